From an optimization exercise on the open Yosys and OpenROAD flow, aimed at small area and a short achievable clock period; shortcuts taken in it are not production practice. Where RTL was checked, it was by simulation tests only, not by an equivalence proof against the original. Runs are listed by start time; runs that overlapped did not see each other's results, and the first one shown may already differ from the original design. Not every run is shown, and edits may drop behaviour that the tests do not exercise. The RTL of runs 2 to 4, 7, 10, 11, 13, 14 and 18 was laid out without a check of its function.

## flow/config.mk

```make
export PLATFORM = sky130hd
export DESIGN_NAME = melody_player
export DESIGN_NICKNAME = melody_player
export VERILOG_FILES = /design/flow/design.v
export SDC_FILE = /design/flow/constraint.sdc
export NUM_CORES = 4
export LEC_CHECK = 0
export CAP_MARGIN = 20
export CORE_MARGIN = 2
export CORE_UTILIZATION = 40
export SLEW_MARGIN = 20
```

## flow/constraint.sdc

```tcl
create_clock -name core_clock -period 6.0 [get_ports {clk}]
set_input_delay 1.2000 -clock core_clock [delete_from_list [all_inputs] [get_ports {clk}]]
set_output_delay 1.2000 -clock core_clock [all_outputs]
set_load 0.01 [all_outputs]
```

## flow/design.v

```verilog
module melody_player #(
    parameter int  NOTES    = 32,
    parameter int  HP_W     = 20,
    parameter int  DUR_W    = 16,
    parameter int  TICK_DIV = 16,
    parameter int  GAP_W    = 16,
    localparam int AW       = $clog2(NOTES)
) (
    input  logic             clk,
    input  logic             rst_n,
    input  logic             enable,
    input  logic             mode_loop,
    input  logic             octave_down,
    input  logic [AW:0]      seq_len,
    input  logic [GAP_W-1:0] gap_ticks,
    input  logic             wr_en,
    input  logic [AW-1:0]    wr_addr,
    input  logic [HP_W-1:0]  wr_half,
    input  logic [DUR_W-1:0] wr_dur,
    output logic             tone,
    output logic             busy,
    output logic [AW-1:0]    step,
    output logic             done
);
    localparam int PW = $clog2(TICK_DIV);
    typedef enum logic [1:0] {IDLE, PLAY, GAP, HOLD} state_t;
    state_t state, state_n;
    logic [HP_W+DUR_W-1:0] mem [NOTES];
    logic [AW-1:0]    step_r, step_n;
    logic [HP_W:0]    cur_half, cur_half_n;
    logic [HP_W:0]    half_cnt, half_cnt_n;
    logic [DUR_W-1:0] cur_dur, cur_dur_n;
    logic [DUR_W-1:0] dur_cnt, dur_cnt_n;
    logic [GAP_W-1:0] gap_cnt, gap_cnt_n;
    logic [PW-1:0]    presc, presc_n;
    logic             tone_r, tone_n;
    logic             done_r, done_n;
    logic             tick;
    logic             enter;
    logic [AW-1:0]    enter_idx;
    logic [AW:0]      eff_len;
    logic [AW:0]      last_idx;
    logic [HP_W-1:0]  rd_half;
    logic [DUR_W-1:0] rd_dur;
    always_ff @(posedge clk) begin
        if (wr_en) mem[wr_addr] <= {wr_half, wr_dur};
    end
    assign {rd_half, rd_dur} = mem[enter_idx];
    assign tick = (presc == PW'(TICK_DIV - 1));
    always_comb begin
        if (seq_len == '0)
            eff_len = (AW+1)'(1);
        else if (seq_len > (AW+1)'(NOTES))
            eff_len = (AW+1)'(NOTES);
        else
            eff_len = seq_len;
        last_idx = eff_len - (AW+1)'(1);
    end
    always_comb begin
        state_n    = state;
        step_n     = step_r;
        cur_half_n = cur_half;
        cur_dur_n  = cur_dur;
        half_cnt_n = half_cnt;
        dur_cnt_n  = dur_cnt;
        gap_cnt_n  = gap_cnt;
        presc_n    = presc;
        tone_n     = tone_r;
        done_n     = 1'b0;
        enter      = 1'b0;
        enter_idx  = '0;
        if (!enable) begin
            state_n    = IDLE;
            step_n     = '0;
            cur_half_n = '0;
            cur_dur_n  = '0;
            half_cnt_n = '0;
            dur_cnt_n  = '0;
            gap_cnt_n  = '0;
            presc_n    = '0;
            tone_n     = 1'b0;
        end else begin
            unique case (state)
                IDLE: begin
                    enter = 1'b1;
                end
                PLAY: begin
                    presc_n = tick ? '0 : presc + PW'(1);
                    if (cur_half == '0) begin
                        tone_n     = 1'b0;
                        half_cnt_n = '0;
                    end else if (half_cnt == cur_half - (HP_W+1)'(1)) begin
                        half_cnt_n = '0;
                        tone_n     = ~tone_r;
                    end else begin
                        half_cnt_n = half_cnt + (HP_W+1)'(1);
                    end
                    if (tick) begin
                        if (dur_cnt + DUR_W'(1) >= cur_dur) begin
                            if (step_r < last_idx[AW-1:0]) begin
                                enter     = 1'b1;
                                enter_idx = step_r + AW'(1);
                            end else if (!mode_loop) begin
                                state_n    = HOLD;
                                done_n     = 1'b1;
                                tone_n     = 1'b0;
                                half_cnt_n = '0;
                                dur_cnt_n  = '0;
                                presc_n    = '0;
                            end else if (gap_ticks == '0) begin
                                enter = 1'b1;
                            end else begin
                                state_n    = GAP;
                                tone_n     = 1'b0;
                                half_cnt_n = '0;
                                dur_cnt_n  = '0;
                                gap_cnt_n  = '0;
                                presc_n    = '0;
                            end
                        end else begin
                            dur_cnt_n = dur_cnt + DUR_W'(1);
                        end
                    end
                end
                GAP: begin
                    presc_n = tick ? '0 : presc + PW'(1);
                    tone_n  = 1'b0;
                    if (tick) begin
                        if (gap_cnt + GAP_W'(1) >= gap_ticks)
                            enter = 1'b1;
                        else
                            gap_cnt_n = gap_cnt + GAP_W'(1);
                    end
                end
                HOLD: begin
                    tone_n = 1'b0;
                end
            endcase
        end
        if (enter) begin
            state_n    = PLAY;
            step_n     = enter_idx;
            cur_half_n = octave_down ? {rd_half, 1'b0} : {1'b0, rd_half};
            cur_dur_n  = (rd_dur == '0) ? DUR_W'(1) : rd_dur;
            half_cnt_n = '0;
            dur_cnt_n  = '0;
            gap_cnt_n  = '0;
            presc_n    = '0;
            tone_n     = 1'b0;
        end
    end
    always_ff @(posedge clk or negedge rst_n) begin
        if (!rst_n) begin
            state    <= IDLE;
            step_r   <= '0;
            cur_half <= '0;
            cur_dur  <= '0;
            half_cnt <= '0;
            dur_cnt  <= '0;
            gap_cnt  <= '0;
            presc    <= '0;
            tone_r   <= 1'b0;
            done_r   <= 1'b0;
        end else begin
            state    <= state_n;
            step_r   <= step_n;
            cur_half <= cur_half_n;
            cur_dur  <= cur_dur_n;
            half_cnt <= half_cnt_n;
            dur_cnt  <= dur_cnt_n;
            gap_cnt  <= gap_cnt_n;
            presc    <= presc_n;
            tone_r   <= tone_n;
            done_r   <= done_n;
        end
    end
    assign tone = tone_r;
    assign busy = (state == PLAY) || (state == GAP);
    assign step = step_r;
    assign done = done_r;
endmodule
```

## flow/run.sh

```bash
#!/bin/bash
# synth_recipe.tcl (not shown) runs the flow's synth.tcl, then flattens the netlist and writes it again
# the make line also repeats each setting of config.mk as NAME=value (left out here)
make -C /OpenROAD-flow-scripts/flow DESIGN_CONFIG=/design/flow/config.mk WORK_HOME=/design/flow/orfs CLKGATE_MAP_FILE= SYNTH_SCRIPT=/design/flow/synth_recipe.tcl finish
```

==> impl_metrics.env, run 1 <==
export IMPL_cp_endpoint="cur_half[17]"
export IMPL_area_growth_pct=18.12
export IMPL_synth_adder_area_share=0.01134
export IMPL_initial_utilization=0.4029
export IMPL_status="timing/DRC/antenna clean"
export IMPL_hold_viol_final=0
export IMPL_drc_errors=0
export IMPL_synth_async_sr_flop_share=0.08207
export IMPL_cts_sinks=1255
export IMPL_worstSetupStartpointType="flip-flop"
export IMPL_synth_mux_area_frac=0.03773
export IMPL_vias=36230
export IMPL_port_buffers=76
export IMPL_nets=4309
export IMPL_worstSetupPathType="reg2reg"
export IMPL_first_pass_iters=5
export IMPL_ys_types=84
export IMPL_cts_tree="built"
export IMPL_synth_area_leaders="edfxtp_1 (65%), dfrtp_1 (4.9%), nand2_1 (4.7%), mux2i_1 (2.1%), a21oi_1 (1.9%)"
export IMPL_synth_warnings=1
export IMPL_cts_clk_slew_worst_paths_ns=0.06
export IMPL_maxCapViolCount=0
export IMPL_cp_max_fo=20
export IMPL_detail_route_vias_per_cell=5.990
export IMPL_filler_cell_count=11410
export IMPL_yosysTopAreaCell="edfxtp_1"
export IMPL_fmax_mhz=176.3
export IMPL_final_layout_size_suffix_gt1_frac=0.1551
export IMPL_reg2reg_slack_ns=0.33
export IMPL_cts_root_buf="clkbuf_16"
export IMPL_grt_ovfl_total=0
export IMPL_finalCritPeriodShare=0.9455
export IMPL_cts_buffer_depth=3
export IMPL_worst_endpoint_required_ns=6.65
export IMPL_synth_comb_area_leader="simple AND/OR/NAND/NOR gates"
export IMPL_synth_simple_gate_area_frac=0.1081
export IMPL_worstSetupStartpoint="dur_cnt[0]"
export IMPL_avgSynthCellArea_um2=13.60
export IMPL_first_global_vias=34730
export IMPL_setup_violations=0
export IMPL_seq_area_frac_synth=0.7018
export IMPL_tightest_slew_ns=1.134
export IMPL_syn_nets=4011
export IMPL_finalClockSkew_ns=0.01824
export IMPL_grt_max_degree=99
export IMPL_die_area_um2=135300
export IMPL_clk_insertion_delay_late_ns=0.77
export IMPL_ys_ff_latch=1255
export IMPL_die_y_um=367.9
export IMPL_finalSetupTns_ns=0
export IMPL_cp_end_kind="flip-flop"
export IMPL_reg2reg_from="dur_cnt[0]"
export IMPL_period_needed_ns=5.673
export IMPL_syn_inst=3894
export IMPL_gp_congestion=0.8789
export IMPL_drt_iter0_markers=4709
export IMPL_synthXorXnorAreaFrac=0.01042
export IMPL_diodes=0
export IMPL_r2r_end="cur_half[17]"
export IMPL_synth_top_cell_area_share=0.6532
export IMPL_grt_antenna_before_repair=6
export IMPL_yosys_most_used_dff="edfxtp_1"
export IMPL_cts_inserted_buffers=131
export IMPL_die_x_um=367.9
export IMPL_synth_compound_area_frac=0.1074
export IMPL_rsz0062_at_grt="false"
export IMPL_drtAntennaViolNets=0
export IMPL_wl_per_cell_um=28.20
export IMPL_synth_edf_count=1152
export IMPL_cp_arrival_ns=6.32
export IMPL_core_um2=131500
export IMPL_hpwl_um=98940
export IMPL_hold_class="in2async"
export IMPL_grt_usage=0.2482
export IMPL_grt_pass1_wl_um=245400
export IMPL_post_cts_buffers=0
export IMPL_wirelength_um=170600
export IMPL_worstRegToRegCells=22
export IMPL_htree_levels=4
export IMPL_synth_area_um2=52960
export IMPL_rows=133
export IMPL_io_pins=77
export IMPL_slew_headroom=0.2422
export IMPL_maxSlewViolCount=0
==> repair_timing <==
item | CTS | global route
gates resized for setup | 0 | 9
setup endpoints to repair | 0 | 16
hold buffers | 0 | 0
==> per-layer routing <==
layer | share of wire | GRT usage | up-vias | wire, µm
li1 | - | - | 15640 | -
met1 | 0.42 | 0.3598 | 18360 | 71610
met2 | 0.45 | 0.3780 | 1917 | 76550
met3 | 0.10 | 0.05104 | 312 | 17600
met4 | 0.028 | 0.07049 | 8 | 4780
met5 | 0.00033 | 0 | - | 56
==> worst max-delay path, stage by stage (launching register included) <==
cell	delay, ns
dfrtp_1	0.42
ha_1	0.26
and3_1	0.19
and3_1	0.24
and3_1	0.26
and3_1	0.26
xor2_1	0.21
ha_1	0.27
and3_1	0.17
a221o_1	0.32
a211oi_1	0.28
buf_4	0.18
o21a_2	0.28
buf_4	0.20
nor2_4	0.08
buf_12	0.18
buf_4	0.20
buf_4	0.17
a311oi_1	0.25
a211oi_1	0.08
or4_1	0.55
buf_4	0.19
a221oi_1	0.29
==> registers in the layout (all words and copies together) (netlist names), 2 cells and up <==
register  count
cur_dur      16
mem        1152
half_cnt     21
presc         4
gap_cnt      16
state         2
cur_half     21
step_r        5
dur_cnt      16
==> placed cells by master, fill, tap and decap left out, types with 22 or more instances in the layout <==
master,synthesis,layout
a211oi_1,100,99
a21oi_1,197,196
a221oi_1,22,22
a22oi_1,35,35
a311oi_1,93,93
a31oi_1,72,72
and3_1,95,95
buf_12,0,59
buf_4,7,272
clkbuf_1,117,27
clkbuf_16,0,133
clkdlybuf4s50_1,0,55
clkinv_1,1,31
dfrtp_1,103,102
edfxtp_1,1152,1152
ha_1,48,47
inv_1,51,51
mux2_2,24,24
mux2i_1,113,113
mux4_2,26,26
nand2_1,665,662
nand3_1,139,139
nor2_1,131,93
nor2_4,0,36
nor3_1,58,56
o21ai_0,85,84
o22ai_1,29,29
or4_1,24,22
xnor2_1,33,32
xor2_1,30,29
==> synth_stat cells (10+ instances only) <==
| library cell | instances |
|---|---|
| a2111oi_0 | 10 |
| a211oi_1 | 100 |
| a21o_1 | 21 |
| a21oi_1 | 197 |
| a221oi_1 | 22 |
| a22o_1 | 17 |
| a22oi_1 | 35 |
| a311oi_1 | 93 |
| a31oi_1 | 72 |
| a41oi_1 | 17 |
| and3_1 | 95 |
| buf_1 | 35 |
| buf_2 | 82 |
| clkbuf_1 | 117 |
| dfrtp_1 | 103 |
| edfxtp_1 | 1152 |
| ha_1 | 48 |
| inv_1 | 51 |
| mux2_2 | 24 |
| mux2i_1 | 113 |
| mux4_2 | 26 |
| nand2_1 | 665 |
| nand3_1 | 139 |
| nand4_1 | 20 |
| nor2_1 | 131 |
| nor2b_1 | 19 |
| nor3_1 | 58 |
| nor4_1 | 22 |
| o211a_1 | 16 |
| o211ai_1 | 15 |
| o21ai_0 | 85 |
| o22ai_1 | 29 |
| or3_1 | 19 |
| or4_1 | 24 |
| xnor2_1 | 33 |
| xor2_1 | 30 |
==> how the worst min path moves through the flow <==
stage,slack [ns],to,from,depth (start not counted)
finish,0.52,dur_cnt[12],rst_n,1
global route,0.54,cur_dur[11],cur_dur[11],2
CTS,0.51,dur_cnt[12],rst_n,1
detailed placement,0.52,cur_dur[11],cur_dur[11],2
global placement,0.51,cur_dur[15],cur_dur[15],2
floorplan,0.49,gap_cnt[15],gap_cnt[15],1
==> final cells by class <==
type	count	area, µm²	share of cell area
inverters	52	195.2	0.003120
repair buffers	406	3874	0.06192
flip-flops and latches	1255	37170	0.5942
well taps	1755	2196	0.03510
clock buffers	163	3471	0.05548
clock inverters	72	661.9	0.01058
multi-input cells	2346	14990	0.2396
==> kinds of logic after synthesis <==
logic type | count (synthesis)
flip-flops | 1255
AND/OR/NAND/NOR | 1251
AO/OA/AOI/OAI | 820
buffers and inverters | 293
multiplexers | 164
XOR/XNOR | 63
adder cells (fa/ha/maj) | 48
==> per-stage QoR <==
| stage | cells | cell area (µm²) | hold WS, ns | utilization | worst slack, ns |
|---|---|---|---|---|---|
| 2_1_floorplan | 3894 | 52960 | 0.4939 | - | 1.059 |
| 3_3_place_gp | 5814 | 58490 | 0.5087 | 0.4450 | -0.2528 |
| 3_5_place_dp | 5814 | 58490 | 0.5158 | 0.4450 | -0.2405 |
| 4_1_cts | 6049 | 62630 | 0.5097 | 0.4764 | 0.1224 |
| 5_1_grt | 6049 | 62560 | 0.5388 | 0.4759 | 0.01043 |
| 6_report | 6049 | 62560 | 0.5152 | 0.4759 | 0.3269 |
Power of run 1 is not shown: the default activity estimate is doubtful for this run.
==> run 2, diff against run 1 <==
==> flow/design.v (replaced) <==
module melody_player_rcell (
    input  logic s,
    input  logic sn,
    input  logic a,
    input  logic b,
    output logic y
);
    assign y = ~((sn | a) & (s | b));
endmodule
module melody_player #(
    parameter int  NOTES    = 32,
    parameter int  HP_W     = 20,
    parameter int  DUR_W    = 16,
    parameter int  TICK_DIV = 16,
    parameter int  GAP_W    = 16,
    localparam int AW       = $clog2(NOTES)
) (
    input  logic             clk,
    input  logic             rst_n,
    input  logic             enable,
    input  logic             mode_loop,
    input  logic             octave_down,
    input  logic [AW:0]      seq_len,
    input  logic [GAP_W-1:0] gap_ticks,
    input  logic             wr_en,
    input  logic [AW-1:0]    wr_addr,
    input  logic [HP_W-1:0]  wr_half,
    input  logic [DUR_W-1:0] wr_dur,
    output logic             tone,
    output logic             busy,
    output logic [AW-1:0]    step,
    output logic             done
);
    localparam int PW = $clog2(TICK_DIV);
    localparam int MW = HP_W + DUR_W;
    localparam int RL = 15;
    logic [HP_W-1:0] hm_in;
    always_comb begin
        for (int i = 0; i < HP_W; i++)
            hm_in[i] = wr_half[i] ^ ~(|(wr_half & HP_W'((1 << i) - 1)));
    end
    logic [MW-1:0] wd;
    assign wd = {hm_in, wr_dur};
    logic [MW-1:0] mem0, mem16;
    always_ff @(posedge clk) begin
        if (wr_en && wr_addr == 5'd0)  mem0  <= wd;
        if (wr_en && wr_addr == 5'd16) mem16 <= wd;
    end
    logic [RL-1:0][MW-1:0] ra;
    logic [RL-1:0][MW-1:0] rb;
    logic [3:0]    q;         
    logic [3:0] wpos;
    always_comb begin
        case ({wr_addr[3:0], q})
            8'h00: wpos = 4'd1;
            8'h01: wpos = 4'd2;
            8'h02: wpos = 4'd3;
            8'h03: wpos = 4'd4;
            8'h04: wpos = 4'd5;
            8'h05: wpos = 4'd6;
            8'h06: wpos = 4'd7;
            8'h07: wpos = 4'd8;
            8'h08: wpos = 4'd9;
            8'h09: wpos = 4'd10;
            8'h0a: wpos = 4'd11;
            8'h0b: wpos = 4'd12;
            8'h0c: wpos = 4'd13;
            8'h0d: wpos = 4'd14;
            8'h0e: wpos = 4'd0;
            8'h0f: wpos = 4'd1;
            8'h10: wpos = 4'd2;
            8'h11: wpos = 4'd3;
            8'h12: wpos = 4'd4;
            8'h13: wpos = 4'd5;
            8'h14: wpos = 4'd6;
            8'h15: wpos = 4'd7;
            8'h16: wpos = 4'd8;
            8'h17: wpos = 4'd9;
            8'h18: wpos = 4'd10;
            8'h19: wpos = 4'd11;
            8'h1a: wpos = 4'd12;
            8'h1b: wpos = 4'd13;
            8'h1c: wpos = 4'd14;
            8'h1d: wpos = 4'd0;
            8'h1e: wpos = 4'd1;
            8'h1f: wpos = 4'd2;
            8'h20: wpos = 4'd3;
            8'h21: wpos = 4'd4;
            8'h22: wpos = 4'd5;
            8'h23: wpos = 4'd6;
            8'h24: wpos = 4'd7;
            8'h25: wpos = 4'd8;
            8'h26: wpos = 4'd9;
            8'h27: wpos = 4'd10;
            8'h28: wpos = 4'd11;
            8'h29: wpos = 4'd12;
            8'h2a: wpos = 4'd13;
            8'h2b: wpos = 4'd14;
            8'h2c: wpos = 4'd0;
            8'h2d: wpos = 4'd1;
            8'h2e: wpos = 4'd2;
            8'h2f: wpos = 4'd3;
            8'h30: wpos = 4'd4;
            8'h31: wpos = 4'd5;
            8'h32: wpos = 4'd6;
            8'h33: wpos = 4'd7;
            8'h34: wpos = 4'd8;
            8'h35: wpos = 4'd9;
            8'h36: wpos = 4'd10;
            8'h37: wpos = 4'd11;
            8'h38: wpos = 4'd12;
            8'h39: wpos = 4'd13;
            8'h3a: wpos = 4'd14;
            8'h3b: wpos = 4'd0;
            8'h3c: wpos = 4'd1;
            8'h3d: wpos = 4'd2;
            8'h3e: wpos = 4'd3;
            8'h3f: wpos = 4'd4;
            8'h40: wpos = 4'd5;
            8'h41: wpos = 4'd6;
            8'h42: wpos = 4'd7;
            8'h43: wpos = 4'd8;
            8'h44: wpos = 4'd9;
            8'h45: wpos = 4'd10;
            8'h46: wpos = 4'd11;
            8'h47: wpos = 4'd12;
            8'h48: wpos = 4'd13;
            8'h49: wpos = 4'd14;
            8'h4a: wpos = 4'd0;
            8'h4b: wpos = 4'd1;
            8'h4c: wpos = 4'd2;
            8'h4d: wpos = 4'd3;
            8'h4e: wpos = 4'd4;
            8'h4f: wpos = 4'd5;
            8'h50: wpos = 4'd6;
            8'h51: wpos = 4'd7;
            8'h52: wpos = 4'd8;
            8'h53: wpos = 4'd9;
            8'h54: wpos = 4'd10;
            8'h55: wpos = 4'd11;
            8'h56: wpos = 4'd12;
            8'h57: wpos = 4'd13;
            8'h58: wpos = 4'd14;
            8'h59: wpos = 4'd0;
            8'h5a: wpos = 4'd1;
            8'h5b: wpos = 4'd2;
            8'h5c: wpos = 4'd3;
            8'h5d: wpos = 4'd4;
            8'h5e: wpos = 4'd5;
            8'h5f: wpos = 4'd6;
            8'h60: wpos = 4'd7;
            8'h61: wpos = 4'd8;
            8'h62: wpos = 4'd9;
            8'h63: wpos = 4'd10;
            8'h64: wpos = 4'd11;
            8'h65: wpos = 4'd12;
            8'h66: wpos = 4'd13;
            8'h67: wpos = 4'd14;
            8'h68: wpos = 4'd0;
            8'h69: wpos = 4'd1;
            8'h6a: wpos = 4'd2;
            8'h6b: wpos = 4'd3;
            8'h6c: wpos = 4'd4;
            8'h6d: wpos = 4'd5;
            8'h6e: wpos = 4'd6;
            8'h6f: wpos = 4'd7;
            8'h70: wpos = 4'd8;
            8'h71: wpos = 4'd9;
            8'h72: wpos = 4'd10;
            8'h73: wpos = 4'd11;
            8'h74: wpos = 4'd12;
            8'h75: wpos = 4'd13;
            8'h76: wpos = 4'd14;
            8'h77: wpos = 4'd0;
            8'h78: wpos = 4'd1;
            8'h79: wpos = 4'd2;
            8'h7a: wpos = 4'd3;
            8'h7b: wpos = 4'd4;
            8'h7c: wpos = 4'd5;
            8'h7d: wpos = 4'd6;
            8'h7e: wpos = 4'd7;
            8'h7f: wpos = 4'd8;
            8'h80: wpos = 4'd9;
            8'h81: wpos = 4'd10;
            8'h82: wpos = 4'd11;
            8'h83: wpos = 4'd12;
            8'h84: wpos = 4'd13;
            8'h85: wpos = 4'd14;
            8'h86: wpos = 4'd0;
            8'h87: wpos = 4'd1;
            8'h88: wpos = 4'd2;
            8'h89: wpos = 4'd3;
            8'h8a: wpos = 4'd4;
            8'h8b: wpos = 4'd5;
            8'h8c: wpos = 4'd6;
            8'h8d: wpos = 4'd7;
            8'h8e: wpos = 4'd8;
            8'h8f: wpos = 4'd9;
            8'h90: wpos = 4'd10;
            8'h91: wpos = 4'd11;
            8'h92: wpos = 4'd12;
            8'h93: wpos = 4'd13;
            8'h94: wpos = 4'd14;
            8'h95: wpos = 4'd0;
            8'h96: wpos = 4'd1;
            8'h97: wpos = 4'd2;
            8'h98: wpos = 4'd3;
            8'h99: wpos = 4'd4;
            8'h9a: wpos = 4'd5;
            8'h9b: wpos = 4'd6;
            8'h9c: wpos = 4'd7;
            8'h9d: wpos = 4'd8;
            8'h9e: wpos = 4'd9;
            8'h9f: wpos = 4'd10;
            8'ha0: wpos = 4'd11;
            8'ha1: wpos = 4'd12;
            8'ha2: wpos = 4'd13;
            8'ha3: wpos = 4'd14;
            8'ha4: wpos = 4'd0;
            8'ha5: wpos = 4'd1;
            8'ha6: wpos = 4'd2;
            8'ha7: wpos = 4'd3;
            8'ha8: wpos = 4'd4;
            8'ha9: wpos = 4'd5;
            8'haa: wpos = 4'd6;
            8'hab: wpos = 4'd7;
            8'hac: wpos = 4'd8;
            8'had: wpos = 4'd9;
            8'hae: wpos = 4'd10;
            8'haf: wpos = 4'd11;
            8'hb0: wpos = 4'd12;
            8'hb1: wpos = 4'd13;
            8'hb2: wpos = 4'd14;
            8'hb3: wpos = 4'd0;
            8'hb4: wpos = 4'd1;
            8'hb5: wpos = 4'd2;
            8'hb6: wpos = 4'd3;
            8'hb7: wpos = 4'd4;
            8'hb8: wpos = 4'd5;
            8'hb9: wpos = 4'd6;
            8'hba: wpos = 4'd7;
            8'hbb: wpos = 4'd8;
            8'hbc: wpos = 4'd9;
            8'hbd: wpos = 4'd10;
            8'hbe: wpos = 4'd11;
            8'hbf: wpos = 4'd12;
            8'hc0: wpos = 4'd13;
            8'hc1: wpos = 4'd14;
            8'hc2: wpos = 4'd0;
            8'hc3: wpos = 4'd1;
            8'hc4: wpos = 4'd2;
            8'hc5: wpos = 4'd3;
            8'hc6: wpos = 4'd4;
            8'hc7: wpos = 4'd5;
            8'hc8: wpos = 4'd6;
            8'hc9: wpos = 4'd7;
            8'hca: wpos = 4'd8;
            8'hcb: wpos = 4'd9;
            8'hcc: wpos = 4'd10;
            8'hcd: wpos = 4'd11;
            8'hce: wpos = 4'd12;
            8'hcf: wpos = 4'd13;
            8'hd0: wpos = 4'd14;
            8'hd1: wpos = 4'd0;
            8'hd2: wpos = 4'd1;
            8'hd3: wpos = 4'd2;
            8'hd4: wpos = 4'd3;
            8'hd5: wpos = 4'd4;
            8'hd6: wpos = 4'd5;
            8'hd7: wpos = 4'd6;
            8'hd8: wpos = 4'd7;
            8'hd9: wpos = 4'd8;
            8'hda: wpos = 4'd9;
            8'hdb: wpos = 4'd10;
            8'hdc: wpos = 4'd11;
            8'hdd: wpos = 4'd12;
            8'hde: wpos = 4'd13;
            8'hdf: wpos = 4'd14;
            8'he0: wpos = 4'd0;
            8'he1: wpos = 4'd1;
            8'he2: wpos = 4'd2;
            8'he3: wpos = 4'd3;
            8'he4: wpos = 4'd4;
            8'he5: wpos = 4'd5;
            8'he6: wpos = 4'd6;
            8'he7: wpos = 4'd7;
            8'he8: wpos = 4'd8;
            8'he9: wpos = 4'd9;
            8'hea: wpos = 4'd10;
            8'heb: wpos = 4'd11;
            8'hec: wpos = 4'd12;
            8'hed: wpos = 4'd13;
            8'hee: wpos = 4'd14;
            8'hef: wpos = 4'd0;
            8'hf0: wpos = 4'd1;
            8'hf1: wpos = 4'd2;
            8'hf2: wpos = 4'd3;
            8'hf3: wpos = 4'd4;
            8'hf4: wpos = 4'd5;
            8'hf5: wpos = 4'd6;
            8'hf6: wpos = 4'd7;
            8'hf7: wpos = 4'd8;
            8'hf8: wpos = 4'd9;
            8'hf9: wpos = 4'd10;
            8'hfa: wpos = 4'd11;
            8'hfb: wpos = 4'd12;
            8'hfc: wpos = 4'd13;
            8'hfd: wpos = 4'd14;
            8'hfe: wpos = 4'd0;
            8'hff: wpos = 4'd1;
            default: wpos = 4'd0;
        endcase
    end
    logic          pv;
    logic [AW-1:0] pa;
    logic [MW-1:0] pd;
    logic [RL-1:0] hit_a, hit_b;
    always_ff @(posedge clk) begin
        pv <= wr_en && (wr_addr[3:0] != 4'd0);
        pa <= wr_addr;
        pd <= wd;
        for (int p = 0; p < RL; p++) begin
            hit_a[p] <= wr_en && (wr_addr[3:0] != 4'd0) && !wr_addr[4] && (wpos == 4'(p));
            hit_b[p] <= wr_en && (wr_addr[3:0] != 4'd0) &&  wr_addr[4] && (wpos == 4'(p));
        end
    end
    logic [RL-1:0][MW-1:0] na;
    logic [RL-1:0][MW-1:0] nb;
    assign na[0] = hit_a[0] ? pd : ra[RL-1];
    assign nb[0] = hit_b[0] ? pd : rb[RL-1];
    for (genvar gp = 1; gp < RL; gp++) begin : g_pos
        for (genvar gi = 0; gi < MW; gi++) begin : g_bit
            logic wi, ba, bb, ya, yb;
            assign wi = (gp % 2) ? pd[gi] : !pd[gi];
            assign ba = ra[gp-1][gi];
            assign bb = rb[gp-1][gi];
            melody_player_rcell ca (.s(hit_a[gp]), .sn(!hit_a[gp]), .a(wi), .b(ba), .y(ya));
            melody_player_rcell cb (.s(hit_b[gp]), .sn(!hit_b[gp]), .a(wi), .b(bb), .y(yb));
            assign na[gp][gi] = ya;
            assign nb[gp][gi] = yb;
        end
    end
    always_ff @(posedge clk) begin
        q <= (q >= 4'd14) ? 4'd0 : q + 4'd1;
        ra <= na;
        rb <= nb;
    end
    logic [3:0] tap_l;
    assign tap_l = ~q;
    logic             busy_r, gap_r, hold_r;
    logic [AW-1:0]    step_r;
    logic             tone_r, done_r;
    logic [PW-1:0]    presc;
    logic [HP_W:0]    hreload;   
    logic [HP_W:0]    hcnt;      
    logic             rest;      
    logic [DUR_W-1:0] cnt;       
    logic [MW-1:0]    pn;        
    logic [AW-1:0] tgt;
    assign tgt = step_r + AW'(1);
    always_ff @(posedge clk) begin
        if (wr_en && wr_addr == tgt)
            pn <= wd;
        else if (pv && pa == tgt)
            pn <= pd;
        else if (tgt[3:0] == 4'd0)
            pn <= mem16;
        else if (tgt[3:0] == tap_l)
            pn <= tgt[4] ? rb[RL-1] : ra[RL-1];
    end
    logic playing, idle, tick, last, step_end, adv, gap_nz, gap_done;
    assign playing  = busy_r && !gap_r;
    assign idle     = !busy_r && !hold_r;
    assign tick     = (presc == PW'(TICK_DIV - 1));
    assign last     = (cnt[DUR_W-1:1] == '0);
    assign step_end = playing && tick && last;
    assign adv      = !(&step_r) && ({1'b0, tgt} < seq_len);
    assign gap_nz   = (gap_ticks != '0);
    assign gap_done = (cnt >= gap_ticks);
    logic [MW-1:0]    ent;
    logic [HP_W-1:0]  ent_hm;
    logic [DUR_W-1:0] ent_dur;
    logic [HP_W:0]    ent_h;
    assign ent     = (playing && adv) ? pn : mem0;
    assign ent_hm  = ent[MW-1:DUR_W];
    assign ent_dur = ent[DUR_W-1:0];
    assign ent_h   = octave_down ? {ent_hm, 1'b1} : {1'b0, ent_hm};
    logic load;
    assign load = !playing || step_end;
    logic hz;
    assign hz = (hcnt == '0);
    always_ff @(posedge clk) begin
        presc <= busy_r ? presc + PW'(1) : '0;
        if (load) begin
            hreload <= ent_h;
            hcnt    <= ent_h;
            rest    <= &ent_hm;
        end else begin
            hcnt    <= hz ? hreload : hcnt - (HP_W+1)'(1);
        end
        if (playing) begin
            if (step_end)
                cnt <= (!adv && mode_loop && gap_nz) ? DUR_W'(1) : ent_dur;
            else if (tick)
                cnt <= cnt - DUR_W'(1);
        end else if (gap_r && busy_r) begin
            if (tick)
                cnt <= gap_done ? ent_dur : cnt + DUR_W'(1);
        end else begin
            cnt <= ent_dur;
        end
        gap_r <= busy_r ? (gap_r ? !(tick && gap_done) : (step_end && !adv && mode_loop && gap_nz))
                        : 1'b0;
    end
    always_ff @(posedge clk or negedge rst_n) begin
        if (!rst_n) begin
            busy_r <= 1'b0;
            hold_r <= 1'b0;
            step_r <= '0;
            tone_r <= 1'b0;
            done_r <= 1'b0;
        end else if (!enable) begin
            busy_r <= 1'b0;
            hold_r <= 1'b0;
            step_r <= '0;
            tone_r <= 1'b0;
            done_r <= 1'b0;
        end else begin
            done_r <= step_end && !adv && !mode_loop;
            if (idle) begin
                busy_r <= 1'b1;
                step_r <= '0;
                tone_r <= 1'b0;
            end else if (playing) begin
                tone_r <= !step_end && !rest && (tone_r ^ hz);
                if (step_end) begin
                    if (adv)
                        step_r <= tgt;
                    else if (!mode_loop) begin
                        busy_r <= 1'b0;
                        hold_r <= 1'b1;
                    end else if (!gap_nz)
                        step_r <= '0;
                end
            end else if (busy_r) begin
                tone_r <= 1'b0;
                if (tick && gap_done)
                    step_r <= '0;
            end
        end
    end
    assign tone = tone_r;
    assign busy = busy_r;
    assign step = step_r;
    assign done = done_r;
endmodule
--- a/flow/config.mk
+++ b/flow/config.mk
@@ -9,3 +9,5 @@
 export CORE_MARGIN = 2
 export CORE_UTILIZATION = 40
 export SLEW_MARGIN = 20
+export SYNTH_HIERARCHICAL = 1
+export SYNTH_MINIMUM_KEEP_SIZE = 0
==> run 2 against run 1 <==
  * Still clean on timing, DRC and antenna
  * Area after synthesis decreased by 20%
  * Synthesized cell count decreased by 8.2%
  * Fmax increased by 42%
  * Hold slack lost 0.11 ns
  * Sequential share of layout area fell by 2.7 points
  * Wire length shrank 20%
  * Design area shrank 20%
  * Non-clock buffer count down 234
==> impl_metrics.env, run 2 <==
export IMPL_status="timing/DRC/antenna clean"
export IMPL_slew_headroom=0.2200
export IMPL_cp_arrival_ns=4.45
export IMPL_htree_levels=4
export IMPL_io_pins=77
export IMPL_slowest_stage="nor3_2"
export IMPL_syn_nets=3689
export IMPL_finalClockSkew_ns=0.01956
export IMPL_worstSetupPathType="reg2reg"
export IMPL_path_buf_inv=1
export IMPL_cp_top_family="simple AND/OR/NAND/NOR gates"
export IMPL_die_x_um=329.9
export IMPL_die_area_um2=108900
export IMPL_drc_errors=0
export IMPL_detail_route_vias_per_cell=5.937
export IMPL_drt_iter0_markers=3050
export IMPL_period_needed_ns=4.004
export IMPL_hpwl_um=75320
export IMPL_wirelength_um=136200
export IMPL_hold_class="reg2reg"
export IMPL_finalCritPeriodShare=0.6673
export IMPL_cts_tree="built"
export IMPL_cts_resized=0
export IMPL_cp_end_kind="flip-flop"
export IMPL_ys_types=68
export IMPL_maxSlewViolCount=0
export IMPL_worst_endpoint_required_ns=6.44
export IMPL_avgSynthCellArea_um2=11.89
export IMPL_ys_ff_latch=1337
export IMPL_drtAntennaViolNets=0
export IMPL_wl_per_cell_um=25.78
export IMPL_ctsHoldBuffers=0
export IMPL_grt_pass1_wl_um=199100
export IMPL_synth_area_leaders="dfxtp_1 (56%), o22ai_1 (15%), edfxtp_1 (10%), mux2i_1 (2.2%), mux2_2 (2.1%)"
export IMPL_synth_edf_count=146
export IMPL_grt_antenna_before_repair=1
export IMPL_nets=3902
export IMPL_critPathMaxStageDelay_ns=0.79
export IMPL_vias=31360
export IMPL_first_global_vias=30280
export IMPL_die_y_um=329.9
export IMPL_finalSetupTns_ns=0
export IMPL_synthTopCellsByCount="dfxtp_1 (1182), o22ai_1 (1009), nor2_1 (164), edfxtp_1 (146), inv_1 (129)"
export IMPL_filler_cell_count=9391
export IMPL_synth_async_sr_flop_share=0.006731
export IMPL_post_cts_buffers=0
export IMPL_core_um2=105300
export IMPL_yosys_most_used_dff="dfxtp_1"
export IMPL_cts_inserted_buffers=131
export IMPL_clk_insertion_delay_late_ns=0.74
export IMPL_final_layout_size_suffix_gt1_frac=0.1139
export IMPL_cts_root_buf="clkbuf_16"
export IMPL_tightest_slew_ns=1.163
export IMPL_hold_viol_final=0
export IMPL_yosysTopAreaCell="dfxtp_1"
export IMPL_cts_sinks=1337
export IMPL_maxCapViolCount=0
export IMPL_final_common_cell="dfxtp_1"
export IMPL_synth_top_cell_area_share=0.5569
export IMPL_grt_ovfl_total=0
export IMPL_cp_max_fo=64
export IMPL_diodes=0
export IMPL_layout_common_cells="dfxtp_1 (1151), o22ai_1 (1009), nor2_1 (162)"
export IMPL_cts_clk_slew_worst_paths_ns=0.06
export IMPL_cts_buffer_depth=3
export IMPL_fmax_mhz=249.8
export IMPL_grt_usage=0.2447
export IMPL_crit_chain="ha_1 > and3_1 > ha_4 > xnor2_1 > nand4_1 > nor3_2 > buf_12 > a211oi_1 > a21oi_1 > a21oi_1"
export IMPL_seq_area_frac_synth=0.6653
export IMPL_synth_warnings=7
export IMPL_syn_inst=3575
export IMPL_initial_utilization=0.4037
export IMPL_gp_congestion=0.8613
export IMPL_worstSetupStartpointType="flip-flop"
export IMPL_yosysMostFrequentCell="dfxtp_1"
export IMPL_grt_max_degree=70
export IMPL_largestRegisters="ra (540), rb (540)"
export IMPL_port_buffers=76
export IMPL_synth_area_um2=42490
export IMPL_rows=119
export IMPL_first_pass_iters=7
export IMPL_rsz0062_at_grt="false"
export IMPL_area_growth_pct=17.36
export IMPL_setup_violations=0
export IMPL_crit_top_cell="a21oi_1"
[run 2: changes by cell type in the layout (fill, tap and decap cells not counted), moves of 62 or more]
cell,previous run,this run
a21oi_1,196,98
a311oi_1,93,3
a31oi_1,72,10
and3_1,95,12
buf_4,272,93
dfrtp_1,102,9
dfxtp_1,0,1151
edfxtp_1,1152,146
nand2_1,662,82
nand3_1,139,25
nor2_1,93,162
o22ai_1,29,1009
[run 2: logic make-up (layout without fill, tap and decap cells)]
logic type               after synthesis  after routing  share of synthesized area
AO/OA/AOI/OAI                       1304           1304                     0.1939
XOR/XNOR                              78             78                    0.01608
adder cells (fa/ha/maj)               45             45                    0.01325
buffers and inverters                222            538                    0.02040
flip-flops                          1337           1337                     0.6653
multiplexers                         177            177                    0.04526
AND/OR/NAND/NOR                      412            412                    0.04576
[run 2: per-stage QoR]
step	hold slack (ns)	setup WS [ns]	instances	util	cell area, µm²
2_1_floorplan	0.4024	1.240	3575	-	42490
3_3_place_gp	0.4025	1.406	5044	0.4314	45420
3_5_place_dp	0.4074	1.355	5045	0.4317	45450
4_1_cts	0.3972	2.037	5281	0.4736	49860
5_1_grt	0.4030	1.803	5282	0.4738	49870
6_report	0.4079	1.996	5282	0.4738	49870
[run 2: final cells by class]
class                           count  area, µm²  share of cell area
Clock buffer                      192       3908             0.07835
Clock inverter                     44      499.2             0.01001
Inverter                          130      488.0            0.009785
Multi-Input combinational cell   2016      13400              0.2688
Sequential cell                  1337      28310              0.5677
Tap cell                         1391       1740             0.03490
Timing Repair Buffer              172       1521             0.03051
[run 2: final timing paths]
kind                       startpoint   endpoint  slack, ns  cells after the start
setup / recovery            step_r[0]     pn[21]       2.00                     10
hold / removal                rb[221]    rb[257]       0.41                      1
setup reg to reg            step_r[0]     pn[21]       2.00                     10
hold reg to reg               rb[221]    rb[257]       0.41                      1
max in group asynchronous       rst_n  step_r[3]       4.91                      1
min in group asynchronous       rst_n     tone_r       0.78                      1
[run 2: per-module statistics from Yosys (local to each module, per instance)]
module	flops+latches	times used
melody_player	1337	1
melody_player_rcell	0	1008
[run 2: metal layers]
layer,vias to the layer above,GRT usage,part of all wire
li1,14200,-,-
met3,315,0.05393,0.084
met4,0,0.08597,0.032
met2,1333,0.3947,0.46
met5,-,0,0
met1,15520,0.3239,0.42
Power of run 2 is not shown: the default activity estimate is doubtful for this run.
==> run 3, diff against run 2 <==
--- a/flow/config.mk
+++ b/flow/config.mk
@@ -8,6 +8,7 @@
 export CAP_MARGIN = 20
 export CORE_MARGIN = 2
 export CORE_UTILIZATION = 40
+export SETUP_SLACK_MARGIN = 3.0
 export SLEW_MARGIN = 20
 export SYNTH_HIERARCHICAL = 1
 export SYNTH_MINIMUM_KEEP_SIZE = 0
==> run 3 against run 2 <==
  * Global-route usage grew 0.87 points
  * Setup slack gained 1.0 ns
  * Flip-flop and latch count is the same
  * Wire length grew 5.3%
  * Critical path type is now reg2out
  * Highest routed layer unchanged
==> impl_metrics.env, run 3 <==
export IMPL_die_x_um=329.9
export IMPL_drt_iter0_markers=3076
export IMPL_final_layout_size_suffix_gt1_frac=0.1504
export IMPL_layout_common_cells="dfxtp_1 (1148), o22ai_1 (1009), nor2_1 (158)"
export IMPL_rows=119
export IMPL_syn_inst=3575
export IMPL_synth_area_leaders="dfxtp_1 (56%), o22ai_1 (15%), edfxtp_1 (10%), mux2i_1 (2.2%), mux2_2 (2.1%)"
export IMPL_worstSetupStartpointType="flip-flop"
export IMPL_finalCritPeriodShare=0.4948
export IMPL_gp_congestion=0.8612
export IMPL_first_global_vias=30480
export IMPL_cts_root_buf="clkbuf_16"
export IMPL_initial_utilization=0.4037
export IMPL_detail_route_vias_per_cell=6.021
export IMPL_synth_async_sr_flop_share=0.006731
export IMPL_grt_antenna_before_repair=0
export IMPL_period_needed_ns=2.969
export IMPL_hold_ws_ns=0.3945
export IMPL_nets=3958
export IMPL_synth_comb_area_leader="compound AO/OA/AOI/OAI gates"
export IMPL_yosysTopAreaCell="dfxtp_1"
export IMPL_cp_top_family="buffers and inverters"
export IMPL_clk_insertion_delay_late_ns=0.75
export IMPL_slowest_stage="clkdlybuf4s50_1"
export IMPL_maxCapViolCount=0
export IMPL_synth_edf_count=146
export IMPL_path_buf_inv=1
export IMPL_hold_depth=1
export IMPL_slew_headroom=0.3728
export IMPL_setup_ws_ns=3.031
export IMPL_first_pass_iters=6
export IMPL_fmax_mhz=336.8
export IMPL_avgSynthCellArea_um2=11.89
export IMPL_drtAntennaViolNets=0
export IMPL_grt_ovfl_total=0
export IMPL_synth_warnings=7
export IMPL_final_common_cell="dfxtp_1"
export IMPL_synth_area_um2=42490
export IMPL_io_pins=77
export IMPL_yosys_most_used_dff="dfxtp_1"
export IMPL_ys_ff_latch=1337
export IMPL_drc_errors=0
export IMPL_worstRegToRegCells=11
export IMPL_seq_area_frac_synth=0.6653
export IMPL_worstSetupPathType="reg2out"
export IMPL_die_y_um=329.9
export IMPL_yosysMostFrequentCell="dfxtp_1"
export IMPL_port_buffers=76
export IMPL_hold_class="reg2reg"
export IMPL_synth_top_cell_area_share=0.5569
export IMPL_ys_types=68
export IMPL_core_um2=105300
export IMPL_grt_max_degree=70
export IMPL_synthXorXnorAreaFrac=0.01608
export IMPL_htree_levels=4
export IMPL_utilization=0.4872
export IMPL_synth_compound_area_frac=0.1939
export IMPL_wl_per_cell_um=26.85
export IMPL_cts_tree="built"
export IMPL_finalSetupTns_ns=0
export IMPL_vias=32150
export IMPL_synth_adder_area_share=0.01325
export IMPL_tightest_slew_ns=0.9398
export IMPL_cts_inserted_buffers=133
export IMPL_worst_endpoint_required_ns=4.80
export IMPL_dp_slack_ns=1.537
export IMPL_cp_max_fo=3
export IMPL_cts_buffer_depth=3
export IMPL_cts_clk_slew_worst_paths_ns=0.06
export IMPL_area_growth_pct=20.69
export IMPL_maxSlewViolCount=0
export IMPL_worst_path_stages=1
export IMPL_finalClockSkew_ns=0.02818
export IMPL_critPathMaxStageDelay_ns=0.59
export IMPL_hpwl_um=79380
export IMPL_syn_nets=3689
export IMPL_status="timing/DRC/antenna clean"
export IMPL_cp_end_kind="primary output"
export IMPL_die_area_um2=108900
export IMPL_synthTopCellsByCount="dfxtp_1 (1182), o22ai_1 (1009), nor2_1 (164), edfxtp_1 (146), inv_1 (129)"
export IMPL_synth_mux_area_frac=0.04526
export IMPL_synth_simple_gate_area_frac=0.04576
export IMPL_filler_cell_count=9305
export IMPL_rsz0062_at_grt="true"
export IMPL_grt_pass1_wl_um=204700
export IMPL_cp_arrival_ns=1.77
export IMPL_setup_violations=0
export IMPL_worstSetupStartpoint="step_r[4]"
export IMPL_reg2reg_from="step_r[0]"
export IMPL_wirelength_um=143400
export IMPL_hold_viol_final=0
export IMPL_crit_chain="clkdlybuf4s50_1"
export IMPL_cts_sinks=1337
export IMPL_largestRegisters="ra (540), rb (540)"
export IMPL_diodes=0
export IMPL_grt_usage=0.2534
export IMPL_hold_path_startpoint="ra[156]"
==> run 3: per-layer routing <==
metal  vias up  track usage  share of wire
met5         -            0              0
met4         0      0.09437          0.041
met3       329      0.04276          0.076
met2      1461       0.4018           0.45
met1     16060       0.3477           0.43
li1      14300            -              -
==> run 3: per-stage QoR <==
step | cells | cell area (µm²)
after global routing | 5340 | 51290
final | 5340 | 51290
after detailed placement | 5048 | 45700
after global placement | 5048 | 45700
after floorplan | 3575 | 42950
after CTS | 5321 | 50800
==> run 3: area by class of cell <==
| type | count | area, µm² | area share |
|---|---|---|---|
| Sequential cell | 1337 | 28330 | 0.5524 |
| Clock buffer | 202 | 4005 | 0.07809 |
| Timing Repair Buffer | 225 | 2205 | 0.04299 |
| Tap cell | 1391 | 1740 | 0.03394 |
| Multi-Input combinational cell | 2017 | 14050 | 0.2739 |
| Inverter | 130 | 515.5 | 0.01005 |
| Clock inverter | 38 | 444.2 | 0.008661 |
==> run 3: path summary, 6_finish.rpt <==
| kind | endpoint | slack, ns |
|---|---|---|
| max in group asynchronous | step_r[1] | 4.89 |
| worst min-delay path | ra[192] | 0.39 |
| worst max register to register | pn[2] | 3.05 |
| min in group asynchronous | done_r | 0.77 |
| worst min register to register | ra[192] | 0.39 |
| worst max-delay path | step[4] | 3.03 |
==> run 3: logic make-up after synthesis <==
logic type / after synthesis
xor gates and xnor gates: 78
buffers and inverters: 222
muxes: 177
adders and majority gates: 45
AOI/OAI and AO/OA: 1304
and+or+nand+nor: 412
DFF: 1337
==> run 3: timing repair <==
| action | in CTS | in global routing |
|---|---|---|
| resized for setup | 85 | 60 |
| gates cloned | 4 | 5 |
| setup buffers | 29 | 14 |
| pin swaps | 16 | 18 |
| hold buffers | 0 | 0 |
| endpoints found under the setup margin | 233 | 194 |
==> run 3: Yosys stat by module, one instance, submodules excluded <==
module / flip-flops and latches / area (µm²) / copies in the design / cells inside
melody_player: 1337 / 36190 / 1 / 2567
melody_player_rcell: 0 / 6.256 / 1008 / 1
Power of run 3 is not shown: the default activity estimate is doubtful for this run.
==> run 4, diff against run 3 <==
==> flow/flow/run.sh (new file) <==
#!/bin/bash
# Layout flow: the standard ORFS flow (standard.sh), with the port
# buffers that buffer_ports inserts made of plain buffers (buf_2) rather than
# the delay cells it picks by default. Everything else is the standard flow.
set -euo pipefail
export BUFFER_PORTS_ARGS="-buffer_cell sky130_fd_sc_hd__buf_2"
bash standard.sh > flow_standard.log 2>&1
==> flow/standard.sh (new file) <==
#!/bin/bash
# synth_recipe.tcl (not shown) runs the flow's synth.tcl, then flattens the netlist and writes it again
# the make line also repeats each setting of config.mk as NAME=value (left out here)
make -C /OpenROAD-flow-scripts/flow DESIGN_CONFIG=/design/flow/config.mk WORK_HOME=/design/flow/orfs CLKGATE_MAP_FILE= SYNTH_SCRIPT=/design/flow/synth_recipe.tcl "${@:-finish}"
--- a/flow/config.mk
+++ b/flow/config.mk
@@ -8,7 +8,7 @@
 export CAP_MARGIN = 20
 export CORE_MARGIN = 2
 export CORE_UTILIZATION = 40
-export SETUP_SLACK_MARGIN = 3.0
+export SETUP_SLACK_MARGIN = 3.4
 export SLEW_MARGIN = 20
 export SYNTH_HIERARCHICAL = 1
 export SYNTH_MINIMUM_KEEP_SIZE = 0
removed: flow/run.sh
==> run 4 against run 3 <==
  * Setup slack improved by 0.14 ns
  * Design area increased by 3.9%
  * Final cell count increased by 1.9%
  * Area after synthesis unchanged
  * Fmax increased by 5.0%
  * Largest cell class unchanged
  * Wire length increased by 2.9%
==> impl_metrics.env, run 4 <==
export IMPL_status="timing/DRC/antenna clean"
export IMPL_port_buffers=76
export IMPL_vias=32750
export IMPL_cts_inserted_buffers=131
export IMPL_dp_slack_ns=1.950
export IMPL_finalCritPeriodShare=0.4713
export IMPL_slew_headroom=0.2626
export IMPL_wl_per_cell_um=27.11
export IMPL_ys_types=68
export IMPL_synth_warnings=7
export IMPL_grt_usage=0.2559
export IMPL_final_layout_size_suffix_gt1_frac=0.2286
export IMPL_worst_endpoint_required_ns=6.44
export IMPL_drtAntennaViolNets=0
export IMPL_yosysTopAreaCell="dfxtp_1"
export IMPL_period_needed_ns=2.828
export IMPL_grt_ovfl_total=0
export IMPL_synth_top_cell_area_share=0.5569
export IMPL_worstSetupStartpointType="flip-flop"
export IMPL_rows=119
export IMPL_reg2reg_slack_ns=3.17
export IMPL_avgSynthCellArea_um2=11.89
export IMPL_synth_edf_count=146
export IMPL_cts_sinks=1337
export IMPL_cts_buffer_depth=3
export IMPL_tightest_slew_ns=1.105
export IMPL_grt_pass1_wl_um=206900
export IMPL_layout_common_cells="dfxtp_1 (1143), o22ai_1 (1009), buf_4 (168)"
export IMPL_syn_nets=3689
export IMPL_final_common_cell="dfxtp_1"
export IMPL_finalClockSkew_ns=0.02906
export IMPL_die_x_um=329.9
export IMPL_finalSetupTns_ns=0
export IMPL_nets=4055
export IMPL_detail_route_vias_per_cell=6.022
export IMPL_yosysMostFrequentCell="dfxtp_1"
export IMPL_rsz0062_at_grt="true"
export IMPL_synthTopCellsByCount="dfxtp_1 (1182), o22ai_1 (1009), nor2_1 (164), edfxtp_1 (146), inv_1 (129)"
export IMPL_worstSetupStartpoint="step_r[0]"
export IMPL_area_growth_pct=25.36
export IMPL_setup_ws_ns=3.172
export IMPL_largestRegisters="ra (540), rb (540)"
export IMPL_yosys_most_used_dff="dfxtp_1"
export IMPL_drc_errors=0
export IMPL_htree_levels=4
export IMPL_fmax_mhz=353.6
export IMPL_grt_antenna_before_repair=3
export IMPL_setup_violations=0
export IMPL_syn_inst=3575
export IMPL_grt_max_degree=70
export IMPL_clk_insertion_delay_late_ns=0.72
export IMPL_die_y_um=329.9
export IMPL_synth_area_leaders="dfxtp_1 (56%), o22ai_1 (15%), edfxtp_1 (10%), mux2i_1 (2.2%), mux2_2 (2.1%)"
export IMPL_drt_iter0_markers=3260
export IMPL_hold_class="in2async"
export IMPL_cts_root_buf="clkbuf_16"
export IMPL_utilization=0.5060
export IMPL_first_pass_iters=7
export IMPL_hpwl_um=76470
export IMPL_maxSlewViolCount=0
export IMPL_wirelength_um=147400
export IMPL_reg2reg_from="step_r[0]"
export IMPL_cp_arrival_ns=3.27
export IMPL_die_area_um2=108900
export IMPL_filler_cell_count=9072
export IMPL_cts_tree="built"
export IMPL_ys_ff_latch=1337
export IMPL_cts_clk_slew_worst_paths_ns=0.06
export IMPL_hold_viol_final=0
export IMPL_synth_async_sr_flop_share=0.006731
export IMPL_cp_max_fo=5
export IMPL_worstSetupPathType="reg2reg"
export IMPL_seq_area_frac_synth=0.6653
export IMPL_cp_end_kind="flip-flop"
export IMPL_core_um2=105300
export IMPL_maxCapViolCount=0
export IMPL_gp_congestion=0.8467
export IMPL_synth_area_um2=42490
export IMPL_first_global_vias=30820
export IMPL_io_pins=77
export IMPL_initial_utilization=0.4037
[run 4: cell counts after synthesis]
No cell type changed its count.
[run 4: through the flow]
step	instance area (µm²)	hold WS, ns	instances
CTS	51460	0.2766	5361
finish	53270	0.3176	5439
global route	53270	0.3095	5438
detailed placement	45560	0.4071	5045
floorplan	43210	0.4024	3575
global placement	45470	0.4028	5042
[run 4: layer usage]
| metal | share of wire | GRT usage |
|---|---|---|
| met1 | 0.41 | 0.3453 |
| met2 | 0.47 | 0.4143 |
| met3 | 0.081 | 0.04606 |
| met4 | 0.036 | 0.08617 |
| met5 | 0.000061 | 0 |
[run 4: logic make-up after synthesis]
family,after synthesis,synth area share
flip-flops,1337,0.6653
AO/OA/AOI/OAI,1304,0.1939
AND/OR/NAND/NOR,412,0.04576
buffers and inverters,222,0.02040
multiplexers,177,0.04526
XOR/XNOR,78,0.01608
adder cells (fa/ha/maj),45,0.01325
[run 4: worst max-delay path, cell delays in order, from the launching register on]
cell	delay [ns]
dfrtp_2	0.42
ha_4	0.17
and3_4	0.15
ha_4	0.22
buf_12	0.13
ha_4	0.25
o21ai_2	0.06
o211ai_1	0.30
buf_4	0.19
clkbuf_16	0.17
mux2i_4	0.31
o221ai_1	0.17
[run 4: layout make-up]
cell class / count / area, µm² / share of cell area
Clock inverter: 42 / 496.7 / 0.009325
Sequential cell: 1337 / 28340 / 0.5319
Inverter: 130 / 549.3 / 0.01031
Clock buffer: 197 / 3869 / 0.07263
Antenna cell: 1 / 2.502 / 0.00004698
Timing Repair Buffer: 322 / 3055 / 0.05736
Multi-Input combinational cell: 2019 / 15220 / 0.2857
Tap cell: 1391 / 1740 / 0.03267
[run 4: final timing paths]
path,end,depth (start not counted)
worst max-delay path,cnt[15],11
min in group core_clock,ra[511],1
max in group asynchronous,step_r[2],1
worst min register to register,ra[511],1
worst max register to register,cnt[15],11
worst min-delay path,done_r,1
[run 4: timing repair]
action,CTS,global route
gates resized for setup,164,236
setup buffers,65,61
pin swaps,37,71
hold endpoints to repair,0,0
hold buffers,0,0
cloned,12,16
setup endpoints to repair,234,190
[run 4: per-module statistics from Yosys (local to each module, per instance)]
module	times used	cell area (µm²)
melody_player	1	36190
melody_player_rcell	1008	6.256
Power of run 4 is not shown: the default activity estimate is doubtful for this run.
==> run 5, diff against run 4 <==
--- a/flow/design.v
+++ b/flow/design.v
@@ -7,6 +7,15 @@
 );
     assign y = ~((sn | a) & (s | b));
 endmodule
+module melody_player_rcell0 (
+    input  logic s,
+    input  logic sn,
+    input  logic a,
+    input  logic b,
+    output logic y
+);
+    assign y = (sn | a) & (s | b);
+endmodule
 module melody_player #(
     parameter int  NOTES    = 32,
     parameter int  HP_W     = 20,
@@ -326,8 +335,15 @@
     end
     logic [RL-1:0][MW-1:0] na;
     logic [RL-1:0][MW-1:0] nb;
-    assign na[0] = hit_a[0] ? pd : ra[RL-1];
-    assign nb[0] = hit_b[0] ? pd : rb[RL-1];
+    for (genvar gi = 0; gi < MW; gi++) begin : g_bit0
+        logic ba, bb, ya, yb;
+        assign ba = ra[RL-1][gi];
+        assign bb = rb[RL-1][gi];
+        melody_player_rcell0 ca (.s(hit_a[0]), .sn(!hit_a[0]), .a(pd[gi]), .b(ba), .y(ya));
+        melody_player_rcell0 cb (.s(hit_b[0]), .sn(!hit_b[0]), .a(pd[gi]), .b(bb), .y(yb));
+        assign na[0][gi] = ya;
+        assign nb[0][gi] = yb;
+    end
     for (genvar gp = 1; gp < RL; gp++) begin : g_pos
         for (genvar gi = 0; gi < MW; gi++) begin : g_bit
             logic wi, ba, bb, ya, yb;
@@ -356,8 +372,7 @@
     logic             rest;      
     logic [DUR_W-1:0] cnt;       
     logic [MW-1:0]    pn;        
-    logic [AW-1:0] tgt;
-    assign tgt = step_r + AW'(1);
+    logic [AW-1:0] tgt;       
     always_ff @(posedge clk) begin
         if (wr_en && wr_addr == tgt)
             pn <= wd;
@@ -368,10 +383,11 @@
         else if (tgt[3:0] == tap_l)
             pn <= tgt[4] ? rb[RL-1] : ra[RL-1];
     end
+    logic tick_r;              
     logic playing, idle, tick, last, step_end, adv, gap_nz, gap_done;
     assign playing  = busy_r && !gap_r;
     assign idle     = !busy_r && !hold_r;
-    assign tick     = (presc == PW'(TICK_DIV - 1));
+    assign tick     = tick_r;
     assign last     = (cnt[DUR_W-1:1] == '0);
     assign step_end = playing && tick && last;
     assign adv      = !(&step_r) && ({1'b0, tgt} < seq_len);
@@ -391,6 +407,7 @@
     assign hz = (hcnt == '0);
     always_ff @(posedge clk) begin
         presc <= busy_r ? presc + PW'(1) : '0;
+        tick_r <= busy_r && (presc == PW'(TICK_DIV - 2));
         if (load) begin
             hreload <= ent_h;
             hcnt    <= ent_h;
@@ -417,12 +434,14 @@
             busy_r <= 1'b0;
             hold_r <= 1'b0;
             step_r <= '0;
+            tgt    <= AW'(1);
             tone_r <= 1'b0;
             done_r <= 1'b0;
         end else if (!enable) begin
             busy_r <= 1'b0;
             hold_r <= 1'b0;
             step_r <= '0;
+            tgt    <= AW'(1);
             tone_r <= 1'b0;
             done_r <= 1'b0;
         end else begin
@@ -430,22 +449,29 @@
             if (idle) begin
                 busy_r <= 1'b1;
                 step_r <= '0;
+                tgt    <= AW'(1);
                 tone_r <= 1'b0;
             end else if (playing) begin
                 tone_r <= !step_end && !rest && (tone_r ^ hz);
                 if (step_end) begin
-                    if (adv)
+                    if (adv) begin
                         step_r <= tgt;
+                        tgt    <= tgt + AW'(1);
+                    end
                     else if (!mode_loop) begin
                         busy_r <= 1'b0;
                         hold_r <= 1'b1;
-                    end else if (!gap_nz)
+                    end else if (!gap_nz) begin
                         step_r <= '0;
+                        tgt    <= AW'(1);
+                    end
                 end
             end else if (busy_r) begin
                 tone_r <= 1'b0;
-                if (tick && gap_done)
+                if (tick && gap_done) begin
                     step_r <= '0;
+                    tgt    <= AW'(1);
+                end
             end
         end
     end
==> flow/flow/run.sh (replaced) <==
#!/bin/bash
# Layout flow: the standard ORFS flow (standard.sh) with two changes:
#  - buffer_ports makes the port buffers of plain buffers (buf_2) rather than
#    the delay cells it picks by default;
#  - half and full adder cells are not used, so synthesis leaves adders as
#    plain gates for abc (as ORFS does when those cells are on DONT_USE_CELLS).
# The make output goes to flow_standard.log; ORFS's own logs are under orfs/logs.
set -euo pipefail
export BUFFER_PORTS_ARGS="-buffer_cell sky130_fd_sc_hd__buf_2"
export DONT_USE_CELLS="sky130_fd_sc_hd__ha_1 sky130_fd_sc_hd__ha_2 sky130_fd_sc_hd__ha_4 sky130_fd_sc_hd__fa_1 sky130_fd_sc_hd__fa_2 sky130_fd_sc_hd__fa_4"
bash standard.sh > flow_standard.log 2>&1
--- a/flow/config.mk
+++ b/flow/config.mk
@@ -7,8 +7,10 @@
 export LEC_CHECK = 0
 export CAP_MARGIN = 20
 export CORE_MARGIN = 2
-export CORE_UTILIZATION = 40
-export SETUP_SLACK_MARGIN = 3.4
+export CORE_UTILIZATION = 60
+export CTS_CLUSTER_DIAMETER = 80
+export CTS_CLUSTER_SIZE = 24
+export SETUP_SLACK_MARGIN = 3.5
 export SLEW_MARGIN = 20
 export SYNTH_HIERARCHICAL = 1
 export SYNTH_MINIMUM_KEEP_SIZE = 0
==> run 5 against run 4 <==
  * Count of clock-buffer cells in the layout decreased by 119
  * Fmax decreased by 5.4%
  * Register-to-register slack worse by 0.11 ns
  * Hold slack improved by 0.085 ns
  * Still clean on timing, DRC and antenna
  * Die area decreased by 33%
  * Design area shrank 5.8%
  * Largest cell class unchanged
  * Core utilization up 21 points
==> impl_metrics.env, run 5 <==
export IMPL_status="timing/DRC/antenna clean"
export IMPL_worstSetupPathType="in2reg"
export IMPL_cts_root_buf="clkbuf_16"
export IMPL_detail_route_vias_per_cell=6.892
export IMPL_area_growth_pct=17.35
export IMPL_grt_max_degree=73
export IMPL_cp_arrival_ns=3.52
export IMPL_worstSetupStartpointType="primary input"
export IMPL_synth_async_sr_flop_share=0.01042
export IMPL_synth_top_cell_area_share=0.5536
export IMPL_core_um2=70270
export IMPL_maxSlewViolCount=0
export IMPL_wl_per_cell_um=29.05
export IMPL_final_common_cell="dfxtp_1"
export IMPL_ys_ff_latch=1343
export IMPL_grt_ovfl_total=0
export IMPL_period_needed_ns=2.990
export IMPL_hold_depth=1
export IMPL_wirelength_um=140600
export IMPL_seq_area_frac_synth=0.6643
export IMPL_synth_edf_count=146
export IMPL_syn_nets=3697
export IMPL_hold_viol_final=0
export IMPL_nets=3994
export IMPL_finalSetupTns_ns=0
export IMPL_first_global_vias=32290
export IMPL_critPathMaxStageDelay_ns=0.51
export IMPL_avgSynthCellArea_um2=11.94
export IMPL_die_x_um=271.0
export IMPL_first_pass_iters=5
export IMPL_initial_utilization=0.6088
export IMPL_hpwl_um=76340
export IMPL_io_pins=77
export IMPL_setup_ws_ns=3.010
export IMPL_ys_types=75
export IMPL_fmax_mhz=334.4
export IMPL_synthTopCellsByCount="dfxtp_1 (1183), o22ai_1 (1013), edfxtp_1 (146), inv_1 (134), nor2_1 (103)"
export IMPL_maxCapViolCount=0
export IMPL_grt_usage=0.3633
export IMPL_cts_clk_slew_worst_paths_ns=0.09
export IMPL_tightest_slew_ns=1.136
export IMPL_port_buffers=76
export IMPL_worstRegToRegCells=9
export IMPL_syn_inst=3582
export IMPL_worst_endpoint_required_ns=6.53
export IMPL_clk_insertion_delay_late_ns=0.65
export IMPL_crit_chain="buf_2 > inv_1 > ha_2 > o21ai_0 > nor2_2 > o221a_4 > nor2_4 > buf_12 > buf_16 > mux4_2 > a21bo_2"
export IMPL_layout_common_cells="dfxtp_1 (1155), o22ai_1 (1013), buf_4 (179)"
export IMPL_cts_buffer_depth=3
export IMPL_drc_errors=0
export IMPL_finalCritPeriodShare=0.4984
export IMPL_finalClockSkew_ns=0.04271
export IMPL_synth_area_um2=42780
export IMPL_path_buf_inv=4
export IMPL_slowest_stage="mux4_2"
export IMPL_vias=33360
export IMPL_final_layout_size_suffix_gt1_frac=0.1757
export IMPL_htree_levels=3
export IMPL_cp_max_fo=5
export IMPL_grt_antenna_before_repair=3
export IMPL_cp_end_kind="flip-flop"
export IMPL_yosys_most_used_dff="dfxtp_1"
export IMPL_slew_headroom=0.2421
export IMPL_worst_path_stages=11
export IMPL_synth_warnings=7
export IMPL_setup_violations=0
export IMPL_yosysTopAreaCell="dfxtp_1"
export IMPL_cp_top_family="compound AO/OA/AOI/OAI gates"
export IMPL_synth_area_leaders="dfxtp_1 (55%), o22ai_1 (15%), edfxtp_1 (10%), o22a_1 (1.5%), ha_1 (1.3%)"
export IMPL_die_area_um2=73450
export IMPL_cts_inserted_buffers=68
export IMPL_drtAntennaViolNets=0
export IMPL_hold_class="reg2reg"
export IMPL_drt_iter0_markers=3507
export IMPL_grt_pass1_wl_um=203500
export IMPL_gp_congestion=0.8951
export IMPL_cts_sinks=1343
export IMPL_die_y_um=271.0
export IMPL_rsz0062_at_grt="true"
export IMPL_cts_tree="built"
export IMPL_yosysMostFrequentCell="dfxtp_1"
export IMPL_largestRegisters="ra (540), rb (540)"
export IMPL_dp_slack_ns=1.808
export IMPL_rows=97
==> run 5: cell families after synthesis <==
| kind of cell | Yosys count | share of synthesized area |
|---|---|---|
| compound gates | 1398 | 0.2120 |
| flops | 1343 | 0.6643 |
| simple gates | 412 | 0.04849 |
| buf+inv | 225 | 0.02012 |
| mux | 91 | 0.02799 |
| xor+xnor | 67 | 0.01372 |
| fa+ha+maj | 46 | 0.01345 |
==> run 5: layout make-up <==
type / count / area [µm²]
Timing Repair Buffer: 309 / 2716
Multi-Input combinational cell: 2023 / 15330
Clock buffer: 78 / 1770
Sequential cell: 1343 / 28470
Fill cell: 4938 / 20070
Clock inverter: 11 / 141.4
Antenna cell: 3 / 7.507
Tap cell: 940 / 1176
Inverter: 134 / 591.8
==> run 5: through the flow <==
stage                     hold slack [ns]  std cells    util  cell area, µm²
after floorplan                    0.4024       3582       -           43520
after CTS                          0.4036       4783  0.6966           48950
after global routing               0.4229       4840  0.7144           50200
after detailed placement           0.4074       4596  0.6428           45170
after global placement             0.4036       4596  0.6428           45170
final                              0.4021       4841  0.7144           50200
==> run 5: routing by layer <==
layer / wire [µm] / share of wire / track usage / vias to the layer above
li1: - / - / - / 14530
met1: 54530 / 0.39 / 0.4689 / 16570
met2: 66580 / 0.47 / 0.5932 / 1849
met3: 13760 / 0.098 / 0.08405 / 421
met4: 5740 / 0.041 / 0.1439 / 2
met5: 15 / 0.00011 / 0 / -
==> run 5: per-module statistics from Yosys (local to each module, per instance) <==
| module | cells | times used | flops+latches |
|---|---|---|---|
| melody_player_rcell0 | 1 | 72 | 0 |
| melody_player_rcell | 1 | 1008 | 0 |
| melody_player | 2502 | 1 | 1343 |
==> run 5: worst paths after layout <==
path,from,slack (ns),endpoint
min in group asynchronous,rst_n,0.47,step_r[0]
setup reg to reg,tgt[3],3.06,hcnt[4]
setup / recovery,seq_len[3],3.01,hcnt[4]
hold reg to reg,ra[396],0.40,ra[432]
max in group asynchronous,rst_n,5.24,tgt[0]
hold / removal,ra[396],0.40,ra[432]
==> run 5: what timing repair did <==
item | CTS | global route
resized for setup | 205 | 130
pin swaps | 58 | 69
endpoints found under the hold margin | 0 | 0
endpoints found under the setup margin | 253 | 201
gates cloned | 10 | 7
hold buffers | 0 | 0
setup buffers | 88 | 47
Power of run 5 is not shown: the default activity estimate is doubtful for this run.
==> run 6, diff against run 5 <==
--- a/flow/config.mk
+++ b/flow/config.mk
@@ -7,7 +7,7 @@
 export LEC_CHECK = 0
 export CAP_MARGIN = 20
 export CORE_MARGIN = 2
-export CORE_UTILIZATION = 60
+export CORE_UTILIZATION = 40
 export CTS_CLUSTER_DIAMETER = 80
 export CTS_CLUSTER_SIZE = 24
 export SETUP_SLACK_MARGIN = 3.5
==> run 6 against run 5 <==
  * Design area increased by 1.4%
  * Area after synthesis did not move
  * Critical endpoint unchanged
  * Highest routed layer is now met4
  * Global-route usage down 12 points
  * Via count fell by 3.0%
==> impl_metrics.env, run 6 <==
export IMPL_status="timing/DRC/antenna clean"
export IMPL_synth_async_sr_flop_share=0.01042
export IMPL_nets=4005
export IMPL_worstSetupPathType="in2reg"
export IMPL_ys_types=75
export IMPL_tightest_slew_ns=1.170
export IMPL_slowest_stage="or4_4"
export IMPL_area_growth_pct=18.93
export IMPL_wirelength_um=140200
export IMPL_synth_area_um2=42780
export IMPL_first_global_vias=30170
export IMPL_synth_mux_area_frac=0.02799
export IMPL_slew_headroom=0.2198
export IMPL_hpwl_um=78400
export IMPL_finalClockSkew_ns=0.03116
export IMPL_die_area_um2=109600
export IMPL_first_pass_iters=6
export IMPL_grt_max_degree=74
export IMPL_initial_utilization=0.4047
export IMPL_finalCritPeriodShare=0.4883
export IMPL_worst_endpoint_required_ns=6.54
export IMPL_maxSlewViolCount=0
export IMPL_synthTopCellsByCount="dfxtp_1 (1183), o22ai_1 (1013), edfxtp_1 (146), inv_1 (134), nor2_1 (103)"
export IMPL_detail_route_vias_per_cell=6.101
export IMPL_wl_per_cell_um=26.43
export IMPL_hold_viol_final=0
export IMPL_cts_sinks=1343
export IMPL_io_pins=77
export IMPL_cp_arrival_ns=3.47
export IMPL_cts_buffer_depth=3
export IMPL_largestRegisters="ra (540), rb (540)"
export IMPL_cts_tree="built"
export IMPL_vias=32360
export IMPL_avgSynthCellArea_um2=11.94
export IMPL_drt_iter0_markers=3018
export IMPL_die_x_um=331.0
export IMPL_filler_cell_count=9328
export IMPL_cp_end_kind="flip-flop"
export IMPL_met3_length_um=9333
export IMPL_grt_antenna_before_repair=3
export IMPL_seq_area_frac_synth=0.6643
export IMPL_synthXorXnorAreaFrac=0.01372
export IMPL_critPathMaxStageDelay_ns=0.53
export IMPL_synth_simple_gate_area_frac=0.04849
export IMPL_die_y_um=331.0
export IMPL_synth_compound_area_frac=0.2120
export IMPL_layout_area_seq_um2=28480
export IMPL_yosys_most_used_dff="dfxtp_1"
export IMPL_period_needed_ns=2.930
export IMPL_yosysMostFrequentCell="dfxtp_1"
export IMPL_ys_ff_latch=1343
export IMPL_maxCapViolCount=0
export IMPL_final_layout_size_suffix_gt1_frac=0.1793
export IMPL_cts_inserted_buffers=69
export IMPL_synth_comb_area_leader="compound AO/OA/AOI/OAI gates"
export IMPL_met2WireLength_um=68410
export IMPL_drt_met1_wl_um=58650
export IMPL_drtAntennaViolNets=0
export IMPL_synth_edf_count=146
export IMPL_synth_adder_area_share=0.01345
export IMPL_cp_max_fo=5
export IMPL_grt_pass1_wl_um=201200
export IMPL_finalSetupTns_ns=0
export IMPL_port_buffers=76
export IMPL_multi_input_area_um2=15130
export IMPL_clk_insertion_delay_late_ns=0.66
export IMPL_top_layer="met4"
export IMPL_fmax_mhz=341.3
export IMPL_grt_ovfl_total=0
export IMPL_core_um2=105700
export IMPL_ctsHoldBuffers=0
export IMPL_hold_class="reg2reg"
export IMPL_final_common_cell="dfxtp_1"
export IMPL_setup_violations=0
export IMPL_yosysTopAreaCell="dfxtp_1"
export IMPL_htree_levels=3
export IMPL_layout_common_cells="dfxtp_1 (1147), o22ai_1 (1013), buf_4 (185)"
export IMPL_grt_usage=0.2443
export IMPL_syn_nets=3697
export IMPL_rsz0062_at_grt="true"
export IMPL_cts_root_buf="clkbuf_16"
export IMPL_synth_area_leaders="dfxtp_1 (55%), o22ai_1 (15%), edfxtp_1 (10%), o22a_1 (1.5%), ha_1 (1.3%)"
export IMPL_rows=119
export IMPL_drc_errors=0
export IMPL_cts_clk_slew_worst_paths_ns=0.09
export IMPL_worstSetupStartpointType="primary input"
export IMPL_syn_inst=3582
export IMPL_synth_warnings=7
export IMPL_synth_top_cell_area_share=0.5536
export IMPL_gp_congestion=0.8491
export IMPL_crit_chain="buf_8 > inv_6 > ha_4 > or4_4 > o221a_4 > nor2_4 > buf_12 > buf_16 > mux4_2 > a21bo_2"
## run 6: worst max-delay path, delay by kind of cell
family	cells	cell delay (ns)
AOI/OAI and AO/OA	2	0.49
adders and majority gates	1	0.14
buffers and inverters	4	0.37
muxes	1	0.50
and+or+nand+nor	2	0.76
## run 6: Yosys stat by module, one instance, submodules excluded
module                flip-flops and latches  times used  cells
melody_player_rcell                        0        1008      1
melody_player                           1343           1   2502
melody_player_rcell0                       0          72      1
## run 6: path summary, 6_finish.rpt
kind	from	endpoint	slack, ns	depth (start not counted)
hold / removal	ra[265]	ra[301]	0.39	1
min in group asynchronous	rst_n	tgt[2]	0.45	1
setup / recovery	seq_len[4]	hcnt[4]	3.07	10
max in group asynchronous	rst_n	tgt[0]	5.24	1
setup reg to reg	hcnt[6]	hcnt[11]	3.11	6
hold reg to reg	ra[265]	ra[301]	0.39	1
## run 6: routing by layer
layer	GRT usage	up-vias
met3	0.03273	231
met4	0.07031	0
met2	0.4171	1248
li1	-	14570
met5	0	-
met1	0.3241	16320
## run 6: cells by family (layout without fill, tap and decap cells)
| family | count (synthesis) | after routing |
|---|---|---|
| mux | 91 | 91 |
| fa+ha+maj | 46 | 46 |
| other cells | 0 | 3 |
| compound gates | 1398 | 1402 |
| flops | 1343 | 1343 |
| xor+xnor | 67 | 67 |
| buf+inv | 225 | 543 |
| simple gates | 412 | 418 |
## run 6: repair_timing
| action | CTS | global route |
|---|---|---|
| gates cloned | 14 | 7 |
| pin swaps | 67 | 61 |
| resized for setup | 199 | 120 |
| setup buffers | 79 | 52 |
| setup endpoints to repair | 375 | 207 |
## run 6: final cells by class
type / count / area share
antenna: 3 / 0.0001475
clock buffer: 81 / 0.03607
clock inverter: 10 / 0.002312
inverter: 134 / 0.01190
multi-input combinational: 2024 / 0.2974
sequential: 1343 / 0.5598
tap: 1391 / 0.03421
timing repair buffer: 318 / 0.05811
## run 6: per-stage QoR
stage               instances  cell area, µm²  worst slack [ns]    util  hold slack, ns
CTS                      5242           49680             3.077  0.4700          0.3846
global placement         5057           45840             1.747  0.4337          0.4027
finish                   5304           50880             3.070  0.4813          0.3887
global route             5304           50880             3.024  0.4813          0.3863
floorplan                3582           43520             2.659       -          0.4024
detailed placement       5058           45870             1.774  0.4339          0.4066
Power of run 6 is not shown: the default activity estimate is doubtful for this run.
==> run 7, diff against run 6 <==
--- a/flow/design.v
+++ b/flow/design.v
@@ -404,16 +404,19 @@
     logic load;
     assign load = !playing || step_end;
     logic hz;
-    assign hz = (hcnt == '0);
+    assign hz = (hcnt == hreload);
+    logic pn_rest, m0_rest;
+    assign pn_rest = &pn[MW-1:DUR_W];
+    assign m0_rest = &mem0[MW-1:DUR_W];
     always_ff @(posedge clk) begin
         presc <= busy_r ? presc + PW'(1) : '0;
         tick_r <= busy_r && (presc == PW'(TICK_DIV - 2));
         if (load) begin
             hreload <= ent_h;
-            hcnt    <= ent_h;
-            rest    <= &ent_hm;
+            hcnt    <= '0;
+            rest    <= (playing && adv) ? pn_rest : m0_rest;
         end else begin
-            hcnt    <= hz ? hreload : hcnt - (HP_W+1)'(1);
+            hcnt    <= hz ? '0 : hcnt + (HP_W+1)'(1);
         end
         if (playing) begin
             if (step_end)
==> flow/flow/run.sh (replaced) <==
#!/bin/bash
# Layout flow: the standard ORFS flow (standard.sh) with two changes:
#  - buffer_ports makes the port buffers of plain buffers (buf_2) rather than
#    the delay cells it picks by default;
#  - the half and full adder cells join the platform's DONT_USE_CELLS, so
#    synthesis leaves adders as plain gates for abc (ORFS's own behaviour when
#    those cells are on the list) and no later step places them.
# The make output goes to flow_standard.log; ORFS's own logs are under orfs/logs.
set -euo pipefail
export BUFFER_PORTS_ARGS="-buffer_cell sky130_fd_sc_hd__buf_2"
PLATFORM_DONT_USE="sky130_fd_sc_hd__probe_p_8 sky130_fd_sc_hd__probec_p_8 sky130_fd_sc_hd__lpflow_bleeder_1 sky130_fd_sc_hd__lpflow_clkbufkapwr_1 sky130_fd_sc_hd__lpflow_clkbufkapwr_16 sky130_fd_sc_hd__lpflow_clkbufkapwr_2 sky130_fd_sc_hd__lpflow_clkbufkapwr_4 sky130_fd_sc_hd__lpflow_clkbufkapwr_8 sky130_fd_sc_hd__lpflow_clkinvkapwr_1 sky130_fd_sc_hd__lpflow_clkinvkapwr_16 sky130_fd_sc_hd__lpflow_clkinvkapwr_2 sky130_fd_sc_hd__lpflow_clkinvkapwr_4 sky130_fd_sc_hd__lpflow_clkinvkapwr_8 sky130_fd_sc_hd__lpflow_decapkapwr_12 sky130_fd_sc_hd__lpflow_decapkapwr_3 sky130_fd_sc_hd__lpflow_decapkapwr_4 sky130_fd_sc_hd__lpflow_decapkapwr_6 sky130_fd_sc_hd__lpflow_decapkapwr_8 sky130_fd_sc_hd__lpflow_inputiso0n_1 sky130_fd_sc_hd__lpflow_inputiso0p_1 sky130_fd_sc_hd__lpflow_inputiso1n_1 sky130_fd_sc_hd__lpflow_inputiso1p_1 sky130_fd_sc_hd__lpflow_inputisolatch_1 sky130_fd_sc_hd__lpflow_isobufsrc_1 sky130_fd_sc_hd__lpflow_isobufsrc_16 sky130_fd_sc_hd__lpflow_isobufsrc_2 sky130_fd_sc_hd__lpflow_isobufsrc_4 sky130_fd_sc_hd__lpflow_isobufsrc_8 sky130_fd_sc_hd__lpflow_isobufsrckapwr_16 sky130_fd_sc_hd__lpflow_lsbuf_lh_hl_isowell_tap_1 sky130_fd_sc_hd__lpflow_lsbuf_lh_hl_isowell_tap_2 sky130_fd_sc_hd__lpflow_lsbuf_lh_hl_isowell_tap_4 sky130_fd_sc_hd__lpflow_lsbuf_lh_isowell_4 sky130_fd_sc_hd__lpflow_lsbuf_lh_isowell_tap_1 sky130_fd_sc_hd__lpflow_lsbuf_lh_isowell_tap_2 sky130_fd_sc_hd__lpflow_lsbuf_lh_isowell_tap_4"
ADDERS="sky130_fd_sc_hd__ha_1 sky130_fd_sc_hd__ha_2 sky130_fd_sc_hd__ha_4 sky130_fd_sc_hd__fa_1 sky130_fd_sc_hd__fa_2 sky130_fd_sc_hd__fa_4"
bash standard.sh "DONT_USE_CELLS=$PLATFORM_DONT_USE $ADDERS" finish > flow_standard.log 2>&1
==> run 7 against run 6 <==
  * Final cell count decreased by 2.7%
  * Setup slack got worse by 0.22 ns
  * Sequential share of layout area increased by 2.9 points
  * Critical path depth increased by 4
  * Clock skew about the same
  * Area after synthesis decreased by 2.0%
  * Hold slack improved by 0.016 ns
  * Non-clock buffer count decreased by 68
  * Register-to-register slack improved by 0.20 ns
  * Flip-flop and latch count unchanged
  * Core utilization decreased by 1.6 points
  * Global-route usage decreased by 0.60 points
  * Critical endpoint is now pn[30]
==> impl_metrics.env, run 7 <==
export IMPL_cts_sinks=1343
export IMPL_worstSetupStartpointType="primary input"
export IMPL_port_buffers=76
export IMPL_first_pass_iters=5
export IMPL_finalSetupTns_ns=0
export IMPL_hpwl_um=74640
export IMPL_initial_utilization=0.4039
export IMPL_cp_arrival_ns=3.65
export IMPL_syn_inst=3516
export IMPL_finalCritPeriodShare=0.5250
export IMPL_seq_area_frac_synth=0.6780
export IMPL_detail_route_vias_per_cell=6.009
export IMPL_ys_types=73
export IMPL_yosysTopAreaCell="dfxtp_1"
export IMPL_final_cell_area_um2=48320
export IMPL_die_y_um=327.7
export IMPL_cts_tree="built"
export IMPL_grt_max_degree=74
export IMPL_reg2reg_from="cnt[12]"
export IMPL_core_um2=103800
export IMPL_placed_cell_area_um2=44600
export IMPL_hold_ws_ns=0.4043
export IMPL_diodes=0
export IMPL_cts_clk_slew_worst_paths_ns=0.10
export IMPL_final_layout_size_suffix_gt1_frac=0.1418
export IMPL_crit_top_cell="buf_6"
export IMPL_grt_usage=0.2383
export IMPL_layout_common_cells="dfxtp_1 (1152), o22ai_1 (1013), edfxtp_1 (146)"
export IMPL_synth_top_cell_area_share=0.5650
export IMPL_yosys_most_used_dff="dfxtp_1"
export IMPL_cp_max_fo=2
export IMPL_dp_slack_ns=1.919
export IMPL_finalClockSkew_ns=0.03141
export IMPL_grt_ovfl_total=0
export IMPL_yosysMostFrequentCell="dfxtp_1"
export IMPL_cp_end_kind="flip-flop"
export IMPL_maxCapViolCount=0
export IMPL_io_pins=77
export IMPL_r2r_end="cnt[11]"
export IMPL_drc_errors=0
export IMPL_synth_async_sr_flop_share=0.01042
export IMPL_status="timing/DRC/antenna clean"
export IMPL_wl_per_cell_um=26.11
export IMPL_synth_edf_count=146
export IMPL_vias=31010
export IMPL_cp_top_family="simple AND/OR/NAND/NOR gates"
export IMPL_hold_path_startpoint="ra[322]"
export IMPL_reg2reg_slack_ns=3.31
export IMPL_first_global_vias=29330
export IMPL_rsz0062_at_grt="true"
export IMPL_path_buf_inv=7
export IMPL_synth_warnings=7
export IMPL_cts_buffer_depth=3
export IMPL_clk_insertion_delay_late_ns=0.67
export IMPL_worstRegToRegCells=9
export IMPL_crit_chain="buf_6 > or4_4 > nor4_4 > or4b_4 > buf_4 > buf_6 > buf_6 > buf_6 > buf_6 > buf_6 > nor2_4 > xor2_2 > nand2_1 > o21ai_1"
export IMPL_synth_area_leaders="dfxtp_1 (56%), o22ai_1 (15%), edfxtp_1 (10%), mux2i_1 (2.2%), o22a_1 (1.5%)"
export IMPL_final_common_cell="dfxtp_1"
export IMPL_synthTopCellsByCount="dfxtp_1 (1183), o22ai_1 (1014), edfxtp_1 (146), nor2_1 (140), nand2_1 (94)"
export IMPL_met3_usage=0.03708
export IMPL_setup_ws_ns=2.850
export IMPL_grt_antenna_before_repair=1
export IMPL_critPathMaxStageDelay_ns=0.55
export IMPL_drt_iter0_markers=3029
export IMPL_synth_area_um2=41920
export IMPL_die_area_um2=107400
export IMPL_worstSetupPathType="in2reg"
export IMPL_syn_nets=3585
export IMPL_setup_violations=0
export IMPL_holdPathEnd="ra[358]"
export IMPL_layout_area_seq_um2=28470
export IMPL_fmax_mhz=317.5
export IMPL_area_growth_pct=15.28
export IMPL_worst_endpoint_required_ns=6.50
export IMPL_hold_depth=1
export IMPL_hold_viol_final=0
export IMPL_cts_root_buf="clkbuf_16"
export IMPL_slew_headroom=0.3208
export IMPL_gr_usage_met1=0.3186
export IMPL_cts_inserted_buffers=69
export IMPL_period_needed_ns=3.150
export IMPL_tightest_slew_ns=1.017
export IMPL_met2_usage=0.3966
export IMPL_rows=118
export IMPL_slowest_stage="or4_4"
export IMPL_ys_ff_latch=1343
export IMPL_htree_levels=3
export IMPL_filler_cell_count=9410
export IMPL_die_x_um=327.7
export IMPL_worst_path_stages=14
export IMPL_multi_input_area_um2=13700
export IMPL_grt_busiest_layer="met2"
export IMPL_wirelength_um=134800
export IMPL_hold_class="reg2reg"
export IMPL_nets=3824
export IMPL_grt_pass1_wl_um=193500
export IMPL_drtAntennaViolNets=0
export IMPL_avgSynthCellArea_um2=11.92
export IMPL_maxSlewViolCount=0
export IMPL_gp_congestion=0.8512
export IMPL_largestRegisters="ra (540), rb (540)"
==> run 7: changes by cell type after synthesis, moves of 16 or more <==
cell	previous run	this run
nor4_1	48	13
inv_1	134	91
nor2_1	103	140
xnor2_1	32	55
xor2_1	35	51
mux2i_1	57	92
mux4_2	21	0
ha_1	46	0
==> run 7: cells by family after synthesis <==
logic type                 count (synthesis)  synth area share
AOI/OAI and AO/OA                       1356            0.2077
xor gates and xnor gates                 107           0.02254
adders and majority gates                  5          0.001194
buffers and inverters                    187           0.01701
DFF                                     1343            0.6780
muxes                                    103           0.02492
and+or+nand+nor                          415           0.04863
==> run 7: worst reg2reg max path, stage by stage (launching register included) <==
cell and delay (ns):
edfxtp_1 0.59, nand2b_4 0.07, maj3_2 0.30, maj3_2 0.30, maj3_2 0.33, and4bb_4 0.24
buf_12 0.13, buf_4 0.13, mux2i_1 0.11, a211o_1 0.25
==> run 7: routing by layer <==
metal  share of wire  vias to the layer above
li1                -                    14040
met3           0.065                      248
met1            0.43                    15530
met2            0.48                     1198
met4           0.029                        0
met5               0                        -
==> run 7: layout make-up <==
class / count / area share
sequential: 1343 / 0.5891
clock buffer: 82 / 0.03718
timing repair buffer: 250 / 0.04236
clock inverter: 15 / 0.004350
inverter: 95 / 0.007742
multi-input combinational: 1996 / 0.2835
tap: 1380 / 0.03573
==> run 7: how the worst max path moves through the flow <==
| stage | start | endpoint |
|---|---|---|
| 6_report | wr_half[2] | pn[30] |
| 5_1_grt | wr_half[2] | pn[35] |
| 4_1_cts | wr_half[2] | pn[35] |
| 3_5_place_dp | seq_len[0] | cnt[11] |
| 3_3_place_gp | seq_len[0] | cnt[11] |
| 2_1_floorplan | wr_half[2] | pn[35] |
==> run 7: stage by stage <==
step,instances,utilization
6_report,5161,0.4655
5_1_grt,5161,0.4655
4_1_cts,5114,0.4569
3_5_place_dp,4970,0.4297
3_3_place_gp,4970,0.4297
2_1_floorplan,3516,-
==> run 7: modules after synthesis (local to each module, per instance) <==
| module | cells | flip-flops and latches | area, µm² | copies in the design |
|---|---|---|---|---|
| melody_player | 2436 | 1343 | 34980 | 1 |
| melody_player_rcell0 | 1 | 0 | 8.758 | 72 |
| melody_player_rcell | 1 | 0 | 6.256 | 1008 |
==> run 7: repair_timing <==
item | 4_1_cts | 5_1_grt
gates resized for setup | 101 | 112
hold buffers | 0 | 0
setup buffers | 41 | 40
setup endpoints to repair | 314 | 201
cloned | 6 | 7
pin swaps | 32 | 27
Power of run 7 is not shown: the default activity estimate is doubtful for this run.
==> run 8, diff against run 7 <==
--- a/flow/design.v
+++ b/flow/design.v
@@ -404,19 +404,16 @@
     logic load;
     assign load = !playing || step_end;
     logic hz;
-    assign hz = (hcnt == hreload);
-    logic pn_rest, m0_rest;
-    assign pn_rest = &pn[MW-1:DUR_W];
-    assign m0_rest = &mem0[MW-1:DUR_W];
+    assign hz = (hcnt == '0);
     always_ff @(posedge clk) begin
         presc <= busy_r ? presc + PW'(1) : '0;
         tick_r <= busy_r && (presc == PW'(TICK_DIV - 2));
         if (load) begin
             hreload <= ent_h;
-            hcnt    <= '0;
-            rest    <= (playing && adv) ? pn_rest : m0_rest;
+            hcnt    <= ent_h;
+            rest    <= &ent_hm;
         end else begin
-            hcnt    <= hz ? '0 : hcnt + (HP_W+1)'(1);
+            hcnt    <= hz ? hreload : hcnt - (HP_W+1)'(1);
         end
         if (playing) begin
             if (step_end)
==> run 8 against run 7 <==
  * Still clean
  * Fmax rose by 17%
  * Wire length is 0.65% lower
  * Synthesized cell count rose by 0.51%
  * Hold slack better by 0.0032 ns
  * Final cell count up 0.99%
  * Critical endpoint is now step_r[4]
  * Largest cell class unchanged
==> impl_metrics.env, run 8 <==
export IMPL_period_needed_ns=2.693
export IMPL_dp_slack_ns=2.315
export IMPL_core_um2=103800
export IMPL_wirelength_um=133900
export IMPL_hold_class="reg2reg"
export IMPL_fmax_mhz=371.3
export IMPL_cts_root_buf="clkbuf_16"
export IMPL_worstRegToRegCells=10
export IMPL_grt_ovfl_total=0
export IMPL_seq_area_frac_synth=0.6765
export IMPL_diodes=0
export IMPL_first_pass_iters=5
export IMPL_worst_endpoint_required_ns=6.54
export IMPL_filler_cell_count=9276
export IMPL_synth_top_cell_area_share=0.5638
export IMPL_gp_congestion=0.8740
export IMPL_hold_viol_final=0
export IMPL_cp_arrival_ns=3.23
export IMPL_r2r_end="cnt[6]"
export IMPL_reg2reg_from="cnt[13]"
export IMPL_final_layout_size_suffix_gt1_frac=0.1592
export IMPL_synth_warnings=7
export IMPL_wl_per_cell_um=25.69
export IMPL_htree_levels=3
export IMPL_critPathMaxStageDelay_ns=0.34
export IMPL_holdPathEnd="ra[474]"
export IMPL_hold_path_startpoint="ra[438]"
export IMPL_syn_nets=3603
export IMPL_final_cell_area_um2=49210
export IMPL_multi_input_area_um2=14160
export IMPL_crit_top_cell="maj3_2"
export IMPL_utilization=0.4742
export IMPL_drc_errors=0
export IMPL_yosys_most_used_dff="dfxtp_1"
export IMPL_slew_headroom=0.3248
export IMPL_rows=118
export IMPL_avgSynthCellArea_um2=11.89
export IMPL_first_global_vias=29420
export IMPL_area_growth_pct=17.16
export IMPL_layout_area_seq_um2=28470
export IMPL_placed_cell_area_um2=44920
export IMPL_rsz0062_at_grt="true"
export IMPL_port_buffers=76
export IMPL_layout_common_cells="dfxtp_1 (1148), o22ai_1 (1017), buf_4 (174)"
export IMPL_worstSetupStartpointType="primary input"
export IMPL_setup_ws_ns=3.307
export IMPL_grt_max_degree=74
export IMPL_finalClockSkew_ns=0.01884
export IMPL_grt_usage=0.2390
export IMPL_cts_inserted_buffers=66
export IMPL_io_pins=77
export IMPL_syn_inst=3534
export IMPL_setup_violations=0
export IMPL_crit_chain="buf_12 > nor3b_4 > o2bb2ai_2 > maj3_2 > maj3_2 > a41o_1 > nor3_4 > buf_6 > buf_16 > mux2i_1 > nor2b_1"
export IMPL_maxCapViolCount=0
export IMPL_synth_async_sr_flop_share=0.01042
export IMPL_grt_pass1_wl_um=195000
export IMPL_die_area_um2=107600
export IMPL_reg2reg_slack_ns=3.33
export IMPL_final_common_cell="dfxtp_1"
export IMPL_hold_depth=1
export IMPL_largestRegisters="ra (540), rb (540)"
export IMPL_tightest_slew_ns=1.007
export IMPL_finalCritPeriodShare=0.4488
export IMPL_cts_clk_slew_worst_paths_ns=0.09
export IMPL_cts_buffer_depth=3
export IMPL_die_y_um=328.1
export IMPL_slowest_stage="maj3_2"
export IMPL_cts_tree="built"
export IMPL_synth_area_um2=42010
export IMPL_hpwl_um=77880
export IMPL_nets=3881
export IMPL_cp_max_fo=5
export IMPL_ys_ff_latch=1343
export IMPL_drtAntennaViolNets=0
export IMPL_cp_end_kind="flip-flop"
export IMPL_vias=31280
export IMPL_synth_area_leaders="dfxtp_1 (56%), o22ai_1 (15%), edfxtp_1 (10%), mux2i_1 (2.3%), o22a_1 (1.5%)"
export IMPL_ys_types=81
export IMPL_yosysMostFrequentCell="dfxtp_1"
export IMPL_synthTopCellsByCount="dfxtp_1 (1183), o22ai_1 (1021), edfxtp_1 (146), nor2_1 (114), nand2_1 (100)"
export IMPL_maxSlewViolCount=0
export IMPL_cts_sinks=1343
export IMPL_detail_route_vias_per_cell=6.002
export IMPL_die_x_um=328.1
export IMPL_worstSetupPathType="in2reg"
export IMPL_yosysTopAreaCell="dfxtp_1"
export IMPL_drt_iter0_markers=2791
export IMPL_initial_utilization=0.4047
export IMPL_clk_insertion_delay_late_ns=0.65
export IMPL_synth_edf_count=146
export IMPL_grt_antenna_before_repair=4
export IMPL_status="timing/DRC/antenna clean"
export IMPL_finalSetupTns_ns=0
[run 8: timing repair]
action / in CTS / in global routing
resized for setup: 150 / 144
pin swaps: 51 / 61
hold buffers: 0 / 0
endpoints found under the setup margin: 241 / 215
setup buffers: 54 / 52
cloned: 14 / 5
[run 8: worst max path at each step]
stage / slack, ns / start / endpoint
finish: 3.31 / gap_ticks[13] / step_r[4]
global route: 3.21 / gap_ticks[13] / step_r[4]
CTS: 3.25 / wr_half[3] / pn[35]
detailed placement: 2.31 / wr_half[2] / pn[35]
global placement: 2.37 / wr_half[2] / pn[35]
floorplan: 2.77 / wr_half[2] / pn[35]
[run 8: cell families (layout without fill, tap and decap cells)]
kind of cell,count (synthesis),in the layout,share of synthesized area
buf+inv,187,478,0.01751
flops,1343,1343,0.6765
compound gates,1412,1413,0.2170
simple gates,423,429,0.05031
xor+xnor,68,68,0.01418
fa+ha+maj,2,2,0.0004766
mux,99,99,0.02398
[run 8: area by class of cell]
type | count | share of cell area
clock buffers | 84 | 0.03686
clock inverters | 4 | 0.0007881
inverters | 91 | 0.007780
multi-input cells | 2011 | 0.2876
flip-flops and latches | 1343 | 0.5786
well taps | 1380 | 0.03509
repair buffers | 295 | 0.05194
repair inverters | 4 | 0.001322
[run 8: modules after synthesis, one instance, submodules excluded]
module	flops+latches	copies in the design	cell area (µm²)
melody_player	1343	1	35070
melody_player_rcell	0	1008	6.256
melody_player_rcell0	0	72	8.758
[run 8: metal layers]
metal | share of wire | global-route usage
met5 | 0.00024 | 0
met4 | 0.021 | 0.05884
met3 | 0.066 | 0.03460
met2 | 0.48 | 0.4041
met1 | 0.43 | 0.3217
[run 8: stage by stage]
step / cells / hold WS [ns]
floorplan: 3534 / 0.4024
global placement: 4999 / 0.4027
detailed placement: 4999 / 0.4074
CTS: 5155 / 0.4078
global route: 5212 / 0.4138
finish: 5212 / 0.4074
[run 8: critical path, delay by kind of cell]
family / cells / cell delay, ns
compound gates: 2 / 0.37
fa+ha+maj: 2 / 0.63
buf+inv: 3 / 0.36
mux: 1 / 0.17
simple gates: 3 / 0.50
Power of run 8 is not shown: the default activity estimate is doubtful for this run.
==> run 9, diff against run 8 <==
--- a/flow/design.v
+++ b/flow/design.v
@@ -43,13 +43,8 @@
     localparam int PW = $clog2(TICK_DIV);
     localparam int MW = HP_W + DUR_W;
     localparam int RL = 15;
-    logic [HP_W-1:0] hm_in;
-    always_comb begin
-        for (int i = 0; i < HP_W; i++)
-            hm_in[i] = wr_half[i] ^ ~(|(wr_half & HP_W'((1 << i) - 1)));
-    end
     logic [MW-1:0] wd;
-    assign wd = {hm_in, wr_dur};
+    assign wd = {wr_half, wr_dur};
     logic [MW-1:0] mem0, mem16;
     always_ff @(posedge clk) begin
         if (wr_en && wr_addr == 5'd0)  mem0  <= wd;
@@ -400,20 +395,23 @@
     assign ent     = (playing && adv) ? pn : mem0;
     assign ent_hm  = ent[MW-1:DUR_W];
     assign ent_dur = ent[DUR_W-1:0];
-    assign ent_h   = octave_down ? {ent_hm, 1'b1} : {1'b0, ent_hm};
+    assign ent_h   = octave_down ? {ent_hm, 1'b0} : {1'b0, ent_hm};
     logic load;
     assign load = !playing || step_end;
     logic hz;
-    assign hz = (hcnt == '0);
+    assign hz = (hcnt == hreload);
+    logic pn_rest, m0_rest;
+    assign pn_rest = ~|pn[MW-1:DUR_W];
+    assign m0_rest = ~|mem0[MW-1:DUR_W];
     always_ff @(posedge clk) begin
         presc <= busy_r ? presc + PW'(1) : '0;
         tick_r <= busy_r && (presc == PW'(TICK_DIV - 2));
         if (load) begin
             hreload <= ent_h;
-            hcnt    <= ent_h;
-            rest    <= &ent_hm;
+            hcnt    <= (HP_W+1)'(1);
+            rest    <= (playing && adv) ? pn_rest : m0_rest;
         end else begin
-            hcnt    <= hz ? hreload : hcnt - (HP_W+1)'(1);
+            hcnt    <= hz ? (HP_W+1)'(1) : hcnt + (HP_W+1)'(1);
         end
         if (playing) begin
             if (step_end)
==> run 9 against run 8 <==
  * Hold slack got worse by 0.0060 ns
  * Setup slack worse by 0.0041 ns
  * Die area decreased by 0.48%
  * Global-route usage increased by 0.30 points
  * Area after synthesis is 0.49% lower
  * First-iteration DRC count rose by 4.8%
  * Sequential share of layout area is 2.1 points higher
  * Via count shrank 0.96%
  * Synthesized cell count decreased by 1.3%
  * Critical path depth decreased by 1
  * Non-clock buffer count fell by 73
  * Critical path type unchanged
  * Largest cell class unchanged
==> impl_metrics.env, run 9 <==
export IMPL_hold_path_startpoint="rb[10]"
export IMPL_vias=30980
export IMPL_detail_route_vias_per_cell=6.077
export IMPL_tightest_slew_ns=1.121
export IMPL_status="timing/DRC/antenna clean"
export IMPL_gp_congestion=0.8597
export IMPL_hold_ws_ns=0.4015
export IMPL_ys_types=94
export IMPL_cts_sinks=1343
export IMPL_rsz0062_at_grt="true"
export IMPL_die_area_um2=107100
export IMPL_crit_top_cell="buf_4"
export IMPL_layout_area_seq_um2=28460
export IMPL_setup_violations=0
export IMPL_drc_errors=0
export IMPL_stdcell_count=5098
export IMPL_synth_async_sr_flop_share=0.01042
export IMPL_cp_arrival_ns=3.09
export IMPL_cp_max_fo=6
export IMPL_cts_inserted_buffers=67
export IMPL_drt_iter0_markers=2924
export IMPL_io_pins=77
export IMPL_final_layout_size_suffix_gt1_frac=0.1294
export IMPL_ys_ff_latch=1343
export IMPL_wirelength_um=135400
export IMPL_worst_endpoint_required_ns=6.39
export IMPL_worstSetupStartpointType="primary input"
export IMPL_first_global_vias=29380
export IMPL_hold_depth=1
export IMPL_wl_per_cell_um=26.55
export IMPL_grt_pass1_wl_um=195400
export IMPL_cts_tree="built"
export IMPL_maxCapViolCount=0
export IMPL_htree_levels=3
export IMPL_slowest_stage="a2111oi_4"
export IMPL_final_common_cell="dfxtp_1"
export IMPL_r2r_end="cnt[5]"
export IMPL_critPathMaxStageDelay_ns=0.41
export IMPL_yosysTopAreaCell="dfxtp_1"
export IMPL_synth_edf_count=146
export IMPL_cp_top_family="compound AO/OA/AOI/OAI gates"
export IMPL_largestRegisters="ra (540), rb (540)"
export IMPL_synth_warnings=7
export IMPL_area_growth_pct=13.62
export IMPL_synth_area_leaders="dfxtp_1 (57%), o22ai_1 (15%), edfxtp_1 (10%), mux2i_1 (2.2%), o22a_1 (1.5%)"
export IMPL_rows=118
export IMPL_first_pass_iters=5
export IMPL_grt_antenna_before_repair=0
export IMPL_finalCritPeriodShare=0.4495
export IMPL_finalSetupTns_ns=0
export IMPL_layout_common_cells="dfxtp_1 (1153), o22ai_1 (1017), edfxtp_1 (146)"
export IMPL_drtAntennaViolNets=0
export IMPL_yosys_most_used_dff="dfxtp_1"
export IMPL_period_needed_ns=2.697
export IMPL_worstRegToRegCells=9
export IMPL_port_buffers=76
export IMPL_grt_max_degree=74
export IMPL_die_y_um=327.3
export IMPL_reg2reg_slack_ns=3.33
export IMPL_initial_utilization=0.4033
export IMPL_fmax_mhz=370.8
export IMPL_slew_headroom=0.2517
export IMPL_hold_viol_final=0
export IMPL_diodes=0
export IMPL_grt_usage=0.2420
export IMPL_synthTopCellsByCount="dfxtp_1 (1183), o22ai_1 (1018), edfxtp_1 (146), nor2_1 (127)"
export IMPL_avgSynthCellArea_um2=11.98
export IMPL_grt_ovfl_total=0
export IMPL_cts_root_buf="clkbuf_16"
export IMPL_hpwl_um=73640
export IMPL_worstSetupPathType="in2reg"
export IMPL_core_um2=103600
export IMPL_maxSlewViolCount=0
export IMPL_synth_top_cell_area_share=0.5666
export IMPL_cp_end_kind="flip-flop"
export IMPL_nets=3763
export IMPL_synth_area_um2=41800
export IMPL_filler_cell_count=9398
export IMPL_reg2reg_from="cnt[11]"
export IMPL_path_buf_inv=3
export IMPL_die_x_um=327.3
export IMPL_multi_input_area_um2=13340
export IMPL_clk_insertion_delay_late_ns=0.66
export IMPL_crit_chain="buf_2 > xor2_2 > nor3_2 > a2111oi_4 > buf_4 > nor3b_2 > a311oi_2 > buf_4 > nor2b_4 > o22ai_2"
export IMPL_finalClockSkew_ns=0.02559
export IMPL_seq_area_frac_synth=0.6799
export IMPL_holdPathEnd="rb[46]"
export IMPL_cts_buffer_depth=3
export IMPL_syn_nets=3557
export IMPL_cts_clk_slew_worst_paths_ns=0.10
export IMPL_yosysMostFrequentCell="dfxtp_1"
export IMPL_syn_inst=3488
export IMPL_hold_class="reg2reg"
export IMPL_dpl_cell_count=4938
## run 9: cell count changes in the layout (fill, tap and decap cells not counted), sizes merged, moves of 11 or more
cell    delta
o21a      -11
buf       -71
inv       +28
clkinv    -19
nor3      -24
nor2      +13
nand3     +23
a21o      -17
nand2b    -15
## run 9: per-module statistics from Yosys (local to each module, per instance)
module	area, µm²	copies in the design	cells inside	flops+latches
melody_player_rcell	6.256	1008	1	0
melody_player_rcell0	8.758	72	1	0
melody_player	34860	1	2408	1343
## run 9: area by class of cell
class                           count  area share
Multi-Input combinational cell   1963      0.2808
Timing Repair Buffer              222     0.03570
Clock buffer                       82     0.03715
Sequential cell                  1343      0.5993
Clock inverter                     11    0.002608
Tap cell                         1380     0.03636
Inverter                           97    0.008009
## run 9: kinds of logic (layout without fill, tap and decap cells)
group / Yosys count / in the layout / share of synthesized area
buf+inv: 187 / 412 / 0.01877
simple gates: 409 / 413 / 0.04846
fa+ha+maj: 5 / 5 / 0.001257
flops: 1343 / 1343 / 0.6799
compound gates: 1375 / 1376 / 0.2129
xor+xnor: 71 / 71 / 0.01488
mux: 98 / 98 / 0.02389
## run 9: routing by layer
metal | routed length, µm | track usage | up-vias
met2 | 63920 | 0.3969 | 1277
met1 | 56970 | 0.3276 | 15550
li1 | - | - | 13920
met3 | 10820 | 0.04293 | 239
met5 | 0 | 0 | -
met4 | 3650 | 0.07000 | 0
## run 9: how the worst max path moves through the flow
stage	start	endpoint	slack, ns	cells past startpoint
after floorplan	gap_ticks[0]	cnt[12]	2.96	8
after global placement	seq_len[0]	hreload[1]	2.07	8
after detailed placement	seq_len[0]	hreload[5]	2.09	8
after CTS	gap_ticks[6]	cnt[9]	3.39	9
after global routing	gap_ticks[11]	cnt[5]	3.23	10
final	gap_ticks[11]	cnt[5]	3.30	10
## run 9: metrics by stage
| step | instance area [µm²] | utilization | worst slack, ns |
|---|---|---|---|
| final | 47490 | 0.4582 | 3.303 |
| after global routing | 47490 | 0.4582 | 3.231 |
| after CTS | 46890 | 0.4524 | 3.388 |
| after detailed placement | 44320 | 0.4276 | 2.088 |
| after global placement | 44320 | 0.4276 | 2.074 |
| after floorplan | 42060 | - | 2.959 |
## run 9: repair_timing
| action | CTS | global route |
|---|---|---|
| setup endpoints to repair | 289 | 222 |
| pin swaps | 23 | 24 |
| hold buffers | 0 | 0 |
| gates cloned | 5 | 2 |
| gates resized for setup | 81 | 82 |
| setup buffers | 31 | 29 |
Power of run 9 is not shown: the default activity estimate is doubtful for this run.
==> run 10, diff against run 9 <==
--- a/flow/design.v
+++ b/flow/design.v
@@ -366,6 +366,7 @@
     logic [HP_W:0]    hcnt;      
     logic             rest;      
     logic [DUR_W-1:0] cnt;       
+    logic [GAP_W-1:0] gcnt;      
     logic [MW-1:0]    pn;        
     logic [AW-1:0] tgt;       
     always_ff @(posedge clk) begin
@@ -387,7 +388,7 @@
     assign step_end = playing && tick && last;
     assign adv      = !(&step_r) && ({1'b0, tgt} < seq_len);
     assign gap_nz   = (gap_ticks != '0);
-    assign gap_done = (cnt >= gap_ticks);
+    assign gap_done = (gcnt >= gap_ticks);
     logic [MW-1:0]    ent;
     logic [HP_W-1:0]  ent_hm;
     logic [DUR_W-1:0] ent_dur;
@@ -413,17 +414,14 @@
         end else begin
             hcnt    <= hz ? (HP_W+1)'(1) : hcnt + (HP_W+1)'(1);
         end
-        if (playing) begin
-            if (step_end)
-                cnt <= (!adv && mode_loop && gap_nz) ? DUR_W'(1) : ent_dur;
-            else if (tick)
-                cnt <= cnt - DUR_W'(1);
-        end else if (gap_r && busy_r) begin
-            if (tick)
-                cnt <= gap_done ? ent_dur : cnt + DUR_W'(1);
-        end else begin
+        if (load)
             cnt <= ent_dur;
-        end
+        else if (tick)
+            cnt <= cnt - DUR_W'(1);
+        if (!gap_r)
+            gcnt <= GAP_W'(1);
+        else if (tick)
+            gcnt <= gcnt + GAP_W'(1);
         gap_r <= busy_r ? (gap_r ? !(tick && gap_done) : (step_end && !adv && mode_loop && gap_nz))
                         : 1'b0;
     end
==> run 10 against run 9 <==
  * Clock skew grew 0.0029 ns
  * Die area shrank 0.15%
  * Core utilization hardly changed
  * Sequential share of layout area rose by 0.73 points
  * Register-to-register slack lost 0.20 ns
  * Non-clock buffer count fell by 23
  * Final cell count down 0.84%
  * Critical path depth increased by 1
  * Fmax decreased by 7.8%
  * Count of clock-buffer cells in the layout increased by 3
  * Hold slack gained 0.0011 ns
  * Area after synthesis decreased by 0.15%
==> impl_metrics.env, run 10 <==
export IMPL_tightest_slew_ns=1.194
export IMPL_yosysTopAreaCell="dfxtp_1"
export IMPL_worst_endpoint_required_ns=6.37
export IMPL_first_pass_iters=6
export IMPL_hold_depth=1
export IMPL_finalClockSkew_ns=0.02852
export IMPL_rows=118
export IMPL_holdPathEnd="rb[456]"
export IMPL_wirelength_um=132100
export IMPL_worstSetupPathType="in2reg"
export IMPL_crit_chain="buf_8 > nand2b_4 > maj3_2 > maj3_2 > maj3_2 > a211oi_4 > buf_6 > buf_12 > buf_16 > mux2i_4 > mux2i_1"
export IMPL_core_um2=103500
export IMPL_io_pins=77
export IMPL_synth_area_um2=41740
export IMPL_r2r_end="hreload[16]"
export IMPL_synth_area_leaders="dfxtp_1 (58%), o22ai_1 (15%), edfxtp_1 (11%), mux2i_1 (2.3%), o22a_1 (1.5%)"
export IMPL_grt_antenna_before_repair=3
export IMPL_period_needed_ns=2.924
export IMPL_syn_nets=3525
export IMPL_slowest_stage="maj3_2"
export IMPL_reg2reg_slack_ns=3.13
export IMPL_layout_common_cells="dfxtp_1 (1168), o22ai_1 (1015), edfxtp_1 (146)"
export IMPL_seq_area_frac_synth=0.6886
export IMPL_synth_warnings=7
export IMPL_htree_levels=3
export IMPL_first_global_vias=28680
export IMPL_syn_inst=3456
export IMPL_cts_clk_slew_worst_paths_ns=0.09
export IMPL_port_buffers=76
export IMPL_setup_violations=0
export IMPL_yosysMostFrequentCell="dfxtp_1"
export IMPL_cp_max_fo=6
export IMPL_cp_arrival_ns=3.29
export IMPL_cts_inserted_buffers=68
export IMPL_crit_top_cell="maj3_2"
export IMPL_finalCritPeriodShare=0.4874
export IMPL_cp_end_kind="flip-flop"
export IMPL_fmax_mhz=342.0
export IMPL_detail_route_vias_per_cell=5.972
export IMPL_yosys_most_used_dff="dfxtp_1"
export IMPL_vias=30190
export IMPL_final_layout_size_suffix_gt1_frac=0.1132
export IMPL_hold_path_startpoint="rb[420]"
export IMPL_synth_async_sr_flop_share=0.01030
export IMPL_nets=3719
export IMPL_critPathMaxStageDelay_ns=0.35
export IMPL_synth_edf_count=146
export IMPL_worstSetupStartpointType="primary input"
export IMPL_status="timing/DRC/antenna clean"
export IMPL_grt_pass1_wl_um=192100
export IMPL_die_x_um=327.0
export IMPL_maxCapViolCount=0
export IMPL_grt_usage=0.2378
export IMPL_largestRegisters="ra (540), rb (540)"
export IMPL_cts_root_buf="clkbuf_16"
export IMPL_drtAntennaViolNets=0
export IMPL_hold_viol_final=0
export IMPL_hpwl_um=73820
export IMPL_grt_ovfl_total=0
export IMPL_rsz0062_at_grt="true"
export IMPL_synthTopCellsByCount="dfxtp_1 (1199), o22ai_1 (1015), edfxtp_1 (146), nor2_1 (123), mux2i_1 (97)"
export IMPL_area_growth_pct=13.69
export IMPL_gp_congestion=0.8295
export IMPL_ys_ff_latch=1359
export IMPL_drc_errors=0
export IMPL_cts_tree="built"
export IMPL_reg2reg_from="tgt[0]"
export IMPL_synth_top_cell_area_share=0.5751
export IMPL_drt_iter0_markers=2840
export IMPL_avgSynthCellArea_um2=12.08
export IMPL_die_y_um=327.0
export IMPL_wl_per_cell_um=26.14
export IMPL_slew_headroom=0.2039
export IMPL_die_area_um2=106900
export IMPL_ctsHoldBuffers=0
export IMPL_maxSlewViolCount=0
export IMPL_grt_max_degree=75
export IMPL_cts_sinks=1359
export IMPL_cts_buffer_depth=3
export IMPL_clk_insertion_delay_late_ns=0.66
export IMPL_ys_types=71
export IMPL_final_common_cell="dfxtp_1"
export IMPL_initial_utilization=0.4033
export IMPL_finalSetupTns_ns=0
export IMPL_worstRegToRegCells=10
export IMPL_hold_class="reg2reg"
run 10: cell count changes in the layout (fill, tap and decap cells not counted), moves of 9 or more:
cell	delta
buf_4	-26
xnor2_1	+21
and2_1	+17
o21ai_0	-17
dfxtp_1	+15
nor3_1	+14
a21oi_1	+11
nand2_1	-10
buf_6	-9
mux2i_1	-9
nand2b_1	+9
run 10: how the worst max path moves through the flow:
stage / from / to / slack (ns)
floorplan: seq_len[0] / cnt[10] / 2.75
global placement: seq_len[0] / cnt[0] / 2.11
detailed placement: seq_len[0] / cnt[0] / 2.11
CTS: seq_len[0] / hreload[16] / 3.09
global route: seq_len[0] / hreload[16] / 3.02
finish: seq_len[0] / hreload[16] / 3.08
run 10: stage by stage:
step | area (µm²) | std cells | setup slack [ns] | hold slack [ns] | util
4_1_cts | 46950 | 5038 | 3.094 | 0.3942 | 0.4536
2_1_floorplan | 42070 | 3456 | 2.755 | 0.4024 | -
6_report | 47450 | 5055 | 3.076 | 0.4026 | 0.4585
5_1_grt | 47450 | 5055 | 3.019 | 0.4042 | 0.4585
3_5_place_dp | 44510 | 4929 | 2.112 | 0.4055 | 0.4301
3_3_place_gp | 44480 | 4928 | 2.106 | 0.4011 | 0.4298
run 10: cells by family after synthesis:
logic type | after synthesis | synth area share
DFF | 1359 | 0.6886
AOI/OAI and AO/OA | 1321 | 0.2024
and+or+nand+nor | 406 | 0.04752
buffers and inverters | 171 | 0.01643
muxes | 99 | 0.02380
xor gates and xnor gates | 93 | 0.01952
adders and majority gates | 7 | 0.001769
run 10: what timing repair did:
action / 4_1_cts / 5_1_grt
endpoints found under the setup margin: 230 / 178
hold endpoints to repair: 0 / 0
pin swaps: 6 / 18
gates cloned: 7 / 4
resized for setup: 48 / 67
setup buffers: 8 / 12
run 10: critical path: cells and delay by family:
kind	cells	cell delay [ns]
fa+ha+maj	3	0.93
buf+inv	4	0.48
mux	2	0.35
compound gates	1	0.28
simple gates	1	0.04
run 10: per-module statistics from Yosys (local to each module, per instance):
module / cells / area (µm²)
melody_player: 2376 / 34800
melody_player_rcell: 1 / 6.256
melody_player_rcell0: 1 / 8.758
run 10: routing by layer:
metal / vias up / track usage / wire length (µm)
li1: 13710 / - / -
met1: 15030 / 0.3136 / 55100
met2: 1194 / 0.4006 / 63520
met3: 252 / 0.03524 / 9371
met4: 0 / 0.07858 / 4141
met5: - / 0 / 0
run 10: final cells by class:
type,instances,area [µm²]
inverters,93,356.6
well taps,1380,1727
clock inverters,9,101.3
repair buffers,199,1652
clock buffers,85,1902
multi-input cells,1929,12930
diodes,1,2.502
flip-flops and latches,1359,28790
fillers,9439,56050
Power of run 10 is not shown: the default activity estimate is doubtful for this run.
==> run 11, diff against run 10 <==
--- a/flow/design.v
+++ b/flow/design.v
@@ -318,7 +318,8 @@
     logic          pv;
     logic [AW-1:0] pa;
     logic [MW-1:0] pd;
-    logic [RL-1:0] hit_a, hit_b;
+    logic [RL-1:0] hit_a, hit_b;    
+    logic [RL-1:0] nhit_a, nhit_b;
     always_ff @(posedge clk) begin
         pv <= wr_en && (wr_addr[3:0] != 4'd0);
         pa <= wr_addr;
@@ -326,6 +327,8 @@
         for (int p = 0; p < RL; p++) begin
             hit_a[p] <= wr_en && (wr_addr[3:0] != 4'd0) && !wr_addr[4] && (wpos == 4'(p));
             hit_b[p] <= wr_en && (wr_addr[3:0] != 4'd0) &&  wr_addr[4] && (wpos == 4'(p));
+            nhit_a[p] <= !(wr_en && (wr_addr[3:0] != 4'd0) && !wr_addr[4] && (wpos == 4'(p)));
+            nhit_b[p] <= !(wr_en && (wr_addr[3:0] != 4'd0) &&  wr_addr[4] && (wpos == 4'(p)));
         end
     end
     logic [RL-1:0][MW-1:0] na;
@@ -334,8 +337,8 @@
         logic ba, bb, ya, yb;
         assign ba = ra[RL-1][gi];
         assign bb = rb[RL-1][gi];
-        melody_player_rcell0 ca (.s(hit_a[0]), .sn(!hit_a[0]), .a(pd[gi]), .b(ba), .y(ya));
-        melody_player_rcell0 cb (.s(hit_b[0]), .sn(!hit_b[0]), .a(pd[gi]), .b(bb), .y(yb));
+        melody_player_rcell0 ca (.s(hit_a[0]), .sn(nhit_a[0]), .a(pd[gi]), .b(ba), .y(ya));
+        melody_player_rcell0 cb (.s(hit_b[0]), .sn(nhit_b[0]), .a(pd[gi]), .b(bb), .y(yb));
         assign na[0][gi] = ya;
         assign nb[0][gi] = yb;
     end
@@ -345,8 +348,8 @@
             assign wi = (gp % 2) ? pd[gi] : !pd[gi];
             assign ba = ra[gp-1][gi];
             assign bb = rb[gp-1][gi];
-            melody_player_rcell ca (.s(hit_a[gp]), .sn(!hit_a[gp]), .a(wi), .b(ba), .y(ya));
-            melody_player_rcell cb (.s(hit_b[gp]), .sn(!hit_b[gp]), .a(wi), .b(bb), .y(yb));
+            melody_player_rcell ca (.s(hit_a[gp]), .sn(nhit_a[gp]), .a(wi), .b(ba), .y(ya));
+            melody_player_rcell cb (.s(hit_b[gp]), .sn(nhit_b[gp]), .a(wi), .b(bb), .y(yb));
             assign na[gp][gi] = ya;
             assign nb[gp][gi] = yb;
         end
@@ -369,6 +372,23 @@
     logic [GAP_W-1:0] gcnt;      
     logic [MW-1:0]    pn;        
     logic [AW-1:0] tgt;       
+    function automatic logic [16:0] advvec(input logic [4:0] t, input logic ok);
+        logic [3:0] gth, eqh;
+        logic [7:0] gtl;
+        for (int h = 0; h < 4; h++) begin
+            gth[h] = ok && (2'(h) > t[4:3]);
+            eqh[h] = ok && (2'(h) == t[4:3]);
+        end
+        for (int l = 0; l < 8; l++)
+            gtl[l] = (3'(l) > t[2:0]);
+        advvec = {ok, gth, eqh, gtl};
+    endfunction
+    logic       av_s5;
+    logic [3:0] av_gth, av_eqh;
+    logic [7:0] av_gtl;
+    logic [16:0] av_one, av_inc;
+    assign av_one = advvec(AW'(1), 1'b1);
+    assign av_inc = advvec(tgt + AW'(1), tgt != AW'(NOTES - 1));
     always_ff @(posedge clk) begin
         if (wr_en && wr_addr == tgt)
             pn <= wd;
@@ -386,7 +406,8 @@
     assign tick     = tick_r;
     assign last     = (cnt[DUR_W-1:1] == '0);
     assign step_end = playing && tick && last;
-    assign adv      = !(&step_r) && ({1'b0, tgt} < seq_len);
+    assign adv      = (seq_len[5] & av_s5) | av_gth[seq_len[4:3]]
+                    | (av_eqh[seq_len[4:3]] & av_gtl[seq_len[2:0]]);
     assign gap_nz   = (gap_ticks != '0);
     assign gap_done = (gcnt >= gap_ticks);
     logic [MW-1:0]    ent;
@@ -431,6 +452,7 @@
             hold_r <= 1'b0;
             step_r <= '0;
             tgt    <= AW'(1);
+            {av_s5, av_gth, av_eqh, av_gtl} <= av_one;
             tone_r <= 1'b0;
             done_r <= 1'b0;
         end else if (!enable) begin
@@ -438,6 +460,7 @@
             hold_r <= 1'b0;
             step_r <= '0;
             tgt    <= AW'(1);
+            {av_s5, av_gth, av_eqh, av_gtl} <= av_one;
             tone_r <= 1'b0;
             done_r <= 1'b0;
         end else begin
@@ -446,6 +469,7 @@
                 busy_r <= 1'b1;
                 step_r <= '0;
                 tgt    <= AW'(1);
+                {av_s5, av_gth, av_eqh, av_gtl} <= av_one;
                 tone_r <= 1'b0;
             end else if (playing) begin
                 tone_r <= !step_end && !rest && (tone_r ^ hz);
@@ -453,6 +477,7 @@
                     if (adv) begin
                         step_r <= tgt;
                         tgt    <= tgt + AW'(1);
+                        {av_s5, av_gth, av_eqh, av_gtl} <= av_inc;
                     end
                     else if (!mode_loop) begin
                         busy_r <= 1'b0;
@@ -460,14 +485,15 @@
                     end else if (!gap_nz) begin
                         step_r <= '0;
                         tgt    <= AW'(1);
+                        {av_s5, av_gth, av_eqh, av_gtl} <= av_one;
                     end
                 end
             end else if (busy_r) begin
                 tone_r <= 1'b0;
-                if (tick && gap_done) begin
+                tgt    <= AW'(1);
+                {av_s5, av_gth, av_eqh, av_gtl} <= av_one;
+                if (tick && gap_done)
                     step_r <= '0;
-                    tgt    <= AW'(1);
-                end
             end
         end
     end
==> run 11 against run 10 <==
  * Still clean on timing, DRC and antenna
  * Sequential share of layout area down 0.83 points
  * Final cell count is 2.8% higher
  * Count of clock-buffer cells in the layout rose by 2
  * Highest routed layer unchanged
==> impl_metrics.env, run 11 <==
export IMPL_setup_violations=0
export IMPL_grt_pass1_wl_um=200500
export IMPL_avgSynthCellArea_um2=12.18
export IMPL_first_global_vias=30110
export IMPL_hold_depth=1
export IMPL_syn_inst=3570
export IMPL_cts_clk_slew_worst_paths_ns=0.10
export IMPL_yosysTopAreaCell="dfxtp_1"
export IMPL_critPathMaxStageDelay_ns=0.52
export IMPL_yosysMostFrequentCell="dfxtp_1"
export IMPL_die_x_um=333.6
export IMPL_vias=31740
export IMPL_cp_max_fo=32
export IMPL_drt_iter0_markers=2906
export IMPL_slew_headroom=0.1932
export IMPL_hold_ws_ns=0.4087
export IMPL_hold_class="reg2reg"
export IMPL_rsz0062_at_grt="true"
export IMPL_nets=3837
export IMPL_initial_utilization=0.4049
export IMPL_grt_antenna_before_repair=3
export IMPL_final_layout_size_suffix_gt1_frac=0.1382
export IMPL_synth_area_leaders="dfxtp_1 (57%), o22ai_1 (15%), edfxtp_1 (10%), mux2i_1 (2.2%), o22a_1 (1.5%)"
export IMPL_port_buffers=76
export IMPL_ys_ff_latch=1404
export IMPL_layout_common_cells="dfxtp_1 (1165), o22ai_1 (1009), edfxtp_1 (146)"
export IMPL_synth_warnings=7
export IMPL_worst_endpoint_required_ns=6.54
export IMPL_cp_arrival_ns=3.13
export IMPL_finalClockSkew_ns=0.02046
export IMPL_clk_insertion_delay_late_ns=0.66
export IMPL_htree_levels=3
export IMPL_maxSlewViolCount=0
export IMPL_largestRegisters="ra (540), rb (540)"
export IMPL_syn_nets=3639
export IMPL_die_y_um=333.6
export IMPL_status="timing/DRC/antenna clean"
export IMPL_drtAntennaViolNets=0
export IMPL_gp_congestion=0.8636
export IMPL_wl_per_cell_um=26.73
export IMPL_cts_tree="built"
export IMPL_worstSetupPathType="in2reg"
export IMPL_maxCapViolCount=0
export IMPL_cp_top_family="compound AO/OA/AOI/OAI gates"
export IMPL_cts_sinks=1404
export IMPL_detail_route_vias_per_cell=6.106
export IMPL_path_buf_inv=2
export IMPL_final_common_cell="dfxtp_1"
export IMPL_cts_buffer_depth=3
export IMPL_seq_area_frac_synth=0.6839
export IMPL_grt_max_degree=74
export IMPL_cts_inserted_buffers=69
export IMPL_wirelength_um=139000
export IMPL_tightest_slew_ns=1.210
export IMPL_synth_area_um2=43470
export IMPL_core_um2=107400
export IMPL_worst_path_stages=8
export IMPL_drc_errors=0
export IMPL_cp_end_kind="flip-flop"
export IMPL_synthTopCellsByCount="dfxtp_1 (1229), o22ai_1 (1009), edfxtp_1 (146), nor2_1 (96), mux2i_1 (94)"
export IMPL_io_pins=77
export IMPL_yosys_most_used_dff="dfxtp_1"
export IMPL_period_needed_ns=2.593
export IMPL_crit_chain="buf_16 > nand2_4 > mux4_2 > o31ai_2 > a31o_4 > o311ai_4 > buf_8 > or3_1"
export IMPL_rows=120
export IMPL_worstRegToRegCells=7
export IMPL_synth_async_sr_flop_share=0.02066
export IMPL_slowest_stage="mux4_2"
export IMPL_worstSetupStartpointType="primary input"
export IMPL_first_pass_iters=6
export IMPL_hpwl_um=70970
export IMPL_grt_ovfl_total=0
export IMPL_hold_viol_final=0
export IMPL_finalSetupTns_ns=0
export IMPL_synth_edf_count=146
export IMPL_grt_usage=0.2384
export IMPL_finalCritPeriodShare=0.4322
export IMPL_utilization=0.4643
export IMPL_synth_top_cell_area_share=0.5660
export IMPL_fmax_mhz=385.6
export IMPL_area_growth_pct=14.68
export IMPL_ys_types=83
export IMPL_cts_root_buf="clkbuf_16"
export IMPL_die_area_um2=111300
==> run 11: cell types whose count changed after synthesis, sizes merged, moves of 10 or more <==
| cell | previous run | this run |
|---|---|---|
| clkbuf | 55 | 43 |
| dfxtp | 1199 | 1229 |
| inv | 91 | 56 |
| or3 | 5 | 25 |
| dfstp | 1 | 11 |
| nor3 | 29 | 46 |
| buf | 23 | 55 |
| nor2 | 123 | 97 |
==> run 11: cell type report <==
class	count	area, µm²
inverter	56	212.7
timing repair buffer	218	2011
fill	9620	57510
clock inverter	7	76.32
antenna	4	10.01
tap	1403	1755
sequential	1404	29820
multi-input combinational	2019	14040
clock buffer	87	1921
==> run 11: Yosys stat by module, one instance, submodules excluded <==
module | flip-flops and latches | cells | copies in the design | cell area, µm²
melody_player | 1404 | 2490 | 1 | 36530
melody_player_rcell | 0 | 1 | 1008 | 6.256
melody_player_rcell0 | 0 | 1 | 72 | 8.758
==> run 11: kinds of logic (layout without fill, tap and decap cells) <==
kind of cell               count (synthesis)  count (layout)  synth area share
and+or+nand+nor                          463             465           0.05602
other                                      0               4                 0
adders and majority gates                  2               2         0.0004606
muxes                                    104             104           0.02527
buffers and inverters                    154             368           0.01543
xor gates and xnor gates                  89              89           0.01811
AOI/OAI and AO/OA                       1354            1359            0.2008
DFF                                     1404            1404            0.6839
==> run 11: what timing repair did <==
| item | CTS | global route |
|---|---|---|
| setup endpoints to repair | 307 | 197 |
| pin swaps | 33 | 38 |
| resized for setup | 103 | 106 |
| setup buffers | 26 | 14 |
| gates cloned | 13 | 13 |
| hold buffers | 0 | 0 |
==> run 11: through the flow <==
stage               std cells  area (µm²)  worst slack (ns)
detailed placement       5032       45980             1.959
CTS                      5165       48930             3.419
finish                   5198       49850             3.407
floorplan                3570       43770             2.874
global route             5196       49840             3.367
global placement         5031       45960             2.026
==> run 11: final timing paths <==
path	from	end	slack [ns]
worst max-delay path	wr_addr[0]	nhit_b[2]	3.41
worst min-delay path	ra[374]	ra[410]	0.41
worst max register to register	q[3]	nhit_b[3]	3.41
worst min register to register	ra[374]	ra[410]	0.41
max in group asynchronous	rst_n	tgt[1]	4.97
min in group asynchronous	rst_n	step_r[4]	0.56
==> run 11: per-layer routing <==
layer	vias up	GRT usage	part of all wire
li1	14280	-	-
met1	15770	0.2961	0.40
met2	1320	0.4133	0.49
met3	366	0.03779	0.068
met4	0	0.09483	0.041
met5	-	0	0
Power of run 11 is not shown: the default activity estimate is doubtful for this run.
==> run 12, diff against run 11 <==
--- a/flow/design.v
+++ b/flow/design.v
@@ -318,8 +318,7 @@
     logic          pv;
     logic [AW-1:0] pa;
     logic [MW-1:0] pd;
-    logic [RL-1:0] hit_a, hit_b;    
-    logic [RL-1:0] nhit_a, nhit_b;
+    logic [RL-1:0] hit_a, hit_b;
     always_ff @(posedge clk) begin
         pv <= wr_en && (wr_addr[3:0] != 4'd0);
         pa <= wr_addr;
@@ -327,8 +326,6 @@
         for (int p = 0; p < RL; p++) begin
             hit_a[p] <= wr_en && (wr_addr[3:0] != 4'd0) && !wr_addr[4] && (wpos == 4'(p));
             hit_b[p] <= wr_en && (wr_addr[3:0] != 4'd0) &&  wr_addr[4] && (wpos == 4'(p));
-            nhit_a[p] <= !(wr_en && (wr_addr[3:0] != 4'd0) && !wr_addr[4] && (wpos == 4'(p)));
-            nhit_b[p] <= !(wr_en && (wr_addr[3:0] != 4'd0) &&  wr_addr[4] && (wpos == 4'(p)));
         end
     end
     logic [RL-1:0][MW-1:0] na;
@@ -337,8 +334,8 @@
         logic ba, bb, ya, yb;
         assign ba = ra[RL-1][gi];
         assign bb = rb[RL-1][gi];
-        melody_player_rcell0 ca (.s(hit_a[0]), .sn(nhit_a[0]), .a(pd[gi]), .b(ba), .y(ya));
-        melody_player_rcell0 cb (.s(hit_b[0]), .sn(nhit_b[0]), .a(pd[gi]), .b(bb), .y(yb));
+        melody_player_rcell0 ca (.s(hit_a[0]), .sn(!hit_a[0]), .a(pd[gi]), .b(ba), .y(ya));
+        melody_player_rcell0 cb (.s(hit_b[0]), .sn(!hit_b[0]), .a(pd[gi]), .b(bb), .y(yb));
         assign na[0][gi] = ya;
         assign nb[0][gi] = yb;
     end
@@ -348,8 +345,8 @@
             assign wi = (gp % 2) ? pd[gi] : !pd[gi];
             assign ba = ra[gp-1][gi];
             assign bb = rb[gp-1][gi];
-            melody_player_rcell ca (.s(hit_a[gp]), .sn(nhit_a[gp]), .a(wi), .b(ba), .y(ya));
-            melody_player_rcell cb (.s(hit_b[gp]), .sn(nhit_b[gp]), .a(wi), .b(bb), .y(yb));
+            melody_player_rcell ca (.s(hit_a[gp]), .sn(!hit_a[gp]), .a(wi), .b(ba), .y(ya));
+            melody_player_rcell cb (.s(hit_b[gp]), .sn(!hit_b[gp]), .a(wi), .b(bb), .y(yb));
             assign na[gp][gi] = ya;
             assign nb[gp][gi] = yb;
         end
@@ -490,10 +487,11 @@
                 end
             end else if (busy_r) begin
                 tone_r <= 1'b0;
-                tgt    <= AW'(1);
-                {av_s5, av_gth, av_eqh, av_gtl} <= av_one;
-                if (tick && gap_done)
+                if (tick && gap_done) begin
                     step_r <= '0;
+                    tgt    <= AW'(1);
+                    {av_s5, av_gth, av_eqh, av_gtl} <= av_one;
+                end
             end
         end
     end
==> run 12 against run 11 <==
  * Still clean on timing, DRC and antenna
  * Flip-flop and latch count shrank 30
  * Die area shrank 1.5%
  * Sequential share of layout area grew 0.76 points
  * Critical endpoint is now av_gtl[0]
  * Largest cell class unchanged
==> impl_metrics.env, run 12 <==
export IMPL_status="timing/DRC/antenna clean"
export IMPL_area_growth_pct=12.45
export IMPL_die_y_um=331.2
export IMPL_final_layout_size_suffix_gt1_frac=0.1155
export IMPL_setup_violations=0
export IMPL_ys_types=83
export IMPL_setup_ws_ns=3.401
export IMPL_finalCritPeriodShare=0.4332
export IMPL_grt_pass1_wl_um=195700
export IMPL_initial_utilization=0.4016
export IMPL_nets=3776
export IMPL_cts_buffer_depth=3
export IMPL_cp_max_fo=7
export IMPL_cp_end_kind="flip-flop"
export IMPL_grt_usage=0.2387
export IMPL_cts_inserted_buffers=69
export IMPL_grt_max_degree=74
export IMPL_slew_headroom=0.1896
export IMPL_ys_ff_latch=1374
export IMPL_met3_usage=0.03822
export IMPL_gp_congestion=0.8027
export IMPL_synthTopCellsByCount="dfxtp_1 (1199), o22ai_1 (1014), edfxtp_1 (146), mux2i_1 (105), nor2_1 (102)"
export IMPL_yosysMostFrequentCell="dfxtp_1"
export IMPL_gr_usage_met1=0.3055
export IMPL_synth_top_cell_area_share=0.5606
export IMPL_worst_endpoint_required_ns=6.53
export IMPL_utilization=0.4517
export IMPL_worstSetupStartpointType="primary input"
export IMPL_largestRegisters="ra (540), rb (540)"
export IMPL_syn_nets=3624
export IMPL_layout_common_cells="dfxtp_1 (1167), o22ai_1 (1012), edfxtp_1 (146)"
export IMPL_hold_viol_final=0
export IMPL_grt_ovfl_total=0
export IMPL_port_buffers=76
export IMPL_avgSynthCellArea_um2=12.04
export IMPL_clk_insertion_delay_late_ns=0.66
export IMPL_synth_warnings=7
export IMPL_cp_endpoint="av_gtl[0]"
export IMPL_seq_area_frac_synth=0.6803
export IMPL_fmax_mhz=384.8
export IMPL_worstSetupStartpoint="gap_ticks[12]"
export IMPL_tightest_slew_ns=1.214
export IMPL_htree_levels=3
export IMPL_synth_area_um2=42820
export IMPL_hpwl_um=70370
export IMPL_cp_arrival_ns=3.13
export IMPL_first_global_vias=29590
export IMPL_maxSlewViolCount=0
export IMPL_synth_edf_count=146
export IMPL_first_pass_iters=7
export IMPL_finalSetupTns_ns=0
export IMPL_grt_antenna_before_repair=5
export IMPL_drt_iter0_markers=2766
export IMPL_finalClockSkew_ns=0.03635
export IMPL_wirelength_um=135400
export IMPL_dp_slack_ns=2.151
export IMPL_synth_async_sr_flop_share=0.02111
export IMPL_grt_busiest_layer="met2"
export IMPL_core_um2=106600
export IMPL_maxCapViolCount=0
export IMPL_hold_class="reg2reg"
export IMPL_cts_tree="built"
export IMPL_met2_usage=0.4033
export IMPL_wl_per_cell_um=26.37
export IMPL_drtAntennaViolNets=0
export IMPL_r2r_end="ra[305]"
export IMPL_die_area_um2=109700
export IMPL_drc_errors=0
export IMPL_yosysTopAreaCell="dfxtp_1"
export IMPL_cts_sinks=1374
export IMPL_yosys_most_used_dff="dfxtp_1"
export IMPL_die_x_um=331.2
export IMPL_worstSetupPathType="in2reg"
export IMPL_reg2reg_slack_ns=3.48
export IMPL_vias=31320
export IMPL_io_pins=77
export IMPL_reg2reg_from="hit_a[8]"
export IMPL_synth_area_leaders="dfxtp_1 (56%), o22ai_1 (15%), edfxtp_1 (10%), mux2i_1 (2.5%), o22a_1 (1.5%)"
export IMPL_rows=120
export IMPL_final_common_cell="dfxtp_1"
export IMPL_rsz0062_at_grt="true"
export IMPL_detail_route_vias_per_cell=6.101
export IMPL_worstRegToRegCells=4
export IMPL_cts_root_buf="clkbuf_16"
export IMPL_syn_inst=3555
export IMPL_filler_cell_count=9799
export IMPL_period_needed_ns=2.599
export IMPL_cts_clk_slew_worst_paths_ns=0.09
run 12: cell types whose count changed after synthesis, moves of 10 or more:
cell / previous run / this run
nand2_1: 85 / 100
inv_1: 55 / 86
dfxtp_1: 1229 / 1199
mux2i_1: 94 / 105
clkbuf_1: 43 / 56
buf_2: 32 / 16
or3_1: 24 / 5
o2111ai_1: 10 / 0
run 12: what timing repair did:
item | CTS | global route
cloned | 5 | 1
hold buffers | 0 | 0
endpoints found under the setup margin | 166 | 189
pin swaps | 11 | 10
setup buffers | 18 | 7
resized for setup | 56 | 24
run 12: routing by layer:
metal	vias up	part of all wire
met3	349	0.066
met4	6	0.040
met2	1208	0.48
met5	-	0.00027
li1	14030	-
met1	15730	0.41
run 12: Yosys stat by module (local to each module, per instance):
module                cell area (µm²)  cells
melody_player_rcell             6.256      1
melody_player_rcell0            8.758      1
melody_player                   35880   2475
run 12: how the worst min path moves through the flow:
stage | start | endpoint | slack [ns] | cells past startpoint
CTS | rb[289] | rb[325] | 0.40 | 1
detailed placement | ra[317] | ra[353] | 0.41 | 1
global route | rb[1] | rb[37] | 0.42 | 1
floorplan | ra[64] | ra[100] | 0.40 | 1
global placement | rb[278] | rb[314] | 0.40 | 1
finish | rb[289] | rb[325] | 0.40 | 1
run 12: final cells by class:
class	instances	area [µm²]	area share
inverter	87	341.6	0.007094
sequential	1374	29170	0.6059
tap	1403	1755	0.03646
clock buffer	83	1896	0.03937
antenna	1	2.502	0.00005197
timing repair buffer	166	1259	0.02614
clock inverter	11	138.9	0.002885
multi-input combinational	2009	13580	0.2821
run 12: through the flow:
step,instance area [µm²],hold WS (ns),cells
after global routing,48150,0.4231,5134
after detailed placement,45430,0.4074,5008
final,48150,0.4033,5134
after global placement,45430,0.4025,5008
after CTS,47920,0.4024,5125
after floorplan,43290,0.4024,3555
run 12: logic make-up (layout without fill, tap and decap cells):
group                      Yosys count  after routing  synth area share
DFF                               1374           1374            0.6803
AOI/OAI and AO/OA                 1358           1358            0.2048
and+or+nand+nor                    440            444           0.05263
buffers and inverters              176            347           0.01625
muxes                              111            111           0.02639
xor gates and xnor gates            94             94           0.01923
adders and majority gates            2              2         0.0004676
other                                0              1                 0
run 12: critical path, stage by stage:
cell and delay, ns:
buf_8 0.10, nor2b_4 0.11, or4b_4 0.53, nor4b_4 0.27
o211ai_1 0.13, buf_4 0.17, a31o_4 0.32, buf_12 0.16
and3_4 0.14
Power of run 12 is not shown: the default activity estimate is doubtful for this run.
==> run 13, diff against run 12 <==
--- a/flow/design.v
+++ b/flow/design.v
@@ -397,11 +397,12 @@
             pn <= tgt[4] ? rb[RL-1] : ra[RL-1];
     end
     logic tick_r;              
+    logic last_r;              
     logic playing, idle, tick, last, step_end, adv, gap_nz, gap_done;
     assign playing  = busy_r && !gap_r;
     assign idle     = !busy_r && !hold_r;
     assign tick     = tick_r;
-    assign last     = (cnt[DUR_W-1:1] == '0);
+    assign last     = last_r;
     assign step_end = playing && tick && last;
     assign adv      = (seq_len[5] & av_s5) | av_gth[seq_len[4:3]]
                     | (av_eqh[seq_len[4:3]] & av_gtl[seq_len[2:0]]);
@@ -425,6 +426,7 @@
     always_ff @(posedge clk) begin
         presc <= busy_r ? presc + PW'(1) : '0;
         tick_r <= busy_r && (presc == PW'(TICK_DIV - 2));
+        last_r <= (cnt[DUR_W-1:1] == '0);
         if (load) begin
             hreload <= ent_h;
             hcnt    <= (HP_W+1)'(1);
@@ -487,11 +489,10 @@
                 end
             end else if (busy_r) begin
                 tone_r <= 1'b0;
-                if (tick && gap_done) begin
+                tgt    <= AW'(1);
+                {av_s5, av_gth, av_eqh, av_gtl} <= av_one;
+                if (tick && gap_done)
                     step_r <= '0;
-                    tgt    <= AW'(1);
-                    {av_s5, av_gth, av_eqh, av_gtl} <= av_one;
-                end
             end
         end
     end
--- a/flow/config.mk
+++ b/flow/config.mk
@@ -7,7 +7,7 @@
 export LEC_CHECK = 0
 export CAP_MARGIN = 20
 export CORE_MARGIN = 2
-export CORE_UTILIZATION = 40
+export CORE_UTILIZATION = 50
 export CTS_CLUSTER_DIAMETER = 80
 export CTS_CLUSTER_SIZE = 24
 export SETUP_SLACK_MARGIN = 3.5
==> run 13 against run 12 <==
  * Clock skew shrank 0.0084 ns
  * Design area shrank 0.73%
  * Synthesized cell count shrank 1.3%
  * Flip-flop and latch count grew 1
  * Still clean
  * Core utilization grew 12 points
  * Register-to-register slack gained 0.06 ns
==> impl_metrics.env, run 13 <==
export IMPL_status="timing/DRC/antenna clean"
export IMPL_synth_simple_gate_area_frac=0.04871
export IMPL_hold_viol_final=0
export IMPL_maxCapViolCount=0
export IMPL_yosysMostFrequentCell="dfxtp_1"
export IMPL_synthTopCellsByCount="dfxtp_1 (1200), o22ai_1 (1013), edfxtp_1 (146), nor2_1 (126), mux2i_1 (92)"
export IMPL_tightest_slew_ns=1.073
export IMPL_grt_antenna_before_repair=8
export IMPL_cp_arrival_ns=3.26
export IMPL_wirelength_um=131200
export IMPL_rsz0062_at_grt="true"
export IMPL_reg2reg_slack_ns=3.54
export IMPL_synth_warnings=7
export IMPL_synthXorXnorAreaFrac=0.01978
export IMPL_worstSetupStartpointType="primary input"
export IMPL_maxSlewViolCount=0
export IMPL_worst_endpoint_required_ns=6.56
export IMPL_ys_ff_latch=1375
export IMPL_largestRegisters="ra (540), rb (540)"
export IMPL_first_global_vias=29450
export IMPL_path_buf_inv=2
export IMPL_finalCritPeriodShare=0.4495
export IMPL_drt_iter0_markers=3210
export IMPL_port_buffers=76
export IMPL_syn_inst=3508
export IMPL_synth_compound_area_frac=0.2031
export IMPL_fmax_mhz=370.8
export IMPL_wl_per_cell_um=26.88
export IMPL_area_growth_pct=12.42
export IMPL_initial_utilization=0.5064
export IMPL_grt_usage=0.2929
export IMPL_grt_ovfl_total=0
export IMPL_layout_common_cells="dfxtp_1 (1170), o22ai_1 (1013), edfxtp_1 (146)"
export IMPL_cp_end_kind="flip-flop"
export IMPL_hold_class="reg2reg"
export IMPL_clk_insertion_delay_late_ns=0.65
export IMPL_ctsHoldBuffers=0
export IMPL_cp_top_family="compound AO/OA/AOI/OAI gates"
export IMPL_grt_pass1_wl_um=194000
export IMPL_detail_route_vias_per_cell=6.298
export IMPL_synth_area_leaders="dfxtp_1 (57%), o22ai_1 (15%), edfxtp_1 (10%), mux2i_1 (2.2%), o22a_1 (1.5%)"
export IMPL_slew_headroom=0.2831
export IMPL_yosys_most_used_dff="dfxtp_1"
export IMPL_core_um2=83950
export IMPL_cts_inserted_buffers=68
export IMPL_cts_buffer_depth=3
export IMPL_cts_tree="built"
export IMPL_cts_sinks=1375
export IMPL_worst_path_stages=9
export IMPL_slowest_stage="or3b_4"
export IMPL_cts_clk_slew_worst_paths_ns=0.09
export IMPL_die_x_um=295.6
export IMPL_filler_cell_count=7009
export IMPL_finalClockSkew_ns=0.02796
export IMPL_first_pass_iters=5
export IMPL_setup_violations=0
export IMPL_worstSetupPathType="in2reg"
export IMPL_synth_edf_count=146
export IMPL_gp_congestion=0.8391
export IMPL_synth_top_cell_area_share=0.5651
export IMPL_cts_root_buf="clkbuf_16"
export IMPL_final_common_cell="dfxtp_1"
export IMPL_grt_max_degree=75
export IMPL_die_y_um=295.6
export IMPL_critPathMaxStageDelay_ns=0.41
export IMPL_synth_adder_area_share=0.001177
export IMPL_period_needed_ns=2.697
export IMPL_ys_types=82
export IMPL_nets=3787
export IMPL_synth_mux_area_frac=0.02387
export IMPL_syn_nets=3577
export IMPL_vias=30740
export IMPL_final_layout_size_suffix_gt1_frac=0.1217
export IMPL_crit_chain="buf_8 > mux2_4 > a221o_1 > a31o_4 > or3b_4 > buf_6 > a311o_2 > nor2_2 > a21oi_2"
export IMPL_seq_area_frac_synth=0.6856
export IMPL_hpwl_um=81890
export IMPL_finalSetupTns_ns=0
export IMPL_worstRegToRegCells=6
export IMPL_drc_errors=0
export IMPL_synth_comb_area_leader="compound AO/OA/AOI/OAI gates"
export IMPL_synth_async_sr_flop_share=0.02109
export IMPL_cp_max_fo=6
export IMPL_rows=106
export IMPL_io_pins=77
export IMPL_synth_area_um2=42510
export IMPL_die_area_um2=87380
export IMPL_drtAntennaViolNets=0
export IMPL_yosysTopAreaCell="dfxtp_1"
export IMPL_avgSynthCellArea_um2=12.12
export IMPL_hold_depth=1
export IMPL_htree_levels=3
==> run 13: cell count changes after synthesis, sizes merged, moves of 9 or more <==
cell   previous run  this run
nor2b            27        17
mux2i           105        92
xor2             43        52
nand3            28        17
nor2            102       126
nand2           100        91
nor3             52        19
==> run 13: final cells by class <==
type,instances,area [µm²],share of cell area
inverters,89,337.8,0.007068
well taps,1134,1419,0.02969
repair buffers,210,1642,0.03435
clock buffers,83,1842,0.03853
flip-flops and latches,1375,29190,0.6107
clock inverters,9,121.4,0.002539
diodes,7,17.52,0.0003665
multi-input cells,1974,13230,0.2767
==> run 13: layer usage <==
layer / global-route usage / wire length [µm] / vias to the layer above
met5: 0 / 45 / -
met4: 0.08171 / 3055 / 6
met3: 0.04518 / 10490 / 167
met2: 0.4395 / 57600 / 1368
met1: 0.4383 / 60010 / 15270
li1: - / - / 13930
==> run 13: modules after synthesis, one instance, submodules excluded <==
| module | times used | flip-flops and latches | cells |
|---|---|---|---|
| melody_player | 1 | 1375 | 2428 |
| melody_player_rcell0 | 72 | 0 | 1 |
| melody_player_rcell | 1008 | 0 | 1 |
==> run 13: path summary, 6_finish.rpt <==
path | startpoint | to
min reg2reg | ra[278] | ra[314]
min | ra[278] | ra[314]
max in group asynchronous | rst_n | tgt[4]
max reg2reg | gap_r | hcnt[0]
min in group asynchronous | rst_n | tgt[3]
max | seq_len[4] | tgt[0]
==> run 13: what timing repair did <==
| item | in CTS | in global routing |
|---|---|---|
| pin swaps | 13 | 11 |
| gates cloned | 13 | 6 |
| endpoints found under the setup margin | 203 | 204 |
| setup buffers | 13 | 12 |
| gates resized for setup | 69 | 58 |
==> run 13: cell families after synthesis <==
kind of cell    count (synthesis)
flops                        1375
compound gates               1345
simple gates                  414
buf+inv                       174
mux                            99
xor+xnor                       96
fa+ha+maj                       5
==> run 13: metrics by stage <==
step / area [µm²] / util / hold slack (ns) / worst slack [ns] / cells
2_1_floorplan: 42920 / - / 0.4024 / 2.884 / 3508
3_3_place_gp: 44900 / 0.5348 / 0.4036 / 1.982 / 4738
3_5_place_dp: 44900 / 0.5348 / 0.4074 / 1.922 / 4738
4_1_cts: 47390 / 0.5645 / 0.4005 / 3.313 / 4856
5_1_grt: 47780 / 0.5691 / 0.4196 / 3.278 / 4875
6_report: 47800 / 0.5693 / 0.4081 / 3.303 / 4881
Power of run 13 is not shown: the default activity estimate is doubtful for this run.
==> run 14, diff against run 13 <==
--- a/flow/design.v
+++ b/flow/design.v
@@ -16,6 +16,16 @@
 );
     assign y = (sn | a) & (s | b);
 endmodule
+module melody_player_lmux #(
+    parameter int W = 1
+) (
+    input  logic         s,
+    input  logic [W-1:0] a,
+    input  logic [W-1:0] b,
+    output logic [W-1:0] y
+);
+    assign y = s ? a : b;
+endmodule
 module melody_player #(
     parameter int  NOTES    = 32,
     parameter int  HP_W     = 20,
@@ -408,94 +418,128 @@
                     | (av_eqh[seq_len[4:3]] & av_gtl[seq_len[2:0]]);
     assign gap_nz   = (gap_ticks != '0);
     assign gap_done = (gcnt >= gap_ticks);
-    logic [MW-1:0]    ent;
-    logic [HP_W-1:0]  ent_hm;
-    logic [DUR_W-1:0] ent_dur;
-    logic [HP_W:0]    ent_h;
-    assign ent     = (playing && adv) ? pn : mem0;
-    assign ent_hm  = ent[MW-1:DUR_W];
-    assign ent_dur = ent[DUR_W-1:0];
-    assign ent_h   = octave_down ? {ent_hm, 1'b0} : {1'b0, ent_hm};
+    logic [HP_W:0] pn_h, m0_h, h_pick;
+    assign pn_h = octave_down ? {pn[MW-1:DUR_W], 1'b0} : {1'b0, pn[MW-1:DUR_W]};
+    assign m0_h = octave_down ? {mem0[MW-1:DUR_W], 1'b0} : {1'b0, mem0[MW-1:DUR_W]};
+    melody_player_lmux #(.W(HP_W+1)) u_h (.s(adv), .a(playing ? pn_h : m0_h), .b(m0_h), .y(h_pick));
     logic load;
     assign load = !playing || step_end;
     logic hz;
     assign hz = (hcnt == hreload);
-    logic pn_rest, m0_rest;
+    logic pn_rest, m0_rest, rest_pick;
     assign pn_rest = ~|pn[MW-1:DUR_W];
     assign m0_rest = ~|mem0[MW-1:DUR_W];
+    melody_player_lmux #(.W(1)) u_rest (.s(adv), .a(playing ? pn_rest : m0_rest), .b(m0_rest), .y(rest_pick));
+    logic [DUR_W-1:0] cnt_dec, cnt_pick;
+    assign cnt_dec = cnt - DUR_W'(1);
+    melody_player_lmux #(.W(DUR_W)) u_cnt (
+        .s(adv),
+        .a(load ? (playing ? pn[DUR_W-1:0] : mem0[DUR_W-1:0]) : cnt_dec),
+        .b(load ? mem0[DUR_W-1:0] : cnt_dec),
+        .y(cnt_pick)
+    );
     always_ff @(posedge clk) begin
         presc <= busy_r ? presc + PW'(1) : '0;
         tick_r <= busy_r && (presc == PW'(TICK_DIV - 2));
         last_r <= (cnt[DUR_W-1:1] == '0);
         if (load) begin
-            hreload <= ent_h;
+            hreload <= h_pick;
             hcnt    <= (HP_W+1)'(1);
-            rest    <= (playing && adv) ? pn_rest : m0_rest;
+            rest    <= rest_pick;
         end else begin
             hcnt    <= hz ? (HP_W+1)'(1) : hcnt + (HP_W+1)'(1);
         end
-        if (load)
-            cnt <= ent_dur;
-        else if (tick)
-            cnt <= cnt - DUR_W'(1);
+        if (load || tick)
+            cnt <= cnt_pick;
         if (!gap_r)
             gcnt <= GAP_W'(1);
         else if (tick)
             gcnt <= gcnt + GAP_W'(1);
-        gap_r <= busy_r ? (gap_r ? !(tick && gap_done) : (step_end && !adv && mode_loop && gap_nz))
-                        : 1'b0;
+    end
+    localparam int CW = 4 + 2 * AW + 17;
+    logic [CW-1:0] ctl_n [2];
+    logic [CW-1:0] ctl_pick;
+    for (genvar A = 0; A < 2; A++) begin : g_ctl
+        always_comb begin
+            logic          b_n, h_n, d_n, g_n;
+            logic [AW-1:0] s_n, t_n;
+            logic [16:0]   v_n;
+            b_n = busy_r;
+            h_n = hold_r;
+            d_n = 1'b0;
+            g_n = busy_r ? (gap_r ? !(tick && gap_done)
+                                  : (step_end && !A[0] && mode_loop && gap_nz))
+                         : 1'b0;
+            s_n = step_r;
+            t_n = tgt;
+            v_n = {av_s5, av_gth, av_eqh, av_gtl};
+            if (!enable) begin
+                b_n = 1'b0;
+                h_n = 1'b0;
+                s_n = '0;
+                t_n = AW'(1);
+                v_n = av_one;
+            end else begin
+                d_n = step_end && !A[0] && !mode_loop;
+                if (idle) begin
+                    b_n = 1'b1;
+                    s_n = '0;
+                    t_n = AW'(1);
+                    v_n = av_one;
+                end else if (playing) begin
+                    if (step_end) begin
+                        if (A[0]) begin
+                            s_n = tgt;
+                            t_n = tgt + AW'(1);
+                            v_n = av_inc;
+                        end else if (!mode_loop) begin
+                            b_n = 1'b0;
+                            h_n = 1'b1;
+                        end else if (!gap_nz) begin
+                            s_n = '0;
+                            t_n = AW'(1);
+                            v_n = av_one;
+                        end
+                    end
+                end else if (busy_r) begin
+                    t_n = AW'(1);
+                    v_n = av_one;
+                    if (tick && gap_done)
+                        s_n = '0;
+                end
+            end
+            ctl_n[A] = {b_n, h_n, d_n, g_n, s_n, t_n, v_n};
+        end
+    end
+    melody_player_lmux #(.W(CW)) u_ctl (.s(adv), .a(ctl_n[1]), .b(ctl_n[0]), .y(ctl_pick));
+    always_ff @(posedge clk) begin
+        gap_r <= ctl_pick[CW-4];
     end
     always_ff @(posedge clk or negedge rst_n) begin
         if (!rst_n) begin
             busy_r <= 1'b0;
             hold_r <= 1'b0;
-            step_r <= '0;
-            tgt    <= AW'(1);
-            {av_s5, av_gth, av_eqh, av_gtl} <= av_one;
-            tone_r <= 1'b0;
             done_r <= 1'b0;
-        end else if (!enable) begin
-            busy_r <= 1'b0;
-            hold_r <= 1'b0;
             step_r <= '0;
             tgt    <= AW'(1);
             {av_s5, av_gth, av_eqh, av_gtl} <= av_one;
-            tone_r <= 1'b0;
-            done_r <= 1'b0;
         end else begin
-            done_r <= step_end && !adv && !mode_loop;
-            if (idle) begin
-                busy_r <= 1'b1;
-                step_r <= '0;
-                tgt    <= AW'(1);
-                {av_s5, av_gth, av_eqh, av_gtl} <= av_one;
-                tone_r <= 1'b0;
-            end else if (playing) begin
-                tone_r <= !step_end && !rest && (tone_r ^ hz);
-                if (step_end) begin
-                    if (adv) begin
-                        step_r <= tgt;
-                        tgt    <= tgt + AW'(1);
-                        {av_s5, av_gth, av_eqh, av_gtl} <= av_inc;
-                    end
-                    else if (!mode_loop) begin
-                        busy_r <= 1'b0;
-                        hold_r <= 1'b1;
-                    end else if (!gap_nz) begin
-                        step_r <= '0;
-                        tgt    <= AW'(1);
-                        {av_s5, av_gth, av_eqh, av_gtl} <= av_one;
-                    end
-                end
-            end else if (busy_r) begin
-                tone_r <= 1'b0;
-                tgt    <= AW'(1);
-                {av_s5, av_gth, av_eqh, av_gtl} <= av_one;
-                if (tick && gap_done)
-                    step_r <= '0;
-            end
+            busy_r <= ctl_pick[CW-1];
+            hold_r <= ctl_pick[CW-2];
+            done_r <= ctl_pick[CW-3];
+            step_r <= ctl_pick[2*AW+16:AW+17];
+            tgt    <= ctl_pick[AW+16:17];
+            {av_s5, av_gth, av_eqh, av_gtl} <= ctl_pick[16:0];
         end
     end
+    always_ff @(posedge clk or negedge rst_n) begin
+        if (!rst_n)
+            tone_r <= 1'b0;
+        else if (!enable || !playing)
+            tone_r <= 1'b0;
+        else
+            tone_r <= !step_end && !rest && (tone_r ^ hz);
+    end
     assign tone = tone_r;
     assign busy = busy_r;
     assign step = step_r;
--- a/flow/config.mk
+++ b/flow/config.mk
@@ -7,7 +7,7 @@
 export LEC_CHECK = 0
 export CAP_MARGIN = 20
 export CORE_MARGIN = 2
-export CORE_UTILIZATION = 50
+export CORE_UTILIZATION = 40
 export CTS_CLUSTER_DIAMETER = 80
 export CTS_CLUSTER_SIZE = 24
 export SETUP_SLACK_MARGIN = 3.5
==> run 14 against run 13 <==
  * Still clean on timing, DRC and antenna
  * Global-route usage down 5.0 points
  * First-iteration DRC count about the same
  * Setup slack worse by 0.0091 ns
  * Critical path depth down 2
  * Count of clock-buffer cells in the layout up 7
  * Critical path type unchanged
  * Critical endpoint is now cnt[8]
  * Largest cell class unchanged
==> impl_metrics.env, run 14 <==
export IMPL_worstSetupStartpoint="seq_len[0]"
export IMPL_final_layout_size_suffix_gt1_frac=0.1370
export IMPL_grt_ovfl_total=0
export IMPL_hold_viol_final=0
export IMPL_tightest_slew_ns=1.036
export IMPL_finalClockSkew_ns=0.03272
export IMPL_die_y_um=336.7
export IMPL_cp_end_kind="flip-flop"
export IMPL_final_common_cell="dfxtp_1"
export IMPL_maxSlewViolCount=0
export IMPL_layout_common_cells="dfxtp_1 (1168), o22ai_1 (1015), edfxtp_1 (146)"
export IMPL_core_um2=110200
export IMPL_rsz0062_at_grt="true"
export IMPL_vias=32640
export IMPL_yosysMostFrequentCell="dfxtp_1"
export IMPL_gp_congestion=0.8331
export IMPL_io_pins=77
export IMPL_die_area_um2=113400
export IMPL_status="timing/DRC/antenna clean"
export IMPL_cts_buffer_depth=3
export IMPL_wl_per_cell_um=26.09
export IMPL_cp_arrival_ns=3.12
export IMPL_seq_area_frac_synth=0.6593
export IMPL_grt_max_degree=73
export IMPL_setup_violations=0
export IMPL_reg2reg_slack_ns=3.48
export IMPL_area_growth_pct=13.08
export IMPL_cts_tree="built"
export IMPL_hpwl_um=77320
export IMPL_rows=122
export IMPL_initial_utilization=0.4018
export IMPL_drc_errors=0
export IMPL_r2r_end="cnt[14]"
export IMPL_synth_warnings=9
export IMPL_avgSynthCellArea_um2=11.81
export IMPL_die_x_um=336.7
export IMPL_slew_headroom=0.3089
export IMPL_grt_usage=0.2428
export IMPL_synth_async_sr_flop_share=0.02251
export IMPL_finalCritPeriodShare=0.4510
export IMPL_cts_inserted_buffers=69
export IMPL_drt_iter0_markers=3207
export IMPL_grt_pass1_wl_um=207000
export IMPL_cp_endpoint="cnt[8]"
export IMPL_first_pass_iters=6
export IMPL_grt_antenna_before_repair=6
export IMPL_syn_inst=3751
export IMPL_worst_endpoint_required_ns=6.41
export IMPL_worstSetupStartpointType="primary input"
export IMPL_nets=3997
export IMPL_largestRegisters="ra (540), rb (540)"
export IMPL_port_buffers=76
export IMPL_htree_levels=3
export IMPL_cts_root_buf="clkbuf_16"
export IMPL_stdcell_count=5448
export IMPL_dpl_cell_count=5294
export IMPL_synthTopCellsByCount="dfxtp_1 (1200), o22ai_1 (1015), edfxtp_1 (146), nand2_1 (142), nor2_1 (135)"
export IMPL_first_global_vias=30750
export IMPL_cts_clk_slew_worst_paths_ns=0.10
export IMPL_wirelength_um=142200
export IMPL_maxCapViolCount=0
export IMPL_cts_sinks=1377
export IMPL_synth_edf_count=146
export IMPL_finalSetupTns_ns=0
export IMPL_ys_ff_latch=1377
export IMPL_yosys_most_used_dff="dfxtp_1"
export IMPL_detail_route_vias_per_cell=5.991
export IMPL_worstSetupPathType="in2reg"
export IMPL_cp_max_fo=8
export IMPL_synth_area_um2=44290
export IMPL_drtAntennaViolNets=0
export IMPL_syn_nets=3820
export IMPL_yosysTopAreaCell="dfxtp_1"
export IMPL_worstRegToRegCells=8
export IMPL_ys_types=85
export IMPL_reg2reg_from="cnt[2]"
export IMPL_period_needed_ns=2.706
export IMPL_synth_top_cell_area_share=0.5424
export IMPL_hold_class="reg2reg"
export IMPL_clk_insertion_delay_late_ns=0.67
export IMPL_hold_path_startpoint="rb[440]"
export IMPL_fmax_mhz=369.5
export IMPL_synth_area_leaders="dfxtp_1 (54%), o22ai_1 (14%), edfxtp_1 (9.9%), mux2_2 (1.5%), o22a_1 (1.4%)"
[run 14: how the worst min path moves through the flow]
stage,to,depth (start not counted)
4_1_cts,rb[476],1
3_5_place_dp,ra[174],1
2_1_floorplan,tone_r,1
6_report,rb[476],1
5_1_grt,rb[404],1
3_3_place_gp,rb[280],1
[run 14: critical path, cell delays in order]
cell and delay, ns:
buf_8 0.08, mux4_2 0.49, mux2_4 0.29, a221o_4 0.43
buf_12 0.17, buf_16 0.15, mux2_4 0.30
[run 14: cells by family after synthesis]
| logic type | count (synthesis) | share of synthesized area |
|---|---|---|
| other | 1 | 0.00008467 |
| DFF | 1377 | 0.6593 |
| muxes | 150 | 0.04020 |
| and+or+nand+nor | 502 | 0.05464 |
| adders and majority gates | 4 | 0.0009041 |
| AOI/OAI and AO/OA | 1423 | 0.2068 |
| xor gates and xnor gates | 95 | 0.01879 |
| buffers and inverters | 199 | 0.01927 |
[run 14: per-stage QoR]
step / setup slack (ns) / instance area (µm²) / utilization / hold WS, ns
after detailed placement: 2.201 / 46930 / 0.4258 / 0.4071
after floorplan: 2.786 / 44640 / - / 0.3842
after CTS: 3.296 / 49770 / 0.4516 / 0.3978
after global placement: 2.225 / 46930 / 0.4258 / 0.4032
after global routing: 3.297 / 50080 / 0.4544 / 0.4086
final: 3.294 / 50080 / 0.4544 / 0.3989
[run 14: timing repair]
action                     CTS  global route
hold buffers                 0             0
gates resized for setup     79            42
setup buffers               28             8
setup endpoints to repair  387           133
cloned                      12             2
pin swaps                   11            12
[run 14: layout make-up]
type | instances | area, µm²
antenna | 3 | 7.507
clock buffer | 90 | 1868
clock inverter | 10 | 176.4
fill | 10140 | 60130
inverter | 88 | 361.6
multi-input combinational | 2181 | 14730
sequential | 1377 | 29260
tap | 1488 | 1862
timing repair buffer | 211 | 1815
[run 14: per-module statistics from Yosys, one instance, submodules excluded, excerpt]
module / copies in the design / cell area [µm²] / flip-flops and latches
melody_player: 1 / 36370 / 1377
melody_player_rcell0: 72 / 8.758 / 0
melody_player_rcell: 1008 / 6.256 / 0
[run 14: metal layers]
layer  global-route usage  routed length (µm)  vias to the layer above
met3              0.03508               10640                      239
met1               0.3355               61820                    16310
li1                     -                   -                    14750
met4              0.07827                4130                        2
met2               0.3914               65550                     1332
met5                    0                  12                        -
Power of run 14 is not shown: the default activity estimate is doubtful for this run.
==> run 15, diff against run 14 <==
==> flow/design.v: back to that of run 12 <==
--- a/flow/config.mk
+++ b/flow/config.mk
@@ -10,7 +10,7 @@
 export CORE_UTILIZATION = 40
 export CTS_CLUSTER_DIAMETER = 80
 export CTS_CLUSTER_SIZE = 24
-export SETUP_SLACK_MARGIN = 3.5
+export SETUP_SLACK_MARGIN = 3.2
 export SLEW_MARGIN = 20
 export SYNTH_HIERARCHICAL = 1
 export SYNTH_MINIMUM_KEEP_SIZE = 0
==> run 15 against run 14 <==
  * Critical path type is now reg2reg
  * Count of clock-buffer cells in the layout fell by 9
  * Still clean on timing, DRC and antenna
  * Global-route usage fell by 1.1 points
  * Wire length fell by 7.6%
  * Non-clock buffer count fell by 55
==> impl_metrics.env, run 15 <==
export IMPL_ys_types=83
export IMPL_maxSlewViolCount=0
export IMPL_finalSetupTns_ns=0
export IMPL_nets=3762
export IMPL_clk_insertion_delay_late_ns=0.66
export IMPL_syn_inst=3555
export IMPL_avgSynthCellArea_um2=12.04
export IMPL_fmax_mhz=368.8
export IMPL_met2WireLength_um=61000
export IMPL_drt_iter0_markers=3009
export IMPL_grt_ovfl_total=0
export IMPL_detail_route_vias_per_cell=6.065
export IMPL_wl_per_cell_um=25.67
export IMPL_grt_max_degree=74
export IMPL_rows=120
export IMPL_first_global_vias=29360
export IMPL_gp_congestion=0.8373
export IMPL_tightest_slew_ns=1.148
export IMPL_worstSetupStartpointType="flip-flop"
export IMPL_worst_endpoint_required_ns=6.38
export IMPL_syn_nets=3624
export IMPL_final_layout_size_suffix_gt1_frac=0.09879
export IMPL_die_x_um=331.2
export IMPL_htree_levels=3
export IMPL_setup_violations=0
export IMPL_status="timing/DRC/antenna clean"
export IMPL_cts_tree="built"
export IMPL_synth_edf_count=146
export IMPL_critPathMaxStageDelay_ns=0.73
export IMPL_cts_inserted_buffers=68
export IMPL_yosysMostFrequentCell="dfxtp_1"
export IMPL_synthTopCellsByCount="dfxtp_1 (1199), o22ai_1 (1014), edfxtp_1 (146), mux2i_1 (105), nor2_1 (102)"
export IMPL_drc_errors=0
export IMPL_met3_length_um=9034
export IMPL_synth_top_cell_area_share=0.5606
export IMPL_port_buffers=76
export IMPL_seq_area_frac_synth=0.6803
export IMPL_synth_async_sr_flop_share=0.02111
export IMPL_path_buf_inv=1
export IMPL_vias=31050
export IMPL_finalClockSkew_ns=0.02923
export IMPL_io_pins=77
export IMPL_final_common_cell="dfxtp_1"
export IMPL_yosys_most_used_dff="dfxtp_1"
export IMPL_cts_root_buf="clkbuf_16"
export IMPL_grt_antenna_before_repair=5
export IMPL_die_area_um2=109700
export IMPL_hold_class="reg2reg"
export IMPL_core_um2=106600
export IMPL_hold_viol_final=0
export IMPL_grt_pass1_wl_um=192600
export IMPL_top_layer="met5"
export IMPL_ys_ff_latch=1374
export IMPL_layout_common_cells="dfxtp_1 (1168), o22ai_1 (1013), edfxtp_1 (146)"
export IMPL_die_y_um=331.2
export IMPL_cp_end_kind="flip-flop"
export IMPL_reg2reg_slack_ns=3.29
export IMPL_initial_utilization=0.4016
export IMPL_filler_cell_count=9863
export IMPL_yosysTopAreaCell="dfxtp_1"
export IMPL_maxCapViolCount=0
export IMPL_period_needed_ns=2.711
export IMPL_finalCritPeriodShare=0.4519
export IMPL_cp_arrival_ns=3.09
export IMPL_drt_met1_wl_um=57460
export IMPL_synth_area_leaders="dfxtp_1 (56%), o22ai_1 (15%), edfxtp_1 (10%), mux2i_1 (2.5%), o22a_1 (1.5%)"
export IMPL_grt_usage=0.2313
export IMPL_drtAntennaViolNets=0
export IMPL_area_growth_pct=10.89
export IMPL_slew_headroom=0.2338
export IMPL_synth_area_um2=42820
export IMPL_synth_warnings=7
export IMPL_worstSetupPathType="reg2reg"
export IMPL_cp_max_fo=36
export IMPL_wirelength_um=131400
export IMPL_largestRegisters="ra (540), rb (540)"
export IMPL_cts_buffer_depth=3
export IMPL_hpwl_um=73500
export IMPL_slowest_stage="mux2i_1"
export IMPL_cts_clk_slew_worst_paths_ns=0.09
export IMPL_rsz0062_at_grt="true"
export IMPL_crit_chain="buf_4 > mux2i_1 > a211oi_1 > a21oi_1 > o21ai_0"
export IMPL_cts_sinks=1374
export IMPL_cp_top_family="multiplexers"
export IMPL_first_pass_iters=7
-- run 15: cell count changes after synthesis, sizes merged, moves of 11 or more --
cell,previous run,this run
or3,17,6
and2,41,24
a21oi,96,70
nor3,33,52
clkbuf,72,56
o21ai,101,64
mux2,90,5
nor2b,15,27
nand2,142,100
nor2,135,102
a211oi,62,44
mux2i,56,105
-- run 15: cell families (layout without fill, tap and decap cells) --
group / count (synthesis) / after routing / synth area share
adder cells (fa/ha/maj): 2 / 2 / 0.0004676
buffers and inverters: 176 / 335 / 0.01625
flip-flops: 1374 / 1374 / 0.6803
AND/OR/NAND/NOR: 440 / 441 / 0.05263
multiplexers: 111 / 111 / 0.02639
XOR/XNOR: 94 / 94 / 0.01923
other: 0 / 1 / 0
AO/OA/AOI/OAI: 1358 / 1358 / 0.2048
-- run 15: worst register-to-register path, stage by stage, from the launching register on --
cell and delay, ns:
dfrtp_2 0.50, buf_4 0.71, mux2i_1 0.78, a211oi_1 0.17, a21oi_1 0.20, o21ai_0 0.09
-- run 15: worst paths after layout --
| path | to | cells after the start | start |
|---|---|---|---|
| worst max-delay path | pn[35] | 5 | tgt[4] |
| max in group asynchronous | tgt[4] | 1 | rst_n |
| worst max register to register | pn[35] | 5 | tgt[4] |
| worst min register to register | ra[174] | 1 | ra[138] |
| worst min-delay path | ra[174] | 1 | ra[138] |
| min in group asynchronous | tone_r | 1 | rst_n |
-- run 15: metal layers --
layer	global-route usage	up-vias
li1	-	14000
met1	0.3129	15650
met2	0.3796	1140
met3	0.04103	251
met4	0.06600	6
met5	0	-
-- run 15: cell type report --
cell class,instances,area [µm²],share of cell area
clock inverter,11,128.9,0.002714
timing repair buffer,156,997.2,0.02100
clock buffer,81,1770,0.03729
inverter,87,326.6,0.006878
antenna,1,2.502,0.00005271
tap,1403,1755,0.03697
multi-input combinational,2006,13330,0.2807
sequential,1374,29170,0.6144
-- run 15: Yosys stat by module (local to each module, per instance) --
| module | cell area, µm² | times used |
|---|---|---|
| melody_player | 35880 | 1 |
| melody_player_rcell | 6.256 | 1008 |
| melody_player_rcell0 | 8.758 | 72 |
-- run 15: repair_timing --
action                     in CTS  in global routing
hold buffers                    0                  0
setup endpoints to repair      92                 76
cloned                          0                  1
gates resized for setup         8                  8
pin swaps                       0                  2
setup buffers                   0                  1
-- run 15: per-stage QoR --
stage	setup WS, ns	util	instance area (µm²)	instances	hold WS (ns)
floorplan	3.001	-	43210	3555	0.4024
global placement	2.233	0.4268	45500	5024	0.4028
detailed placement	2.204	0.4268	45500	5024	0.4072
CTS	3.233	0.4449	47420	5116	0.3990
global route	3.195	0.4454	47480	5119	0.4119
finish	3.289	0.4454	47480	5119	0.3943
Power of run 15 is not shown: the default activity estimate is doubtful for this run.
==> run 16, diff against run 15 <==
--- a/flow/design.v
+++ b/flow/design.v
@@ -16,6 +16,28 @@
 );
     assign y = (sn | a) & (s | b);
 endmodule
+module melody_player_sdec (
+    input  logic [5:0] s,
+    output logic [3:0] dh,
+    output logic [7:0] dl
+);
+    always_comb begin
+        for (int i = 0; i < 4; i++) dh[i] = (s[4:3] == 2'(i));
+        for (int i = 0; i < 8; i++) dl[i] = (s[2:0] == 3'(i));
+    end
+endmodule
+module melody_player_slook (
+    input  logic       s5,
+    input  logic [3:0] dh,
+    input  logic [7:0] dl,
+    input  logic       v_s5,
+    input  logic [3:0] v_gth,
+    input  logic [3:0] v_eqh,
+    input  logic [7:0] v_gtl,
+    output logic       y
+);
+    assign y = (s5 & v_s5) | (|(dh & v_gth)) | ((|(dh & v_eqh)) & (|(dl & v_gtl)));
+endmodule
 module melody_player #(
     parameter int  NOTES    = 32,
     parameter int  HP_W     = 20,
@@ -397,14 +419,20 @@
             pn <= tgt[4] ? rb[RL-1] : ra[RL-1];
     end
     logic tick_r;              
+    logic last_r;              
     logic playing, idle, tick, last, step_end, adv, gap_nz, gap_done;
     assign playing  = busy_r && !gap_r;
     assign idle     = !busy_r && !hold_r;
     assign tick     = tick_r;
-    assign last     = (cnt[DUR_W-1:1] == '0);
+    assign last     = last_r;
     assign step_end = playing && tick && last;
-    assign adv      = (seq_len[5] & av_s5) | av_gth[seq_len[4:3]]
-                    | (av_eqh[seq_len[4:3]] & av_gtl[seq_len[2:0]]);
+    logic [3:0] sl_dh;
+    logic [7:0] sl_dl;
+    melody_player_sdec u_sdec (.s(seq_len), .dh(sl_dh), .dl(sl_dl));
+    melody_player_slook u_slook (
+        .s5(seq_len[5]), .dh(sl_dh), .dl(sl_dl),
+        .v_s5(av_s5), .v_gth(av_gth), .v_eqh(av_eqh), .v_gtl(av_gtl), .y(adv)
+    );
     assign gap_nz   = (gap_ticks != '0);
     assign gap_done = (gcnt >= gap_ticks);
     logic [MW-1:0]    ent;
@@ -425,6 +453,7 @@
     always_ff @(posedge clk) begin
         presc <= busy_r ? presc + PW'(1) : '0;
         tick_r <= busy_r && (presc == PW'(TICK_DIV - 2));
+        last_r <= (cnt[DUR_W-1:1] == '0);
         if (load) begin
             hreload <= ent_h;
             hcnt    <= (HP_W+1)'(1);
@@ -487,11 +516,10 @@
                 end
             end else if (busy_r) begin
                 tone_r <= 1'b0;
-                if (tick && gap_done) begin
+                tgt    <= AW'(1);
+                {av_s5, av_gth, av_eqh, av_gtl} <= av_one;
+                if (tick && gap_done)
                     step_r <= '0;
-                    tgt    <= AW'(1);
-                    {av_s5, av_gth, av_eqh, av_gtl} <= av_one;
-                end
             end
         end
     end
--- a/flow/config.mk
+++ b/flow/config.mk
@@ -10,7 +10,7 @@
 export CORE_UTILIZATION = 40
 export CTS_CLUSTER_DIAMETER = 80
 export CTS_CLUSTER_SIZE = 24
-export SETUP_SLACK_MARGIN = 3.2
+export SETUP_SLACK_MARGIN = 3.5
 export SLEW_MARGIN = 20
 export SYNTH_HIERARCHICAL = 1
 export SYNTH_MINIMUM_KEEP_SIZE = 0
==> run 16 against run 15 <==
  * Setup slack gained 0.027 ns
  * Global-route usage increased by 1.3 points
  * Fmax grew 1.0%
  * Via count increased by 2.4%
  * Final cell count increased by 1.3%
  * Design area grew 2.5%
  * Wire length rose by 6.1%
  * Sequential share of layout area down 1.4 points
  * Critical endpoint is now av_gth[2]
  * Largest cell class unchanged
==> impl_metrics.env, run 16 <==
export IMPL_status="timing/DRC/antenna clean"
export IMPL_reg2reg_from="hit_a[11]"
export IMPL_synthTopCellsByCount="dfxtp_1 (1200), o22ai_1 (1017), edfxtp_1 (146), nand2_1 (130), nor2_1 (104)"
export IMPL_largestRegisters="ra (540), rb (540)"
export IMPL_synth_area_leaders="dfxtp_1 (56%), o22ai_1 (15%), edfxtp_1 (10%), mux2i_1 (1.7%), o22a_1 (1.5%)"
export IMPL_hold_class="reg2reg"
export IMPL_synth_async_sr_flop_share=0.02109
export IMPL_finalClockSkew_ns=0.02243
export IMPL_stdcell_count=5184
export IMPL_cp_end_kind="flip-flop"
export IMPL_first_pass_iters=6
export IMPL_io_pins=77
export IMPL_grt_usage=0.2443
export IMPL_synth_area_um2=42680
export IMPL_core_um2=105600
export IMPL_nets=3834
export IMPL_maxSlewViolCount=0
export IMPL_syn_nets=3628
export IMPL_hold_path_startpoint="ra[328]"
export IMPL_dp_slack_ns=1.910
export IMPL_dpl_cell_count=5028
export IMPL_r2r_end="ra[403]"
export IMPL_seq_area_frac_synth=0.6830
export IMPL_cts_tree="built"
export IMPL_detail_route_vias_per_cell=6.132
export IMPL_final_layout_size_suffix_gt1_frac=0.1324
export IMPL_met2_usage=0.3940
export IMPL_yosysTopAreaCell="dfxtp_1"
export IMPL_vias=31790
export IMPL_grt_ovfl_total=0
export IMPL_rsz0062_at_grt="true"
export IMPL_first_global_vias=29720
export IMPL_worst_path_stages=13
export IMPL_yosys_most_used_dff="dfxtp_1"
export IMPL_ys_types=79
export IMPL_wl_per_cell_um=26.91
export IMPL_cts_inserted_buffers=69
export IMPL_drtAntennaViolNets=0
export IMPL_synth_warnings=8
export IMPL_worstSetupPathType="in2reg"
export IMPL_met3_usage=0.04527
export IMPL_worstSetupStartpoint="seq_len[2]"
export IMPL_setup_ws_ns=3.316
export IMPL_path_buf_inv=5
export IMPL_cts_sinks=1375
export IMPL_fmax_mhz=372.5
export IMPL_final_common_cell="dfxtp_1"
export IMPL_period_needed_ns=2.684
export IMPL_hold_viol_final=0
export IMPL_worst_endpoint_required_ns=6.60
export IMPL_cp_top_family="compound AO/OA/AOI/OAI gates"
export IMPL_yosysMostFrequentCell="dfxtp_1"
export IMPL_gp_congestion=0.8127
export IMPL_cts_root_buf="clkbuf_16"
export IMPL_cts_buffer_depth=3
export IMPL_maxCapViolCount=0
export IMPL_die_x_um=330.6
export IMPL_port_buffers=76
export IMPL_drc_errors=0
export IMPL_final_cell_area_um2=48650
export IMPL_die_y_um=330.6
export IMPL_ys_ff_latch=1375
export IMPL_setup_violations=0
export IMPL_syn_inst=3559
export IMPL_worstRegToRegCells=4
export IMPL_slowest_stage="a211oi_4"
export IMPL_synth_edf_count=146
export IMPL_slew_headroom=0.2440
export IMPL_cp_max_fo=8
export IMPL_synth_top_cell_area_share=0.5629
export IMPL_hpwl_um=74720
export IMPL_drt_iter0_markers=3447
export IMPL_finalSetupTns_ns=0
export IMPL_filler_cell_count=9587
export IMPL_grt_pass1_wl_um=199700
export IMPL_cts_clk_slew_worst_paths_ns=0.09
export IMPL_area_growth_pct=14.00
export IMPL_clk_insertion_delay_late_ns=0.66
export IMPL_reg2reg_slack_ns=3.55
export IMPL_grt_max_degree=74
export IMPL_htree_levels=3
export IMPL_cp_endpoint="av_gth[2]"
export IMPL_cp_arrival_ns=3.28
export IMPL_grt_antenna_before_repair=4
export IMPL_layout_common_cells="dfxtp_1 (1167), o22ai_1 (1016), edfxtp_1 (146)"
export IMPL_wirelength_um=139500
export IMPL_crit_chain="buf_6 > and3b_2 > a22oi_1 > and4_4 > o211ai_1 > buf_4 > buf_6 > a211oi_4 > o21ai_2 > buf_6 > buf_6 > o211ai_1 > o21a_1"
export IMPL_avgSynthCellArea_um2=11.99
export IMPL_crit_top_cell="buf_6"
export IMPL_critPathMaxStageDelay_ns=0.29
export IMPL_gr_usage_met1=0.3336
export IMPL_placed_cell_area_um2=45480
export IMPL_worstSetupStartpointType="primary input"
export IMPL_tightest_slew_ns=1.133
export IMPL_finalCritPeriodShare=0.4474
export IMPL_grt_busiest_layer="met2"
export IMPL_die_area_um2=109300
export IMPL_initial_utilization=0.4043
export IMPL_rows=119
## run 16: cell types whose count changed in the layout (fill, tap and decap cells not counted), moves of 16 or more
cell | before | now
inv_1 | 60 | 93
nor4b_2 | 0 | 16
a21oi_1 | 68 | 50
mux2i_1 | 105 | 59
buf_4 | 79 | 119
nor3_2 | 20 | 2
## run 16: how the worst min path moves through the flow
stage              end  depth (start not counted)
6_report       ra[364]                          1
4_1_cts        ra[380]                          1
3_5_place_dp   ra[186]                          1
3_3_place_gp   ra[496]                          1
2_1_floorplan  ra[100]                          1
5_1_grt        ra[173]                          1
## run 16: worst reg2reg max path, cell delays in order, from the launching register on
cell,delay (ns)
dfxtp_2,0.33
buf_4,0.58
inv_1,0.77
buf_4,0.48
o22ai_1,0.21
## run 16: repair_timing
item	CTS	global route
pin swaps	19	13
setup buffers	35	12
gates resized for setup	93	65
hold buffers	0	0
endpoints found under the hold margin	0	0
gates cloned	5	5
setup endpoints to repair	202	174
## run 16: metal layers
layer  up-vias  share of wire
met5         -        0.00023
met3       275          0.085
met1     15950           0.42
met2      1394           0.47
met4         4          0.030
li1      14170              -
## run 16: stage by stage
stage,util,hold slack (ns)
6_report,0.4609,0.4069
5_1_grt,0.4608,0.4180
4_1_cts,0.4564,0.4070
3_5_place_dp,0.4308,0.4071
3_3_place_gp,0.4308,0.4029
2_1_floorplan,-,0.4024
## run 16: layout make-up
type                            instances  area, µm²  share of cell area
Sequential cell                      1375      29200              0.6002
Tap cell                             1391       1740             0.03577
Multi-Input combinational cell       2005      13650              0.2805
Inverter                               95      356.6            0.007330
Antenna cell                            1      2.502          0.00005144
Clock inverter                         16      186.4            0.003832
Clock buffer                           82       1797             0.03693
Timing Repair Buffer                  219       1723             0.03541
## run 16: kinds of logic (layout without fill, tap and decap cells)
group / after synthesis / count (layout) / synth area share
flops: 1375 / 1375 / 0.6830
compound gates: 1374 / 1378 / 0.2072
simple gates: 453 / 456 / 0.05497
buf+inv: 186 / 412 / 0.01759
xor+xnor: 92 / 92 / 0.01888
mux: 74 / 74 / 0.01736
fa+ha+maj: 4 / 4 / 0.0009382
other cells: 1 / 2 / 0.00008787
## run 16: per-module statistics from Yosys (local to each module, per instance)
module,cells,times used
melody_player_rcell0,1,72
melody_player_slook,10,1
melody_player_rcell,1,1008
melody_player,2457,1
melody_player_sdec,12,1
Power of run 16 is not shown: the default activity estimate is doubtful for this run.
==> run 17, diff against run 16 <==
--- a/flow/config.mk
+++ b/flow/config.mk
@@ -8,8 +8,9 @@
 export CAP_MARGIN = 20
 export CORE_MARGIN = 2
 export CORE_UTILIZATION = 40
-export CTS_CLUSTER_DIAMETER = 80
-export CTS_CLUSTER_SIZE = 24
+export CTS_BUF_LIST = sky130_fd_sc_hd__clkbuf_8
+export CTS_CLUSTER_DIAMETER = 60
+export CTS_CLUSTER_SIZE = 16
 export SETUP_SLACK_MARGIN = 3.5
 export SLEW_MARGIN = 20
 export SYNTH_HIERARCHICAL = 1
==> run 17 against run 16 <==
  * Synthesized cell count is the same
  * Via count shrank 0.19%
  * Die area is the same
  * Critical path depth shrank 4
  * Area after synthesis is the same
  * Global-route usage is essentially flat
  * Register-to-register slack lost 0.02 ns
  * Flip-flop and latch count is the same
  * Count of clock-buffer cells in the layout grew 25
  * Hold slack lost 0.032 ns
  * Critical path type unchanged
==> impl_metrics.env, run 17 <==
export IMPL_cts_clk_slew_worst_paths_ns=0.10
export IMPL_port_buffers=76
export IMPL_ctsHoldBuffers=0
export IMPL_seq_area_frac_synth=0.6830
export IMPL_drc_errors=0
export IMPL_drt_iter0_markers=3563
export IMPL_met2_usage=0.3928
export IMPL_stdcell_count=5221
export IMPL_cts_buffer_depth=3
export IMPL_die_x_um=330.6
export IMPL_reg2reg_slack_ns=3.53
export IMPL_hold_viol_final=0
export IMPL_grt_pass1_wl_um=200000
export IMPL_ys_types=79
export IMPL_rows=119
export IMPL_hold_class="reg2reg"
export IMPL_initial_utilization=0.4043
export IMPL_worst_endpoint_required_ns=6.69
export IMPL_slew_headroom=0.2459
export IMPL_ys_ff_latch=1375
export IMPL_die_y_um=330.6
export IMPL_grt_max_degree=74
export IMPL_die_area_um2=109300
export IMPL_fmax_mhz=394.1
export IMPL_vias=31730
export IMPL_synth_top_cell_area_share=0.5629
export IMPL_synth_area_leaders="dfxtp_1 (56%), o22ai_1 (15%), edfxtp_1 (10%), mux2i_1 (1.7%), o22a_1 (1.5%)"
export IMPL_gp_congestion=0.8127
export IMPL_status="timing/DRC/antenna clean"
export IMPL_met3_usage=0.04366
export IMPL_dpl_cell_count=5028
export IMPL_synth_warnings=8
export IMPL_htree_levels=3
export IMPL_grt_busiest_layer="met2"
export IMPL_cp_end_kind="flip-flop"
export IMPL_synth_area_um2=42680
export IMPL_hpwl_um=74720
export IMPL_grt_usage=0.2445
export IMPL_nets=3852
export IMPL_finalClockSkew_ns=0.06326
export IMPL_hold_ws_ns=0.3750
export IMPL_clk_insertion_delay_late_ns=0.77
export IMPL_maxCapViolCount=0
export IMPL_cp_arrival_ns=3.22
export IMPL_synth_async_sr_flop_share=0.02109
export IMPL_syn_nets=3628
export IMPL_layout_common_cells="dfxtp_1 (1167), o22ai_1 (1016), edfxtp_1 (146)"
export IMPL_gr_usage_met1=0.3358
export IMPL_wl_per_cell_um=26.67
export IMPL_core_um2=105600
export IMPL_cp_max_fo=6
export IMPL_period_needed_ns=2.538
export IMPL_utilization=0.4575
export IMPL_syn_inst=3559
export IMPL_grt_antenna_before_repair=6
export IMPL_avgSynthCellArea_um2=11.99
export IMPL_cts_tree="built"
export IMPL_largestRegisters="ra (540), rb (540)"
export IMPL_yosysMostFrequentCell="dfxtp_1"
export IMPL_synthTopCellsByCount="dfxtp_1 (1200), o22ai_1 (1017), edfxtp_1 (146), nand2_1 (130), nor2_1 (104)"
export IMPL_cts_root_buf="clkbuf_8"
export IMPL_finalCritPeriodShare=0.4229
export IMPL_rsz0062_at_grt="true"
export IMPL_first_global_vias=29850
export IMPL_finalSetupTns_ns=0
export IMPL_grt_ovfl_total=0
export IMPL_maxSlewViolCount=0
export IMPL_tightest_slew_ns=1.130
export IMPL_cts_inserted_buffers=101
export IMPL_first_pass_iters=7
export IMPL_final_common_cell="dfxtp_1"
export IMPL_setup_violations=0
export IMPL_yosysTopAreaCell="dfxtp_1"
export IMPL_detail_route_vias_per_cell=6.077
export IMPL_area_growth_pct=13.16
export IMPL_final_layout_size_suffix_gt1_frac=0.1362
export IMPL_worstSetupStartpointType="primary input"
export IMPL_yosys_most_used_dff="dfxtp_1"
export IMPL_worstSetupPathType="in2reg"
export IMPL_synth_edf_count=146
export IMPL_cts_sinks=1375
export IMPL_wirelength_um=139300
export IMPL_io_pins=77
export IMPL_drtAntennaViolNets=0
[run 17: worst paths after layout]
path	from	endpoint	depth (start not counted)
max reg2reg	hit_a[11]	ra[407]	4
min reg2reg	ra[366]	ra[402]	1
max	gap_ticks[3]	tgt[4]	9
min	ra[366]	ra[402]	1
max in group asynchronous	rst_n	busy_r	1
min in group asynchronous	rst_n	av_gtl[1]	1
[run 17: worst max-delay path: stages]
cell	delay, ns
buf_8	0.09
or4_4	0.55
o41ai_4	0.48
a211oi_4	0.11
buf_6	0.16
o21ai_4	0.20
buf_6	0.16
nand2_4	0.06
o31ai_2	0.21
[run 17: kinds of logic after synthesis]
logic type,count (synthesis),share of synthesized area
other,1,0.00008787
buffers and inverters,186,0.01759
muxes,74,0.01736
xor gates and xnor gates,92,0.01888
and+or+nand+nor,453,0.05497
adders and majority gates,4,0.0009382
DFF,1375,0.6830
AOI/OAI and AO/OA,1374,0.2072
[run 17: repair_timing]
action	4_1_cts	5_1_grt
gates cloned	4	4
setup endpoints to repair	174	162
resized for setup	63	83
pin swaps	7	12
setup buffers	21	14
[run 17: layout make-up]
type                    instances  area [µm²]
diodes                          4       10.01
clock buffers                 107        1473
clock inverters                39       354.1
fillers                      9666       57270
inverters                      95       356.6
multi-input cells            2002       13540
flip-flops and latches       1375       29200
well taps                    1391        1740
repair buffers                208        1622
[run 17: per-module statistics from Yosys (local to each module, per instance)]
module,cells inside,times used,flip-flops and latches
melody_player_slook,10,1,0
melody_player_rcell0,1,72,0
melody_player,2457,1,1375
melody_player_sdec,12,1,0
melody_player_rcell,1,1008,0
[run 17: per-stage QoR]
step | instance area, µm² | setup WS [ns]
after floorplan | 43200 | 3.002
after global placement | 45480 | 1.933
after CTS | 47760 | 3.430
after global routing | 48290 | 3.423
final | 48300 | 3.462
after detailed placement | 45480 | 1.910
[run 17: layer usage]
layer,part of all wire,vias to the layer above,wire length [µm]
met2,0.46,1356,64150
met3,0.086,288,11910
li1,-,14190,-
met5,0.00023,-,32
met1,0.42,15890,59010
met4,0.030,4,4153
Power of run 17 is not shown: the default activity estimate is doubtful for this run.
==> run 18, diff against run 17 <==
--- a/flow/design.v
+++ b/flow/design.v
@@ -504,14 +504,14 @@
                         step_r <= tgt;
                         tgt    <= tgt + AW'(1);
                         {av_s5, av_gth, av_eqh, av_gtl} <= av_inc;
-                    end
-                    else if (!mode_loop) begin
-                        busy_r <= 1'b0;
-                        hold_r <= 1'b1;
-                    end else if (!gap_nz) begin
-                        step_r <= '0;
+                    end else begin
                         tgt    <= AW'(1);
                         {av_s5, av_gth, av_eqh, av_gtl} <= av_one;
+                        if (!mode_loop) begin
+                            busy_r <= 1'b0;
+                            hold_r <= 1'b1;
+                        end else if (!gap_nz)
+                            step_r <= '0;
                     end
                 end
             end else if (busy_r) begin
==> run 18 against run 17 <==
  * Clock skew is 0.0078 ns higher
  * Still clean on timing, DRC and antenna
  * Global-route usage is 0.89 points lower
  * Setup slack better by 0.00099 ns
  * Register-to-register slack hardly changed
  * Wire length shrank 3.1%
  * Die area grew 0.81%
  * Via count shrank 0.58%
  * Sequential share of layout area rose by 0.35 points
  * Synthesized cell count up 0.37%
  * Fmax hardly changed
  * First-iteration DRC count shrank 16%
==> impl_metrics.env, run 18 <==
export IMPL_critPathMaxStageDelay_ns=0.45
export IMPL_maxSlewViolCount=0
export IMPL_setup_violations=0
export IMPL_nets=3844
export IMPL_layout_area_seq_um2=29200
export IMPL_rows=120
export IMPL_cts_clk_slew_worst_paths_ns=0.10
export IMPL_dpl_cell_count=5046
export IMPL_first_global_vias=30090
export IMPL_ctsHoldBuffers=0
export IMPL_yosysTopAreaCell="dfxtp_1"
export IMPL_dp_slack_ns=1.898
export IMPL_drtAntennaViolNets=0
export IMPL_htree_levels=3
export IMPL_cts_sinks=1375
export IMPL_ys_ff_latch=1375
export IMPL_wirelength_um=135000
export IMPL_cts_buffer_depth=3
export IMPL_worst_path_stages=1
export IMPL_gr_usage_met1=0.3240
export IMPL_hold_ws_ns=0.3839
export IMPL_hold_depth=1
export IMPL_gp_congestion=0.8210
export IMPL_reg2reg_slack_ns=3.52
export IMPL_layout_common_cells="dfxtp_1 (1167), o22ai_1 (1016), edfxtp_1 (146)"
export IMPL_cp_max_fo=2
export IMPL_synthTopCellsByCount="dfxtp_1 (1200), o22ai_1 (1016), edfxtp_1 (146), nand2_1 (138), nor2_1 (106)"
export IMPL_final_common_cell="dfxtp_1"
export IMPL_cts_tree="built"
export IMPL_worstRegToRegCells=4
export IMPL_die_area_um2=110200
export IMPL_grt_max_degree=75
export IMPL_cp_top_family="flip-flops"
export IMPL_first_pass_iters=5
export IMPL_ys_types=91
export IMPL_finalClockSkew_ns=0.07109
export IMPL_worstSetupStartpointType="flip-flop"
export IMPL_finalSetupTns_ns=0
export IMPL_cts_inserted_buffers=101
export IMPL_fmax_mhz=394.2
export IMPL_hold_class="reg2reg"
export IMPL_tightest_slew_ns=0.9090
export IMPL_final_layout_size_suffix_gt1_frac=0.1249
export IMPL_slowest_stage="dfrtp_2"
export IMPL_maxCapViolCount=0
export IMPL_path_buf_inv=1
export IMPL_yosys_most_used_dff="dfxtp_1"
export IMPL_status="timing/DRC/antenna clean"
export IMPL_seq_area_frac_synth=0.6774
export IMPL_finalCritPeriodShare=0.4228
export IMPL_yosysMostFrequentCell="dfxtp_1"
export IMPL_core_um2=106900
export IMPL_cts_root_buf="clkbuf_8"
export IMPL_filler_cell_count=9823
export IMPL_port_buffers=76
export IMPL_avgSynthCellArea_um2=12.05
export IMPL_cp_arrival_ns=1.34
export IMPL_die_x_um=332.0
export IMPL_wl_per_cell_um=25.84
export IMPL_detail_route_vias_per_cell=6.040
export IMPL_stdcell_count=5223
export IMPL_grt_busiest_layer="met2"
export IMPL_period_needed_ns=2.537
export IMPL_syn_inst=3572
export IMPL_synth_area_leaders="dfxtp_1 (56%), o22ai_1 (15%), edfxtp_1 (10%), mux2i_1 (1.7%), o22a_1 (1.6%)"
export IMPL_vias=31550
export IMPL_io_pins=77
export IMPL_met3_usage=0.03953
export IMPL_worst_endpoint_required_ns=4.80
export IMPL_multi_input_area_um2=13480
export IMPL_die_y_um=332.0
export IMPL_largestRegisters="ra (540), rb (540)"
export IMPL_drc_errors=0
export IMPL_synth_async_sr_flop_share=0.02109
export IMPL_drt_iter0_markers=2976
export IMPL_synth_edf_count=146
export IMPL_synth_warnings=8
export IMPL_grt_pass1_wl_um=199000
export IMPL_synth_area_um2=43030
export IMPL_grt_antenna_before_repair=8
export IMPL_hold_viol_final=0
export IMPL_clk_insertion_delay_late_ns=0.79
export IMPL_synth_top_cell_area_share=0.5583
export IMPL_grt_usage=0.2356
export IMPL_setup_ws_ns=3.463
export IMPL_cp_end_kind="primary output"
export IMPL_met2_usage=0.3801
export IMPL_crit_chain="buf_6"
export IMPL_worstSetupPathType="reg2out"
export IMPL_grt_ovfl_total=0
export IMPL_slew_headroom=0.3932
export IMPL_rsz0062_at_grt="true"
export IMPL_area_growth_pct=11.59
export IMPL_initial_utilization=0.4025
export IMPL_syn_nets=3641
export IMPL_hpwl_um=73960
[run 18: cell count changes in the layout (fill, tap and decap cells not counted), sizes merged, moves of 9 or more]
| cell | delta |
|---|---|
| clkinv | +21 |
| or4 | -9 |
| inv | -40 |
| buf | -21 |
| nand2 | +9 |
| o31ai | -9 |
[run 18: routing by layer]
metal / up-vias / share of wire
li1: 14180 / -
met1: 15810 / 0.43
met2: 1322 / 0.46
met3: 223 / 0.083
met4: 4 / 0.025
met5: - / 0.00020
[run 18: through the flow]
stage / utilization / instance area, µm²
6_report: 0.4491 / 48010
5_1_grt: 0.4491 / 48010
4_1_cts: 0.4461 / 47690
3_5_place_dp: 0.4262 / 45560
3_3_place_gp: 0.4262 / 45560
2_1_floorplan: - / 43250
[run 18: logic make-up after synthesis]
kind of cell | share of synthesized area
buf+inv | 0.01829
other cells | 0.00008716
mux | 0.01751
compound gates | 0.2086
flops | 0.6774
xor+xnor | 0.01893
simple gates | 0.05755
fa+ha+maj | 0.001629
[run 18: worst paths after layout]
path                           from         to
setup reg to reg           hit_b[9]    rb[340]
max in group asynchronous     rst_n     tgt[4]
min in group asynchronous     rst_n  step_r[4]
hold reg to reg             ra[260]    ra[296]
hold / removal              ra[260]    ra[296]
setup / recovery             busy_r       busy
[run 18: per-module statistics from Yosys (local to each module, per instance)]
| module | flops+latches | cells inside | cell area (µm²) | times used |
|---|---|---|---|---|
| melody_player | 1375 | 2470 | 35910 | 1 |
| melody_player_sdec | 0 | 12 | 87.58 | 1 |
| melody_player_slook | 0 | 10 | 87.58 | 1 |
| melody_player_rcell0 | 0 | 1 | 8.758 | 72 |
| melody_player_rcell | 0 | 1 | 6.256 | 1008 |
[run 18: timing repair]
item,in CTS,in global routing
setup buffers,17,6
resized for setup,40,55
gates cloned,3,2
pin swaps,6,9
hold endpoints to repair,0,0
setup endpoints to repair,355,174
[run 18: final cells by class]
cell class / instances / share of cell area
Antenna cell: 2 / 0.0001042
Tap cell: 1403 / 0.03656
Clock inverter: 34 / 0.006280
Timing Repair Buffer: 190 / 0.02903
Inverter: 84 / 0.007088
Multi-Input combinational cell: 2023 / 0.2807
Clock buffer: 112 / 0.03211
Sequential cell: 1375 / 0.6081
Power of run 18 is not shown: the default activity estimate is doubtful for this run.
==> run 19, diff against run 18 <==
--- a/flow/design.v
+++ b/flow/design.v
@@ -374,7 +374,23 @@
         end
     end
     always_ff @(posedge clk) begin
-        q <= (q >= 4'd14) ? 4'd0 : q + 4'd1;
+        case (q)
+            4'd0:  q <= 4'd1;
+            4'd1:  q <= 4'd2;
+            4'd2:  q <= 4'd3;
+            4'd3:  q <= 4'd4;
+            4'd4:  q <= 4'd5;
+            4'd5:  q <= 4'd6;
+            4'd6:  q <= 4'd7;
+            4'd7:  q <= 4'd8;
+            4'd8:  q <= 4'd9;
+            4'd9:  q <= 4'd10;
+            4'd10: q <= 4'd11;
+            4'd11: q <= 4'd12;
+            4'd12: q <= 4'd13;
+            4'd13: q <= 4'd14;
+            default: q <= 4'd0;
+        endcase
         ra <= na;
         rb <= nb;
     end
==> run 19 against run 18 <==
  * Final cell count decreased by 0.63%
  * Flip-flop and latch count unchanged
  * Critical endpoint is now hit_b[11]
  * Design area increased by 0.38%
  * Sequential share of layout area decreased by 0.24 points
  * Setup slack got worse by 0.0018 ns
  * Clock skew decreased by 0.0067 ns
  * Via count about the same
  * Critical path depth increased by 7
  * Core utilization increased by 0.74 points
  * First-iteration DRC count decreased by 0.84%
  * Wire length increased by 1.4%
==> impl_metrics.env, run 19 <==
export IMPL_cp_arrival_ns=3.20
export IMPL_synth_async_sr_flop_share=0.02109
export IMPL_stdcell_count=5190
export IMPL_grt_ovfl_total=0
export IMPL_syn_inst=3536
export IMPL_die_x_um=330.5
export IMPL_vias=31570
export IMPL_clk_insertion_delay_late_ns=0.82
export IMPL_hold_path_startpoint="rb[399]"
export IMPL_period_needed_ns=2.538
export IMPL_yosysMostFrequentCell="dfxtp_1"
export IMPL_cp_endpoint="hit_b[11]"
export IMPL_cts_root_buf="clkbuf_8"
export IMPL_gp_congestion=0.8456
export IMPL_seq_area_frac_synth=0.6837
export IMPL_syn_nets=3605
export IMPL_placed_cell_area_um2=45470
export IMPL_synth_area_leaders="dfxtp_1 (56%), o22ai_1 (15%), edfxtp_1 (10%), mux2i_1 (2.0%), o22a_1 (1.6%)"
export IMPL_status="timing/DRC/antenna clean"
export IMPL_cts_clk_slew_worst_paths_ns=0.10
export IMPL_reg2reg_slack_ns=3.50
export IMPL_layout_area_seq_um2=29200
export IMPL_tightest_slew_ns=1.158
export IMPL_grt_usage=0.2420
export IMPL_synthTopCellsByCount="dfxtp_1 (1200), o22ai_1 (1013), edfxtp_1 (146), nor2_1 (99), nand2_1 (95)"
export IMPL_wl_per_cell_um=26.38
export IMPL_dpl_cell_count=5008
export IMPL_cts_inserted_buffers=105
export IMPL_drc_errors=0
export IMPL_yosys_most_used_dff="dfxtp_1"
export IMPL_hpwl_um=75860
export IMPL_first_pass_iters=6
export IMPL_rsz0062_at_grt="true"
export IMPL_worstSetupStartpointType="primary input"
export IMPL_grt_antenna_before_repair=3
export IMPL_cts_tree="built"
export IMPL_multi_input_area_um2=13390
export IMPL_area_growth_pct=13.05
export IMPL_layout_common_cells="dfxtp_1 (1167), o22ai_1 (1012), edfxtp_1 (146)"
export IMPL_htree_levels=3
export IMPL_maxCapViolCount=0
export IMPL_cts_buffer_depth=3
export IMPL_final_common_cell="dfxtp_1"
export IMPL_slew_headroom=0.2277
export IMPL_ys_types=78
export IMPL_detail_route_vias_per_cell=6.084
export IMPL_worstRegToRegCells=8
export IMPL_avgSynthCellArea_um2=12.06
export IMPL_reg2reg_from="q[1]"
export IMPL_nets=3827
export IMPL_cts_sinks=1375
export IMPL_finalClockSkew_ns=0.06436
export IMPL_synth_edf_count=146
export IMPL_worstSetupStartpoint="wr_addr[0]"
export IMPL_drt_iter0_markers=2951
export IMPL_io_pins=77
export IMPL_finalSetupTns_ns=0
export IMPL_cp_max_fo=25
export IMPL_yosysTopAreaCell="dfxtp_1"
export IMPL_setup_violations=0
export IMPL_finalCritPeriodShare=0.4231
export IMPL_cp_end_kind="flip-flop"
export IMPL_synth_warnings=8
export IMPL_die_y_um=330.5
export IMPL_first_global_vias=30050
export IMPL_hold_viol_final=0
export IMPL_ctsHoldBuffers=0
export IMPL_port_buffers=76
export IMPL_maxSlewViolCount=0
export IMPL_grt_pass1_wl_um=199500
export IMPL_rows=119
export IMPL_largestRegisters="ra (540), rb (540)"
export IMPL_r2r_end="hit_b[11]"
export IMPL_grt_max_degree=74
export IMPL_drtAntennaViolNets=0
export IMPL_ys_ff_latch=1375
export IMPL_worstSetupPathType="in2reg"
export IMPL_synth_area_um2=42630
export IMPL_final_cell_area_um2=48200
export IMPL_core_um2=105600
export IMPL_fmax_mhz=394.0
export IMPL_die_area_um2=109200
export IMPL_worst_endpoint_required_ns=6.66
export IMPL_synth_top_cell_area_share=0.5635
export IMPL_filler_cell_count=9641
export IMPL_initial_utilization=0.4039
export IMPL_final_layout_size_suffix_gt1_frac=0.1317
export IMPL_hold_class="reg2reg"
export IMPL_wirelength_um=136900
-- run 19: final cells by class --
cell class,instances,share of cell area
Inverter,93,0.007399
Clock buffer,108,0.03084
Clock inverter,38,0.008463
Multi-Input combinational cell,1982,0.2777
Tap cell,1391,0.03611
Antenna cell,2,0.0001038
Sequential cell,1375,0.6058
Timing Repair Buffer,201,0.03357
-- run 19: worst min path at each step --
stage / end / slack [ns] / depth (start not counted)
after floorplan: ra[100] / 0.40 / 1
after global placement: ra[394] / 0.40 / 1
after detailed placement: ra[511] / 0.41 / 1
after CTS: rb[435] / 0.38 / 1
after global routing: rb[531] / 0.40 / 1
final: rb[435] / 0.38 / 1
-- run 19: critical path, stage by stage --
cell and delay, ns:
buf_4 0.23, inv_1 0.31, o21ai_0 0.15, o2111a_1 0.17, o31ai_2 0.37, buf_4 0.20
nand3_4 0.15, a2111oi_2 0.40
-- run 19: modules after synthesis, one instance, submodules excluded --
module,cell area (µm²),times used
melody_player_rcell0,8.758,72
melody_player_sdec,87.58,1
melody_player_slook,87.58,1
melody_player_rcell,6.256,1008
melody_player,35520,1
-- run 19: what timing repair did --
item                                    CTS  global route
endpoints found under the setup margin  273           176
pin swaps                                 7            11
cloned                                    0             8
setup buffers                            12            13
resized for setup                        51            58
-- run 19: layer usage --
| layer | vias to the layer above | GRT usage | part of all wire |
|---|---|---|---|
| met2 | 1364 | 0.3905 | 0.46 |
| met1 | 15850 | 0.3280 | 0.43 |
| met5 | - | 0 | 0.000095 |
| met4 | 2 | 0.06512 | 0.026 |
| met3 | 234 | 0.05360 | 0.085 |
| li1 | 14130 | - | - |
-- run 19: stage by stage --
| stage | setup WS, ns | utilization | hold slack, ns |
|---|---|---|---|
| 6_report | 3.462 | 0.4565 | 0.3817 |
| 3_5_place_dp | 2.261 | 0.4308 | 0.4071 |
| 2_1_floorplan | 2.862 | - | 0.4024 |
| 5_1_grt | 3.348 | 0.4565 | 0.3991 |
| 4_1_cts | 3.412 | 0.4513 | 0.3846 |
| 3_3_place_gp | 2.289 | 0.4307 | 0.4028 |
-- run 19: kinds of logic after synthesis --
| family | Yosys count | synth area share |
|---|---|---|
| AOI/OAI and AO/OA | 1390 | 0.2103 |
| adders and majority gates | 6 | 0.001409 |
| buffers and inverters | 180 | 0.01658 |
| and+or+nand+nor | 401 | 0.04728 |
| other | 1 | 0.00008796 |
| muxes | 92 | 0.02201 |
| DFF | 1375 | 0.6837 |
| xor gates and xnor gates | 91 | 0.01869 |
Power of run 19 is not shown: the default activity estimate is doubtful for this run.
==> run 20, diff against run 19 <==
--- a/flow/config.mk
+++ b/flow/config.mk
@@ -11,6 +11,7 @@
 export CTS_BUF_LIST = sky130_fd_sc_hd__clkbuf_8
 export CTS_CLUSTER_DIAMETER = 60
 export CTS_CLUSTER_SIZE = 16
+export PLACE_DENSITY = 0.7
 export SETUP_SLACK_MARGIN = 3.5
 export SLEW_MARGIN = 20
 export SYNTH_HIERARCHICAL = 1
==> run 20 against run 19 <==
  * Still clean on timing, DRC and antenna
  * Hold slack worse by 0.0037 ns
  * Design area is 0.24% lower
  * Register-to-register slack better by 0.03 ns
  * Critical path depth is 7 lower
  * Final cell count hardly changed
  * Setup slack worse by 0.0011 ns
  * Flip-flop and latch count stayed put
  * Via count is 1.5% higher
  * Count of clock-buffer cells in the layout is 4 lower
  * Fmax hardly changed
==> impl_metrics.env, run 20 <==
export IMPL_status="timing/DRC/antenna clean"
export IMPL_worstSetupPathType="reg2out"
export IMPL_htree_levels=3
export IMPL_path_buf_inv=1
export IMPL_die_x_um=330.5
export IMPL_hpwl_um=74020
export IMPL_detail_route_vias_per_cell=6.180
export IMPL_largestRegisters="ra (540), rb (540)"
export IMPL_gp_congestion=0.8510
export IMPL_grt_max_degree=75
export IMPL_first_pass_iters=18
export IMPL_cts_root_buf="clkbuf_8"
export IMPL_maxCapViolCount=0
export IMPL_stdcell_count=5188
export IMPL_die_y_um=330.5
export IMPL_slew_headroom=0.2259
export IMPL_yosys_most_used_dff="dfxtp_1"
export IMPL_slowest_stage="dfrtp_1"
export IMPL_grt_antenna_before_repair=6
export IMPL_cts_clk_slew_worst_paths_ns=0.10
export IMPL_synth_area_leaders="dfxtp_1 (56%), o22ai_1 (15%), edfxtp_1 (10%), mux2i_1 (2.0%), o22a_1 (1.6%)"
export IMPL_final_common_cell="dfxtp_1"
export IMPL_clk_insertion_delay_late_ns=0.81
export IMPL_yosysMostFrequentCell="dfxtp_1"
export IMPL_worstRegToRegCells=7
export IMPL_drtAntennaViolNets=0
export IMPL_final_layout_size_suffix_gt1_frac=0.1279
export IMPL_drc_errors=0
export IMPL_placed_cell_area_um2=45450
export IMPL_final_cell_area_um2=48080
export IMPL_hold_class="reg2reg"
export IMPL_worst_endpoint_required_ns=4.80
export IMPL_critPathMaxStageDelay_ns=0.42
export IMPL_cp_top_family="flip-flops"
export IMPL_maxSlewViolCount=0
export IMPL_tightest_slew_ns=1.161
export IMPL_finalClockSkew_ns=0.07213
export IMPL_drt_iter0_markers=3814
export IMPL_cp_end_kind="primary output"
export IMPL_cts_buffer_depth=3
export IMPL_grt_ovfl_total=0
export IMPL_io_pins=77
export IMPL_filler_cell_count=9467
export IMPL_finalSetupTns_ns=0
export IMPL_setup_violations=0
export IMPL_cts_inserted_buffers=102
export IMPL_crit_chain="buf_2"
export IMPL_worst_path_stages=1
export IMPL_ys_ff_latch=1375
export IMPL_wl_per_cell_um=25.48
export IMPL_rows=119
export IMPL_ys_types=78
export IMPL_synth_async_sr_flop_share=0.02109
export IMPL_yosysTopAreaCell="dfxtp_1"
export IMPL_port_buffers=76
export IMPL_die_area_um2=109200
export IMPL_cp_arrival_ns=1.34
export IMPL_worstSetupStartpointType="flip-flop"
export IMPL_fmax_mhz=393.8
export IMPL_dpl_cell_count=5005
export IMPL_finalCritPeriodShare=0.4232
export IMPL_syn_inst=3536
export IMPL_layout_common_cells="dfxtp_1 (1167), o22ai_1 (1013), edfxtp_1 (146)"
export IMPL_core_um2=105600
export IMPL_syn_nets=3605
export IMPL_cp_max_fo=2
export IMPL_period_needed_ns=2.539
export IMPL_cts_sinks=1375
export IMPL_synth_area_um2=42630
export IMPL_initial_utilization=0.4039
export IMPL_avgSynthCellArea_um2=12.06
export IMPL_grt_pass1_wl_um=192300
export IMPL_hold_depth=1
export IMPL_hold_viol_final=0
export IMPL_first_global_vias=30000
export IMPL_area_growth_pct=12.78
export IMPL_vias=32060
export IMPL_ctsHoldBuffers=0
export IMPL_cts_tree="built"
export IMPL_synthTopCellsByCount="dfxtp_1 (1200), o22ai_1 (1013), edfxtp_1 (146), nor2_1 (99), nand2_1 (95)"
export IMPL_seq_area_frac_synth=0.6837
export IMPL_synth_edf_count=146
export IMPL_synth_warnings=8
export IMPL_rsz0062_at_grt="true"
export IMPL_wirelength_um=132200
export IMPL_nets=3825
export IMPL_synth_top_cell_area_share=0.5635
export IMPL_grt_usage=0.2319
run 20: cell types whose count changed in the layout (fill, tap and decap cells not counted), sizes merged:
cell / delta
inv: +14
buf: +2
clkinvlp: -2
clkbuf: -5
bufinv: -3
diode: +3
nand3: +1
clkinv: -11
and3: -1
run 20: logic make-up (layout without fill, tap and decap cells):
| kind of cell | Yosys count | in the layout | share of synthesized area |
|---|---|---|---|
| and+or+nand+nor | 401 | 402 | 0.04728 |
| muxes | 92 | 92 | 0.02201 |
| DFF | 1375 | 1375 | 0.6837 |
| buffers and inverters | 180 | 435 | 0.01658 |
| adders and majority gates | 6 | 6 | 0.001409 |
| xor gates and xnor gates | 91 | 91 | 0.01869 |
| other | 1 | 6 | 0.00008796 |
| AOI/OAI and AO/OA | 1390 | 1390 | 0.2103 |
run 20: cell type report:
type | count | area, µm² | share of cell area
clock inverter | 36 | 364.1 | 0.007573
inverter | 93 | 350.3 | 0.007286
sequential | 1375 | 29200 | 0.6073
tap | 1391 | 1740 | 0.03620
multi-input combinational | 1982 | 13420 | 0.2792
antenna | 5 | 12.51 | 0.0002602
timing repair buffer | 202 | 1558 | 0.03240
clock buffer | 104 | 1431 | 0.02977
run 20: Yosys stat by module (local to each module, per instance):
module | flip-flops and latches | copies in the design | area (µm²) | cells
melody_player | 1375 | 1 | 35520 | 2434
melody_player_sdec | 0 | 1 | 87.58 | 12
melody_player_slook | 0 | 1 | 87.58 | 10
melody_player_rcell0 | 0 | 72 | 8.758 | 1
melody_player_rcell | 0 | 1008 | 6.256 | 1
run 20: metrics by stage:
| stage | hold slack, ns | util | setup slack, ns |
|---|---|---|---|
| floorplan | 0.4024 | - | 2.862 |
| global placement | 0.4028 | 0.4305 | 1.885 |
| detailed placement | 0.4074 | 0.4305 | 1.818 |
| CTS | 0.3775 | 0.4501 | 3.410 |
| global route | 0.3922 | 0.4554 | 3.380 |
| finish | 0.3780 | 0.4555 | 3.461 |
run 20: what timing repair did:
item                                    CTS  global route
pin swaps                                 4            11
gates resized for setup                  41            62
endpoints found under the setup margin  195           171
endpoints found under the hold margin     0             0
cloned                                    1             3
setup buffers                            13            18
run 20: worst paths after layout:
kind                       startpoint   endpoint  slack (ns)
setup / recovery            step_r[0]    step[0]        3.46
hold reg to reg               rb[223]    rb[259]        0.38
max in group asynchronous       rst_n     tgt[4]        5.07
setup reg to reg                 q[2]   hit_b[3]        3.53
hold / removal                rb[223]    rb[259]        0.38
min in group asynchronous       rst_n  step_r[2]        0.44
run 20: metal layers:
layer  wire (µm)  part of all wire  GRT usage
met3       12770             0.097    0.04941
met4        5789             0.044    0.08892
met5          38           0.00029          0
met1       53210              0.40     0.3055
met2       60410              0.46     0.3739
Power of run 20 is not shown: the default activity estimate is doubtful for this run.

==> port drivers added, routing unchanged <==
The flow's constraints put no driver on any port. The routed layouts listed below were extracted and timed again, unchanged, in two steps. Step 1, drivers: a clkbuf_16 drives clk and a buf_2 each remaining input, both assumed. Step 2 adds t to the input delays and takes it off the output delays; t is the mean of the earliest and latest rising clock arrival at the registers after step 1. Input paths then give back, and output paths get back, about the clock's delay inside the block. Three values: ideal ports, drivers, drivers and shift; two values: the first two.
run | t (ns) | setup slack, ns | worst setup path at the end
run 1 | 0.834 | 0.327 / 0.327 / -0.229 | input to register
run 2 | 0.799 | 1.996 / 1.996 / 1.556 | input to register
run 3 | 0.800 | 3.031 / 2.964 / 2.278 | input to register
run 4 | 0.779 | 3.172 / 3.172 / 2.449 | input to register
run 5 | 0.700 | 3.010 / 3.059 / 2.360 | input to register
run 6 | 0.715 | 3.070 / 3.092 / 2.377 | input to register
run 7 | 0.726 | 2.850 / 2.886 / 2.160 | input to register
run 8 | 0.712 | 3.307 / 3.332 / 2.621 | input to register
run 9 | 0.732 | 3.303 / 3.327 / 2.599 | input to register
run 10 | 0.714 | 3.076 / 3.100 / 2.386 | input to register
run 11 | 0.725 | 3.407 / 3.203 / 2.478 | input to register
run 12 | 0.711 | 3.401 / 3.429 / 2.718 | input to register
run 13 | 0.702 | 3.303 / 3.328 / 2.626 | input to register
run 14 | 0.724 | 3.294 / 3.308 / 2.583 | input to register
run 15 | 0.714 | 3.289 / 3.289 / 2.620 | input to register
run 16 | 0.710 | 3.316 / 3.350 / 2.639 | input to register
run 17 | 0.812 | 3.462 / 3.412 / 2.675 | input to register
run 18 | 0.828 | 3.463 / 3.393 / 2.779 | input to register
run 19 | 0.845 | 3.462 / 3.412 / 2.653 | input to register
run 20 | 0.849 | 3.461 / 3.391 / 2.662 | input to register
With both steps, setup timing fails in run 1, where it was met with ideal ports. The setup slack of run 11, which loses most, moves by -0.204 ns with the drivers and by -0.929 ns with both steps.
